Source: an optimization exercise on an open RTL-to-GDS flow (aim: small area, a short achievable clock period and few clock cycles per item). Production flows keep margins and buffers that such runs may drop. Where RTL was checked, it was by simulation tests only, not by an equivalence proof against the original. Order is by start time. A run may have started before the one above it ended, and the first run may already hold edits. Not every run is shown, and edits may drop behaviour that the tests do not exercise. Only the layout flow was run in runs 2 to 4 and 7; the RTL was not checked for function there.

[flow/config.mk]
export PLATFORM = sky130hd
export DESIGN_NAME = square_root_unit
export DESIGN_NICKNAME = square_root_unit
export VERILOG_FILES = /design/flow/design.v
export SDC_FILE = /design/flow/constraint.sdc
export NUM_CORES = 4
export LEC_CHECK = 0
export ABC_AREA = 1
export CAP_MARGIN = 20
export CORE_MARGIN = 2
export CORE_UTILIZATION = 50
export CTS_BUF_LIST = sky130_fd_sc_hd__clkbuf_4 sky130_fd_sc_hd__clkbuf_8
export CTS_CLUSTER_SIZE = 20
export SLEW_MARGIN = 20
[flow/run.sh]
#!/bin/bash
# synth_recipe.tcl (not shown) runs the flow's synth.tcl, then flattens the netlist and writes it again
# the make line also repeats each setting of config.mk as NAME=value (left out here)
make -C /OpenROAD-flow-scripts/flow DESIGN_CONFIG=/design/flow/config.mk WORK_HOME=/design/flow/orfs CLKGATE_MAP_FILE= SYNTH_SCRIPT=/design/flow/synth_recipe.tcl finish
[flow/constraint.sdc]
create_clock -name core_clock -period 4.5 [get_ports {aclk}]
set_input_delay 0.9000 -clock core_clock [delete_from_list [all_inputs] [get_ports {aclk}]]
set_output_delay 0.9000 -clock core_clock [all_outputs]
set_load 0.01 [all_outputs]
[flow/design.v]
package sru_pkg;
    localparam int RADICAND_W = 32;
    localparam int ROOT_W     = 24;
    typedef struct packed {
        logic valid;
        logic invalid;
    } sru_ctl_t;
endpackage
module square_root_unit
#(
    parameter int FRAC_BITS = 16
) (
    input  logic                                  aclk,
    input  logic                                  aresetn,
    input  logic                                  s_valid,
    output logic                                  s_ready,
    input  logic signed [sru_pkg::RADICAND_W-1:0] s_radicand,
    output logic                                  m_valid,
    input  logic                                  m_ready,
    output logic        [sru_pkg::ROOT_W-1:0]     m_root,
    output logic                                  m_invalid
);
    logic en;   
    logic neg;
    logic [31:0] x0;   
    assign neg = s_radicand[31];
    assign x0  = {1'b0, s_radicand[30:0] & {31{~neg}}};
    logic [2:0] rs_s0_j0;
    logic [3:0] d_s0_j0;
    logic fit_s0_j0;
    assign rs_s0_j0 = {1'b0, x0[31:30]};
    assign d_s0_j0 = {1'b0, rs_s0_j0} - 4'd1;
    assign fit_s0_j0 = ~d_s0_j0[3];
    logic [1:0] r_s0_j0;
    assign r_s0_j0 = fit_s0_j0 ? d_s0_j0[1:0] : rs_s0_j0[1:0];
    logic [0:0] q_s0_j0;
    assign q_s0_j0 = fit_s0_j0;
    logic [29:0] x_s0_j0;
    assign x_s0_j0 = x0[29:0];
    logic [3:0] rs_s0_j1;
    logic [4:0] d_s0_j1;
    logic fit_s0_j1;
    assign rs_s0_j1 = {r_s0_j0, x_s0_j0[29:28]};
    assign d_s0_j1 = {1'b0, rs_s0_j1} - {2'b0, q_s0_j0, 2'b01};
    assign fit_s0_j1 = ~d_s0_j1[4];
    logic [2:0] r_s0_j1;
    assign r_s0_j1 = fit_s0_j1 ? d_s0_j1[2:0] : rs_s0_j1[2:0];
    logic [1:0] q_s0_j1;
    assign q_s0_j1 = {q_s0_j0, fit_s0_j1};
    logic [27:0] x_s0_j1;
    assign x_s0_j1 = x_s0_j0[27:0];
    logic [4:0] rs_s0_j2;
    logic [5:0] d_s0_j2;
    logic fit_s0_j2;
    assign rs_s0_j2 = {r_s0_j1, x_s0_j1[27:26]};
    assign d_s0_j2 = {1'b0, rs_s0_j2} - {2'b0, q_s0_j1, 2'b01};
    assign fit_s0_j2 = ~d_s0_j2[5];
    logic [3:0] r_s0_j2;
    assign r_s0_j2 = fit_s0_j2 ? d_s0_j2[3:0] : rs_s0_j2[3:0];
    logic [2:0] q_s0_j2;
    assign q_s0_j2 = {q_s0_j1, fit_s0_j2};
    logic [25:0] x_s0_j2;
    assign x_s0_j2 = x_s0_j1[25:0];
    logic [3:0] R0;
    logic [2:0] Q0;
    logic [25:0] X0;
    logic v0, n0;
    always_ff @(posedge aclk) begin
        if (!aresetn) v0 <= 1'b0;
        else if (en) v0 <= s_valid;
    end
    always_ff @(posedge aclk) begin
        if (en) begin
            R0 <= r_s0_j2;
            Q0 <= q_s0_j2;
            X0 <= x_s0_j2;
            n0 <= neg;
        end
    end
    logic [5:0] rs_s1_j3;
    logic [6:0] d_s1_j3;
    logic fit_s1_j3;
    assign rs_s1_j3 = {R0, X0[25:24]};
    assign d_s1_j3 = {1'b0, rs_s1_j3} - {2'b0, Q0, 2'b01};
    assign fit_s1_j3 = ~d_s1_j3[6];
    logic [4:0] r_s1_j3;
    assign r_s1_j3 = fit_s1_j3 ? d_s1_j3[4:0] : rs_s1_j3[4:0];
    logic [3:0] q_s1_j3;
    assign q_s1_j3 = {Q0, fit_s1_j3};
    logic [23:0] x_s1_j3;
    assign x_s1_j3 = X0[23:0];
    logic [6:0] rs_s1_j4;
    logic [7:0] d_s1_j4;
    logic fit_s1_j4;
    assign rs_s1_j4 = {r_s1_j3, x_s1_j3[23:22]};
    assign d_s1_j4 = {1'b0, rs_s1_j4} - {2'b0, q_s1_j3, 2'b01};
    assign fit_s1_j4 = ~d_s1_j4[7];
    logic [5:0] r_s1_j4;
    assign r_s1_j4 = fit_s1_j4 ? d_s1_j4[5:0] : rs_s1_j4[5:0];
    logic [4:0] q_s1_j4;
    assign q_s1_j4 = {q_s1_j3, fit_s1_j4};
    logic [21:0] x_s1_j4;
    assign x_s1_j4 = x_s1_j3[21:0];
    logic [7:0] rs_s1_j5;
    logic [8:0] d_s1_j5;
    logic fit_s1_j5;
    assign rs_s1_j5 = {r_s1_j4, x_s1_j4[21:20]};
    assign d_s1_j5 = {1'b0, rs_s1_j5} - {2'b0, q_s1_j4, 2'b01};
    assign fit_s1_j5 = ~d_s1_j5[8];
    logic [6:0] r_s1_j5;
    assign r_s1_j5 = fit_s1_j5 ? d_s1_j5[6:0] : rs_s1_j5[6:0];
    logic [5:0] q_s1_j5;
    assign q_s1_j5 = {q_s1_j4, fit_s1_j5};
    logic [19:0] x_s1_j5;
    assign x_s1_j5 = x_s1_j4[19:0];
    logic [6:0] R1;
    logic [5:0] Q1;
    logic [19:0] X1;
    logic v1, n1;
    always_ff @(posedge aclk) begin
        if (!aresetn) v1 <= 1'b0;
        else if (en) v1 <= v0;
    end
    always_ff @(posedge aclk) begin
        if (en) begin
            R1 <= r_s1_j5;
            Q1 <= q_s1_j5;
            X1 <= x_s1_j5;
            n1 <= n0;
        end
    end
    logic [8:0] rs_s2_j6;
    logic [9:0] d_s2_j6;
    logic fit_s2_j6;
    assign rs_s2_j6 = {R1, X1[19:18]};
    assign d_s2_j6 = {1'b0, rs_s2_j6} - {2'b0, Q1, 2'b01};
    assign fit_s2_j6 = ~d_s2_j6[9];
    logic [7:0] r_s2_j6;
    assign r_s2_j6 = fit_s2_j6 ? d_s2_j6[7:0] : rs_s2_j6[7:0];
    logic [6:0] q_s2_j6;
    assign q_s2_j6 = {Q1, fit_s2_j6};
    logic [17:0] x_s2_j6;
    assign x_s2_j6 = X1[17:0];
    logic [9:0] rs_s2_j7;
    logic [10:0] d_s2_j7;
    logic fit_s2_j7;
    assign rs_s2_j7 = {r_s2_j6, x_s2_j6[17:16]};
    assign d_s2_j7 = {1'b0, rs_s2_j7} - {2'b0, q_s2_j6, 2'b01};
    assign fit_s2_j7 = ~d_s2_j7[10];
    logic [8:0] r_s2_j7;
    assign r_s2_j7 = fit_s2_j7 ? d_s2_j7[8:0] : rs_s2_j7[8:0];
    logic [7:0] q_s2_j7;
    assign q_s2_j7 = {q_s2_j6, fit_s2_j7};
    logic [15:0] x_s2_j7;
    assign x_s2_j7 = x_s2_j6[15:0];
    logic [8:0] R2;
    logic [7:0] Q2;
    logic [15:0] X2;
    logic v2, n2;
    always_ff @(posedge aclk) begin
        if (!aresetn) v2 <= 1'b0;
        else if (en) v2 <= v1;
    end
    always_ff @(posedge aclk) begin
        if (en) begin
            R2 <= r_s2_j7;
            Q2 <= q_s2_j7;
            X2 <= x_s2_j7;
            n2 <= n1;
        end
    end
    logic [10:0] rs_s3_j8;
    logic [11:0] d_s3_j8;
    logic fit_s3_j8;
    assign rs_s3_j8 = {R2, X2[15:14]};
    assign d_s3_j8 = {1'b0, rs_s3_j8} - {2'b0, Q2, 2'b01};
    assign fit_s3_j8 = ~d_s3_j8[11];
    logic [9:0] r_s3_j8;
    assign r_s3_j8 = fit_s3_j8 ? d_s3_j8[9:0] : rs_s3_j8[9:0];
    logic [8:0] q_s3_j8;
    assign q_s3_j8 = {Q2, fit_s3_j8};
    logic [13:0] x_s3_j8;
    assign x_s3_j8 = X2[13:0];
    logic [11:0] rs_s3_j9;
    logic [12:0] d_s3_j9;
    logic fit_s3_j9;
    assign rs_s3_j9 = {r_s3_j8, x_s3_j8[13:12]};
    assign d_s3_j9 = {1'b0, rs_s3_j9} - {2'b0, q_s3_j8, 2'b01};
    assign fit_s3_j9 = ~d_s3_j9[12];
    logic [10:0] r_s3_j9;
    assign r_s3_j9 = fit_s3_j9 ? d_s3_j9[10:0] : rs_s3_j9[10:0];
    logic [9:0] q_s3_j9;
    assign q_s3_j9 = {q_s3_j8, fit_s3_j9};
    logic [11:0] x_s3_j9;
    assign x_s3_j9 = x_s3_j8[11:0];
    logic [10:0] R3;
    logic [9:0] Q3;
    logic [11:0] X3;
    logic v3, n3;
    always_ff @(posedge aclk) begin
        if (!aresetn) v3 <= 1'b0;
        else if (en) v3 <= v2;
    end
    always_ff @(posedge aclk) begin
        if (en) begin
            R3 <= r_s3_j9;
            Q3 <= q_s3_j9;
            X3 <= x_s3_j9;
            n3 <= n2;
        end
    end
    logic [12:0] rs_s4_j10;
    logic [13:0] d_s4_j10;
    logic fit_s4_j10;
    assign rs_s4_j10 = {R3, X3[11:10]};
    assign d_s4_j10 = {1'b0, rs_s4_j10} - {2'b0, Q3, 2'b01};
    assign fit_s4_j10 = ~d_s4_j10[13];
    logic [11:0] r_s4_j10;
    assign r_s4_j10 = fit_s4_j10 ? d_s4_j10[11:0] : rs_s4_j10[11:0];
    logic [10:0] q_s4_j10;
    assign q_s4_j10 = {Q3, fit_s4_j10};
    logic [9:0] x_s4_j10;
    assign x_s4_j10 = X3[9:0];
    logic [13:0] rs_s4_j11;
    logic [14:0] d_s4_j11;
    logic fit_s4_j11;
    assign rs_s4_j11 = {r_s4_j10, x_s4_j10[9:8]};
    assign d_s4_j11 = {1'b0, rs_s4_j11} - {2'b0, q_s4_j10, 2'b01};
    assign fit_s4_j11 = ~d_s4_j11[14];
    logic [12:0] r_s4_j11;
    assign r_s4_j11 = fit_s4_j11 ? d_s4_j11[12:0] : rs_s4_j11[12:0];
    logic [11:0] q_s4_j11;
    assign q_s4_j11 = {q_s4_j10, fit_s4_j11};
    logic [7:0] x_s4_j11;
    assign x_s4_j11 = x_s4_j10[7:0];
    logic [12:0] R4;
    logic [11:0] Q4;
    logic [7:0] X4;
    logic v4, n4;
    always_ff @(posedge aclk) begin
        if (!aresetn) v4 <= 1'b0;
        else if (en) v4 <= v3;
    end
    always_ff @(posedge aclk) begin
        if (en) begin
            R4 <= r_s4_j11;
            Q4 <= q_s4_j11;
            X4 <= x_s4_j11;
            n4 <= n3;
        end
    end
    logic [14:0] rs_s5_j12;
    logic [15:0] d_s5_j12;
    logic fit_s5_j12;
    assign rs_s5_j12 = {R4, X4[7:6]};
    assign d_s5_j12 = {1'b0, rs_s5_j12} - {2'b0, Q4, 2'b01};
    assign fit_s5_j12 = ~d_s5_j12[15];
    logic [13:0] r_s5_j12;
    assign r_s5_j12 = fit_s5_j12 ? d_s5_j12[13:0] : rs_s5_j12[13:0];
    logic [12:0] q_s5_j12;
    assign q_s5_j12 = {Q4, fit_s5_j12};
    logic [5:0] x_s5_j12;
    assign x_s5_j12 = X4[5:0];
    logic [15:0] rs_s5_j13;
    logic [16:0] d_s5_j13;
    logic fit_s5_j13;
    assign rs_s5_j13 = {r_s5_j12, x_s5_j12[5:4]};
    assign d_s5_j13 = {1'b0, rs_s5_j13} - {2'b0, q_s5_j12, 2'b01};
    assign fit_s5_j13 = ~d_s5_j13[16];
    logic [14:0] r_s5_j13;
    assign r_s5_j13 = fit_s5_j13 ? d_s5_j13[14:0] : rs_s5_j13[14:0];
    logic [13:0] q_s5_j13;
    assign q_s5_j13 = {q_s5_j12, fit_s5_j13};
    logic [3:0] x_s5_j13;
    assign x_s5_j13 = x_s5_j12[3:0];
    logic [14:0] R5;
    logic [13:0] Q5;
    logic [3:0] X5;
    logic v5, n5;
    always_ff @(posedge aclk) begin
        if (!aresetn) v5 <= 1'b0;
        else if (en) v5 <= v4;
    end
    always_ff @(posedge aclk) begin
        if (en) begin
            R5 <= r_s5_j13;
            Q5 <= q_s5_j13;
            X5 <= x_s5_j13;
            n5 <= n4;
        end
    end
    logic [16:0] rs_s6_j14;
    logic [17:0] d_s6_j14;
    logic fit_s6_j14;
    assign rs_s6_j14 = {R5, X5[3:2]};
    assign d_s6_j14 = {1'b0, rs_s6_j14} - {2'b0, Q5, 2'b01};
    assign fit_s6_j14 = ~d_s6_j14[17];
    logic [15:0] r_s6_j14;
    assign r_s6_j14 = fit_s6_j14 ? d_s6_j14[15:0] : rs_s6_j14[15:0];
    logic [14:0] q_s6_j14;
    assign q_s6_j14 = {Q5, fit_s6_j14};
    logic [1:0] x_s6_j14;
    assign x_s6_j14 = X5[1:0];
    logic [17:0] rs_s6_j15;
    logic [18:0] d_s6_j15;
    logic fit_s6_j15;
    assign rs_s6_j15 = {r_s6_j14, x_s6_j14[1:0]};
    assign d_s6_j15 = {1'b0, rs_s6_j15} - {2'b0, q_s6_j14, 2'b01};
    assign fit_s6_j15 = ~d_s6_j15[18];
    logic [16:0] r_s6_j15;
    assign r_s6_j15 = fit_s6_j15 ? d_s6_j15[16:0] : rs_s6_j15[16:0];
    logic [15:0] q_s6_j15;
    assign q_s6_j15 = {q_s6_j14, fit_s6_j15};
    logic [16:0] R6;
    logic [15:0] Q6;
    logic v6, n6;
    always_ff @(posedge aclk) begin
        if (!aresetn) v6 <= 1'b0;
        else if (en) v6 <= v5;
    end
    always_ff @(posedge aclk) begin
        if (en) begin
            R6 <= r_s6_j15;
            Q6 <= q_s6_j15;
            n6 <= n5;
        end
    end
    logic [18:0] rs_s7_j16;
    logic [19:0] d_s7_j16;
    logic fit_s7_j16;
    assign rs_s7_j16 = {R6, 2'b00};
    assign d_s7_j16 = {1'b0, rs_s7_j16} - {2'b0, Q6, 2'b01};
    assign fit_s7_j16 = ~d_s7_j16[19];
    logic [17:0] r_s7_j16;
    assign r_s7_j16 = fit_s7_j16 ? d_s7_j16[17:0] : rs_s7_j16[17:0];
    logic [16:0] q_s7_j16;
    assign q_s7_j16 = {Q6, fit_s7_j16};
    logic [19:0] rs_s7_j17;
    logic [20:0] d_s7_j17;
    logic fit_s7_j17;
    assign rs_s7_j17 = {r_s7_j16, 2'b00};
    assign d_s7_j17 = {1'b0, rs_s7_j17} - {2'b0, q_s7_j16, 2'b01};
    assign fit_s7_j17 = ~d_s7_j17[20];
    logic [18:0] r_s7_j17;
    assign r_s7_j17 = fit_s7_j17 ? d_s7_j17[18:0] : rs_s7_j17[18:0];
    logic [17:0] q_s7_j17;
    assign q_s7_j17 = {q_s7_j16, fit_s7_j17};
    logic [18:0] R7;
    logic [17:0] Q7;
    logic v7, n7;
    always_ff @(posedge aclk) begin
        if (!aresetn) v7 <= 1'b0;
        else if (en) v7 <= v6;
    end
    always_ff @(posedge aclk) begin
        if (en) begin
            R7 <= r_s7_j17;
            Q7 <= q_s7_j17;
            n7 <= n6;
        end
    end
    logic [20:0] rs_s8_j18;
    logic [21:0] d_s8_j18;
    logic fit_s8_j18;
    assign rs_s8_j18 = {R7, 2'b00};
    assign d_s8_j18 = {1'b0, rs_s8_j18} - {2'b0, Q7, 2'b01};
    assign fit_s8_j18 = ~d_s8_j18[21];
    logic [19:0] r_s8_j18;
    assign r_s8_j18 = fit_s8_j18 ? d_s8_j18[19:0] : rs_s8_j18[19:0];
    logic [18:0] q_s8_j18;
    assign q_s8_j18 = {Q7, fit_s8_j18};
    logic [21:0] rs_s8_j19;
    logic [22:0] d_s8_j19;
    logic fit_s8_j19;
    assign rs_s8_j19 = {r_s8_j18, 2'b00};
    assign d_s8_j19 = {1'b0, rs_s8_j19} - {2'b0, q_s8_j18, 2'b01};
    assign fit_s8_j19 = ~d_s8_j19[22];
    logic [20:0] r_s8_j19;
    assign r_s8_j19 = fit_s8_j19 ? d_s8_j19[20:0] : rs_s8_j19[20:0];
    logic [19:0] q_s8_j19;
    assign q_s8_j19 = {q_s8_j18, fit_s8_j19};
    logic [20:0] R8;
    logic [19:0] Q8;
    logic v8, n8;
    always_ff @(posedge aclk) begin
        if (!aresetn) v8 <= 1'b0;
        else if (en) v8 <= v7;
    end
    always_ff @(posedge aclk) begin
        if (en) begin
            R8 <= r_s8_j19;
            Q8 <= q_s8_j19;
            n8 <= n7;
        end
    end
    logic [22:0] rs_s9_j20;
    logic [23:0] d_s9_j20;
    logic fit_s9_j20;
    assign rs_s9_j20 = {R8, 2'b00};
    assign d_s9_j20 = {1'b0, rs_s9_j20} - {2'b0, Q8, 2'b01};
    assign fit_s9_j20 = ~d_s9_j20[23];
    logic [21:0] r_s9_j20;
    assign r_s9_j20 = fit_s9_j20 ? d_s9_j20[21:0] : rs_s9_j20[21:0];
    logic [20:0] q_s9_j20;
    assign q_s9_j20 = {Q8, fit_s9_j20};
    logic [23:0] rs_s9_j21;
    logic [24:0] d_s9_j21;
    logic fit_s9_j21;
    assign rs_s9_j21 = {r_s9_j20, 2'b00};
    assign d_s9_j21 = {1'b0, rs_s9_j21} - {2'b0, q_s9_j20, 2'b01};
    assign fit_s9_j21 = ~d_s9_j21[24];
    logic [22:0] r_s9_j21;
    assign r_s9_j21 = fit_s9_j21 ? d_s9_j21[22:0] : rs_s9_j21[22:0];
    logic [21:0] q_s9_j21;
    assign q_s9_j21 = {q_s9_j20, fit_s9_j21};
    logic [22:0] R9;
    logic [21:0] Q9;
    logic v9, n9;
    always_ff @(posedge aclk) begin
        if (!aresetn) v9 <= 1'b0;
        else if (en) v9 <= v8;
    end
    always_ff @(posedge aclk) begin
        if (en) begin
            R9 <= r_s9_j21;
            Q9 <= q_s9_j21;
            n9 <= n8;
        end
    end
    logic [24:0] rs_s10_j22;
    logic [25:0] d_s10_j22;
    logic fit_s10_j22;
    assign rs_s10_j22 = {R9, 2'b00};
    assign d_s10_j22 = {1'b0, rs_s10_j22} - {2'b0, Q9, 2'b01};
    assign fit_s10_j22 = ~d_s10_j22[25];
    logic [23:0] r_s10_j22;
    assign r_s10_j22 = fit_s10_j22 ? d_s10_j22[23:0] : rs_s10_j22[23:0];
    logic [22:0] q_s10_j22;
    assign q_s10_j22 = {Q9, fit_s10_j22};
    logic [25:0] rs_s10_j23;
    logic [26:0] d_s10_j23;
    logic fit_s10_j23;
    assign rs_s10_j23 = {r_s10_j22, 2'b00};
    assign d_s10_j23 = {1'b0, rs_s10_j23} - {2'b0, q_s10_j22, 2'b01};
    assign fit_s10_j23 = ~d_s10_j23[26];
    logic [23:0] q_s10_j23;
    assign q_s10_j23 = {q_s10_j22, fit_s10_j23};
    logic hv, hn;
    logic [23:0] hq;
    assign en = ~hv | m_ready;
    always_ff @(posedge aclk) begin
        if (!aresetn) hv <= 1'b0;
        else if (en) hv <= v9;
    end
    always_ff @(posedge aclk) begin
        if (en) begin
            hq <= q_s10_j23;
            hn <= n9;
        end
    end
    assign s_ready   = en;
    assign m_valid   = hv;
    assign m_root    = hq;
    assign m_invalid = hn;
endmodule
==> results.ini, run 1 <==
[outcome]
status=complete, no violations

[setup_path]
r2r_cells=22
cp-end-kind=flop
critPathMaxFanout=22
criticalPathCategory=reg -> reg
worstPathArrival_ns=4.64
r2r_slack_ns=0.23
worstReg2RegStart=R8[0]
startpoint_type=flop
required_ns=4.87
r2r_end=R9[13]

[flow_run]
cap_violations=0

[timing]
period_share_pct=94.9
fmaxAchievable_mhz=234
finalHoldViolCount=0
setup_viol=0
finalCriticalPeriod_ns=4.27
tightest_slew_ns=1.07
final_max_slew_viol_count=0
fin_skew_ns=0.0328
relSlewSlack_pct=28.7

[logic_synthesis]
synth_cell_types=62
syn_area_per_cell_um2=8.41
syn-cell-area_um2=28700
ys_seq_area_share_pct=41.2
ys_ff_latch=397
syn_inst=3410
synth_nets=3736
synth_warnings=1

[clock_network]
clock_latency_ns=0.67
postCtsHoldBufs=0
cts_htree_levels=3
clk_pin_slew_ns=0.06
cts-root-buf=clkbuf_8
clock_sinks=397
cts_tree=done
cts_buffer_depth=3
numCtsBuffers=74

[global_routing]
grt-ovfl-total=0
grt_pass1_vias=22700
antenna_found_initial=1
track_usage_pct=24.7
grt_pass1_wl_mm=118
grt_max_degree=183

[route]
vias=23400
antenna_left=0
vias_per_cell=5.37
wl_per_cell_um=16.8
routed_wl_mm=73.0
dr.pass1.iters=6
first_iter_violations=1575
drc=0

[placement]
dpl.hpwl_mm=56.7
gp_congestion=0.945
io_buffers=62

[final_layout]
area_delta_synth_final_pct=12.2
drive_above_1_share_pct=8.97
finalNetCount=3871
fin_util_pct=56.9

[floorplanning]
num_io_pins=63
die-area_um2=59300
rows=87
initial_core_util_pct=50.7
core_um2=56500
die_x_um=243
die_y_um=243

[worst_hold_path]
whs_endpoint=X5[1]
min_path_cells=0
hold_class=reg -> reg
hold_start=X4[1]

==> critical path: stages (launching register included) <==
cell and delay [ns]:
edfxtp_1 0.42, ha_1 0.26, fa_1 0.41, nand3_1 0.11, nand2_1 0.12, nand3_1 0.10
nand3_1 0.15, nand2_1 0.10, nand2_1 0.11, a21oi_1 0.18, xor2_1 0.19, a21oi_2 0.10
ha_1 0.36, nand2_1 0.16, nor4_4 0.34, nand4_1 0.15, nand3_1 0.14, nand2_1 0.08
nand2_1 0.10, nor2_4 0.06, buf_12 0.15, nand2_1 0.06, o21ai_0 0.10
==> through the flow <==
stage	cell area [um2]	worst slack, ns	hold slack [ns]	setup TNS, ns	instances
final	32200	0.229	0.411	0	4359
after global routing	32200	-0.0251	0.419	-0.0341	4359
after CTS	31800	0.0515	0.413	0	4345
after detailed placement	30200	-0.180	0.405	-0.502	4213
after global placement	30200	-0.197	0.400	-0.548	4213
after floorplan	28700	0.779	0.400	0	3410
==> per-layer routing <==
metal | vias to the layer above | share of wire, % | track usage [%]
met2 | 578 | 48 | 42.4
met5 | - | 0 | 0
met1 | 10800 | 44 | 31.7
met4 | 0 | 3.4 | 8.97
li1 | 11900 | - | -
met3 | 162 | 4.1 | 3.46
==> how the worst max path moves through the flow <==
stage / from / end / slack, ns / cells past startpoint
finish: R8[0] / R9[13] / 0.23 / 22
global route: R8[0] / R9[13] / -0.03 / 22
CTS: Q8[4] / R9[13] / 0.05 / 20
detailed placement: Q8[2] / R9[17] / -0.18 / 22
global placement: Q8[1] / R9[17] / -0.20 / 22
floorplan: R8[11] / R9[19] / 0.78 / 22
==> sequential cells by signal, indices dropped and copies added, names as in the netlist, 16 cells and up <==
name,count
Q6,16
Q7,18
Q8,20
Q9,22
R6,17
R7,18
R8,20
R9,22
X0,26
X1,20
X2,16
hq,24
==> cells in the final DEF, fill, tap and decap left out, types with 27 or more instances in the layout <==
master,instances
clkdlybuf4s50_1,62
xor2_1,107
ha_1,277
buf_4,38
a21o_1,27
nand3_1,225
clkbuf_8,76
xnor2_1,71
o21ai_1,41
nor2_1,227
edfxtp_1,386
o21ai_0,210
a21oi_1,231
nand2_1,852
inv_1,396
==> what timing repair did <==
item,in CTS,in global routing
gates cloned,0,1
setup endpoints to repair,4,73
resized for setup,6,70
setup buffers,0,11
pin swaps,0,7
==> layout make-up <==
| cell class | count | area [um2] |
|---|---|---|
| antenna | 2 | 5.00 |
| clock buffer | 94 | 1180 |
| clock inverter | 38 | 415 |
| fill | 5185 | 24300 |
| inverter | 419 | 1600 |
| multi-input combinational | 2546 | 15200 |
| sequential | 397 | 11800 |
| tap | 756 | 946 |
| timing repair buffer | 107 | 1030 |
==> kinds of logic (layout without fill, tap and decap cells) <==
kind of cell               after synthesis  in the layout  synth area share (%)
AOI/OAI and AO/OA                      611            611                  11.9
adders and majority gates              290            290                  12.8
other                                    0              2                     0
and+or+nand+nor                       1464           1465                  21.9
buffers and inverters                  468            658                  6.62
DFF                                    397            397                  41.2
xor gates and xnor gates               180            180                  5.55
==> synthesized netlist by cell type (all sizes together) <==
library cell  count  area (um2)
fa                5         100
o21ai           262        1360
nor4             11        83.8
o221a             1        11.3
o21a              8        60.1
o211ai            6        45.0
dfxtp            11         220
a21oi           249        1290
buf              38         278
a21o             27         203
o31ai             7        52.6
clkbuf           11        41.3
nand2           886        3450
xor2            109         970
a211o             1        8.76
a221oi            2        17.5
o2111ai           2        17.5
o22ai             1        6.26
nand4            22         138
nand3b           14         105
o311ai            1        8.76
ha              285        3570
or2              24         150
and2              5        31.3
nor3b             1        7.51
inv             418        1570
xnor2            71         622
nor2            234         903
nand3           238        1260
o21bai           16         131
a211oi            8        60.1
a31oi            11        75.1
a31o              1        8.76
nor3             28         160
a21boi            8        60.1
clkinv            1        3.75
edfxtp          386       11600
nand2b            1        6.26
Testbench counts, summed over its fixed seeds: cycles 32,088, items 32,000.
Power of run 1 is not shown: default switching activity piles up to over one toggle a cycle in this logic, so the estimate is an artifact.
==> run 2: changes to the inputs <==
--- a/flow/design.v
+++ b/flow/design.v
@@ -24,7 +24,7 @@
     logic neg;
     logic [31:0] x0;   
     assign neg = s_radicand[31];
-    assign x0  = {1'b0, s_radicand[30:0] & {31{~neg}}};
+    assign x0  = {neg, s_radicand[30] | neg, s_radicand[29:0]};
     logic [2:0] rs_s0_j0;
     logic [3:0] d_s0_j0;
     logic fit_s0_j0;
@@ -64,7 +64,7 @@
     logic [3:0] R0;
     logic [2:0] Q0;
     logic [25:0] X0;
-    logic v0, n0;
+    logic v0;
     always_ff @(posedge aclk) begin
         if (!aresetn) v0 <= 1'b0;
         else if (en) v0 <= s_valid;
@@ -74,7 +74,6 @@
             R0 <= r_s0_j2;
             Q0 <= q_s0_j2;
             X0 <= x_s0_j2;
-            n0 <= neg;
         end
     end
     logic [5:0] rs_s1_j3;
@@ -116,7 +115,7 @@
     logic [6:0] R1;
     logic [5:0] Q1;
     logic [19:0] X1;
-    logic v1, n1;
+    logic v1;
     always_ff @(posedge aclk) begin
         if (!aresetn) v1 <= 1'b0;
         else if (en) v1 <= v0;
@@ -126,7 +125,6 @@
             R1 <= r_s1_j5;
             Q1 <= q_s1_j5;
             X1 <= x_s1_j5;
-            n1 <= n0;
         end
     end
     logic [8:0] rs_s2_j6;
@@ -156,7 +154,7 @@
     logic [8:0] R2;
     logic [7:0] Q2;
     logic [15:0] X2;
-    logic v2, n2;
+    logic v2;
     always_ff @(posedge aclk) begin
         if (!aresetn) v2 <= 1'b0;
         else if (en) v2 <= v1;
@@ -166,7 +164,6 @@
             R2 <= r_s2_j7;
             Q2 <= q_s2_j7;
             X2 <= x_s2_j7;
-            n2 <= n1;
         end
     end
     logic [10:0] rs_s3_j8;
@@ -196,7 +193,7 @@
     logic [10:0] R3;
     logic [9:0] Q3;
     logic [11:0] X3;
-    logic v3, n3;
+    logic v3;
     always_ff @(posedge aclk) begin
         if (!aresetn) v3 <= 1'b0;
         else if (en) v3 <= v2;
@@ -206,7 +203,6 @@
             R3 <= r_s3_j9;
             Q3 <= q_s3_j9;
             X3 <= x_s3_j9;
-            n3 <= n2;
         end
     end
     logic [12:0] rs_s4_j10;
@@ -236,7 +232,7 @@
     logic [12:0] R4;
     logic [11:0] Q4;
     logic [7:0] X4;
-    logic v4, n4;
+    logic v4;
     always_ff @(posedge aclk) begin
         if (!aresetn) v4 <= 1'b0;
         else if (en) v4 <= v3;
@@ -246,7 +242,6 @@
             R4 <= r_s4_j11;
             Q4 <= q_s4_j11;
             X4 <= x_s4_j11;
-            n4 <= n3;
         end
     end
     logic [14:0] rs_s5_j12;
@@ -276,7 +271,7 @@
     logic [14:0] R5;
     logic [13:0] Q5;
     logic [3:0] X5;
-    logic v5, n5;
+    logic v5;
     always_ff @(posedge aclk) begin
         if (!aresetn) v5 <= 1'b0;
         else if (en) v5 <= v4;
@@ -286,7 +281,6 @@
             R5 <= r_s5_j13;
             Q5 <= q_s5_j13;
             X5 <= x_s5_j13;
-            n5 <= n4;
         end
     end
     logic [16:0] rs_s6_j14;
@@ -313,7 +307,7 @@
     assign q_s6_j15 = {q_s6_j14, fit_s6_j15};
     logic [16:0] R6;
     logic [15:0] Q6;
-    logic v6, n6;
+    logic v6;
     always_ff @(posedge aclk) begin
         if (!aresetn) v6 <= 1'b0;
         else if (en) v6 <= v5;
@@ -322,7 +316,6 @@
         if (en) begin
             R6 <= r_s6_j15;
             Q6 <= q_s6_j15;
-            n6 <= n5;
         end
     end
     logic [18:0] rs_s7_j16;
@@ -347,7 +340,7 @@
     assign q_s7_j17 = {q_s7_j16, fit_s7_j17};
     logic [18:0] R7;
     logic [17:0] Q7;
-    logic v7, n7;
+    logic v7;
     always_ff @(posedge aclk) begin
         if (!aresetn) v7 <= 1'b0;
         else if (en) v7 <= v6;
@@ -356,7 +349,6 @@
         if (en) begin
             R7 <= r_s7_j17;
             Q7 <= q_s7_j17;
-            n7 <= n6;
         end
     end
     logic [20:0] rs_s8_j18;
@@ -381,7 +373,7 @@
     assign q_s8_j19 = {q_s8_j18, fit_s8_j19};
     logic [20:0] R8;
     logic [19:0] Q8;
-    logic v8, n8;
+    logic v8;
     always_ff @(posedge aclk) begin
         if (!aresetn) v8 <= 1'b0;
         else if (en) v8 <= v7;
@@ -390,7 +382,6 @@
         if (en) begin
             R8 <= r_s8_j19;
             Q8 <= q_s8_j19;
-            n8 <= n7;
         end
     end
     logic [22:0] rs_s9_j20;
@@ -415,7 +406,7 @@
     assign q_s9_j21 = {q_s9_j20, fit_s9_j21};
     logic [22:0] R9;
     logic [21:0] Q9;
-    logic v9, n9;
+    logic v9;
     always_ff @(posedge aclk) begin
         if (!aresetn) v9 <= 1'b0;
         else if (en) v9 <= v8;
@@ -424,7 +415,6 @@
         if (en) begin
             R9 <= r_s9_j21;
             Q9 <= q_s9_j21;
-            n9 <= n8;
         end
     end
     logic [24:0] rs_s10_j22;
@@ -445,7 +435,7 @@
     assign fit_s10_j23 = ~d_s10_j23[26];
     logic [23:0] q_s10_j23;
     assign q_s10_j23 = {q_s10_j22, fit_s10_j23};
-    logic hv, hn;
+    logic hv;
     logic [23:0] hq;
     assign en = ~hv | m_ready;
     always_ff @(posedge aclk) begin
@@ -455,11 +445,10 @@
     always_ff @(posedge aclk) begin
         if (en) begin
             hq <= q_s10_j23;
-            hn <= n9;
         end
     end
     assign s_ready   = en;
     assign m_valid   = hv;
-    assign m_root    = hq;
-    assign m_invalid = hn;
+    assign m_invalid = hq[23] & hq[22];
+    assign m_root    = hq & {24{~m_invalid}};
 endmodule
--- a/flow/config.mk
+++ b/flow/config.mk
@@ -9,6 +9,7 @@
 export CAP_MARGIN = 20
 export CORE_MARGIN = 2
 export CORE_UTILIZATION = 50
-export CTS_BUF_LIST = sky130_fd_sc_hd__clkbuf_4 sky130_fd_sc_hd__clkbuf_8
-export CTS_CLUSTER_SIZE = 20
+export CTS_BUF_LIST = sky130_fd_sc_hd__clkbuf_16
+export CTS_CLUSTER_DIAMETER = 60
+export CTS_CLUSTER_SIZE = 30
 export SLEW_MARGIN = 20
==> results.ini, run 2 <==
[outcome]
status=complete, no violations

[floorplanning]
core_um2=56100  ; -0.77%
die-area_um2=58300  ; -1.6%
rows=87  ; unchanged
num_io_pins=63  ; unchanged
die_y_um=241  ; -0.81%
initial_core_util_pct=50.3  ; -0.44 points
die_x_um=241  ; -0.81%

[route]
dr.pass1.iters=5  ; -1
vias_per_cell=5.42  ; +0.91%
routed_wl_mm=76.1  ; +4.2%
vias=23400  ; +0.051%
drc=0  ; unchanged
first_iter_violations=1426  ; -9.5%
wl_per_cell_um=17.6  ; +5.1%
antenna_left=0  ; unchanged

[logic_synthesis]
ys_seq_area_share_pct=40.7  ; -0.49 points
yosys.cell_count.top_type=nand2_1
synth.top_cell.area_share_pct=39.9  ; -0.50 points
synth_xor_xnor_area_share_pct=5.46  ; -0.094 points
synthSimpleGateAreaFrac_pct=22.4  ; +0.51 points
synth_edf_count=375  ; -2.8%
syn-cell-area_um2=28200  ; -1.6%
synth_warnings=1  ; unchanged
async_flop_share_pct=0  ; unchanged
synth_cell_types=65  ; +4.8%
synth_mux_area_share_pct=0  ; unchanged
yosys.area.top_type=edfxtp_1
netlist_top_cells_area=edfxtp_1 (40%), ha_1 (13%), nand2_1 (12%)
synthTopCellsByCount=nand2_1 (882), inv_1 (400), edfxtp_1 (375)
synthAdderAreaFrac_pct=12.9  ; +0.097 points
synth_nets=3732  ; -0.11%
synth_ff_type=edfxtp_1
ys_ff_latch=386  ; -2.8%
synth_comb_area_leader=simple AND/OR/NAND/NOR gates
syn_area_per_cell_um2=8.27  ; -1.6%
syn_inst=3408  ; -0.059%
synth_compound_area_share_pct=11.9  ; +0.042 points

[final_layout]
area_delta_synth_final_pct=12.4
largest-register=X0
finalNetCount=3861  ; -0.26%
largest_register_ffs=26  ; unchanged
largestRegisters=X0: 26 flops, hq: 24 flops
mostFrequentLayoutCell=nand2_1
n_antenna_cell=0  ; -2
final_cell_mix=nand2_1 (880), inv_1 (390), edfxtp_1 (375)
drive_above_1_share_pct=7.74  ; -1.2 points

[clock_network]
postCtsHoldBufs=0  ; unchanged
clock_latency_ns=0.60  ; -0.07 ns
numCtsBuffers=38  ; -49%
cts_htree_levels=2  ; -1
cts-root-buf=clkbuf_16
cts_tree=done
clock_sinks=386  ; -2.8%
clk_pin_slew_ns=0.09  ; +0.03 ns
cts_buffer_depth=3  ; unchanged

[timing]
finalHoldViolCount=0  ; unchanged
tightest_slew_ns=1.09  ; +0.0260 ns
fmaxAchievable_mhz=232  ; -1.0%
setup_viol=0  ; unchanged
final_max_slew_viol_count=0  ; unchanged
finalCriticalPeriod_ns=4.32  ; +0.0446 ns
tns_ns=0  ; unchanged
hold_slack_ns=0.404  ; -0.00682 ns
relSlewSlack_pct=27.0  ; -1.7 points
period_share_pct=95.9  ; +0.99 points
worst_slack_ns=0.185  ; -0.0446 ns
fin_skew_ns=0.0454  ; +0.0125 ns

[setup_path]
cp.depth=22  ; unchanged
max_stage_delay_ns=0.49  ; +0.07 ns
r2r_cells=22  ; unchanged
startpoint_type=flop
worstPathArrival_ns=4.65  ; about the same
required_ns=4.83  ; -0.04 ns
critPathSlowestCell=edfxtp_1
crit_family=compound AO/OA/AOI/OAI gates
r2r_end=R9[19]
worstReg2RegStart=Q8[8]
cp_cell_sequence=inv_2 -> ha_1 -> a21oi_1 -> a21boi_2 -> o21bai_1 -> nand2_1 -> nand3_1 -> buf_4 -> or2_2 -> o21ai_0 -> inv_1 -> ha_1 -> a21oi_1 -> buf_4 -> inv_1 -> a21oi_1 -> o21ai_0 -> a21oi_1 -> o21ai_0 -> xor2_1 -> nand2_1 -> nand2_1
critPathMaxFanout=8  ; -64%
path_buf_inv=5  ; +4
cp_common_cell=a21oi_1
criticalPathCategory=reg -> reg
cp-end-kind=flop
r2r_slack_ns=0.18  ; -0.04 ns

[placement]
dpl.hpwl_mm=60.1  ; +6.0%
io_buffers=62  ; unchanged
place_ws_ns=-0.158  ; +0.0221 ns
gp_congestion=0.921  ; -2.5%

[worst_hold_path]
hold_class=reg -> reg
min_path_cells=0  ; unchanged
whs_endpoint=X1[2]
hold_start=X0[2]

[global_routing]
busiest_layer=met2
grt_pass1_vias=22300  ; -1.8%
use_met1_pct=32.5  ; +0.75 points
grt_pass1_wl_mm=118  ; +0.62%
grt-ovfl-total=0  ; unchanged
grt_max_degree=171  ; -6.6%
grtUsageMet3_pct=3.05  ; -0.41 points
met2_usage_pct=44.7  ; +2.4 points
track_usage_pct=26.1  ; +1.4 points
antenna_found_initial=0  ; -1

[flow_run]
cap_violations=0  ; unchanged

==> run 2: cell types whose count changed after synthesis, sizes merged, moves of 7 or more <==
cell,change
o21ai,-27
nand3b,-7
nand4,+7
o21bai,+8
edfxtp,-11
nand3,+24
nor2,-13
nand2,+13
a31oi,+9
inv,-7
==> run 2: cell families after synthesis <==
group / count (synthesis)
AOI/OAI and AO/OA: 606
xor gates and xnor gates: 174
adders and majority gates: 288
buffers and inverters: 463
DFF: 386
and+or+nand+nor: 1491
==> run 2: per-layer routing <==
metal  vias up  wire, um
met4         0      4050
met3       153      3060
met1     10800     32600
met5         -         0
met2       549     36400
li1      11900         -
==> run 2: worst max path at each step <==
stage	from	endpoint	slack, ns
3_3_place_gp	R7[17]	R8[19]	-0.07
6_report	Q8[8]	R9[19]	0.18
4_1_cts	Q7[4]	R8[10]	0.009
5_1_grt	R7[16]	R8[19]	-0.03
3_5_place_dp	Q7[17]	R8[10]	-0.16
2_1_floorplan	R8[14]	R9[18]	0.73
==> run 2: final cells by class <==
cell class | instances | area, um2
Fill cell | 5137 | 24400
Multi-Input combinational cell | 2559 | 15100
Sequential cell | 386 | 11500
Inverter | 412 | 1580
Timing Repair Buffer | 140 | 1250
Clock buffer | 39 | 976
Tap cell | 756 | 946
Clock inverter | 30 | 413
==> run 2: metrics by stage <==
stage	utilization [%]	instances	area (um2)
detailed placement	53.5	4238	30000
finish	56.5	4322	31700
global route	56.5	4322	31700
global placement	53.5	4238	30000
CTS	56.0	4307	31400
floorplan	-	3408	28200
==> run 2: worst register-to-register path: cells and delay by family (launching register included) <==
kind                       cells  cell delay, ns
AOI/OAI and AO/OA              9            1.59
buffers and inverters          5            0.64
and+or+nand+nor                5            0.60
adders and majority gates      2            0.56
DFF                            1            0.49
xor gates and xnor gates       1            0.18
==> run 2: repair_timing <==
| action | CTS | global route |
|---|---|---|
| pin swaps | 0 | 8 |
| setup endpoints to repair | 28 | 61 |
| setup buffers | 0 | 15 |
| resized for setup | 6 | 70 |
Power of run 2 is left out for the same reason.
==> run 3: changes to the inputs <==
--- a/flow/config.mk
+++ b/flow/config.mk
@@ -10,6 +10,6 @@
 export CORE_MARGIN = 2
 export CORE_UTILIZATION = 50
 export CTS_BUF_LIST = sky130_fd_sc_hd__clkbuf_16
-export CTS_CLUSTER_DIAMETER = 60
-export CTS_CLUSTER_SIZE = 30
+export CTS_CLUSTER_DIAMETER = 80
+export CTS_CLUSTER_SIZE = 32
 export SLEW_MARGIN = 20
==> results.ini, run 3 <==
[outcome]
status=complete, no violations

[flow_run]
cap_violations=0  ; unchanged

[clock_network]
clk_pin_slew_ns=0.10  ; about the same
cts_buffer_depth=3  ; unchanged
numCtsBuffers=27  ; -29%
cts_htree_levels=1  ; -1
clock_latency_ns=0.63  ; +0.03 ns
cts-root-buf=clkbuf_16
cts_tree=done
clock_sinks=386  ; unchanged
postCtsHoldBufs=0  ; unchanged

[final_layout]
largestRegisters=X0: 26 flops, hq: 24 flops
area_delta_synth_final_pct=11.0
fin_util_pct=55.8  ; -0.68 points
finalNetCount=3850  ; -0.28%
final_area_um2=31300  ; -1.2%
final_cell_mix=nand2_1 (880), inv_1 (390), edfxtp_1 (375)
largest-register=X0
largest_register_ffs=26  ; unchanged
n_antenna_cell=0  ; unchanged
mostFrequentLayoutCell=nand2_1
drive_above_1_share_pct=7.22  ; -0.52 points

[setup_path]
critPathMaxFanout=8  ; unchanged
cp-end-kind=flop
r2r_slack_ns=0.15  ; -0.03 ns
r2r_end=R9[19]
r2r_cells=22  ; unchanged
crit_path_end=R9[19]
worstReg2RegStart=Q8[8]
worstPathArrival_ns=4.73  ; +0.08 ns
required_ns=4.89  ; +0.06 ns
startpoint_type=flop
startpoint=Q8[8]
criticalPathCategory=reg -> reg

[timing]
hold_slack_ns=0.410  ; +0.00600 ns
fin_skew_ns=0.0242  ; -0.0211 ns
final_max_slew_viol_count=0  ; unchanged
worst_slack_ns=0.155  ; -0.0298 ns
setup_viol=0  ; unchanged
finalCriticalPeriod_ns=4.35  ; +0.0298 ns
fmaxAchievable_mhz=230  ; -0.69%
tightest_slew_ns=1.17  ; +0.0767 ns
finalHoldViolCount=0  ; unchanged
relSlewSlack_pct=21.9  ; -5.1 points
period_share_pct=96.6  ; +0.66 points

[floorplanning]
die-area_um2=58300  ; unchanged
die_x_um=241  ; unchanged
core_um2=56100  ; unchanged
die_y_um=241  ; unchanged
rows=87  ; unchanged
initial_core_util_pct=50.3  ; unchanged
num_io_pins=63  ; unchanged

[route]
drc=0  ; unchanged
routed_wl_mm=75.6  ; -0.67%
wl_per_cell_um=17.6  ; -0.21%
vias_per_cell=5.42  ; +0.16%
antenna_left=0  ; unchanged
dr.pass1.iters=6  ; +1
first_iter_violations=1510  ; +5.9%
vias=23300  ; -0.31%

[logic_synthesis]
netlist_top_cells_area=edfxtp_1 (40%), ha_1 (13%), nand2_1 (12%)
async_flop_share_pct=0  ; unchanged
synth_ff_type=edfxtp_1
syn_inst=3408  ; unchanged
synth_warnings=1  ; unchanged
synth.top_cell.area_share_pct=39.9  ; unchanged
ys_ff_latch=386  ; unchanged
syn_area_per_cell_um2=8.27  ; unchanged
ys_seq_area_share_pct=40.7  ; unchanged
yosys.cell_count.top_type=nand2_1
synth_cell_types=65  ; unchanged
synth_edf_count=375  ; unchanged
synthTopCellsByCount=nand2_1 (882), inv_1 (400), edfxtp_1 (375)
yosys.area.top_type=edfxtp_1
syn-cell-area_um2=28200  ; unchanged
synth_nets=3732  ; unchanged

[placement]
io_buffers=62  ; unchanged
dpl.hpwl_mm=60.1  ; unchanged
dpl_cell_area_um2=30000  ; unchanged
place_ws_ns=-0.158  ; unchanged
gp_congestion=0.921  ; unchanged

[global_routing]
antenna_found_initial=0  ; unchanged
track_usage_pct=25.7  ; -0.35 points
grt-ovfl-total=0  ; unchanged
grt_max_degree=171  ; unchanged
grt_pass1_vias=22200  ; -0.54%
grt_pass1_wl_mm=117  ; -0.68%

[worst_hold_path]
hold_class=reg -> reg

-- run 3: cell counts after synthesis --
No cell type changed its count.
-- run 3: kinds of logic (layout without fill, tap and decap cells) --
logic type | Yosys count | in the layout | share of synthesized area, %
AOI/OAI and AO/OA | 606 | 606 | 11.9
xor gates and xnor gates | 174 | 174 | 5.46
adders and majority gates | 288 | 288 | 12.9
buffers and inverters | 463 | 601 | 6.55
DFF | 386 | 386 | 40.7
and+or+nand+nor | 1491 | 1491 | 22.4
-- run 3: per-stage QoR --
stage / std cells / setup TNS (ns)
finish: 4302 / 0
global route: 4302 / -1.23
CTS: 4287 / 0
detailed placement: 4238 / -3.16
global placement: 4238 / -1.34
floorplan: 3408 / 0
-- run 3: worst min path at each step --
stage,startpoint,end,depth (start not counted),slack [ns]
5_1_grt,X0[14],X1[14],0,0.43
6_report,X0[14],X1[14],0,0.41
2_1_floorplan,X0[0],X1[0],0,0.40
3_5_place_dp,X2[7],X3[7],0,0.40
3_3_place_gp,X2[1],X3[1],0,0.40
4_1_cts,X0[14],X1[14],0,0.41
-- run 3: critical path, cell delays in order (launching register included) --
cell and delay, ns:
edfxtp_1 0.50, inv_2 0.15, ha_1 0.29, a21oi_1 0.23, a21boi_1 0.26, o21bai_1 0.11
nand2_1 0.06, nand3_1 0.13, buf_4 0.20, or2_2 0.28, o21ai_0 0.07, inv_1 0.07
ha_1 0.27, a21oi_1 0.23, buf_4 0.17, inv_1 0.06, a21oi_1 0.17, o21ai_0 0.19
a21oi_1 0.26, o21ai_0 0.13, xor2_1 0.18, nand2_1 0.08, nand2_1 0.05
-- run 3: cell type report --
cell class              count  area, um2
multi-input cells        2559      15100
well taps                 756        946
clock buffers              27        676
repair buffers            140       1250
flip-flops and latches    386      11500
fillers                  5170      24800
inverters                 412       1570
clock inverters            22        332
-- run 3: routing by layer --
layer / track usage [%] / share of wire (%) / vias up
li1: - / - / 11800
met1: 32.2 / 43 / 10800
met2: 45.0 / 48 / 556
met3: 2.42 / 4.1 / 157
met4: 11.7 / 5.1 / 0
met5: 0 / 0 / -
-- run 3: repair_timing --
action / 4_1_cts / 5_1_grt
cloned: 0 / 0
setup buffers: 0 / 15
pin swaps: 0 / 8
gates resized for setup: 6 / 62
setup endpoints to repair: 28 / 57
Power of run 3 is left out for the same reason.
==> run 4: changes to the inputs <==
--- a/flow/design.v
+++ b/flow/design.v
@@ -29,41 +29,53 @@
     logic [3:0] d_s0_j0;
     logic fit_s0_j0;
     assign rs_s0_j0 = {1'b0, x0[31:30]};
-    assign d_s0_j0 = {1'b0, rs_s0_j0} - 4'd1;
+    assign d_s0_j0 = {1'b0, rs_s0_j0} + {4{1'b1}};
     assign fit_s0_j0 = ~d_s0_j0[3];
     logic [1:0] r_s0_j0;
     assign r_s0_j0 = fit_s0_j0 ? d_s0_j0[1:0] : rs_s0_j0[1:0];
     logic [0:0] q_s0_j0;
-    assign q_s0_j0 = fit_s0_j0;
+    assign q_s0_j0 = ~fit_s0_j0;
     logic [29:0] x_s0_j0;
     assign x_s0_j0 = x0[29:0];
     logic [3:0] rs_s0_j1;
     logic [4:0] d_s0_j1;
     logic fit_s0_j1;
     assign rs_s0_j1 = {r_s0_j0, x_s0_j0[29:28]};
-    assign d_s0_j1 = {1'b0, rs_s0_j1} - {2'b0, q_s0_j0, 2'b01};
+    assign d_s0_j1 = {1'b0, rs_s0_j1} + {{2{1'b1}}, q_s0_j0, 2'b11};
     assign fit_s0_j1 = ~d_s0_j1[4];
     logic [2:0] r_s0_j1;
     assign r_s0_j1 = fit_s0_j1 ? d_s0_j1[2:0] : rs_s0_j1[2:0];
     logic [1:0] q_s0_j1;
-    assign q_s0_j1 = {q_s0_j0, fit_s0_j1};
+    assign q_s0_j1 = {q_s0_j0, ~fit_s0_j1};
     logic [27:0] x_s0_j1;
     assign x_s0_j1 = x_s0_j0[27:0];
     logic [4:0] rs_s0_j2;
     logic [5:0] d_s0_j2;
     logic fit_s0_j2;
     assign rs_s0_j2 = {r_s0_j1, x_s0_j1[27:26]};
-    assign d_s0_j2 = {1'b0, rs_s0_j2} - {2'b0, q_s0_j1, 2'b01};
+    assign d_s0_j2 = {1'b0, rs_s0_j2} + {{2{1'b1}}, q_s0_j1, 2'b11};
     assign fit_s0_j2 = ~d_s0_j2[5];
     logic [3:0] r_s0_j2;
     assign r_s0_j2 = fit_s0_j2 ? d_s0_j2[3:0] : rs_s0_j2[3:0];
     logic [2:0] q_s0_j2;
-    assign q_s0_j2 = {q_s0_j1, fit_s0_j2};
+    assign q_s0_j2 = {q_s0_j1, ~fit_s0_j2};
     logic [25:0] x_s0_j2;
     assign x_s0_j2 = x_s0_j1[25:0];
-    logic [3:0] R0;
-    logic [2:0] Q0;
-    logic [25:0] X0;
+    logic [5:0] rs_s0_j3;
+    logic [6:0] d_s0_j3;
+    logic fit_s0_j3;
+    assign rs_s0_j3 = {r_s0_j2, x_s0_j2[25:24]};
+    assign d_s0_j3 = {1'b0, rs_s0_j3} + {{2{1'b1}}, q_s0_j2, 2'b11};
+    assign fit_s0_j3 = ~d_s0_j3[6];
+    logic [4:0] r_s0_j3;
+    assign r_s0_j3 = fit_s0_j3 ? d_s0_j3[4:0] : rs_s0_j3[4:0];
+    logic [3:0] q_s0_j3;
+    assign q_s0_j3 = {q_s0_j2, ~fit_s0_j3};
+    logic [23:0] x_s0_j3;
+    assign x_s0_j3 = x_s0_j2[23:0];
+    logic [4:0] R0;
+    logic [3:0] Q0;
+    logic [23:0] X0;
     logic v0;
     always_ff @(posedge aclk) begin
         if (!aresetn) v0 <= 1'b0;
@@ -71,45 +83,33 @@
     end
     always_ff @(posedge aclk) begin
         if (en) begin
-            R0 <= r_s0_j2;
-            Q0 <= q_s0_j2;
-            X0 <= x_s0_j2;
-        end
-    end
-    logic [5:0] rs_s1_j3;
-    logic [6:0] d_s1_j3;
-    logic fit_s1_j3;
-    assign rs_s1_j3 = {R0, X0[25:24]};
-    assign d_s1_j3 = {1'b0, rs_s1_j3} - {2'b0, Q0, 2'b01};
-    assign fit_s1_j3 = ~d_s1_j3[6];
-    logic [4:0] r_s1_j3;
-    assign r_s1_j3 = fit_s1_j3 ? d_s1_j3[4:0] : rs_s1_j3[4:0];
-    logic [3:0] q_s1_j3;
-    assign q_s1_j3 = {Q0, fit_s1_j3};
-    logic [23:0] x_s1_j3;
-    assign x_s1_j3 = X0[23:0];
+            R0 <= r_s0_j3;
+            Q0 <= q_s0_j3;
+            X0 <= x_s0_j3;
+        end
+    end
     logic [6:0] rs_s1_j4;
     logic [7:0] d_s1_j4;
     logic fit_s1_j4;
-    assign rs_s1_j4 = {r_s1_j3, x_s1_j3[23:22]};
-    assign d_s1_j4 = {1'b0, rs_s1_j4} - {2'b0, q_s1_j3, 2'b01};
+    assign rs_s1_j4 = {R0, X0[23:22]};
+    assign d_s1_j4 = {1'b0, rs_s1_j4} + {{2{1'b1}}, Q0, 2'b11};
     assign fit_s1_j4 = ~d_s1_j4[7];
     logic [5:0] r_s1_j4;
     assign r_s1_j4 = fit_s1_j4 ? d_s1_j4[5:0] : rs_s1_j4[5:0];
     logic [4:0] q_s1_j4;
-    assign q_s1_j4 = {q_s1_j3, fit_s1_j4};
+    assign q_s1_j4 = {Q0, ~fit_s1_j4};
     logic [21:0] x_s1_j4;
-    assign x_s1_j4 = x_s1_j3[21:0];
+    assign x_s1_j4 = X0[21:0];
     logic [7:0] rs_s1_j5;
     logic [8:0] d_s1_j5;
     logic fit_s1_j5;
     assign rs_s1_j5 = {r_s1_j4, x_s1_j4[21:20]};
-    assign d_s1_j5 = {1'b0, rs_s1_j5} - {2'b0, q_s1_j4, 2'b01};
+    assign d_s1_j5 = {1'b0, rs_s1_j5} + {{2{1'b1}}, q_s1_j4, 2'b11};
     assign fit_s1_j5 = ~d_s1_j5[8];
     logic [6:0] r_s1_j5;
     assign r_s1_j5 = fit_s1_j5 ? d_s1_j5[6:0] : rs_s1_j5[6:0];
     logic [5:0] q_s1_j5;
-    assign q_s1_j5 = {q_s1_j4, fit_s1_j5};
+    assign q_s1_j5 = {q_s1_j4, ~fit_s1_j5};
     logic [19:0] x_s1_j5;
     assign x_s1_j5 = x_s1_j4[19:0];
     logic [6:0] R1;
@@ -131,24 +131,24 @@
     logic [9:0] d_s2_j6;
     logic fit_s2_j6;
     assign rs_s2_j6 = {R1, X1[19:18]};
-    assign d_s2_j6 = {1'b0, rs_s2_j6} - {2'b0, Q1, 2'b01};
+    assign d_s2_j6 = {1'b0, rs_s2_j6} + {{2{1'b1}}, Q1, 2'b11};
     assign fit_s2_j6 = ~d_s2_j6[9];
     logic [7:0] r_s2_j6;
     assign r_s2_j6 = fit_s2_j6 ? d_s2_j6[7:0] : rs_s2_j6[7:0];
     logic [6:0] q_s2_j6;
-    assign q_s2_j6 = {Q1, fit_s2_j6};
+    assign q_s2_j6 = {Q1, ~fit_s2_j6};
     logic [17:0] x_s2_j6;
     assign x_s2_j6 = X1[17:0];
     logic [9:0] rs_s2_j7;
     logic [10:0] d_s2_j7;
     logic fit_s2_j7;
     assign rs_s2_j7 = {r_s2_j6, x_s2_j6[17:16]};
-    assign d_s2_j7 = {1'b0, rs_s2_j7} - {2'b0, q_s2_j6, 2'b01};
+    assign d_s2_j7 = {1'b0, rs_s2_j7} + {{2{1'b1}}, q_s2_j6, 2'b11};
     assign fit_s2_j7 = ~d_s2_j7[10];
     logic [8:0] r_s2_j7;
     assign r_s2_j7 = fit_s2_j7 ? d_s2_j7[8:0] : rs_s2_j7[8:0];
     logic [7:0] q_s2_j7;
-    assign q_s2_j7 = {q_s2_j6, fit_s2_j7};
+    assign q_s2_j7 = {q_s2_j6, ~fit_s2_j7};
     logic [15:0] x_s2_j7;
     assign x_s2_j7 = x_s2_j6[15:0];
     logic [8:0] R2;
@@ -170,24 +170,24 @@
     logic [11:0] d_s3_j8;
     logic fit_s3_j8;
     assign rs_s3_j8 = {R2, X2[15:14]};
-    assign d_s3_j8 = {1'b0, rs_s3_j8} - {2'b0, Q2, 2'b01};
+    assign d_s3_j8 = {1'b0, rs_s3_j8} + {{2{1'b1}}, Q2, 2'b11};
     assign fit_s3_j8 = ~d_s3_j8[11];
     logic [9:0] r_s3_j8;
     assign r_s3_j8 = fit_s3_j8 ? d_s3_j8[9:0] : rs_s3_j8[9:0];
     logic [8:0] q_s3_j8;
-    assign q_s3_j8 = {Q2, fit_s3_j8};
+    assign q_s3_j8 = {Q2, ~fit_s3_j8};
     logic [13:0] x_s3_j8;
     assign x_s3_j8 = X2[13:0];
     logic [11:0] rs_s3_j9;
     logic [12:0] d_s3_j9;
     logic fit_s3_j9;
     assign rs_s3_j9 = {r_s3_j8, x_s3_j8[13:12]};
-    assign d_s3_j9 = {1'b0, rs_s3_j9} - {2'b0, q_s3_j8, 2'b01};
+    assign d_s3_j9 = {1'b0, rs_s3_j9} + {{2{1'b1}}, q_s3_j8, 2'b11};
     assign fit_s3_j9 = ~d_s3_j9[12];
     logic [10:0] r_s3_j9;
     assign r_s3_j9 = fit_s3_j9 ? d_s3_j9[10:0] : rs_s3_j9[10:0];
     logic [9:0] q_s3_j9;
-    assign q_s3_j9 = {q_s3_j8, fit_s3_j9};
+    assign q_s3_j9 = {q_s3_j8, ~fit_s3_j9};
     logic [11:0] x_s3_j9;
     assign x_s3_j9 = x_s3_j8[11:0];
     logic [10:0] R3;
@@ -209,24 +209,24 @@
     logic [13:0] d_s4_j10;
     logic fit_s4_j10;
     assign rs_s4_j10 = {R3, X3[11:10]};
-    assign d_s4_j10 = {1'b0, rs_s4_j10} - {2'b0, Q3, 2'b01};
+    assign d_s4_j10 = {1'b0, rs_s4_j10} + {{2{1'b1}}, Q3, 2'b11};
     assign fit_s4_j10 = ~d_s4_j10[13];
     logic [11:0] r_s4_j10;
     assign r_s4_j10 = fit_s4_j10 ? d_s4_j10[11:0] : rs_s4_j10[11:0];
     logic [10:0] q_s4_j10;
-    assign q_s4_j10 = {Q3, fit_s4_j10};
+    assign q_s4_j10 = {Q3, ~fit_s4_j10};
     logic [9:0] x_s4_j10;
     assign x_s4_j10 = X3[9:0];
     logic [13:0] rs_s4_j11;
     logic [14:0] d_s4_j11;
     logic fit_s4_j11;
     assign rs_s4_j11 = {r_s4_j10, x_s4_j10[9:8]};
-    assign d_s4_j11 = {1'b0, rs_s4_j11} - {2'b0, q_s4_j10, 2'b01};
+    assign d_s4_j11 = {1'b0, rs_s4_j11} + {{2{1'b1}}, q_s4_j10, 2'b11};
     assign fit_s4_j11 = ~d_s4_j11[14];
     logic [12:0] r_s4_j11;
     assign r_s4_j11 = fit_s4_j11 ? d_s4_j11[12:0] : rs_s4_j11[12:0];
     logic [11:0] q_s4_j11;
-    assign q_s4_j11 = {q_s4_j10, fit_s4_j11};
+    assign q_s4_j11 = {q_s4_j10, ~fit_s4_j11};
     logic [7:0] x_s4_j11;
     assign x_s4_j11 = x_s4_j10[7:0];
     logic [12:0] R4;
@@ -248,24 +248,24 @@
     logic [15:0] d_s5_j12;
     logic fit_s5_j12;
     assign rs_s5_j12 = {R4, X4[7:6]};
-    assign d_s5_j12 = {1'b0, rs_s5_j12} - {2'b0, Q4, 2'b01};
+    assign d_s5_j12 = {1'b0, rs_s5_j12} + {{2{1'b1}}, Q4, 2'b11};
     assign fit_s5_j12 = ~d_s5_j12[15];
     logic [13:0] r_s5_j12;
     assign r_s5_j12 = fit_s5_j12 ? d_s5_j12[13:0] : rs_s5_j12[13:0];
     logic [12:0] q_s5_j12;
-    assign q_s5_j12 = {Q4, fit_s5_j12};
+    assign q_s5_j12 = {Q4, ~fit_s5_j12};
     logic [5:0] x_s5_j12;
     assign x_s5_j12 = X4[5:0];
     logic [15:0] rs_s5_j13;
     logic [16:0] d_s5_j13;
     logic fit_s5_j13;
     assign rs_s5_j13 = {r_s5_j12, x_s5_j12[5:4]};
-    assign d_s5_j13 = {1'b0, rs_s5_j13} - {2'b0, q_s5_j12, 2'b01};
+    assign d_s5_j13 = {1'b0, rs_s5_j13} + {{2{1'b1}}, q_s5_j12, 2'b11};
     assign fit_s5_j13 = ~d_s5_j13[16];
     logic [14:0] r_s5_j13;
     assign r_s5_j13 = fit_s5_j13 ? d_s5_j13[14:0] : rs_s5_j13[14:0];
     logic [13:0] q_s5_j13;
-    assign q_s5_j13 = {q_s5_j12, fit_s5_j13};
+    assign q_s5_j13 = {q_s5_j12, ~fit_s5_j13};
     logic [3:0] x_s5_j13;
     assign x_s5_j13 = x_s5_j12[3:0];
     logic [14:0] R5;
@@ -287,24 +287,24 @@
     logic [17:0] d_s6_j14;
     logic fit_s6_j14;
     assign rs_s6_j14 = {R5, X5[3:2]};
-    assign d_s6_j14 = {1'b0, rs_s6_j14} - {2'b0, Q5, 2'b01};
+    assign d_s6_j14 = {1'b0, rs_s6_j14} + {{2{1'b1}}, Q5, 2'b11};
     assign fit_s6_j14 = ~d_s6_j14[17];
     logic [15:0] r_s6_j14;
     assign r_s6_j14 = fit_s6_j14 ? d_s6_j14[15:0] : rs_s6_j14[15:0];
     logic [14:0] q_s6_j14;
-    assign q_s6_j14 = {Q5, fit_s6_j14};
+    assign q_s6_j14 = {Q5, ~fit_s6_j14};
     logic [1:0] x_s6_j14;
     assign x_s6_j14 = X5[1:0];
     logic [17:0] rs_s6_j15;
     logic [18:0] d_s6_j15;
     logic fit_s6_j15;
     assign rs_s6_j15 = {r_s6_j14, x_s6_j14[1:0]};
-    assign d_s6_j15 = {1'b0, rs_s6_j15} - {2'b0, q_s6_j14, 2'b01};
+    assign d_s6_j15 = {1'b0, rs_s6_j15} + {{2{1'b1}}, q_s6_j14, 2'b11};
     assign fit_s6_j15 = ~d_s6_j15[18];
     logic [16:0] r_s6_j15;
     assign r_s6_j15 = fit_s6_j15 ? d_s6_j15[16:0] : rs_s6_j15[16:0];
     logic [15:0] q_s6_j15;
-    assign q_s6_j15 = {q_s6_j14, fit_s6_j15};
+    assign q_s6_j15 = {q_s6_j14, ~fit_s6_j15};
     logic [16:0] R6;
     logic [15:0] Q6;
     logic v6;
@@ -322,22 +322,22 @@
     logic [19:0] d_s7_j16;
     logic fit_s7_j16;
     assign rs_s7_j16 = {R6, 2'b00};
-    assign d_s7_j16 = {1'b0, rs_s7_j16} - {2'b0, Q6, 2'b01};
+    assign d_s7_j16 = {1'b0, rs_s7_j16} + {{2{1'b1}}, Q6, 2'b11};
     assign fit_s7_j16 = ~d_s7_j16[19];
     logic [17:0] r_s7_j16;
     assign r_s7_j16 = fit_s7_j16 ? d_s7_j16[17:0] : rs_s7_j16[17:0];
     logic [16:0] q_s7_j16;
-    assign q_s7_j16 = {Q6, fit_s7_j16};
+    assign q_s7_j16 = {Q6, ~fit_s7_j16};
     logic [19:0] rs_s7_j17;
     logic [20:0] d_s7_j17;
     logic fit_s7_j17;
     assign rs_s7_j17 = {r_s7_j16, 2'b00};
-    assign d_s7_j17 = {1'b0, rs_s7_j17} - {2'b0, q_s7_j16, 2'b01};
+    assign d_s7_j17 = {1'b0, rs_s7_j17} + {{2{1'b1}}, q_s7_j16, 2'b11};
     assign fit_s7_j17 = ~d_s7_j17[20];
     logic [18:0] r_s7_j17;
     assign r_s7_j17 = fit_s7_j17 ? d_s7_j17[18:0] : rs_s7_j17[18:0];
     logic [17:0] q_s7_j17;
-    assign q_s7_j17 = {q_s7_j16, fit_s7_j17};
+    assign q_s7_j17 = {q_s7_j16, ~fit_s7_j17};
     logic [18:0] R7;
     logic [17:0] Q7;
     logic v7;
@@ -355,22 +355,22 @@
     logic [21:0] d_s8_j18;
     logic fit_s8_j18;
     assign rs_s8_j18 = {R7, 2'b00};
-    assign d_s8_j18 = {1'b0, rs_s8_j18} - {2'b0, Q7, 2'b01};
+    assign d_s8_j18 = {1'b0, rs_s8_j18} + {{2{1'b1}}, Q7, 2'b11};
     assign fit_s8_j18 = ~d_s8_j18[21];
     logic [19:0] r_s8_j18;
     assign r_s8_j18 = fit_s8_j18 ? d_s8_j18[19:0] : rs_s8_j18[19:0];
     logic [18:0] q_s8_j18;
-    assign q_s8_j18 = {Q7, fit_s8_j18};
+    assign q_s8_j18 = {Q7, ~fit_s8_j18};
     logic [21:0] rs_s8_j19;
     logic [22:0] d_s8_j19;
     logic fit_s8_j19;
     assign rs_s8_j19 = {r_s8_j18, 2'b00};
-    assign d_s8_j19 = {1'b0, rs_s8_j19} - {2'b0, q_s8_j18, 2'b01};
+    assign d_s8_j19 = {1'b0, rs_s8_j19} + {{2{1'b1}}, q_s8_j18, 2'b11};
     assign fit_s8_j19 = ~d_s8_j19[22];
     logic [20:0] r_s8_j19;
     assign r_s8_j19 = fit_s8_j19 ? d_s8_j19[20:0] : rs_s8_j19[20:0];
     logic [19:0] q_s8_j19;
-    assign q_s8_j19 = {q_s8_j18, fit_s8_j19};
+    assign q_s8_j19 = {q_s8_j18, ~fit_s8_j19};
     logic [20:0] R8;
     logic [19:0] Q8;
     logic v8;
@@ -388,22 +388,22 @@
     logic [23:0] d_s9_j20;
     logic fit_s9_j20;
     assign rs_s9_j20 = {R8, 2'b00};
-    assign d_s9_j20 = {1'b0, rs_s9_j20} - {2'b0, Q8, 2'b01};
+    assign d_s9_j20 = {1'b0, rs_s9_j20} + {{2{1'b1}}, Q8, 2'b11};
     assign fit_s9_j20 = ~d_s9_j20[23];
     logic [21:0] r_s9_j20;
     assign r_s9_j20 = fit_s9_j20 ? d_s9_j20[21:0] : rs_s9_j20[21:0];
     logic [20:0] q_s9_j20;
-    assign q_s9_j20 = {Q8, fit_s9_j20};
+    assign q_s9_j20 = {Q8, ~fit_s9_j20};
     logic [23:0] rs_s9_j21;
     logic [24:0] d_s9_j21;
     logic fit_s9_j21;
     assign rs_s9_j21 = {r_s9_j20, 2'b00};
-    assign d_s9_j21 = {1'b0, rs_s9_j21} - {2'b0, q_s9_j20, 2'b01};
+    assign d_s9_j21 = {1'b0, rs_s9_j21} + {{2{1'b1}}, q_s9_j20, 2'b11};
     assign fit_s9_j21 = ~d_s9_j21[24];
     logic [22:0] r_s9_j21;
     assign r_s9_j21 = fit_s9_j21 ? d_s9_j21[22:0] : rs_s9_j21[22:0];
     logic [21:0] q_s9_j21;
-    assign q_s9_j21 = {q_s9_j20, fit_s9_j21};
+    assign q_s9_j21 = {q_s9_j20, ~fit_s9_j21};
     logic [22:0] R9;
     logic [21:0] Q9;
     logic v9;
@@ -421,20 +421,20 @@
     logic [25:0] d_s10_j22;
     logic fit_s10_j22;
     assign rs_s10_j22 = {R9, 2'b00};
-    assign d_s10_j22 = {1'b0, rs_s10_j22} - {2'b0, Q9, 2'b01};
+    assign d_s10_j22 = {1'b0, rs_s10_j22} + {{2{1'b1}}, Q9, 2'b11};
     assign fit_s10_j22 = ~d_s10_j22[25];
     logic [23:0] r_s10_j22;
     assign r_s10_j22 = fit_s10_j22 ? d_s10_j22[23:0] : rs_s10_j22[23:0];
     logic [22:0] q_s10_j22;
-    assign q_s10_j22 = {Q9, fit_s10_j22};
+    assign q_s10_j22 = {Q9, ~fit_s10_j22};
     logic [25:0] rs_s10_j23;
     logic [26:0] d_s10_j23;
     logic fit_s10_j23;
     assign rs_s10_j23 = {r_s10_j22, 2'b00};
-    assign d_s10_j23 = {1'b0, rs_s10_j23} - {2'b0, q_s10_j22, 2'b01};
+    assign d_s10_j23 = {1'b0, rs_s10_j23} + {{2{1'b1}}, q_s10_j22, 2'b11};
     assign fit_s10_j23 = ~d_s10_j23[26];
     logic [23:0] q_s10_j23;
-    assign q_s10_j23 = {q_s10_j22, fit_s10_j23};
+    assign q_s10_j23 = {q_s10_j22, ~fit_s10_j23};
     logic hv;
     logic [23:0] hq;
     assign en = ~hv | m_ready;
@@ -444,7 +444,7 @@
     end
     always_ff @(posedge aclk) begin
         if (en) begin
-            hq <= q_s10_j23;
+            hq <= ~q_s10_j23;
         end
     end
     assign s_ready   = en;
--- a/flow/config.mk
+++ b/flow/config.mk
@@ -10,6 +10,6 @@
 export CORE_MARGIN = 2
 export CORE_UTILIZATION = 50
 export CTS_BUF_LIST = sky130_fd_sc_hd__clkbuf_16
-export CTS_CLUSTER_DIAMETER = 80
-export CTS_CLUSTER_SIZE = 32
+export CTS_CLUSTER_DIAMETER = 60
+export CTS_CLUSTER_SIZE = 30
 export SLEW_MARGIN = 20
==> results.ini, run 4 <==
[outcome]
status=complete, no violations

[final_layout]
finalNetCount=3751  ; -2.6%
n_antenna_cell=0  ; unchanged
drive_above_1_share_pct=7.18  ; -0.043 points
fin_util_pct=56.8  ; +0.96 points
final_cell_mix=nand2_1 (839), edfxtp_1 (375), inv_1 (329)
area_delta_synth_final_pct=12.2
mostFrequentLayoutCell=nand2_1
nFillCells=5025  ; -2.8%
largestRegisters=X0: 24 flops, hq: 24 flops
final_cell_count_no_fill=4204  ; -2.3%

[global_routing]
grt_pass1_vias=21500  ; -3.0%
grt-ovfl-total=0  ; unchanged
grt_max_degree=120  ; -30%
antenna_found_initial=0  ; unchanged
track_usage_pct=24.2  ; -1.5 points
grt_pass1_wl_mm=112  ; -4.8%

[setup_path]
cp_common_cell=nand2_1
crit_family=simple AND/OR/NAND/NOR gates
cp.depth=27  ; +23%
required_ns=4.82  ; -0.07 ns
critPathMaxFanout=15  ; +7
max_stage_delay_ns=0.40  ; -0.10 ns
worstPathArrival_ns=4.54  ; -0.19 ns
critPathSlowestCell=edfxtp_1
startpoint_type=flop
path_buf_inv=5  ; unchanged
r2r_cells=27  ; +23%
criticalPathCategory=reg -> reg
cp-end-kind=flop

[clock_network]
cts_buffer_depth=3  ; unchanged
postCtsHoldBufs=0  ; unchanged
cts_htree_levels=2  ; +1
clk_pin_slew_ns=0.07  ; -0.03 ns
cts-root-buf=clkbuf_16
clock_sinks=386  ; unchanged
cts_tree=done
clock_latency_ns=0.58  ; -0.05 ns
numCtsBuffers=41  ; +52%

[floorplanning]
core_um2=55200  ; -1.5%
die_x_um=240  ; -0.43%
rows=86  ; -1.1%
die-area_um2=57800  ; -0.87%
num_io_pins=63  ; unchanged
die_y_um=240  ; -0.43%
initial_core_util_pct=50.6  ; +0.33 points

[timing]
finalHoldViolCount=0  ; unchanged
tightest_slew_ns=0.903  ; -0.269 ns
finalCriticalPeriod_ns=4.22  ; -0.124 ns
period_share_pct=93.8  ; -2.7 points
setup_viol=0  ; unchanged
hold_slack_ns=0.418  ; +0.00728 ns
tns_ns=0  ; unchanged
fmaxAchievable_mhz=237  ; +2.9%
final_max_slew_viol_count=0  ; unchanged
relSlewSlack_pct=39.8  ; +18 points
fin_skew_ns=0.0198  ; -0.00447 ns

[logic_synthesis]
yosys.cell_count.top_type=nand2_1
synth_cell_types=58  ; -11%
synthTopCellsByCount=nand2_1 (843), edfxtp_1 (375), inv_1 (330)
syn_inst=3308  ; -2.9%
synth_nets=3635  ; -2.6%
syn-cell-area_um2=28000  ; -0.88%
synth_warnings=1  ; unchanged
syn_area_per_cell_um2=8.45  ; +2.1%
synth_ff_type=edfxtp_1
synth_edf_count=375  ; unchanged
synth.top_cell.area_share_pct=40.3  ; +0.36 points
ys_seq_area_share_pct=41.1  ; +0.36 points
netlist_top_cells_area=edfxtp_1 (40%), ha_1 (13%), nand2_1 (11%)
ys_ff_latch=386  ; unchanged
async_flop_share_pct=0  ; unchanged
yosys.area.top_type=edfxtp_1

[route]
wl_per_cell_um=16.5  ; -6.2%
dr.pass1.iters=6  ; unchanged
antenna_left=0  ; unchanged
routed_wl_mm=69.3  ; -8.3%
vias_per_cell=5.41  ; -0.32%
vias=22700  ; -2.6%
drc=0  ; unchanged
first_iter_violations=1780  ; +18%

[worst_hold_path]
min_path_cells=0  ; unchanged
hold_class=reg -> reg

[placement]
gp_congestion=0.931  ; +1.1%
io_buffers=62  ; unchanged
placedCellCount=4114  ; -2.9%
dpl.hpwl_mm=54.5  ; -9.4%

[flow_run]
cap_violations=0  ; unchanged

-- run 4: cell types whose count changed in the layout (fill, tap and decap cells not counted), sizes merged, moves of 19 or more --
cell,delta
buf,-19
nand2,-34
nand3,-85
inv,-57
nor2,+19
o21ai,+55
-- run 4: layout make-up --
cell class / count / area [um2] / share of cell area, %
Tap cell: 748 / 936 / 2.98
Clock inverter: 32 / 382 / 1.22
Multi-Input combinational cell: 2530 / 15000 / 48.0
Sequential cell: 386 / 11500 / 36.6
Clock buffer: 43 / 1080 / 3.43
Timing Repair Buffer: 121 / 1120 / 3.56
Inverter: 344 / 1330 / 4.23
-- run 4: per-layer routing --
metal | track usage, % | vias up | part of all wire [%] | wire [um]
met2 | 38.3 | 506 | 44 | 30800
met3 | 3.26 | 80 | 4.5 | 3150
met5 | 0 | - | 0 | 0
li1 | - | 11600 | - | -
met1 | 35.3 | 10500 | 49 | 34100
met4 | 5.33 | 0 | 1.7 | 1200
-- run 4: stage by stage --
step | setup WS, ns | area (um2)
floorplan | 0.206 | 28000
global placement | -0.244 | 29600
detailed placement | -0.249 | 29600
CTS | 0.00429 | 31100
global route | -0.0287 | 31400
finish | 0.278 | 31400
-- run 4: cells by family after synthesis --
logic type	share of synthesized area, %
buf+inv	5.70
compound gates	13.2
xor+xnor	5.94
fa+ha+maj	13.2
flops	41.1
simple gates	20.8
-- run 4: path summary, 6_finish.rpt --
path           from      to  slack (ns)
max           R8[0]   R9[3]        0.28
min          X1[13]  X2[13]        0.42
max reg2reg   R8[0]   R9[3]        0.28
min reg2reg  X1[13]  X2[13]        0.42
-- run 4: worst reg2reg max path, stage by stage (launching register included) --
cell	delay, ns
edfxtp_1	0.40
ha_1	0.21
inv_1	0.07
fa_1	0.37
inv_2	0.09
nand2_1	0.09
o21ai_2	0.17
nand4_1	0.12
nand2_2	0.13
nand2_1	0.07
nand2_2	0.09
nand2_1	0.06
nand2_1	0.07
nand2_1	0.05
inv_1	0.04
o21ai_0	0.06
nand2_1	0.11
inv_1	0.05
ha_1	0.34
nand2_2	0.11
o21ai_1	0.11
a221oi_2	0.34
nand3_2	0.19
a21oi_4	0.18
nand2_2	0.11
buf_6	0.17
nand2_1	0.07
o21ai_1	0.10
-- run 4: what timing repair did --
action	4_1_cts	5_1_grt
pin swaps	2	7
gates resized for setup	7	63
endpoints found under the setup margin	22	76
endpoints found under the hold margin	0	0
setup buffers	4	11
Power of run 4 is left out for the same reason.
==> run 5: changes to the inputs <==
--- a/flow/design.v
+++ b/flow/design.v
@@ -61,21 +61,9 @@
     assign q_s0_j2 = {q_s0_j1, ~fit_s0_j2};
     logic [25:0] x_s0_j2;
     assign x_s0_j2 = x_s0_j1[25:0];
-    logic [5:0] rs_s0_j3;
-    logic [6:0] d_s0_j3;
-    logic fit_s0_j3;
-    assign rs_s0_j3 = {r_s0_j2, x_s0_j2[25:24]};
-    assign d_s0_j3 = {1'b0, rs_s0_j3} + {{2{1'b1}}, q_s0_j2, 2'b11};
-    assign fit_s0_j3 = ~d_s0_j3[6];
-    logic [4:0] r_s0_j3;
-    assign r_s0_j3 = fit_s0_j3 ? d_s0_j3[4:0] : rs_s0_j3[4:0];
-    logic [3:0] q_s0_j3;
-    assign q_s0_j3 = {q_s0_j2, ~fit_s0_j3};
-    logic [23:0] x_s0_j3;
-    assign x_s0_j3 = x_s0_j2[23:0];
-    logic [4:0] R0;
-    logic [3:0] Q0;
-    logic [23:0] X0;
+    logic [3:0] R0;
+    logic [2:0] Q0;
+    logic [25:0] X0;
     logic v0;
     always_ff @(posedge aclk) begin
         if (!aresetn) v0 <= 1'b0;
@@ -83,23 +71,35 @@
     end
     always_ff @(posedge aclk) begin
         if (en) begin
-            R0 <= r_s0_j3;
-            Q0 <= q_s0_j3;
-            X0 <= x_s0_j3;
+            R0 <= r_s0_j2;
+            Q0 <= q_s0_j2;
+            X0 <= x_s0_j2;
         end
     end
+    logic [5:0] rs_s1_j3;
+    logic [6:0] d_s1_j3;
+    logic fit_s1_j3;
+    assign rs_s1_j3 = {R0, X0[25:24]};
+    assign d_s1_j3 = {1'b0, rs_s1_j3} + {{2{1'b1}}, Q0, 2'b11};
+    assign fit_s1_j3 = ~d_s1_j3[6];
+    logic [4:0] r_s1_j3;
+    assign r_s1_j3 = fit_s1_j3 ? d_s1_j3[4:0] : rs_s1_j3[4:0];
+    logic [3:0] q_s1_j3;
+    assign q_s1_j3 = {Q0, ~fit_s1_j3};
+    logic [23:0] x_s1_j3;
+    assign x_s1_j3 = X0[23:0];
     logic [6:0] rs_s1_j4;
     logic [7:0] d_s1_j4;
     logic fit_s1_j4;
-    assign rs_s1_j4 = {R0, X0[23:22]};
-    assign d_s1_j4 = {1'b0, rs_s1_j4} + {{2{1'b1}}, Q0, 2'b11};
+    assign rs_s1_j4 = {r_s1_j3, x_s1_j3[23:22]};
+    assign d_s1_j4 = {1'b0, rs_s1_j4} + {{2{1'b1}}, q_s1_j3, 2'b11};
     assign fit_s1_j4 = ~d_s1_j4[7];
     logic [5:0] r_s1_j4;
     assign r_s1_j4 = fit_s1_j4 ? d_s1_j4[5:0] : rs_s1_j4[5:0];
     logic [4:0] q_s1_j4;
-    assign q_s1_j4 = {Q0, ~fit_s1_j4};
+    assign q_s1_j4 = {q_s1_j3, ~fit_s1_j4};
     logic [21:0] x_s1_j4;
-    assign x_s1_j4 = X0[21:0];
+    assign x_s1_j4 = x_s1_j3[21:0];
     logic [7:0] rs_s1_j5;
     logic [8:0] d_s1_j5;
     logic fit_s1_j5;
==> results.ini, run 5 <==
[logic_synthesis]
ys_ff_latch=386  ; unchanged
netlist_top_cells_area=edfxtp_1 (41%), ha_1 (13%), nand2_1 (11%)
synthSimpleGateAreaFrac_pct=20.3  ; -0.58 points
synth_compound_area_share_pct=13.5  ; +0.28 points
yosys.area.top_type=edfxtp_1
synth.top_cell.area_share_pct=40.7  ; +0.39 points
synth_edf_count=375  ; unchanged
synth_mux_area_share_pct=0  ; unchanged
synthAdderAreaFrac_pct=13.3  ; +0.13 points
syn-cell-area_um2=27700  ; -0.95%
synth_cell_types=57  ; -1.7%
yosys.cell_count.top_type=nand2_1
synth_warnings=1  ; unchanged
synth_comb_area_leader=simple AND/OR/NAND/NOR gates
syn_area_per_cell_um2=8.51  ; +0.66%
syn_inst=3255  ; -1.6%
synth_xor_xnor_area_share_pct=5.98  ; +0.035 points
synth_ff_type=edfxtp_1
ys_seq_area_share_pct=41.5  ; +0.40 points
async_flop_share_pct=0  ; unchanged
synthTopCellsByCount=nand2_1 (789), edfxtp_1 (375), inv_1 (322)
synth_nets=3582  ; -1.5%

[route]
vias=22400  ; -1.4%
dr.pass1.iters=8  ; +2
wl_per_cell_um=16.8  ; +2.2%
routed_wl_mm=69.3  ; about the same
first_iter_violations=1514  ; -15%
antenna_left=0  ; unchanged
drc=0  ; unchanged
vias_per_cell=5.44  ; +0.66%

[floorplanning]
core_um2=54900  ; -0.58%
num_io_pins=63  ; unchanged
rows=86  ; unchanged
die_y_um=239  ; -0.47%
die_x_um=239  ; -0.47%
initial_core_util_pct=50.4  ; -0.19 points
die-area_um2=57300  ; -0.94%

[timing]
relSlewSlack_pct=37.2  ; -2.6 points
period_share_pct=94.7  ; +0.86 points
fmaxAchievable_mhz=235  ; -0.91%
finalCriticalPeriod_ns=4.26  ; +0.0389 ns
setup_viol=0  ; unchanged
tns_ns=0  ; unchanged
finalHoldViolCount=0  ; unchanged
tightest_slew_ns=0.942  ; +0.0390 ns
final_max_slew_viol_count=0  ; unchanged
fin_skew_ns=0.0292  ; +0.00945 ns

[clock_network]
clk_pin_slew_ns=0.07  ; about the same
cts_tree=done
numCtsBuffers=39  ; -4.9%
cts-root-buf=clkbuf_16
clock_latency_ns=0.59  ; about the same
cts_buffer_depth=3  ; unchanged
cts_htree_levels=2  ; unchanged
clock_sinks=386  ; unchanged

[final_layout]
final_cell_count_no_fill=4118  ; -2.0%
final_cell_mix=nand2_1 (785), edfxtp_1 (375), inv_1 (319)
fin_util_pct=56.7  ; -0.11 points
nFillCells=4947  ; -1.6%
finalNetCount=3714  ; -0.99%
mostFrequentLayoutCell=nand2_1
area_delta_synth_final_pct=12.4
largestRegisters=X0: 26 flops, hq: 24 flops
n_antenna_cell=0  ; unchanged
drive_above_1_share_pct=7.50  ; +0.32 points
largest_register_ffs=26
largest-register=X0

[global_routing]
grt_pass1_wl_mm=109  ; -2.5%
grt_max_degree=77  ; -36%
antenna_found_initial=0  ; unchanged
grt-ovfl-total=0  ; unchanged
track_usage_pct=24.0  ; -0.24 points
grt_pass1_vias=21100  ; -2.0%

[setup_path]
cp_cell_sequence=ha_1 -> nand2_1 -> nor3_2 -> and2_1 -> nand4_1 -> nand3_4 -> buf_4 -> ha_2 -> inv_1 -> fa_1 -> o21ai_1 -> a21boi_1 -> o21ai_0 -> a21boi_1 -> o21ai_0 -> xnor2_1 -> o21ai_1
startpoint_type=flop
max_stage_delay_ns=0.48  ; +0.08 ns
criticalPathCategory=reg -> reg
critPathMaxFanout=4  ; -11
worstPathArrival_ns=4.59  ; +0.05 ns
r2r_slack_ns=0.24  ; -0.04 ns
critPathSlowestCell=edfxtp_1
cp-end-kind=flop
required_ns=4.83  ; about the same

[placement]
dpl.hpwl_mm=54.6  ; +0.24%
placedCellCount=4032  ; -2.0%
io_buffers=62  ; unchanged
gp_congestion=0.935  ; +0.48%

[flow_run]
cap_violations=0  ; unchanged

[worst_hold_path]
hold_class=reg -> reg

[outcome]
status=complete, no violations

## run 5: changes by cell type in the layout (fill, tap and decap cells not counted), moves of 6 or more
| cell | before | now |
|---|---|---|
| nand2_1 | 839 | 785 |
| o21ai_0 | 228 | 259 |
| xnor2_1 | 74 | 88 |
| buf_4 | 54 | 66 |
| xor2_1 | 112 | 101 |
| inv_1 | 329 | 319 |
| o21ai_1 | 52 | 42 |
| o21bai_1 | 20 | 11 |
| a21oi_2 | 10 | 18 |
| inv_6 | 10 | 3 |
| nand3_1 | 167 | 160 |
| a21o_1 | 25 | 31 |
## run 5: final cells by class
type | count | area [um2] | area share (%)
timing repair buffer | 132 | 1200 | 3.84
timing repair inverter | 2 | 12.5 | 0.0402
tap | 704 | 881 | 2.83
clock inverter | 27 | 332 | 1.07
sequential | 386 | 11500 | 36.9
multi-input combinational | 2493 | 14900 | 47.9
clock buffer | 41 | 1030 | 3.30
inverter | 333 | 1290 | 4.15
## run 5: through the flow
| step | hold slack (ns) | worst slack (ns) | area [um2] |
|---|---|---|---|
| after floorplan | 0.400 | 0.206 | 27700 |
| after global placement | 0.400 | 0.0275 | 29400 |
| after detailed placement | 0.405 | -0.0334 | 29400 |
| after CTS | 0.420 | 0.00874 | 30800 |
| after global routing | 0.427 | -0.0336 | 31100 |
| final | 0.418 | 0.240 | 31100 |
## run 5: path summary, 6_finish.rpt
kind,from,endpoint,depth (start not counted)
max reg2reg,Q7[16],R8[15],17
max,Q7[16],R8[15],17
min,X2[11],X3[11],0
min reg2reg,X2[11],X3[11],0
## run 5: critical path: cells and delay by family, from the launching register on
family / cells / cell delay (ns)
flops: 1 / 0.48
xor+xnor: 1 / 0.15
fa+ha+maj: 3 / 1.06
buf+inv: 2 / 0.26
compound gates: 6 / 1.23
simple gates: 5 / 0.83
## run 5: cells by family (layout without fill, tap and decap cells)
family,after synthesis,count (layout)
AND/OR/NAND/NOR,1330,1330
flip-flops,386,386
adder cells (fa/ha/maj),291,291
XOR/XNOR,189,189
buffers and inverters,376,535
AO/OA/AOI/OAI,683,683
## run 5: metal layers
metal / global-route usage [%] / vias to the layer above / wire length (um)
li1: - / 11500 / -
met5: 0 / - / 0
met1: 32.9 / 10400 / 32700
met3: 3.38 / 94 / 3060
met4: 6.70 / 0 / 1610
met2: 39.6 / 450 / 32000
## run 5: repair_timing
action / CTS / global route
resized for setup: 2 / 88
setup endpoints to repair: 6 / 90
cloned: 0 / 2
pin swaps: 0 / 9
setup buffers: 0 / 16
hold buffers: 0 / 0
Testbench counts for the RTL of run 5, summed over its fixed seeds: cycles 32,088, items 32,000.
Power of run 5 is left out for the same reason.
==> run 6: changes to the inputs <==
--- a/flow/config.mk
+++ b/flow/config.mk
@@ -8,8 +8,9 @@
 export ABC_AREA = 1
 export CAP_MARGIN = 20
 export CORE_MARGIN = 2
-export CORE_UTILIZATION = 50
+export CORE_UTILIZATION = 65
 export CTS_BUF_LIST = sky130_fd_sc_hd__clkbuf_16
 export CTS_CLUSTER_DIAMETER = 60
 export CTS_CLUSTER_SIZE = 30
+export PLACE_DENSITY = 0.75
 export SLEW_MARGIN = 20
==> results.ini, run 6 <==
[logic_synthesis]
ys_ff_latch=386  ; unchanged
netlist_top_cells_area=edfxtp_1 (41%), ha_1 (13%), nand2_1 (11%)
synth_nets=3582  ; unchanged
syn_area_per_cell_um2=8.51  ; unchanged
yosys.area.top_type=edfxtp_1
ys_seq_area_share_pct=41.5  ; unchanged
synth.top_cell.area_share_pct=40.7  ; unchanged
synthTopCellsByCount=nand2_1 (789), edfxtp_1 (375), inv_1 (322)
synth_cell_types=57  ; unchanged
synth_ff_type=edfxtp_1
syn_inst=3255  ; unchanged
synth_warnings=1  ; unchanged
async_flop_share_pct=0  ; unchanged
syn-cell-area_um2=27700  ; unchanged
yosys.cell_count.top_type=nand2_1
synth_edf_count=375  ; unchanged

[global_routing]
grt_pass1_wl_mm=109  ; -0.10%
track_usage_pct=30.5  ; +6.5 points
grt_max_degree=149  ; +94%
grt-ovfl-total=0  ; unchanged
antenna_found_initial=0  ; unchanged
grt_pass1_vias=22300  ; +5.4%

[clock_network]
clock_sinks=386  ; unchanged
clk_pin_slew_ns=0.08  ; about the same
cts_buffer_depth=3  ; unchanged
cts_htree_levels=2  ; unchanged
cts_tree=done
cts-root-buf=clkbuf_16
clock_latency_ns=0.58  ; about the same
numCtsBuffers=37  ; -5.1%

[route]
routed_wl_mm=68.5  ; -1.2%
vias_per_cell=5.93  ; +9.0%
antenna_left=0  ; unchanged
wl_per_cell_um=17.4  ; +3.5%
first_iter_violations=2004  ; +32%
drc=0  ; unchanged
vias=23300  ; +4.0%
dr.pass1.iters=9  ; +1

[timing]
fmaxAchievable_mhz=233  ; -0.55%
setup_viol=0  ; unchanged
tns_ns=0  ; unchanged
relSlewSlack_pct=34.0  ; -3.2 points
final_max_slew_viol_count=0  ; unchanged
fin_skew_ns=0.0357  ; +0.00651 ns
finalHoldViolCount=0  ; unchanged
tightest_slew_ns=0.990  ; +0.0481 ns
period_share_pct=95.2  ; +0.52 points
finalCriticalPeriod_ns=4.28  ; +0.0234 ns

[final_layout]
drive_above_1_share_pct=6.61  ; -0.89 points
area_delta_synth_final_pct=10.8
nFillCells=3234  ; -35%
seq_area_um2=11500  ; unchanged
largest_register_ffs=26  ; unchanged
n_antenna_cell=0  ; unchanged
largest-register=X0
mostFrequentLayoutCell=nand2_1
final_cell_mix=nand2_1 (785), edfxtp_1 (375), inv_1 (318)
largestRegisters=X0: 26 flops, hq: 24 flops
finalNetCount=3690  ; -0.65%
multiInputGateArea_um2=14800  ; -0.33%

[placement]
io_buffers=62  ; unchanged
dpl.hpwl_mm=52.7  ; -3.4%
gp_congestion=0.978  ; +4.5%

[setup_path]
startpoint=Q7[4]
r2r_end=R8[10]
path_buf_inv=1  ; -1
critPathMaxFanout=31  ; +27
critPathSlowestCell=edfxtp_1
required_ns=4.79  ; -0.04 ns
cp-end-kind=flop
worstPathArrival_ns=4.57  ; -0.02 ns
crit_family=compound AO/OA/AOI/OAI gates
r2r_slack_ns=0.22  ; -0.02 ns
worstReg2RegStart=Q7[4]
criticalPathCategory=reg -> reg
max_stage_delay_ns=0.50  ; +0.02 ns
cp_cell_sequence=ha_1 -> a21oi_1 -> nand3_1 -> nand3_1 -> nand2_1 -> a21oi_1 -> xor2_1 -> o21ai_0 -> ha_1 -> a21oi_1 -> o21ai_0 -> a221oi_1 -> nand3_1 -> a21oi_2 -> nand2_2 -> inv_6 -> o21ai_0
crit_path_end=R8[10]
r2r_cells=17  ; unchanged
cp.depth=17  ; unchanged
startpoint_type=flop

[floorplanning]
core_um2=42000  ; -23%
die-area_um2=44300  ; -23%
num_io_pins=63  ; unchanged
die_x_um=210  ; -12%
die_y_um=210  ; -12%
rows=75  ; -13%
initial_core_util_pct=65.9  ; +15 points

[outcome]
status=complete, no violations

[flow_run]
cap_violations=0  ; unchanged

[worst_hold_path]
hold_class=reg -> reg

## run 6: cell counts after synthesis
No cell type changed its count.
## run 6: metrics by stage
| stage | std cells | cell area [um2] | utilization, % | hold slack, ns | setup WS, ns |
|---|---|---|---|---|---|
| detailed placement | 3849 | 29100 | 69.1 | 0.405 | -0.0885 |
| finish | 3928 | 30700 | 73.0 | 0.422 | 0.216 |
| CTS | 3914 | 30400 | 72.3 | 0.424 | 0.0205 |
| global placement | 3849 | 29100 | 69.1 | 0.400 | 0.0386 |
| floorplan | 3255 | 27700 | - | 0.400 | 0.206 |
| global route | 3928 | 30700 | 73.0 | 0.430 | -0.0437 |
## run 6: how the worst min path moves through the flow
stage / start / to / slack [ns] / depth (start not counted)
CTS: X0[17] / X1[17] / 0.42 / 0
floorplan: X0[0] / X1[0] / 0.40 / 0
finish: X0[17] / X1[17] / 0.42 / 0
global route: X0[16] / X1[16] / 0.43 / 0
global placement: X3[3] / X4[3] / 0.40 / 0
detailed placement: X0[17] / X1[17] / 0.40 / 0
## run 6: cells by family after synthesis
logic type / synth area share, %
buffers and inverters: 5.44
xor gates and xnor gates: 5.98
adders and majority gates: 13.3
AOI/OAI and AO/OA: 13.5
DFF: 41.5
and+or+nand+nor: 20.3
## run 6: layout make-up
class	instances	area share (%)
well taps	539	2.20
flip-flops and latches	386	37.4
clock inverters	28	1.28
repair inverters	2	0.0449
clock buffers	37	3.02
repair buffers	110	3.39
multi-input cells	2493	48.4
inverters	333	4.25
## run 6: what timing repair did
action	CTS	global route
gates cloned	0	2
hold buffers	0	0
pin swaps	0	5
setup buffers	0	12
setup endpoints to repair	29	91
resized for setup	4	74
hold endpoints to repair	0	0
## run 6: metal layers
| metal | up-vias | share of wire (%) | GRT usage [%] |
|---|---|---|---|
| met5 | - | 0 | 0 |
| met1 | 10900 | 42 | 39.7 |
| met3 | 166 | 6.1 | 4.14 |
| li1 | 11400 | - | - |
| met2 | 808 | 49 | 52.6 |
| met4 | 0 | 3.1 | 10.3 |
Power of run 6 is left out for the same reason.
--- run 7: outline of the changes from run 6 ---
flow/design.v: 454 -> 3190 lines; modules unchanged: 0
  square_root_unit: edited, 446 -> 3182 lines, shown in part
==> module square_root_unit, changes in run 7, first 44 of 3106 lines <==
@@ -21,36 +21,95 @@
     logic [3:0] d_s0_j0;
     logic fit_s0_j0;
     assign rs_s0_j0 = {1'b0, x0[31:30]};
-    assign d_s0_j0 = {1'b0, rs_s0_j0} + {4{1'b1}};
-    assign fit_s0_j0 = ~d_s0_j0[3];
+    logic [2:0] tb_s0_j0, g_s0_j0, p_s0_j0, c_s0_j0;
+    assign tb_s0_j0 = 3'd1;
+    assign g_s0_j0 = rs_s0_j0 & ~tb_s0_j0;
+    assign p_s0_j0 = ~(rs_s0_j0 ^ tb_s0_j0);
+    logic G0_s0_j0_1;
+    assign G0_s0_j0_1 = g_s0_j0[1] | (p_s0_j0[1] & (g_s0_j0[0] | p_s0_j0[0]));
+    logic P0_s0_j0_1;
+    assign P0_s0_j0_1 = p_s0_j0[1] & p_s0_j0[0];
+    logic G1_s0_j0_2;
+    assign G1_s0_j0_2 = g_s0_j0[2] | (p_s0_j0[2] & G0_s0_j0_1);
+    logic P1_s0_j0_2;
+    assign P1_s0_j0_2 = p_s0_j0[2] & P0_s0_j0_1;
+    assign c_s0_j0 = {G0_s0_j0_1, (g_s0_j0[0] | p_s0_j0[0]), 1'b1};
+    assign d_s0_j0 = {~G1_s0_j0_2, p_s0_j0 ^ c_s0_j0};
+    assign fit_s0_j0 = G1_s0_j0_2;
     logic [1:0] r_s0_j0;
     assign r_s0_j0 = fit_s0_j0 ? d_s0_j0[1:0] : rs_s0_j0[1:0];
     logic [0:0] q_s0_j0;
-    assign q_s0_j0 = ~fit_s0_j0;
+    assign q_s0_j0 = fit_s0_j0;
     logic [29:0] x_s0_j0;
     assign x_s0_j0 = x0[29:0];
     logic [3:0] rs_s0_j1;
     logic [4:0] d_s0_j1;
     logic fit_s0_j1;
     assign rs_s0_j1 = {r_s0_j0, x_s0_j0[29:28]};
-    assign d_s0_j1 = {1'b0, rs_s0_j1} + {{2{1'b1}}, q_s0_j0, 2'b11};
-    assign fit_s0_j1 = ~d_s0_j1[4];
+    logic [3:0] tb_s0_j1, g_s0_j1, p_s0_j1, c_s0_j1;
+    assign tb_s0_j1 = {1'b0, q_s0_j0, 2'b01};
+    assign g_s0_j1 = rs_s0_j1 & ~tb_s0_j1;
+    assign p_s0_j1 = ~(rs_s0_j1 ^ tb_s0_j1);
+    logic G0_s0_j1_1;
+    assign G0_s0_j1_1 = g_s0_j1[1] | (p_s0_j1[1] & (g_s0_j1[0] | p_s0_j1[0]));
+    logic P0_s0_j1_1;
+    assign P0_s0_j1_1 = p_s0_j1[1] & p_s0_j1[0];
+    logic G0_s0_j1_3;
+    assign G0_s0_j1_3 = g_s0_j1[3] | (p_s0_j1[3] & g_s0_j1[2]);
--- a/flow/config.mk
+++ b/flow/config.mk
@@ -8,9 +8,8 @@
 export ABC_AREA = 1
 export CAP_MARGIN = 20
 export CORE_MARGIN = 2
-export CORE_UTILIZATION = 65
+export CORE_UTILIZATION = 50
 export CTS_BUF_LIST = sky130_fd_sc_hd__clkbuf_16
-export CTS_CLUSTER_DIAMETER = 60
-export CTS_CLUSTER_SIZE = 30
-export PLACE_DENSITY = 0.75
+export CTS_CLUSTER_DIAMETER = 80
+export CTS_CLUSTER_SIZE = 32
 export SLEW_MARGIN = 20
==> results.ini, run 7 <==
[outcome]
status=complete, no violations

[floorplanning]
initial_core_util_pct=50.7  ; -15 points
die_x_um=235  ; +12%
die-area_um2=55400  ; +25%
num_io_pins=63  ; unchanged
rows=84  ; +12%
core_um2=52800  ; +26%
die_y_um=235  ; +12%

[global_routing]
grt_pass1_wl_mm=95.9  ; -12%
track_usage_pct=21.2  ; -9.3 points
grt_pass1_vias=19500  ; -12%
grt-ovfl-total=0  ; unchanged
grt_max_degree=146  ; -2.0%
antenna_found_initial=0  ; unchanged

[setup_path]
max_stage_delay_ns=0.45  ; -0.05 ns
path_buf_inv=5  ; +4
cp-end-kind=flop
critPathSlowestCell=edfxtp_1
crit_family=simple AND/OR/NAND/NOR gates
cp_common_cell=nand2_2
critPathMaxFanout=6  ; -81%
startpoint_type=flop
criticalPathCategory=reg -> reg
worstPathArrival_ns=4.71  ; +0.14 ns
required_ns=4.87  ; +0.08 ns
r2r_cells=32  ; +15
worstReg2RegStart=R7[0]
r2r_end=R8[11]
r2r_slack_ns=0.16  ; -0.06 ns

[route]
routed_wl_mm=60.0  ; -12%
vias_per_cell=5.23  ; -12%
antenna_left=0  ; unchanged
vias=20100  ; -14%
drc=0  ; unchanged
first_iter_violations=1265  ; -37%
dr.pass1.iters=6  ; -3
wl_per_cell_um=15.6  ; -10%

[timing]
rsz0062_at_grt=yes
finalHoldViolCount=0  ; unchanged
fin_skew_ns=0.0275  ; -0.00825 ns
fmaxAchievable_mhz=230  ; -1.3%
tightest_slew_ns=0.958  ; -0.0317 ns
finalCriticalPeriod_ns=4.34  ; +0.0555 ns
relSlewSlack_pct=36.1  ; +2.1 points
setup_viol=0  ; unchanged
period_share_pct=96.4  ; +1.2 points
final_max_slew_viol_count=0  ; unchanged
worst_slack_ns=0.161  ; -0.0555 ns

[placement]
place_ws_ns=-0.199  ; -0.110 ns
dpl.hpwl_mm=45.4  ; -14%
gp_congestion=0.872  ; -11%
io_buffers=62  ; unchanged

[final_layout]
final_cell_mix=nand2_1 (713), inv_1 (469), edfxtp_1 (375)
largestRegisters=X0: 26 flops, hq: 24 flops
drive_above_1_share_pct=11.6  ; +5.0 points
finalNetCount=3501  ; -5.1%
multiInputGateArea_um2=13700  ; -7.8%
area_delta_synth_final_pct=14.5
n_antenna_cell=0  ; unchanged
largest_register_ffs=26  ; unchanged
largest-register=X0
mostFrequentLayoutCell=nand2_1
fin_util_pct=58.1  ; -15 points
seq_area_um2=11500  ; unchanged
nFillCells=4674  ; +45%

[clock_network]
clock_latency_ns=0.63  ; +0.05 ns
clk_pin_slew_ns=0.11  ; +0.03 ns
clock_sinks=386  ; unchanged
cts-root-buf=clkbuf_16
cts_tree=done
cts_htree_levels=1  ; -1
cts_buffer_depth=3  ; unchanged
numCtsBuffers=30  ; -19%

[worst_hold_path]
whs_endpoint=X5[0]
hold_start=X4[0]
hold_class=reg -> reg
min_path_cells=0  ; unchanged

[flow_run]
cap_violations=0  ; unchanged

[logic_synthesis]
synth.top_cell.area_share_pct=42.1  ; +1.4 points
synth_cell_types=58  ; +1.8%
synth_warnings=1  ; unchanged
synth_nets=3353  ; -6.4%
async_flop_share_pct=0  ; unchanged
syn_area_per_cell_um2=8.96  ; +5.4%
netlist_top_cells_area=edfxtp_1 (42%), ha_1 (13%), nand2_1 (10%)
synth_edf_count=375  ; unchanged
ys_seq_area_share_pct=42.9  ; +1.4 points
syn-cell-area_um2=26800  ; -3.4%
yosys.area.top_type=edfxtp_1
synth_ff_type=edfxtp_1
yosys.cell_count.top_type=nand2_1
ys_ff_latch=386  ; unchanged
syn_inst=2985  ; -8.3%
synthTopCellsByCount=nand2_1 (745), inv_1 (477), edfxtp_1 (375)

run 7: cell types whose count changed in the layout (fill, tap and decap cells not counted), moves of 35 or more:
cell / change
inv_1: +151
o21ai_0: -160
nand2_2: +41
a21oi_1: -127
nand2_1: -72
nor2_1: -78
buf_4: +35
fa_1: +39
run 7: how the worst max path moves through the flow:
stage             from  endpoint  slack (ns)  cells past startpoint
2_1_floorplan  m_ready   s_ready        0.21                      2
3_3_place_gp     Q0[1]     R1[5]       -0.04                     25
3_5_place_dp     Q7[0]    R8[15]       -0.20                     30
4_1_cts          Q6[0]    R7[18]       0.008                     33
5_1_grt          R7[0]    R8[13]       -0.12                     32
6_report         R7[0]    R8[11]        0.16                     32
run 7: metrics by stage:
stage	area (um2)	hold slack (ns)	std cells	setup TNS [ns]
finish	30600	0.412	3845	0
global route	30600	0.413	3845	-3.00
CTS	29700	0.410	3811	0
detailed placement	28500	0.405	3751	-2.92
global placement	28500	0.401	3751	-0.0597
floorplan	26800	0.400	2985	0
run 7: cell families after synthesis:
family | synth area share (%)
AND/OR/NAND/NOR | 20.0
flip-flops | 42.9
adder cells (fa/ha/maj) | 16.9
XOR/XNOR | 4.48
multiplexers | 0.0421
AO/OA/AOI/OAI | 7.76
buffers and inverters | 7.92
run 7: final cells by class:
type / count / area share (%)
multi-input cells: 2064 / 44.7
clock inverters: 25 / 1.32
repair inverters: 1 / 0.0286
inverters: 492 / 6.17
repair buffers: 158 / 4.96
flip-flops and latches: 386 / 37.5
well taps: 688 / 2.81
clock buffers: 31 / 2.53
run 7: timing repair:
| item | 4_1_cts | 5_1_grt |
|---|---|---|
| hold buffers | 0 | 0 |
| pin swaps | 3 | 39 |
| resized for setup | 10 | 142 |
| setup endpoints to repair | 39 | 94 |
| gates cloned | 0 | 7 |
| setup buffers | 4 | 27 |
run 7: per-layer routing:
layer  GRT usage [%]  share of wire, %  up-vias
li1                -                 -    10100
met1            26.5                44     9501
met2            38.4                50      372
met3            2.09               3.2      118
met4            7.24               3.3        0
met5               0                 0        -
run 7: worst reg2reg max path, delay by kind of cell, from the launching register on:
family / cells / cell delay, ns
simple gates: 19 / 1.52
buf+inv: 5 / 0.57
flops: 1 / 0.45
fa+ha+maj: 3 / 0.84
compound gates: 5 / 0.66
Power of run 7 is left out for the same reason.
==> run 8: changes to the inputs <==
==> flow/design.v: back to that of run 5 <==
--- a/flow/config.mk
+++ b/flow/config.mk
@@ -9,7 +9,7 @@
 export CAP_MARGIN = 20
 export CORE_MARGIN = 2
 export CORE_UTILIZATION = 50
-export CTS_BUF_LIST = sky130_fd_sc_hd__clkbuf_16
-export CTS_CLUSTER_DIAMETER = 80
-export CTS_CLUSTER_SIZE = 32
+export CTS_BUF_LIST = sky130_fd_sc_hd__clkbuf_8
+export CTS_CLUSTER_DIAMETER = 50
+export CTS_CLUSTER_SIZE = 16
 export SLEW_MARGIN = 20
==> results.ini, run 8 <==
[logic_synthesis]
synthTopCellsByCount=nand2_1 (789), edfxtp_1 (375), inv_1 (322)
yosys.area.top_type=edfxtp_1
synth_edf_count=375  ; unchanged
ys_ff_latch=386  ; unchanged
async_flop_share_pct=0  ; unchanged
synth.top_cell.area_share_pct=40.7  ; -1.4 points
syn_inst=3255  ; +9.0%
yosys.cell_count.top_type=nand2_1
netlist_top_cells_area=edfxtp_1 (41%), ha_1 (13%), nand2_1 (11%)
ys_seq_area_share_pct=41.5  ; -1.4 points
syn-cell-area_um2=27700  ; +3.5%
synth_warnings=1  ; unchanged
synth_nets=3582  ; +6.8%
synth_cell_types=57  ; -1.7%
synth_ff_type=edfxtp_1
syn_area_per_cell_um2=8.51  ; -5.1%

[global_routing]
grt_pass1_wl_mm=109  ; +14%
met2_usage_pct=39.6  ; +1.2 points
track_usage_pct=24.0  ; +2.8 points
grtUsageMet3_pct=3.73  ; +1.6 points
busiest_layer=met2
grt-ovfl-total=0  ; unchanged
use_met1_pct=33.1  ; +6.6 points
antenna_found_initial=1  ; +1
grt_pass1_vias=21200  ; +8.6%
grt_max_degree=77  ; -47%

[placement]
gp_congestion=0.935  ; +7.3%
dpl.hpwl_mm=54.6  ; +20%
dpl_cell_area_um2=29400  ; +3.2%
io_buffers=62  ; unchanged
place_ws_ns=-0.0334  ; +0.165 ns

[timing]
finalHoldViolCount=0  ; unchanged
final_max_slew_viol_count=0  ; unchanged
period_share_pct=94.0  ; -2.4 points
rsz0062_at_grt=yes
hold_slack_ns=0.424  ; +0.0122 ns
tightest_slew_ns=0.928  ; -0.0303 ns
relSlewSlack_pct=38.1  ; +2.0 points
setup_viol=0  ; unchanged
finalCriticalPeriod_ns=4.23  ; -0.110 ns
fmaxAchievable_mhz=236  ; +2.6%
fin_skew_ns=0.0304  ; +0.00289 ns
worst_slack_ns=0.270  ; +0.110 ns

[route]
vias_per_cell=5.45  ; +4.0%
dr.pass1.iters=5  ; -1
drc=0  ; unchanged
wl_per_cell_um=16.7  ; +7.2%
vias=22600  ; +12%
routed_wl_mm=69.5  ; +16%
antenna_left=0  ; unchanged
first_iter_violations=1417  ; +12%

[outcome]
status=complete, no violations

[clock_network]
cts-root-buf=clkbuf_8
clk_pin_slew_ns=0.08  ; -0.03 ns
numCtsBuffers=53  ; +77%
cts_htree_levels=2  ; +1
cts_buffer_depth=3  ; unchanged
cts_tree=done
postCtsHoldBufs=0  ; unchanged
clock_sinks=386  ; unchanged
clock_latency_ns=0.68  ; +0.05 ns

[floorplanning]
core_um2=54900  ; +4.0%
die-area_um2=57300  ; +3.4%
num_io_pins=63  ; unchanged
rows=86  ; +2.4%
die_x_um=239  ; +1.7%
initial_core_util_pct=50.4  ; -0.26 points
die_y_um=239  ; +1.7%

[final_layout]
fin_util_pct=56.4  ; -1.6 points
area_delta_synth_final_pct=11.9
final_cell_mix=nand2_1 (784), edfxtp_1 (375), inv_1 (320)
final_area_um2=31000  ; +1.1%
largest-register=X0
drive_above_1_share_pct=8.27  ; -3.4 points
mostFrequentLayoutCell=nand2_1
nFillCells=5005  ; +7.1%
largestRegisters=X0: 26 flops, hq: 24 flops
finalNetCount=3732  ; +6.6%
largest_register_ffs=26  ; unchanged

[setup_path]
cp-end-kind=flop
max_stage_delay_ns=0.46  ; about the same
critPathSlowestCell=edfxtp_1
path_buf_inv=3  ; -2
crit_family=compound AO/OA/AOI/OAI gates
criticalPathCategory=reg -> reg
critPathMaxFanout=30  ; +24
required_ns=4.90  ; +0.03 ns
cp_common_cell=nand3_1
worstPathArrival_ns=4.63  ; -0.08 ns
r2r_slack_ns=0.27  ; +0.11 ns
cp_cell_sequence=ha_1 -> inv_1 -> fa_1 -> o21ai_2 -> nand3_1 -> nand3_1 -> a21o_1 -> or2_2 -> a31oi_1 -> ha_1 -> nand2_1 -> nor2_1 -> a221oi_1 -> nand3_1 -> a21oi_2 -> nand2_2 -> inv_2 -> buf_12 -> o21ai_0
startpoint_type=flop

[flow_run]
cap_violations=0  ; unchanged

[worst_hold_path]
hold_class=reg -> reg

## run 8: final cells by class
| class | instances | area [um2] | area share, % |
|---|---|---|---|
| multi-input combinational | 2493 | 14900 | 48.1 |
| sequential | 386 | 11500 | 37.1 |
| inverter | 333 | 1290 | 4.17 |
| timing repair buffer | 136 | 1230 | 3.96 |
| tap | 704 | 881 | 2.84 |
| clock buffer | 54 | 743 | 2.40 |
| clock inverter | 43 | 452 | 1.46 |
| timing repair inverter | 2 | 12.5 | 0.0404 |
| antenna | 1 | 2.50 | 0.00808 |
## run 8: stage by stage
step	setup TNS [ns]	cells
after CTS	0	4129
after floorplan	0	3255
final	0	4152
after detailed placement	-0.156	4032
after global placement	0	4032
after global routing	-0.0803	4152
## run 8: timing repair
item,in CTS,in global routing
endpoints found under the setup margin,9,89
setup buffers,0,20
pin swaps,0,7
cloned,0,2
resized for setup,2,87
## run 8: logic make-up after synthesis
| logic type | synth area share, % |
|---|---|
| fa+ha+maj | 13.3 |
| xor+xnor | 5.98 |
| compound gates | 13.5 |
| flops | 41.5 |
| buf+inv | 5.44 |
| simple gates | 20.3 |
## run 8: routing by layer
layer  wire (um)  share of wire (%)
met2       32100                 46
met5           0                  0
met4        1550                2.2
met1       32800                 47
met3        3030                4.4
## run 8: worst paths after layout
kind	start	endpoint	cells past startpoint
min	X2[10]	X3[10]	0
max	R7[0]	R8[20]	19
min reg2reg	X2[10]	X3[10]	0
max reg2reg	R7[0]	R8[20]	19
Testbench counts for the RTL of run 8, summed over its fixed seeds: cycles 32,088, items 32,000.
Power of run 8 is left out for the same reason.
==> run 9: changes to the inputs <==
--- a/flow/config.mk
+++ b/flow/config.mk
@@ -8,8 +8,9 @@
 export ABC_AREA = 1
 export CAP_MARGIN = 20
 export CORE_MARGIN = 2
-export CORE_UTILIZATION = 50
-export CTS_BUF_LIST = sky130_fd_sc_hd__clkbuf_8
-export CTS_CLUSTER_DIAMETER = 50
-export CTS_CLUSTER_SIZE = 16
+export CORE_UTILIZATION = 65
+export CTS_BUF_LIST = sky130_fd_sc_hd__clkbuf_16
+export CTS_CLUSTER_DIAMETER = 80
+export CTS_CLUSTER_SIZE = 32
+export PLACE_DENSITY = 0.75
 export SLEW_MARGIN = 20
==> results.ini, run 9 <==
[logic_synthesis]
yosys.area.top_type=edfxtp_1
syn-cell-area_um2=27700  ; unchanged
synth.top_cell.area_share_pct=40.7  ; unchanged
synth_cell_types=57  ; unchanged
synth_edf_count=375  ; unchanged
synthTopCellsByCount=nand2_1 (789), edfxtp_1 (375), inv_1 (322)
syn_area_per_cell_um2=8.51  ; unchanged
synth_nets=3582  ; unchanged
async_flop_share_pct=0  ; unchanged
netlist_top_cells_area=edfxtp_1 (41%), ha_1 (13%), nand2_1 (11%)
yosys.cell_count.top_type=nand2_1
syn_inst=3255  ; unchanged
ys_seq_area_share_pct=41.5  ; unchanged
synth_warnings=1  ; unchanged
synth_ff_type=edfxtp_1
ys_ff_latch=386  ; unchanged

[clock_network]
cts_buffer_depth=3  ; unchanged
cts_htree_levels=1  ; -1
numCtsBuffers=28  ; -47%
cts_tree=done
cts-root-buf=clkbuf_16
clock_latency_ns=0.60  ; -0.08 ns
clk_pin_slew_ns=0.11  ; +0.03 ns
clock_sinks=386  ; unchanged

[final_layout]
largest_register_ffs=26  ; unchanged
final_area_um2=30400  ; -1.8%
mostFrequentLayoutCell=nand2_1
largest-register=X0
fin_util_pct=72.4  ; +16 points
final_cell_mix=nand2_1 (786), edfxtp_1 (375), inv_1 (319)
finalNetCount=3682  ; -1.3%
area_delta_synth_final_pct=9.88
multiInputGateArea_um2=14800  ; -0.49%
seq_area_um2=11500  ; unchanged
drive_above_1_share_pct=6.19  ; -2.1 points
nFillCells=3261  ; -35%
n_antenna_cell=0  ; -1
largestRegisters=X0: 26 flops, hq: 24 flops

[timing]
hold_slack_ns=0.427  ; +0.00274 ns
fmaxAchievable_mhz=235  ; -0.76%
relSlewSlack_pct=37.2  ; -0.88 points
tightest_slew_ns=0.941  ; +0.0132 ns
setup_viol=0  ; unchanged
period_share_pct=94.7  ; +0.72 points
finalCriticalPeriod_ns=4.26  ; +0.0324 ns
final_max_slew_viol_count=0  ; unchanged
finalHoldViolCount=0  ; unchanged
fin_skew_ns=0.0359  ; +0.00554 ns

[setup_path]
startpoint_type=flop
cp-end-kind=flop
criticalPathCategory=reg -> reg
r2r_end=R9[13]
crit_path_end=R9[13]
worstPathArrival_ns=4.59  ; -0.04 ns
critPathMaxFanout=8  ; -73%
r2r_slack_ns=0.24  ; -0.03 ns
startpoint=R8[0]
required_ns=4.83  ; -0.07 ns
worstReg2RegStart=R8[0]
r2r_cells=24  ; +5

[route]
vias_per_cell=5.96  ; +9.5%
drc=0  ; unchanged
first_iter_violations=1954  ; +38%
vias=23400  ; +3.3%
dr.pass1.iters=6  ; +1
antenna_left=0  ; unchanged
wl_per_cell_um=17.5  ; +4.5%
routed_wl_mm=68.5  ; -1.5%

[global_routing]
grt_max_degree=149  ; +94%
track_usage_pct=30.3  ; +6.3 points
antenna_found_initial=1  ; unchanged
grt-ovfl-total=0  ; unchanged
grt_pass1_vias=22300  ; +5.0%
grt_pass1_wl_mm=109  ; about the same

[floorplanning]
num_io_pins=63  ; unchanged
rows=75  ; -13%
core_um2=42000  ; -23%
die-area_um2=44300  ; -23%
die_y_um=210  ; -12%
initial_core_util_pct=65.9  ; +15 points
die_x_um=210  ; -12%

[outcome]
status=complete, no violations

[placement]
gp_congestion=0.978  ; +4.5%
dpl_cell_area_um2=29100  ; -1.2%
dpl.hpwl_mm=52.7  ; -3.4%
io_buffers=62  ; unchanged

[flow_run]
cap_violations=0  ; unchanged

[worst_hold_path]
hold_class=reg -> reg

[run 9: cell counts after synthesis]
Identical to the previous run, type by type.
[run 9: area by class of cell]
class	count	area share, %
repair buffers	110	3.41
clock inverters	22	1.13
multi-input cells	2493	48.7
inverters	333	4.27
repair inverters	3	0.0576
well taps	539	2.22
flip-flops and latches	386	37.7
clock buffers	30	2.47
[run 9: layer usage]
layer	up-vias	global-route usage, %	routed length [um]
met2	859	52.9	33400
met1	10900	39.6	28800
met5	-	0	9
met3	164	3.43	4030
li1	11400	-	-
met4	2	10.0	2200
[run 9: stage by stage]
stage	setup WS (ns)	setup TNS, ns	instances
after floorplan	0.206	0	3255
after global placement	0.0386	0	3849
after detailed placement	-0.0885	-0.970	3849
after CTS	0.0517	0	3901
after global routing	-0.0408	-0.184	3916
final	0.238	0	3916
[run 9: worst max-delay path, stage by stage, from the launching register on]
cell      delay [ns]
edfxtp_1        0.40
ha_1            0.19
inv_1           0.06
fa_1            0.44
o21ai_2         0.22
nand4_1         0.12
nand2_2         0.12
nand2_1         0.06
nand2_1         0.12
a21oi_1         0.10
or2_2           0.28
nand3_1         0.07
nand2_1         0.09
ha_2            0.40
nand2_2         0.10
nor4_4          0.31
nand4_1         0.16
nand3_1         0.15
nand2_1         0.06
inv_1           0.08
nor2_2          0.06
nand2_4         0.14
clkinv_4        0.12
nand2_1         0.07
o21ai_0         0.07
[run 9: worst min-delay path by stage]
| stage | from | end | slack [ns] | cells after the start |
|---|---|---|---|---|
| after floorplan | X0[0] | X1[0] | 0.40 | 0 |
| after global placement | X3[3] | X4[3] | 0.40 | 0 |
| after detailed placement | X0[17] | X1[17] | 0.40 | 0 |
| after CTS | X3[1] | X4[1] | 0.43 | 0 |
| after global routing | X3[0] | X4[0] | 0.43 | 0 |
| final | X4[3] | X5[3] | 0.43 | 0 |
[run 9: cells by family after synthesis]
group           after synthesis  share of synthesized area [%]
simple gates               1330                           20.3
compound gates              683                           13.5
fa+ha+maj                   291                           13.3
buf+inv                     376                           5.44
flops                       386                           41.5
xor+xnor                    189                           5.98
[run 9: what timing repair did]
action,in CTS,in global routing
gates resized for setup,5,67
pin swaps,0,7
hold endpoints to repair,0,0
endpoints found under the setup margin,24,89
gates cloned,0,3
setup buffers,0,12
hold buffers,0,0
Power of run 9 is left out for the same reason.
==> run 10: changes to the inputs <==
--- a/flow/config.mk
+++ b/flow/config.mk
@@ -8,9 +8,8 @@
 export ABC_AREA = 1
 export CAP_MARGIN = 20
 export CORE_MARGIN = 2
-export CORE_UTILIZATION = 65
+export CORE_UTILIZATION = 50
 export CTS_BUF_LIST = sky130_fd_sc_hd__clkbuf_16
 export CTS_CLUSTER_DIAMETER = 80
 export CTS_CLUSTER_SIZE = 32
-export PLACE_DENSITY = 0.75
 export SLEW_MARGIN = 20
==> results.ini, run 10 <==
[outcome]
status=complete, no violations

[final_layout]
area_delta_synth_final_pct=11.9
drive_above_1_share_pct=7.47  ; +1.3 points
largest-register=X0
largestRegisters=X0: 26 flops, hq: 24 flops
seq_area_um2=11500  ; unchanged
finalNetCount=3716  ; +0.92%
largest_register_ffs=26  ; unchanged
nFillCells=4953  ; +52%
n_antenna_cell=0  ; unchanged
final_cell_mix=nand2_1 (783), edfxtp_1 (375), inv_1 (318)
mostFrequentLayoutCell=nand2_1
multiInputGateArea_um2=14900  ; +0.31%

[setup_path]
critPathMaxFanout=12  ; +4
cp-end-kind=flop
required_ns=4.84  ; about the same
worstPathArrival_ns=4.55  ; -0.04 ns
startpoint_type=flop
criticalPathCategory=reg -> reg

[route]
wl_per_cell_um=16.8  ; -3.9%
antenna_left=0  ; unchanged
dr.pass1.iters=6  ; unchanged
vias=22500  ; -3.9%
routed_wl_mm=69.1  ; +1.0%
vias_per_cell=5.45  ; -8.6%
drc=0  ; unchanged
first_iter_violations=1509  ; -23%

[logic_synthesis]
synth_cell_types=57  ; unchanged
synth_nets=3582  ; unchanged
synth_ff_type=edfxtp_1
synth.top_cell.area_share_pct=40.7  ; unchanged
async_flop_share_pct=0  ; unchanged
synth_warnings=1  ; unchanged
syn_inst=3255  ; unchanged
synthTopCellsByCount=nand2_1 (789), edfxtp_1 (375), inv_1 (322)
netlist_top_cells_area=edfxtp_1 (41%), ha_1 (13%), nand2_1 (11%)
yosys.area.top_type=edfxtp_1
syn_area_per_cell_um2=8.51  ; unchanged
ys_seq_area_share_pct=41.5  ; unchanged
ys_ff_latch=386  ; unchanged
synth_edf_count=375  ; unchanged
yosys.cell_count.top_type=nand2_1
syn-cell-area_um2=27700  ; unchanged

[global_routing]
antenna_found_initial=0  ; -1
grt_pass1_vias=21100  ; -5.4%
grt_max_degree=77  ; -48%
grt-ovfl-total=0  ; unchanged
grt_pass1_wl_mm=109  ; -0.39%
track_usage_pct=23.8  ; -6.6 points

[clock_network]
cts_buffer_depth=3  ; unchanged
clk_pin_slew_ns=0.10  ; about the same
numCtsBuffers=31  ; +11%
clock_latency_ns=0.64  ; +0.04 ns
cts_tree=done
cts-root-buf=clkbuf_16
cts_htree_levels=1  ; unchanged
clock_sinks=386  ; unchanged
postCtsHoldBufs=0  ; unchanged

[floorplanning]
core_um2=54900  ; +31%
rows=86  ; +15%
initial_core_util_pct=50.4  ; -15 points
die_x_um=239  ; +14%
num_io_pins=63  ; unchanged
die_y_um=239  ; +14%
die-area_um2=57300  ; +29%

[timing]
tightest_slew_ns=0.950  ; +0.00908 ns
fmaxAchievable_mhz=237  ; +1.1%
relSlewSlack_pct=36.6  ; -0.61 points
finalCriticalPeriod_ns=4.22  ; -0.0466 ns
setup_viol=0  ; unchanged
worst_slack_ns=0.284  ; +0.0466 ns
period_share_pct=93.7  ; -1.0 points
finalHoldViolCount=0  ; unchanged
fin_skew_ns=0.0409  ; +0.00502 ns
final_max_slew_viol_count=0  ; unchanged

[placement]
dpl.hpwl_mm=54.6  ; +3.6%
io_buffers=62  ; unchanged
gp_congestion=0.935  ; -4.3%
place_ws_ns=-0.0334  ; +0.0550 ns

[worst_hold_path]
hold_class=reg -> reg

[flow_run]
cap_violations=0  ; unchanged

run 10: cell types whose count changed in the layout (fill, tap and decap cells not counted), moves of 3 or more:
cell / before / now
inv_16: 5 / 9
nand2_1: 786 / 783
o21ai_1: 35 / 45
o21ai_2: 9 / 12
buf_4: 42 / 76
o21ai_0: 269 / 256
a21oi_1: 250 / 246
nand2_2: 18 / 23
nand3_2: 7 / 4
a21oi_2: 14 / 18
run 10: worst max-delay path, cell delays in order, from the launching register on:
cell and delay [ns]:
edfxtp_1 0.49, ha_1 0.37, nand2_1 0.15, inv_1 0.05, a21oi_1 0.16, nand3_2 0.18
nand2_4 0.12, nand2_4 0.09, buf_4 0.19, o21ai_1 0.29, inv_1 0.08, ha_1 0.36
nand2_1 0.13, o21ai_0 0.25, inv_1 0.07, o211ai_1 0.21, nor2_1 0.09, nand2_2 0.20
inv_2 0.17, nand2_1 0.11, nand2_1 0.12
run 10: timing repair:
item                                    CTS  global route
pin swaps                                 0            10
gates cloned                              0             2
endpoints found under the setup margin   17            89
gates resized for setup                   2            89
setup buffers                             0            26
run 10: final timing paths:
path,slack [ns],startpoint,end,depth (start not counted)
hold reg to reg,0.42,X2[8],X3[8],0
hold / removal,0.42,X2[8],X3[8],0
setup / recovery,0.28,Q5[5],R6[10],20
setup reg to reg,0.28,Q5[5],R6[10],20
run 10: metal layers:
metal | wire, um | GRT usage (%) | vias up
met2 | 32300 | 39.8 | 450
met1 | 32700 | 33.0 | 10400
li1 | - | - | 11500
met3 | 2660 | 2.66 | 88
met4 | 1570 | 5.57 | 0
met5 | 0 | 0 | -
run 10: area by class of cell:
type	instances	share of cell area, %
Timing Repair Buffer	142	4.10
Tap cell	704	2.84
Clock inverter	27	1.35
Multi-Input combinational cell	2493	47.9
Clock buffer	31	2.50
Inverter	333	4.17
Sequential cell	386	37.0
Timing Repair inverter	2	0.0404
run 10: cell families (layout without fill, tap and decap cells):
kind of cell / after synthesis / after routing / share of synthesized area, %
and+or+nand+nor: 1330 / 1330 / 20.3
AOI/OAI and AO/OA: 683 / 683 / 13.5
buffers and inverters: 376 / 535 / 5.44
xor gates and xnor gates: 189 / 189 / 5.98
adders and majority gates: 291 / 291 / 13.3
DFF: 386 / 386 / 41.5
run 10: stage by stage:
stage / cell area, um2 / TNS [ns] / util (%) / std cells / hold slack (ns)
global route: 31000 / -0.0257 / 56.5 / 4118 / 0.419
global placement: 29400 / 0 / 53.6 / 4032 / 0.400
CTS: 30600 / 0 / 55.8 / 4090 / 0.418
floorplan: 27700 / 0 / - / 3255 / 0.400
finish: 31000 / 0 / 56.5 / 4118 / 0.416
detailed placement: 29400 / -0.156 / 53.6 / 4032 / 0.405
Power of run 10 is left out for the same reason.
==> run 11: changes to the inputs <==
==> flow/flow/run.sh (new file) <==
#!/bin/bash
set -euo pipefail
bash standard.sh ADDER_MAP_FILE= finish > flow_make.log 2>&1
==> flow/standard.sh (new file) <==
#!/bin/bash
# synth_recipe.tcl (not shown) runs the flow's synth.tcl, then flattens the netlist and writes it again
# the make line also repeats each setting of config.mk as NAME=value (left out here)
make -C /OpenROAD-flow-scripts/flow DESIGN_CONFIG=/design/flow/config.mk WORK_HOME=/design/flow/orfs CLKGATE_MAP_FILE= SYNTH_SCRIPT=/design/flow/synth_recipe.tcl "${@:-finish}"
removed: flow/run.sh
==> results.ini, run 11 <==
[clock_network]
cts-root-buf=clkbuf_16
postCtsHoldBufs=0  ; unchanged
clk_pin_slew_ns=0.09  ; about the same
cts_htree_levels=1  ; unchanged
cts_buffer_depth=3  ; unchanged
clock_sinks=386  ; unchanged
clock_latency_ns=0.66  ; +0.02 ns
numCtsBuffers=31  ; unchanged
cts_resized=0  ; -2
cts_post_setup_buffers_inserted=0  ; unchanged
cts_tree=done

[logic_synthesis]
synth_nets=4726  ; +32%
synth_edf_count=375  ; unchanged
ys_ff_latch=386  ; unchanged
netlist_top_cells_area=edfxtp_1 (36%), nand2_1 (21%), inv_1 (8.0%)
synth_warnings=1  ; unchanged
ys_seq_area_share_pct=37.2  ; -4.3 points
synth_ff_type=edfxtp_1
syn_area_per_cell_um2=6.59  ; -23%
async_flop_share_pct=0  ; unchanged
yosys.area.top_type=edfxtp_1
synth.top_cell.area_share_pct=36.4  ; -4.2 points
synth_cell_types=53  ; -7.0%
synthTopCellsByCount=nand2_1 (1,760), inv_1 (659), nor2_1 (500)
yosys.cell_count.top_type=nand2_1
syn-cell-area_um2=30900  ; +12%
syn_inst=4690  ; +44%

[floorplanning]
core_um2=61400  ; +12%
rows=91  ; +5.8%
die_y_um=253  ; +5.5%
num_io_pins=63  ; unchanged
die-area_um2=63800  ; +11%
initial_core_util_pct=50.3  ; -0.11 points
die_x_um=253  ; +5.5%

[final_layout]
n_antenna_cell=0  ; unchanged
area_delta_synth_final_pct=8.74
largest_register_ffs=26  ; unchanged
finalNetCount=4791  ; +29%
largestRegisters=X0: 26 flops, hq: 24 flops
largest-register=X0
final_cell_mix=nand2_1 (1,760), inv_1 (659), nor2_1 (500)
final_cell_count_no_fill=5570  ; +35%
mostFrequentLayoutCell=nand2_1
final_area_um2=33600  ; +8.4%
drive_above_1_share_pct=5.84  ; -1.6 points

[setup_path]
cp_common_cell=nand2_1
cp-end-kind=flop
worstPathArrival_ns=4.34  ; -0.21 ns
r2r_cells=19  ; -5.0%
max_stage_delay_ns=0.57  ; +0.08 ns
crit_family=simple AND/OR/NAND/NOR gates
path_buf_inv=1  ; -4
r2r_end=R8[15]
r2r_slack_ns=0.55  ; +0.26 ns
required_ns=4.89  ; +0.05 ns
critPathMaxFanout=21  ; +9
startpoint_type=flop
worstReg2RegStart=Q7[15]
criticalPathCategory=reg -> reg
cp_cell_sequence=nand2_1 -> nand2_1 -> nor2_1 -> nand2_1 -> nor2_2 -> nand2_2 -> nand3_4 -> buf_4 -> nand2_1 -> o21ai_0 -> nand3_1 -> o21ai_2 -> nand2_1 -> nand2_1 -> nand3_1 -> nand2_1 -> nand2_1 -> nand3_1 -> nand2_1
critPathSlowestCell=edfxtp_1

[timing]
hold_slack_ns=0.427  ; +0.0115 ns
period_share_pct=87.8  ; -5.9 points
fmaxAchievable_mhz=253  ; +6.7%
finalHoldViolCount=0  ; unchanged
fin_skew_ns=0.0514  ; +0.0105 ns
final_max_slew_viol_count=0  ; unchanged
rsz0062_at_grt=no
tns_ns=0  ; unchanged
relSlewSlack_pct=37.2  ; +0.59 points
finalCriticalPeriod_ns=3.95  ; -0.264 ns
tightest_slew_ns=0.942  ; -0.00883 ns
setup_viol=0  ; unchanged

[route]
routed_wl_mm=83.1  ; +20%
antenna_left=0  ; unchanged
wl_per_cell_um=14.9  ; -11%
vias=28700  ; +28%
drc=0  ; unchanged
dr.pass1.iters=9  ; +3
vias_per_cell=5.15  ; -5.5%
first_iter_violations=2068  ; +37%

[worst_hold_path]
hold_start=X1[10]
whs_endpoint=X2[10]
hold_class=reg -> reg
min_path_cells=0  ; unchanged

[global_routing]
grt-ovfl-total=0  ; unchanged
grt_pass1_vias=26400  ; +25%
grt_pass1_wl_mm=134  ; +23%
antenna_found_initial=1  ; +1
grt_max_degree=169  ; +120%
track_usage_pct=25.9  ; +2.1 points

[flow_run]
cap_violations=0  ; unchanged

[outcome]
status=complete, no violations

[placement]
dpl_cell_area_um2=32300  ; +9.8%
placedCellCount=5511  ; +37%
dpl.hpwl_mm=66.5  ; +22%
gp_congestion=0.932  ; -0.33%
io_buffers=62  ; unchanged

==> run 11: cell types whose count changed in the layout (fill, tap and decap cells not counted), sizes merged, moves of 27 or more <==
| cell | previous run | this run |
|---|---|---|
| nand2 | 811 | 1817 |
| inv | 351 | 707 |
| nand3 | 168 | 465 |
| nor2 | 242 | 528 |
| ha | 284 | 0 |
| a21oi | 264 | 130 |
| o21ai | 313 | 218 |
| nand4 | 31 | 99 |
| buf | 80 | 22 |
| xnor2 | 88 | 42 |
| a21o | 31 | 4 |
==> run 11: cell families after synthesis <==
logic type	after synthesis	synth area share (%)
xor gates and xnor gates	139	3.94
and+or+nand+nor	3001	41.5
DFF	386	37.2
AOI/OAI and AO/OA	419	7.59
buffers and inverters	745	9.81
==> run 11: worst max-delay path by stage <==
stage	startpoint	end	slack, ns	depth (start not counted)
floorplan	m_ready	s_ready	0.21	2
global placement	Q7[15]	R8[3]	0.41	20
detailed placement	Q7[15]	R8[3]	0.42	20
CTS	Q7[15]	R8[3]	0.40	20
global route	Q3[7]	R4[10]	0.07	21
finish	Q7[15]	R8[15]	0.55	19
==> run 11: per-layer routing <==
metal	vias up	track usage, %	share of wire (%)
met5	-	0	0
li1	15200	-	-
met3	121	2.43	4.3
met1	12800	34.2	45
met2	566	44.9	47
met4	0	7.73	2.8
==> run 11: area by class of cell <==
class / count / area, um2
Inverter: 693 / 2620
Clock buffer: 31 / 776
Tap cell: 790 / 988
Timing Repair Buffer: 84 / 831
Multi-Input combinational cell: 3559 / 16400
Sequential cell: 386 / 11500
Fill cell: 6312 / 27800
Clock inverter: 27 / 509
==> run 11: stage by stage <==
stage	setup slack, ns	utilization (%)
floorplan	0.206	-
global placement	0.414	52.6
detailed placement	0.425	52.6
CTS	0.400	54.7
global route	0.0714	54.7
finish	0.549	54.7
Power of run 11 is left out for the same reason.
==> run 12: changes to the inputs <==
==> flow/design.v (replaced) <==
package sru_pkg;
    localparam int RADICAND_W = 32;
    localparam int ROOT_W     = 24;
    typedef struct packed {
        logic valid;
        logic invalid;
    } sru_ctl_t;
endpackage
module square_root_unit
#(
    parameter int FRAC_BITS = 16
) (
    input  logic                                  aclk,
    input  logic                                  aresetn,
    input  logic                                  s_valid,
    output logic                                  s_ready,
    input  logic signed [sru_pkg::RADICAND_W-1:0] s_radicand,
    output logic                                  m_valid,
    input  logic                                  m_ready,
    output logic        [sru_pkg::ROOT_W-1:0]     m_root,
    output logic                                  m_invalid
);
    logic en;   
    logic neg;
    logic [31:0] x0;   
    assign neg = s_radicand[31];
    assign x0  = {neg, s_radicand[30] | neg, s_radicand[29:0]};
    logic [2:0] rs_s0_j0;
    logic [3:0] d_s0_j0;
    logic fit_s0_j0;
    assign rs_s0_j0 = {1'b0, x0[31:30]};
    assign d_s0_j0 = {1'b0, rs_s0_j0} + {4{1'b1}};
    assign fit_s0_j0 = ~d_s0_j0[3];
    logic [1:0] r_s0_j0;
    assign r_s0_j0 = fit_s0_j0 ? d_s0_j0[1:0] : rs_s0_j0[1:0];
    logic [0:0] q_s0_j0;
    assign q_s0_j0 = ~fit_s0_j0;
    logic [29:0] x_s0_j0;
    assign x_s0_j0 = x0[29:0];
    logic [3:0] rs_s0_j1;
    logic [4:0] d_s0_j1;
    logic fit_s0_j1;
    assign rs_s0_j1 = {r_s0_j0, x_s0_j0[29:28]};
    assign d_s0_j1 = {1'b0, rs_s0_j1} + {{2{1'b1}}, q_s0_j0, 2'b11};
    assign fit_s0_j1 = ~d_s0_j1[4];
    logic [2:0] r_s0_j1;
    assign r_s0_j1 = fit_s0_j1 ? d_s0_j1[2:0] : rs_s0_j1[2:0];
    logic [1:0] q_s0_j1;
    assign q_s0_j1 = {q_s0_j0, ~fit_s0_j1};
    logic [27:0] x_s0_j1;
    assign x_s0_j1 = x_s0_j0[27:0];
    logic [4:0] rs_s0_j2;
    logic [5:0] d_s0_j2;
    logic fit_s0_j2;
    assign rs_s0_j2 = {r_s0_j1, x_s0_j1[27:26]};
    assign d_s0_j2 = {1'b0, rs_s0_j2} + {{2{1'b1}}, q_s0_j1, 2'b11};
    assign fit_s0_j2 = ~d_s0_j2[5];
    logic [3:0] r_s0_j2;
    assign r_s0_j2 = fit_s0_j2 ? d_s0_j2[3:0] : rs_s0_j2[3:0];
    logic [2:0] q_s0_j2;
    assign q_s0_j2 = {q_s0_j1, ~fit_s0_j2};
    logic [25:0] x_s0_j2;
    assign x_s0_j2 = x_s0_j1[25:0];
    logic [3:0] R0;
    logic [2:0] Q0;
    logic [25:0] X0;
    logic v0;
    always_ff @(posedge aclk) begin
        if (!aresetn) v0 <= 1'b0;
        else if (en) v0 <= s_valid;
    end
    always_ff @(posedge aclk) begin
        if (en) begin
            R0 <= r_s0_j2;
            Q0 <= q_s0_j2;
            X0 <= x_s0_j2;
        end
    end
    logic [5:0] rs_s1_j3;
    logic [6:0] d_s1_j3;
    logic fit_s1_j3;
    assign rs_s1_j3 = {R0, X0[25:24]};
    assign d_s1_j3 = {1'b0, rs_s1_j3} + {{2{1'b1}}, Q0, 2'b11};
    assign fit_s1_j3 = ~d_s1_j3[6];
    logic [4:0] r_s1_j3;
    assign r_s1_j3 = fit_s1_j3 ? d_s1_j3[4:0] : rs_s1_j3[4:0];
    logic [3:0] q_s1_j3;
    assign q_s1_j3 = {Q0, ~fit_s1_j3};
    logic [23:0] x_s1_j3;
    assign x_s1_j3 = X0[23:0];
    logic [6:0] rs_s1_j4;
    logic [7:0] d_s1_j4;
    logic fit_s1_j4;
    assign rs_s1_j4 = {r_s1_j3, x_s1_j3[23:22]};
    assign d_s1_j4 = {1'b0, rs_s1_j4} + {{2{1'b1}}, q_s1_j3, 2'b11};
    assign fit_s1_j4 = ~d_s1_j4[7];
    logic [5:0] r_s1_j4;
    assign r_s1_j4 = fit_s1_j4 ? d_s1_j4[5:0] : rs_s1_j4[5:0];
    logic [4:0] q_s1_j4;
    assign q_s1_j4 = {q_s1_j3, ~fit_s1_j4};
    logic [21:0] x_s1_j4;
    assign x_s1_j4 = x_s1_j3[21:0];
    logic [7:0] rs_s1_j5;
    logic [8:0] d_s1_j5;
    logic fit_s1_j5;
    assign rs_s1_j5 = {r_s1_j4, x_s1_j4[21:20]};
    assign d_s1_j5 = {1'b0, rs_s1_j5} + {{2{1'b1}}, q_s1_j4, 2'b11};
    assign fit_s1_j5 = ~d_s1_j5[8];
    logic [6:0] r_s1_j5;
    assign r_s1_j5 = fit_s1_j5 ? d_s1_j5[6:0] : rs_s1_j5[6:0];
    logic [5:0] q_s1_j5;
    assign q_s1_j5 = {q_s1_j4, ~fit_s1_j5};
    logic [19:0] x_s1_j5;
    assign x_s1_j5 = x_s1_j4[19:0];
    logic [6:0] R1;
    logic [5:0] Q1;
    logic [19:0] X1;
    logic v1;
    always_ff @(posedge aclk) begin
        if (!aresetn) v1 <= 1'b0;
        else if (en) v1 <= v0;
    end
    always_ff @(posedge aclk) begin
        if (en) begin
            R1 <= r_s1_j5;
            Q1 <= q_s1_j5;
            X1 <= x_s1_j5;
        end
    end
    logic [8:0] rs_s2_j6;
    logic [9:0] d_s2_j6;
    logic fit_s2_j6;
    assign rs_s2_j6 = {R1, X1[19:18]};
    assign d_s2_j6 = {1'b0, rs_s2_j6} + {{2{1'b1}}, Q1, 2'b11};
    assign fit_s2_j6 = ~d_s2_j6[9];
    logic [7:0] r_s2_j6;
    assign r_s2_j6 = fit_s2_j6 ? d_s2_j6[7:0] : rs_s2_j6[7:0];
    logic [6:0] q_s2_j6;
    assign q_s2_j6 = {Q1, ~fit_s2_j6};
    logic [17:0] x_s2_j6;
    assign x_s2_j6 = X1[17:0];
    logic [9:0] rs_s2_j7;
    logic [10:0] d_s2_j7;
    logic fit_s2_j7;
    assign rs_s2_j7 = {r_s2_j6, x_s2_j6[17:16]};
    assign d_s2_j7 = {1'b0, rs_s2_j7} + {{2{1'b1}}, q_s2_j6, 2'b11};
    assign fit_s2_j7 = ~d_s2_j7[10];
    logic [8:0] r_s2_j7;
    assign r_s2_j7 = fit_s2_j7 ? d_s2_j7[8:0] : rs_s2_j7[8:0];
    logic [7:0] q_s2_j7;
    assign q_s2_j7 = {q_s2_j6, ~fit_s2_j7};
    logic [15:0] x_s2_j7;
    assign x_s2_j7 = x_s2_j6[15:0];
    logic [10:0] rs_s2_j8;
    logic [11:0] d_s2_j8;
    logic fit_s2_j8;
    assign rs_s2_j8 = {r_s2_j7, x_s2_j7[15:14]};
    assign d_s2_j8 = {1'b0, rs_s2_j8} + {{2{1'b1}}, q_s2_j7, 2'b11};
    assign fit_s2_j8 = ~d_s2_j8[11];
    logic [9:0] r_s2_j8;
    assign r_s2_j8 = fit_s2_j8 ? d_s2_j8[9:0] : rs_s2_j8[9:0];
    logic [8:0] q_s2_j8;
    assign q_s2_j8 = {q_s2_j7, ~fit_s2_j8};
    logic [13:0] x_s2_j8;
    assign x_s2_j8 = x_s2_j7[13:0];
    logic [9:0] R2;
    logic [8:0] Q2;
    logic [13:0] X2;
    logic v2;
    always_ff @(posedge aclk) begin
        if (!aresetn) v2 <= 1'b0;
        else if (en) v2 <= v1;
    end
    always_ff @(posedge aclk) begin
        if (en) begin
            R2 <= r_s2_j8;
            Q2 <= q_s2_j8;
            X2 <= x_s2_j8;
        end
    end
    logic [11:0] rs_s3_j9;
    logic [12:0] d_s3_j9;
    logic fit_s3_j9;
    assign rs_s3_j9 = {R2, X2[13:12]};
    assign d_s3_j9 = {1'b0, rs_s3_j9} + {{2{1'b1}}, Q2, 2'b11};
    assign fit_s3_j9 = ~d_s3_j9[12];
    logic [10:0] r_s3_j9;
    assign r_s3_j9 = fit_s3_j9 ? d_s3_j9[10:0] : rs_s3_j9[10:0];
    logic [9:0] q_s3_j9;
    assign q_s3_j9 = {Q2, ~fit_s3_j9};
    logic [11:0] x_s3_j9;
    assign x_s3_j9 = X2[11:0];
    logic [12:0] rs_s3_j10;
    logic [13:0] d_s3_j10;
    logic fit_s3_j10;
    assign rs_s3_j10 = {r_s3_j9, x_s3_j9[11:10]};
    assign d_s3_j10 = {1'b0, rs_s3_j10} + {{2{1'b1}}, q_s3_j9, 2'b11};
    assign fit_s3_j10 = ~d_s3_j10[13];
    logic [11:0] r_s3_j10;
    assign r_s3_j10 = fit_s3_j10 ? d_s3_j10[11:0] : rs_s3_j10[11:0];
    logic [10:0] q_s3_j10;
    assign q_s3_j10 = {q_s3_j9, ~fit_s3_j10};
    logic [9:0] x_s3_j10;
    assign x_s3_j10 = x_s3_j9[9:0];
    logic [13:0] rs_s3_j11;
    logic [14:0] d_s3_j11;
    logic fit_s3_j11;
    assign rs_s3_j11 = {r_s3_j10, x_s3_j10[9:8]};
    assign d_s3_j11 = {1'b0, rs_s3_j11} + {{2{1'b1}}, q_s3_j10, 2'b11};
    assign fit_s3_j11 = ~d_s3_j11[14];
    logic [12:0] r_s3_j11;
    assign r_s3_j11 = fit_s3_j11 ? d_s3_j11[12:0] : rs_s3_j11[12:0];
    logic [11:0] q_s3_j11;
    assign q_s3_j11 = {q_s3_j10, ~fit_s3_j11};
    logic [7:0] x_s3_j11;
    assign x_s3_j11 = x_s3_j10[7:0];
    logic [12:0] R3;
    logic [11:0] Q3;
    logic [7:0] X3;
    logic v3;
    always_ff @(posedge aclk) begin
        if (!aresetn) v3 <= 1'b0;
        else if (en) v3 <= v2;
    end
    always_ff @(posedge aclk) begin
        if (en) begin
            R3 <= r_s3_j11;
            Q3 <= q_s3_j11;
            X3 <= x_s3_j11;
        end
    end
    logic [14:0] rs_s4_j12;
    logic [15:0] d_s4_j12;
    logic fit_s4_j12;
    assign rs_s4_j12 = {R3, X3[7:6]};
    assign d_s4_j12 = {1'b0, rs_s4_j12} + {{2{1'b1}}, Q3, 2'b11};
    assign fit_s4_j12 = ~d_s4_j12[15];
    logic [13:0] r_s4_j12;
    assign r_s4_j12 = fit_s4_j12 ? d_s4_j12[13:0] : rs_s4_j12[13:0];
    logic [12:0] q_s4_j12;
    assign q_s4_j12 = {Q3, ~fit_s4_j12};
    logic [5:0] x_s4_j12;
    assign x_s4_j12 = X3[5:0];
    logic [15:0] rs_s4_j13;
    logic [16:0] d_s4_j13;
    logic fit_s4_j13;
    assign rs_s4_j13 = {r_s4_j12, x_s4_j12[5:4]};
    assign d_s4_j13 = {1'b0, rs_s4_j13} + {{2{1'b1}}, q_s4_j12, 2'b11};
    assign fit_s4_j13 = ~d_s4_j13[16];
    logic [14:0] r_s4_j13;
    assign r_s4_j13 = fit_s4_j13 ? d_s4_j13[14:0] : rs_s4_j13[14:0];
    logic [13:0] q_s4_j13;
    assign q_s4_j13 = {q_s4_j12, ~fit_s4_j13};
    logic [3:0] x_s4_j13;
    assign x_s4_j13 = x_s4_j12[3:0];
    logic [14:0] R4;
    logic [13:0] Q4;
    logic [3:0] X4;
    logic v4;
    always_ff @(posedge aclk) begin
        if (!aresetn) v4 <= 1'b0;
        else if (en) v4 <= v3;
    end
    always_ff @(posedge aclk) begin
        if (en) begin
            R4 <= r_s4_j13;
            Q4 <= q_s4_j13;
            X4 <= x_s4_j13;
        end
    end
    logic [16:0] rs_s5_j14;
    logic [17:0] d_s5_j14;
    logic fit_s5_j14;
    assign rs_s5_j14 = {R4, X4[3:2]};
    assign d_s5_j14 = {1'b0, rs_s5_j14} + {{2{1'b1}}, Q4, 2'b11};
    assign fit_s5_j14 = ~d_s5_j14[17];
    logic [15:0] r_s5_j14;
    assign r_s5_j14 = fit_s5_j14 ? d_s5_j14[15:0] : rs_s5_j14[15:0];
    logic [14:0] q_s5_j14;
    assign q_s5_j14 = {Q4, ~fit_s5_j14};
    logic [1:0] x_s5_j14;
    assign x_s5_j14 = X4[1:0];
    logic [17:0] rs_s5_j15;
    logic [18:0] d_s5_j15;
    logic fit_s5_j15;
    assign rs_s5_j15 = {r_s5_j14, x_s5_j14[1:0]};
    assign d_s5_j15 = {1'b0, rs_s5_j15} + {{2{1'b1}}, q_s5_j14, 2'b11};
    assign fit_s5_j15 = ~d_s5_j15[18];
    logic [16:0] r_s5_j15;
    assign r_s5_j15 = fit_s5_j15 ? d_s5_j15[16:0] : rs_s5_j15[16:0];
    logic [15:0] q_s5_j15;
    assign q_s5_j15 = {q_s5_j14, ~fit_s5_j15};
    logic [16:0] R5;
    logic [15:0] Q5;
    logic v5;
    always_ff @(posedge aclk) begin
        if (!aresetn) v5 <= 1'b0;
        else if (en) v5 <= v4;
    end
    always_ff @(posedge aclk) begin
        if (en) begin
            R5 <= r_s5_j15;
            Q5 <= q_s5_j15;
        end
    end
    logic [18:0] rs_s6_j16;
    logic [19:0] d_s6_j16;
    logic fit_s6_j16;
    assign rs_s6_j16 = {R5, 2'b00};
    assign d_s6_j16 = {1'b0, rs_s6_j16} + {{2{1'b1}}, Q5, 2'b11};
    assign fit_s6_j16 = ~d_s6_j16[19];
    logic [17:0] r_s6_j16;
    assign r_s6_j16 = fit_s6_j16 ? d_s6_j16[17:0] : rs_s6_j16[17:0];
    logic [16:0] q_s6_j16;
    assign q_s6_j16 = {Q5, ~fit_s6_j16};
    logic [19:0] rs_s6_j17;
    logic [20:0] d_s6_j17;
    logic fit_s6_j17;
    assign rs_s6_j17 = {r_s6_j16, 2'b00};
    assign d_s6_j17 = {1'b0, rs_s6_j17} + {{2{1'b1}}, q_s6_j16, 2'b11};
    assign fit_s6_j17 = ~d_s6_j17[20];
    logic [18:0] r_s6_j17;
    assign r_s6_j17 = fit_s6_j17 ? d_s6_j17[18:0] : rs_s6_j17[18:0];
    logic [17:0] q_s6_j17;
    assign q_s6_j17 = {q_s6_j16, ~fit_s6_j17};
    logic [18:0] R6;
    logic [17:0] Q6;
    logic v6;
    always_ff @(posedge aclk) begin
        if (!aresetn) v6 <= 1'b0;
        else if (en) v6 <= v5;
    end
    always_ff @(posedge aclk) begin
        if (en) begin
            R6 <= r_s6_j17;
            Q6 <= q_s6_j17;
        end
    end
    logic [20:0] rs_s7_j18;
    logic [21:0] d_s7_j18;
    logic fit_s7_j18;
    assign rs_s7_j18 = {R6, 2'b00};
    assign d_s7_j18 = {1'b0, rs_s7_j18} + {{2{1'b1}}, Q6, 2'b11};
    assign fit_s7_j18 = ~d_s7_j18[21];
    logic [19:0] r_s7_j18;
    assign r_s7_j18 = fit_s7_j18 ? d_s7_j18[19:0] : rs_s7_j18[19:0];
    logic [18:0] q_s7_j18;
    assign q_s7_j18 = {Q6, ~fit_s7_j18};
    logic [21:0] rs_s7_j19;
    logic [22:0] d_s7_j19;
    logic fit_s7_j19;
    assign rs_s7_j19 = {r_s7_j18, 2'b00};
    assign d_s7_j19 = {1'b0, rs_s7_j19} + {{2{1'b1}}, q_s7_j18, 2'b11};
    assign fit_s7_j19 = ~d_s7_j19[22];
    logic [20:0] r_s7_j19;
    assign r_s7_j19 = fit_s7_j19 ? d_s7_j19[20:0] : rs_s7_j19[20:0];
    logic [19:0] q_s7_j19;
    assign q_s7_j19 = {q_s7_j18, ~fit_s7_j19};
    logic [20:0] R7;
    logic [19:0] Q7;
    logic v7;
    always_ff @(posedge aclk) begin
        if (!aresetn) v7 <= 1'b0;
        else if (en) v7 <= v6;
    end
    always_ff @(posedge aclk) begin
        if (en) begin
            R7 <= r_s7_j19;
            Q7 <= q_s7_j19;
        end
    end
    logic [22:0] rs_s8_j20;
    logic [23:0] d_s8_j20;
    logic fit_s8_j20;
    assign rs_s8_j20 = {R7, 2'b00};
    assign d_s8_j20 = {1'b0, rs_s8_j20} + {{2{1'b1}}, Q7, 2'b11};
    assign fit_s8_j20 = ~d_s8_j20[23];
    logic [21:0] r_s8_j20;
    assign r_s8_j20 = fit_s8_j20 ? d_s8_j20[21:0] : rs_s8_j20[21:0];
    logic [20:0] q_s8_j20;
    assign q_s8_j20 = {Q7, ~fit_s8_j20};
    logic [23:0] rs_s8_j21;
    logic [24:0] d_s8_j21;
    logic fit_s8_j21;
    assign rs_s8_j21 = {r_s8_j20, 2'b00};
    assign d_s8_j21 = {1'b0, rs_s8_j21} + {{2{1'b1}}, q_s8_j20, 2'b11};
    assign fit_s8_j21 = ~d_s8_j21[24];
    logic [22:0] r_s8_j21;
    assign r_s8_j21 = fit_s8_j21 ? d_s8_j21[22:0] : rs_s8_j21[22:0];
    logic [21:0] q_s8_j21;
    assign q_s8_j21 = {q_s8_j20, ~fit_s8_j21};
    logic [22:0] R8;
    logic [21:0] Q8;
    logic v8;
    always_ff @(posedge aclk) begin
        if (!aresetn) v8 <= 1'b0;
        else if (en) v8 <= v7;
    end
    always_ff @(posedge aclk) begin
        if (en) begin
            R8 <= r_s8_j21;
            Q8 <= q_s8_j21;
        end
    end
    logic [24:0] rs_s9_j22;
    logic [25:0] d_s9_j22;
    logic fit_s9_j22;
    assign rs_s9_j22 = {R8, 2'b00};
    assign d_s9_j22 = {1'b0, rs_s9_j22} + {{2{1'b1}}, Q8, 2'b11};
    assign fit_s9_j22 = ~d_s9_j22[25];
    logic [23:0] r_s9_j22;
    assign r_s9_j22 = fit_s9_j22 ? d_s9_j22[23:0] : rs_s9_j22[23:0];
    logic [22:0] q_s9_j22;
    assign q_s9_j22 = {Q8, ~fit_s9_j22};
    logic [25:0] rs_s9_j23;
    logic [26:0] d_s9_j23;
    logic fit_s9_j23;
    assign rs_s9_j23 = {r_s9_j22, 2'b00};
    assign d_s9_j23 = {1'b0, rs_s9_j23} + {{2{1'b1}}, q_s9_j22, 2'b11};
    assign fit_s9_j23 = ~d_s9_j23[26];
    logic [23:0] q_s9_j23;
    assign q_s9_j23 = {q_s9_j22, ~fit_s9_j23};
    logic hv;
    logic [23:0] hq;
    assign en = ~hv | m_ready;
    always_ff @(posedge aclk) begin
        if (!aresetn) hv <= 1'b0;
        else if (en) hv <= v8;
    end
    always_ff @(posedge aclk) begin
        if (en) begin
            hq <= ~q_s9_j23;
        end
    end
    assign s_ready   = en;
    assign m_valid   = hv;
    assign m_invalid = hq[23] & hq[22];
    assign m_root    = hq & {24{~m_invalid}};
endmodule
--- a/flow/config.mk
+++ b/flow/config.mk
@@ -12,4 +12,5 @@
 export CTS_BUF_LIST = sky130_fd_sc_hd__clkbuf_16
 export CTS_CLUSTER_DIAMETER = 80
 export CTS_CLUSTER_SIZE = 32
+export SETUP_SLACK_MARGIN = 0.5
 export SLEW_MARGIN = 20
==> results.ini, run 12 <==
[timing]
rsz0062_at_grt=yes
fin_skew_ns=0.0443  ; -0.00714 ns
setup_viol=0  ; unchanged
final_max_slew_viol_count=0  ; unchanged
relSlewSlack_pct=33.5  ; -3.7 points
fmaxAchievable_mhz=251  ; -0.67%
period_share_pct=88.4  ; +0.59 points
finalHoldViolCount=0  ; unchanged
tightest_slew_ns=0.997  ; +0.0553 ns
finalCriticalPeriod_ns=3.98  ; +0.0266 ns
tns_ns=0  ; unchanged
hold_slack_ns=0.406  ; -0.0213 ns

[floorplanning]
initial_core_util_pct=50.4  ; +0.065 points
rows=86  ; -5.5%
num_io_pins=63  ; unchanged
die-area_um2=57200  ; -10%
die_y_um=239  ; -5.3%
die_x_um=239  ; -5.3%
core_um2=54900  ; -11%

[clock_network]
postCtsHoldBufs=0  ; unchanged
clock_latency_ns=0.61  ; -0.05 ns
clk_pin_slew_ns=0.10  ; about the same
numCtsBuffers=26  ; -16%
cts-root-buf=clkbuf_16
cts_buffer_depth=3  ; unchanged
cts_tree=done
cts_htree_levels=1  ; unchanged
clock_sinks=352  ; -8.8%

[logic_synthesis]
synth_ff_type=edfxtp_1
syn-cell-area_um2=27700  ; -10%
synth_warnings=1  ; unchanged
ys_ff_latch=352  ; -8.8%
syn_inst=4118  ; -12%
yosys.cell_count.top_type=nand2_1
synth_nets=4154  ; -12%
syn_area_per_cell_um2=6.72  ; +2.0%
synth_edf_count=342  ; -8.8%
async_flop_share_pct=0  ; unchanged
synth.top_cell.area_share_pct=37.1  ; +0.68 points
yosys.area.top_type=edfxtp_1
synth_cell_types=54  ; +1.9%
synthTopCellsByCount=nand2_1 (1,324), inv_1 (552), nor2_1 (513)
netlist_top_cells_area=edfxtp_1 (37%), nand2_1 (18%), inv_1 (7.5%)
ys_seq_area_share_pct=37.8  ; +0.69 points

[flow_run]
cap_violations=0  ; unchanged

[final_layout]
largestRegisters=X0: 26 flops, hq: 24 flops
largest_register_ffs=26  ; unchanged
final_cell_mix=nand2_1 (1,248), inv_1 (541), nor2_1 (439)
drive_above_1_share_pct=16.2  ; +10 points
area_delta_synth_final_pct=19.0
n_antenna_cell=0  ; unchanged
finalNetCount=4415  ; -7.8%
largest-register=X0
mostFrequentLayoutCell=nand2_1
final_area_um2=32900  ; -2.0%

[setup_path]
r2r_slack_ns=0.52  ; -0.03 ns
startpoint_type=flop
cp-end-kind=flop
required_ns=4.88  ; about the same
critPathMaxFanout=7  ; -67%
criticalPathCategory=reg -> reg
worstPathArrival_ns=4.35  ; about the same

[worst_hold_path]
hold_class=reg -> reg

[global_routing]
grt_max_degree=179  ; +5.9%
grt_pass1_wl_mm=113  ; -15%
track_usage_pct=24.1  ; -1.8 points
grt-ovfl-total=0  ; unchanged
antenna_found_initial=0  ; -1
grt_pass1_vias=22500  ; -15%

[route]
wl_per_cell_um=14.1  ; -5.4%
dr.pass1.iters=6  ; -3
vias_per_cell=5.12  ; -0.58%
drc=0  ; unchanged
antenna_left=0  ; unchanged
first_iter_violations=1862  ; -10%
vias=26100  ; -8.9%
routed_wl_mm=72.0  ; -13%

[placement]
io_buffers=62  ; unchanged
dpl_cell_area_um2=29300  ; -9.2%
gp_congestion=0.925  ; -0.76%
dpl.hpwl_mm=54.4  ; -18%

[outcome]
status=complete, no violations

-- run 12: changes by cell type after synthesis, sizes merged, moves of 20 or more --
cell,previous run,this run
a21oi,130,155
edfxtp,375,342
inv,692,581
nand2,1817,1353
nand3,465,330
nand4,99,59
o21ai,218,316
or2,36,91
xor2,97,117
-- run 12: layer usage --
metal / vias to the layer above / routed length [um] / global-route usage [%]
li1: 13900 / - / -
met1: 11700 / 35700 / 36.1
met2: 518 / 32000 / 38.0
met3: 56 / 3370 / 2.85
met4: 0 / 909 / 3.28
met5: - / 0 / 0
-- run 12: kinds of logic after synthesis --
| group | count (synthesis) | share of synthesized area [%] |
|---|---|---|
| compound gates | 548 | 10.6 |
| xor+xnor | 165 | 5.25 |
| flops | 352 | 37.8 |
| buf+inv | 639 | 9.17 |
| mux | 4 | 0.145 |
| simple gates | 2410 | 37.0 |
-- run 12: worst paths after layout --
path                 end  cells past startpoint    from
setup / recovery   R3[3]                     27   R2[6]
hold / removal    X2[13]                      0  X1[13]
setup reg to reg   R3[3]                     27   R2[6]
hold reg to reg   X2[13]                      0  X1[13]
-- run 12: area by class of cell --
type                            instances  area [um2]
Fill cell                            5189       22000
Multi-Input combinational cell       3134       15800
Sequential cell                       352       10500
Timing Repair Buffer                  281        2470
Inverter                              583        2230
Tap cell                              704         881
Clock buffer                           26         651
Clock inverter                         22         393
Timing Repair inverter                  1        5.00
-- run 12: per-stage QoR --
stage,instances,util [%],setup WS [ns]
floorplan,4118,-,0.821
global placement,4887,53.4,0.257
detailed placement,4887,53.4,0.126
CTS,4957,55.8,0.476
global route,5103,60.0,0.290
finish,5103,60.0,0.522
-- run 12: worst max-delay path, stage by stage (launching register included) --
cell	delay, ns
edfxtp_1	0.47
nand2_2	0.15
inv_2	0.06
nor2_4	0.13
nand2_2	0.08
nor2_4	0.19
nand2_4	0.15
buf_8	0.17
nand4_1	0.15
nand2_2	0.08
nand2_2	0.07
nand2_2	0.06
inv_2	0.09
nand2_4	0.07
nor2_4	0.18
nand3_4	0.20
buf_8	0.20
nand4_1	0.13
nand2_2	0.10
nor2_2	0.14
inv_1	0.06
nand2_2	0.09
nand2_2	0.08
nand2_4	0.12
nand3_4	0.08
nand3_4	0.18
clkbuf_16	0.19
o21ai_2	0.05
-- run 12: timing repair --
action	4_1_cts	5_1_grt
endpoints found under the hold margin	0	0
cloned	4	7
resized for setup	26	361
pin swaps	4	84
setup buffers	18	139
setup endpoints to repair	67	130
Testbench counts for the RTL of run 12, summed over its fixed seeds: cycles 32,080, items 32,000.
Power of run 12 is left out for the same reason.
==> run 13: changes to the inputs <==
--- a/flow/config.mk
+++ b/flow/config.mk
@@ -12,5 +12,4 @@
 export CTS_BUF_LIST = sky130_fd_sc_hd__clkbuf_16
 export CTS_CLUSTER_DIAMETER = 80
 export CTS_CLUSTER_SIZE = 32
-export SETUP_SLACK_MARGIN = 0.5
 export SLEW_MARGIN = 20
==> results.ini, run 13 <==
[timing]
final_max_slew_viol_count=0  ; unchanged
fin_skew_ns=0.0426  ; -0.00164 ns
fmaxAchievable_mhz=239  ; -4.8%
worst_slack_ns=0.322  ; -0.200 ns
hold_slack_ns=0.408  ; +0.00155 ns
setup_viol=0  ; unchanged
relSlewSlack_pct=33.8  ; +0.26 points
finalHoldViolCount=0  ; unchanged
tightest_slew_ns=0.993  ; -0.00388 ns
tns_ns=0  ; unchanged
finalCriticalPeriod_ns=4.18  ; +0.200 ns
period_share_pct=92.8  ; +4.4 points

[placement]
io_buffers=62  ; unchanged
gp_congestion=0.925  ; unchanged
dpl.hpwl_mm=54.4  ; unchanged
placedCellCount=4887  ; unchanged
place_ws_ns=0.126  ; unchanged

[setup_path]
required_ns=4.96  ; +0.08 ns
startpoint=R2[2]
r2r_cells=28  ; +3.7%
startpoint_type=flop
critPathSlowestCell=edfxtp_1
max_stage_delay_ns=0.45  ; -0.02 ns
cp_common_cell=nand2_1
cp-end-kind=flop
r2r_slack_ns=0.32  ; -0.20 ns
critPathMaxFanout=13  ; +6
worstReg2RegStart=R2[2]
r2r_end=R3[1]
criticalPathCategory=reg -> reg
crit_path_end=R3[1]
worstPathArrival_ns=4.64  ; +0.29 ns

[route]
routed_wl_mm=69.0  ; -4.1%
first_iter_violations=2079  ; +12%
vias=25400  ; -3.0%
wl_per_cell_um=13.9  ; -1.4%
dr.pass1.iters=5  ; -1
antenna_left=0  ; unchanged
drc=0  ; unchanged
vias_per_cell=5.11  ; -0.23%

[global_routing]
grt_pass1_vias=22400  ; -0.76%
grt_max_degree=179  ; unchanged
track_usage_pct=23.8  ; -0.24 points
antenna_found_initial=0  ; unchanged
grt-ovfl-total=0  ; unchanged
grt_pass1_wl_mm=112  ; -0.84%

[logic_synthesis]
synthTopCellsByCount=nand2_1 (1,324), inv_1 (552), nor2_1 (513)
async_flop_share_pct=0  ; unchanged
synth_nets=4154  ; unchanged
synth_warnings=1  ; unchanged
syn-cell-area_um2=27700  ; unchanged
yosys.area.top_type=edfxtp_1
netlist_top_cells_area=edfxtp_1 (37%), nand2_1 (18%), inv_1 (7.5%)
synth.top_cell.area_share_pct=37.1  ; unchanged
synth_edf_count=342  ; unchanged
syn_area_per_cell_um2=6.72  ; unchanged
synth_cell_types=54  ; unchanged
synth_ff_type=edfxtp_1
syn_inst=4118  ; unchanged
ys_ff_latch=352  ; unchanged
yosys.cell_count.top_type=nand2_1
ys_seq_area_share_pct=37.8  ; unchanged

[floorplanning]
die_x_um=239  ; unchanged
die-area_um2=57200  ; unchanged
num_io_pins=63  ; unchanged
core_um2=54900  ; unchanged
initial_core_util_pct=50.4  ; unchanged
rows=86  ; unchanged
die_y_um=239  ; unchanged

[clock_network]
cts_htree_levels=1  ; unchanged
cts_tree=done
cts-root-buf=clkbuf_16
postCtsHoldBufs=0  ; unchanged
clock_sinks=352  ; unchanged
clk_pin_slew_ns=0.10  ; about the same
numCtsBuffers=26  ; unchanged
clock_latency_ns=0.61  ; about the same
cts_buffer_depth=3  ; unchanged

[worst_hold_path]
hold_class=reg -> reg

[final_layout]
final_cell_count_no_fill=4962  ; -2.8%
drive_above_1_share_pct=7.84  ; -8.4 points
n_antenna_cell=0  ; unchanged
largestRegisters=X0: 26 flops, hq: 24 flops
largest-register=X0
area_delta_synth_final_pct=10.8
finalNetCount=4274  ; -3.2%
final_cell_mix=nand2_1 (1,322), inv_1 (552), nor2_1 (509)
largest_register_ffs=26  ; unchanged
nFillCells=5356  ; +3.2%
mostFrequentLayoutCell=nand2_1

[flow_run]
cap_violations=0  ; unchanged

[outcome]
status=complete, no violations

[run 13: changes by cell type in the layout (fill, tap and decap cells not counted), sizes merged]
| cell | previous run | this run |
|---|---|---|
| clkinvlp | 3 | 2 |
| clkinv | 9 | 8 |
| nand3 | 335 | 333 |
| nand2 | 1355 | 1353 |
| clkbuf | 29 | 26 |
| buf | 216 | 83 |
| inv | 592 | 593 |
[run 13: cell type report]
type,count,area [um2],share of cell area (%)
clock inverters,22,393,1.28
clock buffers,26,651,2.12
multi-input cells,3130,14800,48.2
repair buffers,145,1280,4.18
inverters,583,2210,7.21
well taps,704,881,2.87
flip-flops and latches,352,10500,34.2
[run 13: worst min path at each step]
stage / startpoint / to / slack [ns] / cells past startpoint
final: X1[13] / X2[13] / 0.41 / 0
after floorplan: X0[0] / X1[0] / 0.40 / 0
after CTS: X1[13] / X2[13] / 0.41 / 0
after detailed placement: X0[3] / X1[3] / 0.40 / 0
after global placement: X1[4] / X2[4] / 0.40 / 0
after global routing: X1[13] / X2[13] / 0.41 / 0
[run 13: cell families after synthesis]
logic type	Yosys count	synth area share, %
simple gates	2410	37.0
buf+inv	639	9.17
compound gates	548	10.6
flops	352	37.8
xor+xnor	165	5.25
mux	4	0.145
[run 13: layer usage]
metal / GRT usage [%] / up-vias / share of wire (%) / wire length, um
li1: - / 13600 / - / -
met1: 35.7 / 11200 / 51 / 35200
met2: 37.7 / 470 / 43 / 29800
met3: 2.77 / 53 / 4.5 / 3090
met5: 0 / - / 0 / 0
met4: 3.37 / 0 / 1.3 / 885
[run 13: metrics by stage]
stage | util, % | area, um2
6_report | 55.8 | 30600
5_1_grt | 55.8 | 30600
4_1_cts | 55.3 | 30400
3_5_place_dp | 53.4 | 29300
3_3_place_gp | 53.4 | 29300
2_1_floorplan | - | 27700
[run 13: what timing repair did]
| item | in CTS | in global routing |
|---|---|---|
| endpoints found under the setup margin | 0 | 56 |
| setup buffers | 0 | 24 |
| resized for setup | 0 | 30 |
[run 13: critical path: cells and delay by family (launching register included)]
family	cells	cell delay, ns
buf+inv	6	0.75
flops	1	0.45
simple gates	20	2.62
compound gates	2	0.20
Power of run 13 is left out for the same reason.
==> run 14: changes to the inputs <==
==> flow/design.v: back to that of run 5 <==
--- a/flow/config.mk
+++ b/flow/config.mk
@@ -12,4 +12,5 @@
 export CTS_BUF_LIST = sky130_fd_sc_hd__clkbuf_16
 export CTS_CLUSTER_DIAMETER = 80
 export CTS_CLUSTER_SIZE = 32
+export SETUP_SLACK_MARGIN = 0.8
 export SLEW_MARGIN = 20
==> results.ini, run 14 <==
[logic_synthesis]
synth_edf_count=375  ; +9.6%
yosys.cell_count.top_type=nand2_1
synth_nets=4726  ; +14%
ys_ff_latch=386  ; +9.7%
syn-cell-area_um2=30900  ; +12%
synth_ff_type=edfxtp_1
syn_area_per_cell_um2=6.59  ; -1.9%
ys_seq_area_share_pct=37.2  ; -0.69 points
synth.top_cell.area_share_pct=36.4  ; -0.68 points
async_flop_share_pct=0  ; unchanged
synthTopCellsByCount=nand2_1 (1,760), inv_1 (659), nor2_1 (500)
syn_inst=4690  ; +14%
yosys.area.top_type=edfxtp_1
netlist_top_cells_area=edfxtp_1 (36%), nand2_1 (21%), inv_1 (8.0%)
synth_warnings=1  ; unchanged
synth_cell_types=53  ; -1.9%

[final_layout]
nFillCells=6186  ; +15%
drive_above_1_share_pct=8.41  ; +0.56 points
mostFrequentLayoutCell=nand2_1
largest_register_ffs=26  ; unchanged
final_cell_mix=nand2_1 (1,749), inv_1 (657), nor2_1 (472)
n_antenna_cell=0  ; unchanged
area_delta_synth_final_pct=11.9
largestRegisters=X0: 26 flops, hq: 24 flops
finalNetCount=4867  ; +14%
largest-register=X0

[clock_network]
numCtsBuffers=34  ; +31%
clock_sinks=386  ; +9.7%
cts_buffer_depth=3  ; unchanged
postCtsHoldBufs=0  ; unchanged
cts_tree=done
clk_pin_slew_ns=0.11  ; about the same
cts_htree_levels=2  ; +1
cts-root-buf=clkbuf_16
clock_latency_ns=0.59  ; -0.02 ns

[worst_hold_path]
min_path_cells=0  ; unchanged
whs_endpoint=X3[1]
hold_start=X2[1]
hold_class=reg -> reg

[setup_path]
critPathSlowestCell=clkdlybuf4s50_1
r2r_end=R7[3]
criticalPathCategory=in -> out
max_stage_delay_ns=0.56  ; +0.11 ns
worstPathArrival_ns=2.60  ; -2.04 ns
critPathMaxFanout=58  ; +45
r2r_slack_ns=1.0  ; +0.67 ns
path_buf_inv=3  ; -3
r2r_cells=20  ; -29%
startpoint_type=input pin
cp-end-kind=output pin
required_ns=3.60  ; -1.36 ns
worstReg2RegStart=R6[15]
crit_family=buffers and inverters
cp_cell_sequence=clkdlybuf4s50_1 -> nor2_1 -> inv_16 -> clkdlybuf4s50_1
cp_common_cell=clkdlybuf4s50_1

[timing]
finalHoldViolCount=0  ; unchanged
final_max_slew_viol_count=0  ; unchanged
fin_skew_ns=0.0411  ; -0.00154 ns
rsz0062_at_grt=yes
tns_ns=0  ; unchanged
setup_viol=0  ; unchanged
relSlewSlack_pct=27.6  ; -6.1 points
fmaxAchievable_mhz=285  ; +19%
tightest_slew_ns=1.09  ; +0.0922 ns
finalCriticalPeriod_ns=3.50  ; -0.673 ns
period_share_pct=77.9  ; -15 points

[floorplanning]
rows=91  ; +5.8%
die_y_um=253  ; +5.6%
initial_core_util_pct=50.3  ; -0.065 points
core_um2=61400  ; +12%
num_io_pins=63  ; unchanged
die_x_um=253  ; +5.6%
die-area_um2=63800  ; +11%

[flow_run]
cap_violations=0  ; unchanged

[placement]
io_buffers=62  ; unchanged
dpl.hpwl_mm=66.7  ; +23%
gp_congestion=0.943  ; +1.9%

[route]
first_iter_violations=2060  ; -0.91%
vias=29100  ; +15%
antenna_left=0  ; unchanged
wl_per_cell_um=15.0  ; +7.8%
vias_per_cell=5.16  ; +0.91%
dr.pass1.iters=5  ; unchanged
drc=0  ; unchanged
routed_wl_mm=84.6  ; +23%

[global_routing]
grt_pass1_vias=26100  ; +16%
grt-ovfl-total=0  ; unchanged
grt_pass1_wl_mm=133  ; +18%
track_usage_pct=26.0  ; +2.1 points
antenna_found_initial=1  ; +1
grt_max_degree=174  ; -2.8%

[outcome]
status=complete, no violations

[run 14: final cells by class]
cell class	instances	area, um2	area share [%]
multi-input combinational	3562	16700	48.3
clock buffer	37	926	2.68
sequential	386	11500	33.2
timing repair buffer	154	1410	4.09
tap	790	988	2.86
inverter	693	2630	7.61
clock inverter	22	418	1.21
[run 14: logic make-up (layout without fill, tap and decap cells)]
group | count (synthesis) | after routing | synth area share [%]
xor+xnor | 139 | 139 | 3.94
simple gates | 3001 | 3004 | 41.5
compound gates | 419 | 419 | 7.59
buf+inv | 745 | 906 | 9.81
flops | 386 | 386 | 37.2
[run 14: per-stage QoR]
step           utilization (%)  instance area [um2]  worst slack [ns]  hold slack, ns  std cells
6_report                  56.3                34600             0.995           0.407       5644
5_1_grt                   56.3                34600             0.758           0.417       5644
4_1_cts                   55.0                33800             0.788           0.408       5579
3_5_place_dp              52.6                32300             0.509           0.405       5514
3_3_place_gp              52.6                32300             0.502           0.401       5514
2_1_floorplan                -                30900             0.852           0.400       4690
[run 14: timing repair]
item | CTS | global route
gates resized for setup | 12 | 95
setup buffers | 5 | 62
setup endpoints to repair | 71 | 138
pin swaps | 1 | 12
cloned | 1 | 2
[run 14: worst max-delay path by stage]
| stage | slack (ns) | cells past startpoint | start | to |
|---|---|---|---|---|
| final | 1.0 | 4 | m_ready | s_ready |
| after global routing | 0.76 | 21 | Q3[4] | R4[0] |
| after CTS | 0.79 | 21 | Q7[16] | R8[3] |
| after detailed placement | 0.51 | 21 | Q7[16] | R8[3] |
| after global placement | 0.50 | 21 | Q7[16] | R8[3] |
| after floorplan | 0.85 | 2 | m_ready | s_ready |
[run 14: layer usage]
| metal | GRT usage, % | vias up | wire (um) |
|---|---|---|---|
| met3 | 3.45 | 99 | 3650 |
| met5 | 0 | - | 0 |
| met1 | 33.8 | 13100 | 38300 |
| met2 | 45.3 | 587 | 40700 |
| met4 | 6.90 | 0 | 1890 |
| li1 | - | 15300 | - |
[run 14: worst reg2reg max path, cell delays in order, from the launching register on]
cell	delay [ns]
edfxtp_1	0.45
inv_1	0.14
nand2_1	0.08
nand2_1	0.11
nor2_1	0.06
nand3_1	0.16
inv_1	0.10
a21oi_4	0.31
nand3_4	0.15
buf_2	0.19
nand3_1	0.11
nand2_1	0.13
nand2_1	0.13
nand2_1	0.13
nor2_2	0.15
nand3_1	0.11
nor2_1	0.15
nand3_1	0.14
nand3_4	0.14
buf_6	0.20
o21ai_1	0.10
Testbench counts for the RTL of run 14, summed over its fixed seeds: cycles 32,088, items 32,000.
Power of run 14 is left out for the same reason.
==> run 15: changes to the inputs <==
--- a/flow/config.mk
+++ b/flow/config.mk
@@ -12,5 +12,5 @@
 export CTS_BUF_LIST = sky130_fd_sc_hd__clkbuf_16
 export CTS_CLUSTER_DIAMETER = 80
 export CTS_CLUSTER_SIZE = 32
-export SETUP_SLACK_MARGIN = 0.8
+export SETUP_SLACK_MARGIN = 1.2
 export SLEW_MARGIN = 20
==> results.ini, run 15 <==
[setup_path]
criticalPathCategory=reg -> reg
cp_common_cell=nand2_2
cp_cell_sequence=inv_2 -> nand2_2 -> nand2_4 -> o21ai_4 -> a21oi_4 -> nor2_4 -> nor2_4 -> nand2_8 -> buf_12 -> nand3_1 -> o21ai_0 -> nand2_1 -> nand2_2 -> nor2_4 -> nand2_1 -> nor2_2 -> nand2_2 -> nand3_4 -> inv_4 -> nand3_1 -> nand2_2
critPathSlowestCell=edfxtp_1
required_ns=4.87  ; +1.27 ns
critPathMaxFanout=8  ; -86%
startpoint_type=flop
cp-end-kind=flop
max_stage_delay_ns=0.49  ; -0.07 ns
path_buf_inv=3  ; unchanged
worstPathArrival_ns=3.70  ; +1.10 ns
crit_family=simple AND/OR/NAND/NOR gates

[floorplanning]
initial_core_util_pct=50.3  ; unchanged
core_um2=61400  ; unchanged
die-area_um2=63800  ; unchanged
num_io_pins=63  ; unchanged
die_y_um=253  ; unchanged
rows=91  ; unchanged
die_x_um=253  ; unchanged

[final_layout]
drive_above_1_share_pct=24.0  ; +16 points
n_antenna_cell=0  ; unchanged
mostFrequentLayoutCell=nand2_1
final_cell_mix=nand2_1 (1,475), inv_1 (617), nor2_1 (390)
finalNetCount=5182  ; +6.5%
largest-register=X0
largestRegisters=X0: 26 flops, hq: 24 flops
largest_register_ffs=26  ; unchanged
area_delta_synth_final_pct=28.2
nFillCells=5573  ; -9.9%

[logic_synthesis]
synth_edf_count=375  ; unchanged
ys_seq_area_share_pct=37.2  ; unchanged
async_flop_share_pct=0  ; unchanged
netlist_top_cells_area=edfxtp_1 (36%), nand2_1 (21%), inv_1 (8.0%)
syn_area_per_cell_um2=6.59  ; unchanged
synth_nets=4726  ; unchanged
syn_inst=4690  ; unchanged
synth_cell_types=53  ; unchanged
yosys.cell_count.top_type=nand2_1
yosys.area.top_type=edfxtp_1
syn-cell-area_um2=30900  ; unchanged
synth_ff_type=edfxtp_1
synth_warnings=1  ; unchanged
synthTopCellsByCount=nand2_1 (1,760), inv_1 (659), nor2_1 (500)
ys_ff_latch=386  ; unchanged
synth.top_cell.area_share_pct=36.4  ; unchanged

[timing]
final_max_slew_viol_count=0  ; unchanged
setup_viol=0  ; unchanged
relSlewSlack_pct=23.4  ; -4.3 points
finalCriticalPeriod_ns=3.33  ; -0.174 ns
fmaxAchievable_mhz=300  ; +5.2%
fin_skew_ns=0.0339  ; -0.00725 ns
tightest_slew_ns=1.15  ; +0.0638 ns
rsz0062_at_grt=yes
hold_slack_ns=0.408  ; +0.000612 ns
finalHoldViolCount=0  ; unchanged
period_share_pct=74.0  ; -3.9 points
tns_ns=0  ; unchanged

[flow_run]
cap_violations=0  ; unchanged

[placement]
gp_congestion=0.930  ; -1.3%
io_buffers=62  ; unchanged
dpl.hpwl_mm=66.6  ; -0.24%

[clock_network]
cts-root-buf=clkbuf_16
cts_htree_levels=1  ; -1
clock_sinks=386  ; unchanged
clock_latency_ns=0.63  ; +0.04 ns
cts_tree=done
clk_pin_slew_ns=0.10  ; about the same
cts_buffer_depth=3  ; unchanged
numCtsBuffers=31  ; -8.8%
postCtsHoldBufs=0  ; unchanged

[global_routing]
track_usage_pct=26.5  ; +0.54 points
grt_pass1_wl_mm=137  ; +3.3%
antenna_found_initial=0  ; -1
grt_pass1_vias=26900  ; +3.3%
grt_max_degree=178  ; +2.3%
grt-ovfl-total=0  ; unchanged

[route]
antenna_left=0  ; unchanged
vias=31200  ; +7.2%
wl_per_cell_um=15.5  ; +3.4%
routed_wl_mm=92.3  ; +9.2%
drc=0  ; unchanged
first_iter_violations=2227  ; +8.1%
vias_per_cell=5.23  ; +1.5%
dr.pass1.iters=6  ; +1

[outcome]
status=complete, no violations

[worst_hold_path]
hold_class=reg -> reg

run 15: cell counts after synthesis:
No cell type changed its count.
run 15: timing repair:
action                                  CTS  global route
setup buffers                           121           235
endpoints found under the setup margin  140           143
hold endpoints to repair                  0             0
gates resized for setup                 142           728
pin swaps                                40           214
cloned                                    6            25
run 15: final cells by class:
| cell class | instances | area, um2 | share of cell area, % |
|---|---|---|---|
| flip-flops and latches | 386 | 11500 | 29.0 |
| inverters | 693 | 2680 | 6.78 |
| well taps | 790 | 988 | 2.50 |
| multi-input cells | 3576 | 19100 | 48.2 |
| clock buffers | 31 | 776 | 1.96 |
| repair buffers | 457 | 4100 | 10.3 |
| repair inverters | 1 | 8.76 | 0.0221 |
| clock inverters | 26 | 477 | 1.20 |
run 15: cells by family after synthesis:
logic type | after synthesis | synth area share, %
AND/OR/NAND/NOR | 3001 | 41.5
buffers and inverters | 745 | 9.81
flip-flops | 386 | 37.2
XOR/XNOR | 139 | 3.94
AO/OA/AOI/OAI | 419 | 7.59
run 15: metrics by stage:
stage	area (um2)	setup WS, ns	util, %	std cells
4_1_cts	35100	1.20	57.1	5700
5_1_grt	39600	1.00	64.5	5960
6_report	39600	1.17	64.5	5960
2_1_floorplan	30900	1.55	-	4690
3_3_place_gp	32300	0.402	52.7	5516
3_5_place_dp	32300	0.416	52.7	5516
run 15: path summary, 6_finish.rpt:
kind	startpoint	end	slack [ns]	cells past startpoint
hold reg to reg	X4[0]	X5[0]	0.41	0
hold / removal	X4[0]	X5[0]	0.41	0
setup / recovery	Q4[6]	R5[9]	1.17	21
setup reg to reg	Q4[6]	R5[9]	1.17	21
run 15: layer usage:
metal	up-vias	GRT usage (%)	wire length, um
met3	116	2.30	3930
met1	14300	35.1	40600
met2	724	46.9	45800
li1	16000	-	-
met5	-	0	0
met4	0	6.09	2030
Power of run 15 is left out for the same reason.
==> run 16: changes to the inputs <==
--- a/flow/config.mk
+++ b/flow/config.mk
@@ -12,5 +12,5 @@
 export CTS_BUF_LIST = sky130_fd_sc_hd__clkbuf_16
 export CTS_CLUSTER_DIAMETER = 80
 export CTS_CLUSTER_SIZE = 32
-export SETUP_SLACK_MARGIN = 1.2
+export SETUP_SLACK_MARGIN = 1.0
 export SLEW_MARGIN = 20
==> results.ini, run 16 <==
[outcome]
status=complete, no violations

[setup_path]
path_buf_inv=5  ; +2
critPathMaxFanout=8  ; unchanged
critPathSlowestCell=edfxtp_1
startpoint=Q8[14]
cp-end-kind=flop
max_stage_delay_ns=0.52  ; +0.03 ns
cp_common_cell=nand2_1
crit_path_end=R9[18]
r2r_slack_ns=1.10  ; -0.06 ns
required_ns=4.85  ; -0.02 ns
worstReg2RegStart=Q8[14]
startpoint_type=flop
cp_cell_sequence=nand2_2 -> buf_4 -> a21oi_1 -> nand2_1 -> nand2_2 -> a21oi_4 -> buf_12 -> buf_4 -> nand3_2 -> nand2_1 -> nand3_1 -> nand2_1 -> o21ai_1 -> nand2_1 -> nand2_1 -> clkinv_1 -> nand3_4 -> nand2_8 -> buf_4 -> nand4_1 -> nand2_1
cp.depth=21  ; unchanged
r2r_end=R9[18]
crit_family=simple AND/OR/NAND/NOR gates
criticalPathCategory=reg -> reg
worstPathArrival_ns=3.75  ; +0.05 ns
r2r_cells=21  ; unchanged

[global_routing]
grt_pass1_wl_mm=135  ; -1.7%
grt-ovfl-total=0  ; unchanged
grt_pass1_vias=26700  ; -0.75%
antenna_found_initial=0  ; unchanged
track_usage_pct=26.0  ; -0.48 points
grt_max_degree=145  ; -19%

[route]
vias_per_cell=5.18  ; -1.1%
wl_per_cell_um=15.0  ; -2.9%
first_iter_violations=1890  ; -15%
vias=29800  ; -4.5%
dr.pass1.iters=6  ; unchanged
drc=0  ; unchanged
antenna_left=0  ; unchanged
routed_wl_mm=86.6  ; -6.2%

[logic_synthesis]
async_flop_share_pct=0  ; unchanged
yosys.area.top_type=edfxtp_1
syn_area_per_cell_um2=6.59  ; unchanged
synth_edf_count=375  ; unchanged
ys_seq_area_share_pct=37.2  ; unchanged
synth.top_cell.area_share_pct=36.4  ; unchanged
yosys.cell_count.top_type=nand2_1
syn_inst=4690  ; unchanged
netlist_top_cells_area=edfxtp_1 (36%), nand2_1 (21%), inv_1 (8.0%)
synthTopCellsByCount=nand2_1 (1,760), inv_1 (659), nor2_1 (500)
synth_cell_types=53  ; unchanged
synth_warnings=1  ; unchanged
synth_nets=4726  ; unchanged
synth_ff_type=edfxtp_1
syn-cell-area_um2=30900  ; unchanged
ys_ff_latch=386  ; unchanged

[worst_hold_path]
hold_class=reg -> reg

[placement]
io_buffers=62  ; unchanged
place_ws_ns=0.528  ; +0.113 ns
gp_congestion=0.955  ; +2.6%
dpl_cell_area_um2=32300  ; about the same
dpl.hpwl_mm=66.6  ; about the same

[final_layout]
final_area_um2=36100  ; -8.9%
drive_above_1_share_pct=13.6  ; -10 points
area_delta_synth_final_pct=16.7
mostFrequentLayoutCell=nand2_1
largestRegisters=X0: 26 flops, hq: 24 flops
finalNetCount=4978  ; -3.9%
final_cell_mix=nand2_1 (1,678), inv_1 (645), nor2_1 (429)
largest-register=X0
largest_register_ffs=26  ; unchanged

[timing]
worst_slack_ns=1.10  ; -0.0644 ns
relSlewSlack_pct=38.8  ; +15 points
finalCriticalPeriod_ns=3.40  ; +0.0644 ns
tns_ns=0  ; unchanged
setup_viol=0  ; unchanged
tightest_slew_ns=0.919  ; -0.231 ns
final_max_slew_viol_count=0  ; unchanged
fin_skew_ns=0.0386  ; +0.00470 ns
rsz0062_at_grt=yes
period_share_pct=75.5  ; +1.4 points
fmaxAchievable_mhz=295  ; -1.9%
finalHoldViolCount=0  ; unchanged

[floorplanning]
num_io_pins=63  ; unchanged
core_um2=61400  ; unchanged
die_x_um=253  ; unchanged
die_y_um=253  ; unchanged
initial_core_util_pct=50.3  ; unchanged
rows=91  ; unchanged
die-area_um2=63800  ; unchanged

[clock_network]
postCtsHoldBufs=0  ; unchanged
numCtsBuffers=28  ; -9.7%
clock_latency_ns=0.64  ; about the same
clk_pin_slew_ns=0.11  ; about the same
cts-root-buf=clkbuf_16
cts_htree_levels=1  ; unchanged
clock_sinks=386  ; unchanged
cts_buffer_depth=3  ; unchanged
cts_tree=done

[flow_run]
cap_violations=0  ; unchanged

run 16: layer usage:
| layer | vias up | share of wire [%] | wire length (um) | track usage (%) |
|---|---|---|---|---|
| li1 | 15600 | - | - | - |
| met2 | 559 | 49 | 42400 | 46.6 |
| met4 | 0 | 2.4 | 2050 | 6.26 |
| met1 | 13500 | 45 | 38700 | 33.7 |
| met3 | 105 | 3.9 | 3390 | 2.52 |
| met5 | - | 0 | 0 | 0 |
run 16: how the worst min path moves through the flow:
stage                        end  slack [ns]  cells past startpoint   start
after floorplan            X1[0]        0.40                      0   X0[0]
after global placement     X3[4]        0.40                      0   X2[4]
after detailed placement   X1[8]        0.40                      0   X0[8]
after CTS                 X3[10]        0.40                      0  X2[10]
after global routing      X3[10]        0.42                      0  X2[10]
final                     X3[10]        0.40                      0  X2[10]
run 16: final cells by class:
cell class | count | area (um2)
fill | 6033 | 25300
clock buffer | 29 | 726
inverter | 693 | 2650
timing repair buffer | 267 | 2450
antenna | 1 | 2.50
tap | 790 | 988
multi-input combinational | 3566 | 17400
sequential | 386 | 11500
clock inverter | 22 | 360
run 16: through the flow:
stage,hold slack [ns],util [%],std cells
after floorplan,0.400,-,4690
after global placement,0.401,52.6,5513
after detailed placement,0.405,52.6,5513
after CTS,0.403,55.2,5600
after global routing,0.418,58.8,5753
final,0.400,58.8,5754
run 16: timing repair:
| action | in CTS | in global routing |
|---|---|---|
| gates resized for setup | 56 | 286 |
| setup buffers | 32 | 147 |
| cloned | 4 | 6 |
| pin swaps | 10 | 65 |
| endpoints found under the setup margin | 113 | 143 |
run 16: cell families after synthesis:
kind of cell / after synthesis / synth area share (%)
AO/OA/AOI/OAI: 419 / 7.59
XOR/XNOR: 139 / 3.94
buffers and inverters: 745 / 9.81
flip-flops: 386 / 37.2
AND/OR/NAND/NOR: 3001 / 41.5
Power of run 16 is left out for the same reason.
==> run 17: changes to the inputs <==
--- a/flow/config.mk
+++ b/flow/config.mk
@@ -12,5 +12,5 @@
 export CTS_BUF_LIST = sky130_fd_sc_hd__clkbuf_16
 export CTS_CLUSTER_DIAMETER = 80
 export CTS_CLUSTER_SIZE = 32
-export SETUP_SLACK_MARGIN = 1.0
+export SETUP_SLACK_MARGIN = 0.6
 export SLEW_MARGIN = 20
==> results.ini, run 17 <==
[outcome]
status=complete, no violations

[final_layout]
largest_register_ffs=26  ; unchanged
final_area_um2=34200  ; -5.3%
largestRegisters=X0: 26 flops, hq: 24 flops
mostFrequentLayoutCell=nand2_1
final_cell_mix=nand2_1 (1,757), inv_1 (658), nor2_1 (489)
multiInputGateArea_um2=16500  ; -5.1%
seq_area_um2=11500  ; unchanged
nFillCells=6200  ; +2.8%
area_delta_synth_final_pct=10.5
largest-register=X0
n_antenna_cell=0  ; -1
finalNetCount=4838  ; -2.8%
drive_above_1_share_pct=7.09  ; -6.5 points

[setup_path]
required_ns=4.83  ; -0.02 ns
r2r_cells=23  ; +9.5%
critPathMaxFanout=17  ; +9
r2r_slack_ns=0.83  ; -0.28 ns
startpoint_type=flop
cp-end-kind=flop
criticalPathCategory=reg -> reg
worstReg2RegStart=Q7[6]
worstPathArrival_ns=4.00  ; +0.25 ns
r2r_end=R8[3]

[floorplanning]
die-area_um2=63800  ; unchanged
initial_core_util_pct=50.3  ; unchanged
die_y_um=253  ; unchanged
num_io_pins=63  ; unchanged
rows=91  ; unchanged
core_um2=61400  ; unchanged
die_x_um=253  ; unchanged

[global_routing]
track_usage_pct=25.9  ; -0.096 points
grt_pass1_wl_mm=133  ; -1.6%
grt-ovfl-total=0  ; unchanged
antenna_found_initial=1  ; +1
grt_pass1_vias=26000  ; -2.7%
grt_max_degree=174  ; +20%

[clock_network]
cts-root-buf=clkbuf_16
numCtsBuffers=34  ; +21%
cts_htree_levels=2  ; +1
cts_buffer_depth=3  ; unchanged
clock_latency_ns=0.59  ; -0.05 ns
clock_sinks=386  ; unchanged
cts_tree=done
clk_pin_slew_ns=0.11  ; about the same

[route]
routed_wl_mm=84.1  ; -2.9%
wl_per_cell_um=15.0  ; -0.47%
antenna_left=0  ; unchanged
drc=0  ; unchanged
first_iter_violations=1998  ; +5.7%
vias=28900  ; -2.8%
dr.pass1.iters=5  ; -1
vias_per_cell=5.15  ; -0.43%

[logic_synthesis]
synth.top_cell.area_share_pct=36.4  ; unchanged
netlist_top_cells_area=edfxtp_1 (36%), nand2_1 (21%), inv_1 (8.0%)
yosys.area.top_type=edfxtp_1
async_flop_share_pct=0  ; unchanged
synth_cell_types=53  ; unchanged
syn-cell-area_um2=30900  ; unchanged
synthTopCellsByCount=nand2_1 (1,760), inv_1 (659), nor2_1 (500)
synth_warnings=1  ; unchanged
ys_seq_area_share_pct=37.2  ; unchanged
syn_inst=4690  ; unchanged
yosys.cell_count.top_type=nand2_1
synth_nets=4726  ; unchanged
syn_area_per_cell_um2=6.59  ; unchanged
synth_edf_count=375  ; unchanged
ys_ff_latch=386  ; unchanged
synth_ff_type=edfxtp_1

[timing]
relSlewSlack_pct=25.9  ; -13 points
rsz0062_at_grt=yes
fin_skew_ns=0.0418  ; +0.00320 ns
tns_ns=0  ; unchanged
period_share_pct=81.6  ; +6.2 points
final_max_slew_viol_count=0  ; unchanged
setup_viol=0  ; unchanged
fmaxAchievable_mhz=272  ; -7.5%
finalHoldViolCount=0  ; unchanged
hold_slack_ns=0.406  ; +0.00633 ns
tightest_slew_ns=1.11  ; +0.193 ns
finalCriticalPeriod_ns=3.67  ; +0.277 ns

[worst_hold_path]
hold_start=X2[1]
min_path_cells=0  ; unchanged
whs_endpoint=X3[1]
hold_class=reg -> reg

[placement]
dpl.hpwl_mm=66.7  ; +0.17%
gp_congestion=0.943  ; -1.2%
io_buffers=62  ; unchanged
dpl_cell_area_um2=32300  ; about the same

[flow_run]
cap_violations=0  ; unchanged

-- run 17: stage by stage --
step	utilization [%]	cells	setup slack [ns]
2_1_floorplan	-	4690	0.852
3_3_place_gp	52.6	5514	0.502
3_5_place_dp	52.6	5514	0.509
4_1_cts	54.9	5574	0.590
5_1_grt	55.6	5615	0.544
6_report	55.6	5615	0.828
-- run 17: worst max-delay path by stage --
stage / start / cells past startpoint / slack [ns] / end
floorplan: m_ready / 2 / 0.85 / s_ready
global placement: Q7[16] / 21 / 0.50 / R8[3]
detailed placement: Q7[16] / 21 / 0.51 / R8[3]
CTS: Q7[16] / 21 / 0.59 / R8[3]
global route: Q7[6] / 25 / 0.54 / R8[3]
finish: Q7[6] / 23 / 0.83 / R8[3]
-- run 17: cell families after synthesis --
| group | Yosys count | synth area share, % |
|---|---|---|
| xor gates and xnor gates | 139 | 3.94 |
| AOI/OAI and AO/OA | 419 | 7.59 |
| DFF | 386 | 37.2 |
| buffers and inverters | 745 | 9.81 |
| and+or+nand+nor | 3001 | 41.5 |
-- run 17: layer usage --
layer	track usage [%]	vias up	wire length [um]	share of wire, %
met5	0	-	0	0
met4	6.66	0	2010	2.4
met3	3.45	104	4090	4.9
met2	45.2	633	40300	48
met1	33.8	12900	37700	45
li1	-	15300	-	-
-- run 17: critical path, cell delays in order (launching register included) --
cell and delay [ns]:
edfxtp_1 0.50, inv_1 0.12, nand2_1 0.10, nand2_1 0.11, nor2_2 0.22, nand2_1 0.09
nand2_1 0.06, nand2_1 0.04, nand2_1 0.10, nand2_4 0.15, nand3_2 0.13, buf_4 0.22
nand2_1 0.10, nand3_1 0.15, nand2_1 0.17, nor2_2 0.22, nand2_1 0.10, nor2_1 0.12
nand3_1 0.13, nand3_4 0.19, buf_6 0.21, nand2_1 0.07, nand2_1 0.06, nand2_1 0.04
-- run 17: area by class of cell --
type | instances | share of cell area, %
clock buffers | 37 | 2.71
clock inverters | 22 | 1.22
inverters | 693 | 7.70
multi-input cells | 3561 | 48.4
flip-flops and latches | 386 | 33.6
well taps | 790 | 2.89
repair buffers | 126 | 3.43
-- run 17: what timing repair did --
item	CTS	global route
pin swaps	1	8
hold buffers	0	0
setup buffers	0	39
endpoints found under the setup margin	33	107
cloned	1	1
resized for setup	4	41
Power of run 17 is left out for the same reason.
==> run 18: changes to the inputs <==
--- a/flow/config.mk
+++ b/flow/config.mk
@@ -12,5 +12,5 @@
 export CTS_BUF_LIST = sky130_fd_sc_hd__clkbuf_16
 export CTS_CLUSTER_DIAMETER = 80
 export CTS_CLUSTER_SIZE = 32
-export SETUP_SLACK_MARGIN = 0.6
+export SETUP_SLACK_MARGIN = 0.9
 export SLEW_MARGIN = 20
==> results.ini, run 18 <==
[floorplanning]
rows=91  ; unchanged
core_um2=61400  ; unchanged
die_y_um=253  ; unchanged
initial_core_util_pct=50.3  ; unchanged
die-area_um2=63800  ; unchanged
num_io_pins=63  ; unchanged
die_x_um=253  ; unchanged

[global_routing]
grt_pass1_wl_mm=134  ; +0.85%
grt_pass1_vias=26500  ; +2.1%
grt_max_degree=145  ; -17%
grt-ovfl-total=0  ; unchanged
track_usage_pct=25.8  ; -0.11 points
antenna_found_initial=0  ; -1

[clock_network]
cts_htree_levels=1  ; -1
postCtsHoldBufs=0  ; unchanged
numCtsBuffers=28  ; -18%
clock_sinks=386  ; unchanged
clock_latency_ns=0.64  ; +0.05 ns
clk_pin_slew_ns=0.11  ; about the same
cts-root-buf=clkbuf_16
cts_buffer_depth=3  ; unchanged
cts_tree=done

[setup_path]
crit_family=buffers and inverters
criticalPathCategory=in -> out
cp_common_cell=clkdlybuf4s50_1
cp-end-kind=output pin
r2r_cells=22  ; -4.3%
critPathMaxFanout=41  ; +24
startpoint=m_ready
worstReg2RegStart=Q7[13]
r2r_slack_ns=1.05  ; +0.22 ns
r2r_end=R8[3]
startpoint_type=input pin
max_stage_delay_ns=0.56  ; +0.06 ns
cp_cell_sequence=clkdlybuf4s50_1 -> nor2_1 -> inv_16 -> clkdlybuf4s50_1
required_ns=3.60  ; -1.23 ns
cp.depth=4  ; -83%
critPathSlowestCell=nor2_1
path_buf_inv=3  ; unchanged
crit_path_end=s_ready
worstPathArrival_ns=2.57  ; -1.43 ns

[timing]
setup_viol=0  ; unchanged
fin_skew_ns=0.0350  ; -0.00677 ns
relSlewSlack_pct=37.3  ; +11 points
finalHoldViolCount=0  ; unchanged
tightest_slew_ns=0.941  ; -0.170 ns
rsz0062_at_grt=yes
final_max_slew_viol_count=0  ; unchanged
fmaxAchievable_mhz=288  ; +5.9%
finalCriticalPeriod_ns=3.47  ; -0.206 ns
period_share_pct=77.0  ; -4.6 points
tns_ns=0  ; unchanged

[final_layout]
area_delta_synth_final_pct=13.6
fin_util_pct=57.2  ; +1.5 points
final_area_um2=35100  ; +2.8%
multiInputGateArea_um2=17100  ; +3.5%
mostFrequentLayoutCell=nand2_1
nFillCells=6101  ; -1.6%
n_antenna_cell=0  ; unchanged
drive_above_1_share_pct=10.5  ; +3.4 points
largest_register_ffs=26  ; unchanged
final_cell_mix=nand2_1 (1,718), inv_1 (654), nor2_1 (445)
seq_area_um2=11500  ; unchanged
largestRegisters=X0: 26 flops, hq: 24 flops
finalNetCount=4899  ; +1.3%
largest-register=X0

[logic_synthesis]
netlist_top_cells_area=edfxtp_1 (36%), nand2_1 (21%), inv_1 (8.0%)
syn_area_per_cell_um2=6.59  ; unchanged
yosys.cell_count.top_type=nand2_1
synth_warnings=1  ; unchanged
ys_ff_latch=386  ; unchanged
synth_nets=4726  ; unchanged
ys_seq_area_share_pct=37.2  ; unchanged
synth.top_cell.area_share_pct=36.4  ; unchanged
yosys.area.top_type=edfxtp_1
synth_cell_types=53  ; unchanged
syn-cell-area_um2=30900  ; unchanged
synthTopCellsByCount=nand2_1 (1,760), inv_1 (659), nor2_1 (500)
async_flop_share_pct=0  ; unchanged
synth_edf_count=375  ; unchanged
syn_inst=4690  ; unchanged
synth_ff_type=edfxtp_1

[route]
drc=0  ; unchanged
wl_per_cell_um=15.0  ; +0.29%
vias=29400  ; +1.4%
vias_per_cell=5.17  ; +0.39%
antenna_left=0  ; unchanged
first_iter_violations=1832  ; -8.3%
dr.pass1.iters=6  ; +1
routed_wl_mm=85.2  ; +1.3%

[worst_hold_path]
hold_class=reg -> reg

[placement]
dpl_cell_area_um2=32300  ; about the same
gp_congestion=0.955  ; +1.3%
io_buffers=62  ; unchanged
dpl.hpwl_mm=66.6  ; -0.17%

[outcome]
status=complete, no violations

[flow_run]
cap_violations=0  ; unchanged

run 18: cell families after synthesis:
kind of cell / after synthesis / share of synthesized area [%]
buf+inv: 745 / 9.81
xor+xnor: 139 / 3.94
simple gates: 3001 / 41.5
compound gates: 419 / 7.59
flops: 386 / 37.2
run 18: worst register-to-register path, stage by stage (launching register included):
cell and delay (ns):
edfxtp_1 0.52, nor2_1 0.09, inv_1 0.10, nand2_1 0.09, nor2_1 0.18, nand2_1 0.14, nor2_4 0.15, buf_4 0.15
nand2_8 0.05, nand3_4 0.11, buf_4 0.17, nand3_1 0.10, nand3_1 0.12, nand2_1 0.15, nor2_4 0.17, nand2_1 0.11
nor2_2 0.14, nand3_1 0.14, nand3_4 0.19, buf_12 0.16, nand2_1 0.06, nand2_1 0.06, nand2_1 0.05
run 18: worst min path at each step:
stage                     startpoint      to  slack [ns]  cells after the start
after CTS                     X2[10]  X3[10]        0.40                      0
final                         X2[10]  X3[10]        0.40                      0
after global routing          X2[10]  X3[10]        0.42                      0
after floorplan                X0[0]   X1[0]        0.40                      0
after global placement         X2[4]   X3[4]        0.40                      0
after detailed placement       X0[8]   X1[8]        0.40                      0
run 18: layer usage:
metal  track usage (%)  up-vias  part of all wire [%]
li1                  -    15400                     -
met5                 0        -                     0
met4              6.32        0                   2.3
met3              2.40      100                   4.3
met2              46.1      619                    49
met1              33.6    13200                    45
run 18: layout make-up:
type | instances | share of cell area [%]
clock buffer | 29 | 2.07
clock inverter | 22 | 1.03
inverter | 693 | 7.53
multi-input combinational | 3567 | 48.8
sequential | 386 | 32.7
tap | 790 | 2.82
timing repair buffer | 187 | 5.06
run 18: through the flow:
| step | setup slack, ns | cells | hold slack [ns] |
|---|---|---|---|
| after floorplan | 1.05 | 4690 | 0.400 |
| after global placement | 0.496 | 5513 | 0.401 |
| after detailed placement | 0.528 | 5513 | 0.405 |
| after CTS | 0.858 | 5582 | 0.403 |
| after global routing | 0.823 | 5674 | 0.418 |
| final | 1.03 | 5674 | 0.402 |
run 18: repair_timing:
action / 4_1_cts / 5_1_grt
pin swaps: 4 / 32
gates cloned: 2 / 8
endpoints found under the setup margin: 92 / 142
resized for setup: 24 / 203
setup buffers: 16 / 84
Power of run 18 is left out for the same reason.
==> run 19: changes to the inputs <==
--- a/flow/config.mk
+++ b/flow/config.mk
@@ -8,9 +8,9 @@
 export ABC_AREA = 1
 export CAP_MARGIN = 20
 export CORE_MARGIN = 2
-export CORE_UTILIZATION = 50
+export CORE_UTILIZATION = 60
 export CTS_BUF_LIST = sky130_fd_sc_hd__clkbuf_16
 export CTS_CLUSTER_DIAMETER = 80
 export CTS_CLUSTER_SIZE = 32
-export SETUP_SLACK_MARGIN = 0.9
+export SETUP_SLACK_MARGIN = 0.8
 export SLEW_MARGIN = 20
==> results.ini, run 19 <==
[outcome]
status=complete, no violations

[setup_path]
startpoint_type=flop
cp-end-kind=flop
cp_cell_sequence=nand2_1 -> nand3_1 -> nand2_1 -> inv_2 -> nand2_1 -> nand2_2 -> nand3_4 -> buf_6 -> nand4_1 -> nand2_1 -> nand2_1 -> nand2_1 -> nand2_2 -> nand2_1 -> nand2_1 -> nand2_1 -> nand3_2 -> nand2_8 -> nand2_4 -> nand2_1 -> nand2_1
path_buf_inv=2  ; -1
max_stage_delay_ns=0.53  ; -0.03 ns
worstPathArrival_ns=3.90  ; +1.33 ns
cp_common_cell=nand2_1
critPathSlowestCell=edfxtp_1
crit_family=simple AND/OR/NAND/NOR gates
required_ns=4.86  ; +1.26 ns
criticalPathCategory=reg -> reg
critPathMaxFanout=19  ; -54%

[floorplanning]
rows=83  ; -8.8%
initial_core_util_pct=60.5  ; +10 points
die_y_um=231  ; -8.6%
die_x_um=231  ; -8.6%
core_um2=51100  ; -17%
num_io_pins=63  ; unchanged
die-area_um2=53300  ; -16%

[timing]
fin_skew_ns=0.0326  ; -0.00237 ns
final_max_slew_viol_count=0  ; unchanged
finalHoldViolCount=0  ; unchanged
setup_viol=0  ; unchanged
period_share_pct=78.7  ; +1.7 points
finalCriticalPeriod_ns=3.54  ; +0.0755 ns
rsz0062_at_grt=no
relSlewSlack_pct=33.2  ; -4.0 points
fmaxAchievable_mhz=282  ; -2.1%
tightest_slew_ns=1.00  ; +0.0602 ns
tns_ns=0  ; unchanged

[clock_network]
cts_tree=done
postCtsHoldBufs=0  ; unchanged
cts_buffer_depth=3  ; unchanged
cts-root-buf=clkbuf_16
clock_sinks=386  ; unchanged
clock_latency_ns=0.61  ; -0.03 ns
clk_pin_slew_ns=0.10  ; about the same
numCtsBuffers=27  ; -3.6%
cts_htree_levels=1  ; unchanged

[logic_synthesis]
syn_inst=4690  ; unchanged
syn-cell-area_um2=30900  ; unchanged
synth_warnings=1  ; unchanged
synth_ff_type=edfxtp_1
synth.top_cell.area_share_pct=36.4  ; unchanged
yosys.cell_count.top_type=nand2_1
ys_ff_latch=386  ; unchanged
netlist_top_cells_area=edfxtp_1 (36%), nand2_1 (21%), inv_1 (8.0%)
yosys.area.top_type=edfxtp_1
async_flop_share_pct=0  ; unchanged
synth_edf_count=375  ; unchanged
ys_seq_area_share_pct=37.2  ; unchanged
synth_cell_types=53  ; unchanged
syn_area_per_cell_um2=6.59  ; unchanged
synthTopCellsByCount=nand2_1 (1,760), inv_1 (659), nor2_1 (500)
synth_nets=4726  ; unchanged

[route]
routed_wl_mm=81.4  ; -4.5%
vias=29700  ; +1.0%
first_iter_violations=2721  ; +49%
drc=0  ; unchanged
antenna_left=0  ; unchanged
wl_per_cell_um=14.7  ; -1.8%
vias_per_cell=5.37  ; +3.8%
dr.pass1.iters=6  ; unchanged

[global_routing]
antenna_found_initial=0  ; unchanged
grt_max_degree=161  ; +11%
grt_pass1_vias=26200  ; -1.3%
grt-ovfl-total=0  ; unchanged
grt_pass1_wl_mm=128  ; -3.9%
track_usage_pct=29.3  ; +3.5 points

[final_layout]
finalNetCount=4856  ; -0.88%
drive_above_1_share_pct=8.08  ; -2.4 points
mostFrequentLayoutCell=nand2_1
largest-register=X0
largest_register_ffs=26  ; unchanged
final_cell_count_no_fill=5520  ; -2.7%
area_delta_synth_final_pct=10.7
largestRegisters=X0: 26 flops, hq: 24 flops
final_cell_mix=nand2_1 (1,749), inv_1 (657), nor2_1 (473)
n_antenna_cell=0  ; unchanged

[worst_hold_path]
hold_class=reg -> reg

[flow_run]
cap_violations=0  ; unchanged

[placement]
placedCellCount=5406  ; -1.9%
gp_congestion=0.993  ; +4.0%
io_buffers=62  ; unchanged
dpl.hpwl_mm=62.8  ; -5.7%

## run 19: path summary, 6_finish.rpt
kind / from / endpoint / slack (ns) / cells after the start
max reg2reg: Q8[2] / R9[13] / 0.96 / 21
min: X0[10] / X1[10] / 0.42 / 0
min reg2reg: X0[10] / X1[10] / 0.42 / 0
max: Q8[2] / R9[13] / 0.96 / 21
## run 19: timing repair
item	4_1_cts	5_1_grt
cloned	0	8
endpoints found under the setup margin	69	136
resized for setup	12	93
setup buffers	14	43
pin swaps	1	19
## run 19: metal layers
metal	GRT usage [%]	routed length (um)	vias to the layer above
met5	0	0	-
met4	9.23	2540	0
met3	3.05	4360	142
met2	51.0	39000	866
met1	38.3	35500	13300
li1	-	-	15300
## run 19: layout make-up
| class | count | area (um2) |
|---|---|---|
| multi-input combinational | 3567 | 16800 |
| clock inverter | 22 | 413 |
| inverter | 693 | 2630 |
| fill | 4697 | 16900 |
| clock buffer | 27 | 676 |
| timing repair buffer | 145 | 1350 |
| tap | 680 | 851 |
| sequential | 386 | 11500 |
## run 19: per-stage QoR
step / utilization [%] / hold WS (ns) / cell area [um2] / setup WS, ns
floorplan: - / 0.400 / 30900 / 0.852
global placement: 63.0 / 0.401 / 32200 / 0.571
detailed placement: 63.0 / 0.405 / 32200 / 0.484
CTS: 65.4 / 0.417 / 33400 / 0.808
global route: 66.9 / 0.433 / 34200 / 0.750
finish: 66.9 / 0.416 / 34200 / 0.958
## run 19: cell families after synthesis
family	count (synthesis)	synth area share [%]
AOI/OAI and AO/OA	419	7.59
and+or+nand+nor	3001	41.5
DFF	386	37.2
xor gates and xnor gates	139	3.94
buffers and inverters	745	9.81
Power of run 19 is left out for the same reason.

[separate check: timing with driven ports]
No port has a modelled driver above. Below, the same layouts with a new extraction and two added sets of constraints.
Step 1, drivers: a clkbuf_16 drives aclk and a buf_2 each remaining input, both assumed.
Step 2 times the ports against the registers' clock, not the clock port: input delays grow and output delays shrink by t, the midpoint of the rising clock arrivals with the driver on.
a / b / c = ideal ports / drivers / drivers and shift; a / b = the first two.
run	shift t [ns]	setup WS [ns]	clock arrival spread, ns
run 1	0.714	0.229 / 0.229 / 0.229	0.041 / 0.040
run 2	0.632	0.185 / 0.185 / 0.185	0.045 / 0.046
run 3	0.678	0.155 / 0.155 / 0.155	0.024 / 0.025
run 4	0.633	0.278 / 0.278 / -0.005	0.020 / 0.020
run 5	0.637	0.240 / 0.240 / 0.240	0.038 / 0.037
run 6	0.618	0.216 / 0.216 / 0.216	0.036 / 0.036
run 7	0.673	0.161 / 0.161 / 0.161	0.028 / 0.028
run 8	0.723	0.270 / 0.270 / 0.270	0.030 / 0.030
run 9	0.639	0.238 / 0.238 / 0.238	0.036 / 0.036
run 10	0.676	0.284 / 0.284 / 0.284	0.043 / 0.043
run 11	0.695	0.549 / 0.549 / 0.549	0.053 / 0.053
run 12	0.655	0.522 / 0.522 / 0.522	0.049 / 0.049
run 13	0.653	0.322 / 0.322 / 0.322	0.047 / 0.047
run 14	0.639	0.995 / 0.971 / 0.971	0.042 / 0.041
run 15	0.681	1.169 / 1.169 / 1.169	0.037 / 0.037
run 16	0.680	1.105 / 1.105 / 1.105	0.039 / 0.040
run 17	0.637	0.828 / 0.828 / 0.828	0.043 / 0.042
run 18	0.681	1.034 / 1.011 / 1.011	0.036 / 0.037
run 19	0.663	0.958 / 0.958 / 0.958	0.039 / 0.039
Met with ideal ports but missed after step 2: setup timing in run 4. For run 4, which loses most, drivers alone change the setup slack by 0.000 ns; drivers and shift together by -0.283 ns.
